Background: an optimization exercise with open tools, aiming at small area, a short achievable clock period and few clock cycles per item. Do not read the settings as production practice.
At most, simulation tests tie the RTL to the original design; equivalence was not proved.
The runs stand in the order in which they began. Some may have run side by side, so a run need not build on the results above it, and the first need not be the original design.
Not every run is shown, and edits may drop behaviour that the tests do not exercise.
The RTL of runs 2, 6 to 8, 10, 13, 14 and 17 was laid out without a check of its function.
Power is estimated from default activity; no workload was simulated.

`config.mk`:
```
export PLATFORM = sky130hd
export DESIGN_NAME = lidar_flat_point_selector
export DESIGN_NICKNAME = lidar_flat_point_selector
export VERILOG_FILES = /design/flow/design.v
export SDC_FILE = /design/flow/constraint.sdc
export NUM_CORES = 4
export LEC_CHECK = 0
export CAP_MARGIN = 20
export CORE_MARGIN = 2
export CORE_UTILIZATION = 40
export SLEW_MARGIN = 20
```
`constraint.sdc`:
```
create_clock -name core_clock -period 9.5 [get_ports {clk}]
set_input_delay 1.9000 -clock core_clock [delete_from_list [all_inputs] [get_ports {clk}]]
set_output_delay 1.9000 -clock core_clock [all_outputs]
set_load 0.01 [all_outputs]
```
`design.v`:
```
module lidar_flat_point_selector #(
	parameter int COORD_WIDTH = 24
) (
	input  logic                          clk,
	input  logic                          arst_n,
	input  logic                          cfg_we,
	input  logic                          cfg_index,
	input  logic [53:0]                   cfg_data,
	input  logic                          points_valid,
	output logic                          points_ready,
	input  logic signed [COORD_WIDTH-1:0] points_point_x,
	input  logic signed [COORD_WIDTH-1:0] points_point_y,
	input  logic signed [COORD_WIDTH-1:0] points_point_z,
	input  logic [15:0]                   points_intensity,
	input  logic                          points_point_valid,
	input  logic                          points_frame_start,
	output logic                          features_valid,
	input  logic                          features_ready,
	output logic signed [COORD_WIDTH-1:0] features_feature_x,
	output logic signed [COORD_WIDTH-1:0] features_feature_y,
	output logic signed [COORD_WIDTH-1:0] features_feature_z,
	output logic [15:0]                   features_feature_intensity,
	output logic [53:0]                   features_curvature
);
	localparam int CURV_WIDTH   = 54;
	localparam int INTEN_WIDTH  = 16;
	localparam int STRIDE_WIDTH = 8;
	localparam int FILL_WIDTH   = 3;
	localparam int WIN_DEPTH = 4;
	localparam int AXES      = 3;
	localparam int SQ_IN_MAX = 27;
	localparam int TERM_WIDTH = CURV_WIDTH + 1;
	localparam int SUM_WIDTH  = CURV_WIDTH + 3;
	localparam logic [CURV_WIDTH-1:0] CURV_MAX = {CURV_WIDTH{1'b1}};
	localparam logic [CURV_WIDTH-1:0]   THRESH_RESET = 54'd1049;
	localparam logic [STRIDE_WIDTH-1:0] STRIDE_RESET = 8'd1;
	localparam logic [FILL_WIDTH-1:0] FILL_FULL = 3'd4;
	localparam logic REG_CURV_THRESHOLD = 1'b0;
	localparam logic REG_SAMPLE_STRIDE  = 1'b1;
	localparam int DW = COORD_WIDTH + 3;
	localparam int AW = COORD_WIDTH + 2;
	localparam int MW = (AW < SQ_IN_MAX) ? AW : SQ_IN_MAX;
	localparam int CW = COORD_WIDTH;
	logic [CURV_WIDTH-1:0]   thresh_q;
	logic [STRIDE_WIDTH-1:0] stride_q;
	logic [CW-1:0]          win_q [0:AXES-1][0:WIN_DEPTH-1];
	logic [INTEN_WIDTH-1:0] win_inten_q [0:WIN_DEPTH-1];
	logic [FILL_WIDTH-1:0]  fill_q;
	logic [STRIDE_WIDTH-1:0] cnt_q;
	logic                   valid_s1;
	logic [DW-1:0]          diff_s1 [0:AXES-1];
	logic [CW-1:0]          centre_s1 [0:AXES-1];
	logic [INTEN_WIDTH-1:0] inten_s1;
	logic                   valid_s2;
	logic [TERM_WIDTH-1:0]  term_s2 [0:AXES-1];
	logic [CW-1:0]          centre_s2 [0:AXES-1];
	logic [INTEN_WIDTH-1:0] inten_s2;
	logic                   out_valid_q;
	logic [CW-1:0]          out_pt_q [0:AXES-1];
	logic [INTEN_WIDTH-1:0] out_inten_q;
	logic [CURV_WIDTH-1:0]  out_curv_q;
	logic advance;
	logic accept;
	assign advance      = !out_valid_q || features_ready;
	assign accept       = points_valid && advance;
	assign points_ready = advance;
	always_ff @(posedge clk or negedge arst_n) begin
		if (!arst_n) begin
			thresh_q <= THRESH_RESET;
			stride_q <= STRIDE_RESET;
		end else if (cfg_we) begin
			if (cfg_index == REG_CURV_THRESHOLD)
				thresh_q <= cfg_data;
			else
				stride_q <= cfg_data[STRIDE_WIDTH-1:0];
		end
	end
	logic [CW-1:0]           pt [0:AXES-1];
	logic [FILL_WIDTH-1:0]   fill_eff;
	logic [STRIDE_WIDTH-1:0] cnt_eff;
	logic [STRIDE_WIDTH-1:0] stride_eff;
	logic [STRIDE_WIDTH:0]   cnt_inc;
	logic [STRIDE_WIDTH-1:0] cnt_next;
	logic                    keep;
	logic                    full;
	logic                    eval;
	always_comb begin
		pt[0]      = points_point_x;
		pt[1]      = points_point_y;
		pt[2]      = points_point_z;
		fill_eff   = points_frame_start ? {FILL_WIDTH{1'b0}} : fill_q;
		cnt_eff    = points_frame_start ? {STRIDE_WIDTH{1'b0}} : cnt_q;
		keep       = points_point_valid &&
		             !(points_point_x == 0 && points_point_y == 0 && points_point_z == 0);
		full       = (fill_eff == FILL_FULL);
		eval       = keep && full && (cnt_eff == 0);
		stride_eff = (stride_q == 0) ? 8'd1 : stride_q;
		cnt_inc    = {1'b0, cnt_eff} + 9'd1;
		cnt_next   = (cnt_inc >= {1'b0, stride_eff}) ? {STRIDE_WIDTH{1'b0}} :
		             cnt_inc[STRIDE_WIDTH-1:0];
	end
	always_ff @(posedge clk or negedge arst_n) begin
		if (!arst_n) begin
			fill_q <= '0;
			cnt_q  <= '0;
		end else if (accept) begin
			if (keep && !full) begin
				fill_q <= fill_eff + 3'd1;
				cnt_q  <= cnt_eff;
			end else if (keep) begin
				fill_q <= fill_eff;
				cnt_q  <= cnt_next;
			end else begin
				fill_q <= fill_eff;
				cnt_q  <= cnt_eff;
			end
		end
	end
	genvar ge, ga;
	generate
		for (ge = 0; ge < WIN_DEPTH; ge = ge + 1) begin : g_win
			always_ff @(posedge clk or negedge arst_n) begin
				if (!arst_n) begin
					win_inten_q[ge] <= '0;
				end else if (accept && keep) begin
					if (full) begin
						if (ge == WIN_DEPTH - 1)
							win_inten_q[ge] <= points_intensity;
						else
							win_inten_q[ge] <= win_inten_q[(ge+1) % WIN_DEPTH];
					end else if (fill_eff[1:0] == ge) begin
						win_inten_q[ge] <= points_intensity;
					end
				end
			end
			for (ga = 0; ga < AXES; ga = ga + 1) begin : g_axis
				always_ff @(posedge clk or negedge arst_n) begin
					if (!arst_n) begin
						win_q[ga][ge] <= '0;
					end else if (accept && keep) begin
						if (full) begin
							if (ge == WIN_DEPTH - 1)
								win_q[ga][ge] <= pt[ga];
							else
								win_q[ga][ge] <= win_q[ga][(ge+1) % WIN_DEPTH];
						end else if (fill_eff[1:0] == ge) begin
							win_q[ga][ge] <= pt[ga];
						end
					end
				end
			end
		end
	endgenerate
	always_ff @(posedge clk or negedge arst_n) begin
		if (!arst_n) begin
			valid_s1 <= 1'b0;
		end else if (advance) begin
			valid_s1 <= accept && eval;
		end
	end
	logic [DW-1:0]         diff [0:AXES-1];
	logic [AW-1:0]         mag [0:AXES-1];
	logic [63:0]           mag_ext [0:AXES-1];
	logic [2*MW-1:0]       sq [0:AXES-1];
	logic [TERM_WIDTH-1:0] term [0:AXES-1];
	generate
		for (ga = 0; ga < AXES; ga = ga + 1) begin : g_calc
			assign diff[ga] = {{3{win_q[ga][0][CW-1]}}, win_q[ga][0]}
			                + {{3{win_q[ga][1][CW-1]}}, win_q[ga][1]}
			                - {{1{win_q[ga][2][CW-1]}}, win_q[ga][2], 2'b00}
			                + {{3{win_q[ga][3][CW-1]}}, win_q[ga][3]}
			                + {{3{pt[ga][CW-1]}}, pt[ga]};
			always_ff @(posedge clk) begin
				if (advance) begin
					diff_s1[ga]   <= diff[ga];
					centre_s1[ga] <= win_q[ga][2];
				end
			end
			assign mag[ga]     = diff_s1[ga][DW-1] ? (~diff_s1[ga][AW-1:0] + 1'b1) :
			                     diff_s1[ga][AW-1:0];
			assign mag_ext[ga] = {{(64-AW){1'b0}}, mag[ga]};
			assign sq[ga]      = mag[ga][MW-1:0] * mag[ga][MW-1:0];
			assign term[ga]    = (mag_ext[ga] >= (64'd1 << SQ_IN_MAX)) ?
			                     {1'b1, {CURV_WIDTH{1'b0}}} :
			                     {{(TERM_WIDTH-2*MW){1'b0}}, sq[ga]};
			always_ff @(posedge clk) begin
				if (advance) begin
					term_s2[ga]   <= term[ga];
					centre_s2[ga] <= centre_s1[ga];
				end
			end
			always_ff @(posedge clk) begin
				if (advance)
					out_pt_q[ga] <= centre_s2[ga];
			end
		end
	endgenerate
	always_ff @(posedge clk) begin
		if (advance)
			inten_s1 <= win_inten_q[2];
	end
	always_ff @(posedge clk or negedge arst_n) begin
		if (!arst_n) begin
			valid_s2 <= 1'b0;
		end else if (advance) begin
			valid_s2 <= valid_s1;
		end
	end
	always_ff @(posedge clk) begin
		if (advance)
			inten_s2 <= inten_s1;
	end
	logic [SUM_WIDTH-1:0]  sum;
	logic [CURV_WIDTH-1:0] curv;
	logic                  flat;
	always_comb begin
		sum  = {2'b00, term_s2[0]} + {2'b00, term_s2[1]} + {2'b00, term_s2[2]};
		curv = (sum > {3'b000, CURV_MAX}) ? CURV_MAX : sum[CURV_WIDTH-1:0];
		flat = curv < thresh_q;
	end
	always_ff @(posedge clk or negedge arst_n) begin
		if (!arst_n) begin
			out_valid_q <= 1'b0;
		end else if (advance) begin
			out_valid_q <= valid_s2 && flat;
		end
	end
	always_ff @(posedge clk) begin
		if (advance) begin
			out_inten_q <= inten_s2;
			out_curv_q  <= curv;
		end
	end
	assign features_valid             = out_valid_q;
	assign features_feature_x         = out_pt_q[0];
	assign features_feature_y         = out_pt_q[1];
	assign features_feature_z         = out_pt_q[2];
	assign features_feature_intensity = out_inten_q;
	assign features_curvature         = out_curv_q;
endmodule
```
`run.sh`:
```
#!/bin/bash
# synth_recipe.tcl (not shown) runs the flow's synth.tcl, then flattens the netlist and writes it again
# the make line also repeats each setting of config.mk as NAME=value (left out here)
make -C /OpenROAD-flow-scripts/flow DESIGN_CONFIG=/design/flow/config.mk WORK_HOME=/design/flow/orfs CLKGATE_MAP_FILE= SYNTH_SCRIPT=/design/flow/synth_recipe.tcl finish
```
==> flow_metrics.tcl, run 1 <==
set metrics [dict create \
    post-synth-top-area-cell "fa_1" \
    yosys-top-cells-area "fa_1 35%, edfxtp_1 16%, dfrtp_1 9.3%" \
    finalHoldViolations 0 \
    slew_viol_final 0 \
    syn_to_final_growth_pct 12.6 \
    critPathKind "reg -> reg" \
    drt-initial-drc-count 5778 \
    synth_fp_nets 13100 \
    min_from "centre_s2[1][20]" \
    reg2regPathDepth 35 \
    cpPeakStageDelay_ns 0.55 \
    crit_top_cell "fa_1" \
    yosysSeqAreaShare_pct 25.2 \
    clkSinkCount 948 \
    place_ws_ns 0.0267 \
    fin_crit_sh_pct 96.6 \
    cp.arrival_ns 9.65 \
    worstMarginPinSlew_ns 1.10 \
    drive_gt1_share_pct 6.98 \
    cp_slowest_cell "fa_1" \
    cts.root.buffer_cell "clkbuf_16" \
    vias 73100 \
    startpoint_type "flip-flop" \
    synth-edff-count 552 \
    drt_wl_total_mm 296 \
    die-area_sq_mm 0.267 \
    setup_viol 0 \
    r2r_start "diff_s1[2][6]" \
    fp.dieW_um 517 \
    nets 13500 \
    fin_ws_ns 0.319 \
    final_design_area_no_fill_sq_mm 0.118 \
    holdPathEnd "out_pt_q[1][20]" \
    synthCells 10400 \
    synth_flop_cell "edfxtp_1" \
    yosys.cell_types.count 90 \
    ys_seq_elements 948 \
    synth_area_sq_mm 0.105 \
    required_ns 9.97 \
    relSlewSlack_pct 26.6 \
    r2r_slack_ns 0.32 \
    clk_pin_slew_ns 0.06 \
    cts_tree "built" \
    numPortBuffers 293 \
    min_period_ns 9.18 \
    grt_overflow 0 \
    yosys_warnings 14 \
    avgSynthCellArea_sq_um 10.1 \
    grt_pass1_vias 77700 \
    postRouteAntennaNets 0 \
    clk_latency_ns 0.75 \
    status "finished clean" \
    fill_cells 24500 \
    fp.dieH_um 517 \
    synth_top_area_share_pct 34.6 \
    drv_cap 0 \
    dr.pass1.iters 8 \
    track_usage_pct 22.5 \
    start_util_pct 40.1 \
    numCtsBuffers 108 \
    antenna_found_initial 28 \
    clockBufferDepth 3 \
    worstHoldPathCells 0 \
    coreArea_sq_mm 0.262 \
    htree_levels 3 \
    placed_cell_area_sq_mm 0.114 \
    grt_max_degree 188 \
    gp_congestion 0.963 \
    holdWs_ns 0.410 \
    holdCritPathClass "reg -> reg" \
    cts_hold_buffers 0 \
    dp_hpwl_mm 244 \
    synthArstFlopShare_pct 41.8 \
    worstPathMaxFanout 4 \
    max_freq_mhz 109 \
    grt_pass1_wl_mm 458 \
    clock_skew_ns 0.0636 \
    worstSetupEndpointType "flip-flop" \
    fin_util_pct 45.2 \
    drc 0 \
    r2r-end "term_s2[2][48]" \
    wl_per_cell_um 20.5 \
    row_count 188 \
    io_pins 294 \
    vias_per_cell 5.06 \
]
==> cell families after synthesis <==
group | share of synthesized area, %
buffers and inverters | 10.2
multiplexers | 1.09
AND/OR/NAND/NOR | 8.51
AO/OA/AOI/OAI | 8.02
flip-flops | 25.2
adder cells (fa/ha/maj) | 43.7
XOR/XNOR | 3.21
==> area by class of cell <==
cell class / count / area (sq um) / area share (%)
timing repair buffer: 624 / 5650 / 4.77
tap: 3515 / 4400 / 3.72
clock buffer: 133 / 2910 / 2.46
clock inverter: 72 / 951 / 0.804
antenna: 13 / 32.5 / 0.0275
multi-input combinational: 6570 / 68300 / 57.7
sequential: 948 / 26500 / 22.4
inverter: 2551 / 9590 / 8.11
timing repair inverter: 1 / 7.51 / 0.00634
==> layout by cell type, fill, tap and decap left out, drive strengths merged, types with 34 or more instances in the layout <==
cell type	n
nor3	35
nor2	905
clkbuf	133
nand2	797
xor2	128
a21oi	696
nand4	40
xnor2	245
ha	766
clkdlybuf4s50	292
o21a	57
fa	1817
nor2b	51
nand3	61
a31oi	43
buf	332
edfxtp	552
and3	34
o21ai	225
clkinv	50
a21o	157
mux2	98
inv	2541
dfrtp	391
nand2b	51
==> registers in the layout, summed over array words and instances, names as in the netlist <==
register	count
centre_s2	72
centre_s1	72
cnt_q	8
inten_s2	16
out_curv_q	54
valid_s2	1
inten_s1	16
fill_q	3
win_inten_q	32
stride_q	8
win_q	288
out_pt_q	72
thresh_q	54
term_s2	153
diff_s1	81
out_inten_q	16
out_valid_q	1
valid_s1	1
==> cell usage after synthesis (12+ instances only) <==
master and number:
a211oi_1 22, a21o_1 157, a21oi_1 696, a31oi_1 43, and2_1 21, and3_1 34, buf_1 12, buf_2 14
clkbuf_1 279, clkinv_1 17, dfrtp_1 391, edfxtp_1 552, fa_1 1817, ha_1 766, inv_1 2527, mux2_2 98
nand2_1 797, nand2b_1 50, nand3_1 61, nand4_1 40, nor2_1 903, nor2b_1 51, nor3_1 35, nor4_1 32
o211ai_1 18, o21a_1 57, o21ai_0 220, o21bai_1 32, o31a_1 19, o31ai_1 22, or3_1 22, xnor2_1 241
xor2_1 123
==> metal layers <==
metal  track usage (%)  vias to the layer above  wire [um]
met2              34.8                     2461     131000
met4              5.85                       24       9010
met3              4.39                      419      23600
li1                  -                    32900          -
met5                 0                        -        162
met1              32.2                    37200     132000
==> worst max-delay path by stage <==
stage	from	slack, ns	to
CTS	diff_s1[2][6]	0.005	term_s2[2][50]
floorplan	diff_s1[2][3]	0.17	term_s2[2][44]
global placement	diff_s1[0][4]	0.1	term_s2[0][51]
finish	diff_s1[2][6]	0.32	term_s2[2][48]
global route	diff_s1[2][3]	-0.04	term_s2[2][50]
detailed placement	diff_s1[2][6]	0.03	term_s2[2][50]
==> critical path, delay by kind of cell (launching register included) <==
family                   cells  cell delay (ns)
AND/OR/NAND/NOR              9             1.94
XOR/XNOR                     2             0.35
flip-flops                   1             0.40
buffers and inverters        9             1.09
AO/OA/AOI/OAI                7             1.21
adder cells (fa/ha/maj)      8             3.89
==> repair_timing <==
action | 4_1_cts | 5_1_grt
endpoints found under the setup margin | 0 | 43
gates resized for setup | 0 | 118
setup buffers | 0 | 24
==> per-stage QoR <==
stage | std cells | TNS, ns
floorplan | 10400 | 0
global placement | 14200 | 0
detailed placement | 14200 | 0
CTS | 14400 | 0
global route | 14400 | -0.132
finish | 14400 | 0
Testbench counts, summed over its fixed seeds: cycles 32,009, items 32,000.
Power of run 1 is left out: the tool's default activity adds up to more than one toggle a clock period on the data nets, which glitch-free logic cannot reach.
==> run 2, diff against run 1 <==
==> design.v (replaced) <==
module lidar_flat_point_selector #(
	parameter int COORD_WIDTH = 24
) (
	input  logic                          clk,
	input  logic                          arst_n,
	input  logic                          cfg_we,
	input  logic                          cfg_index,
	input  logic [53:0]                   cfg_data,
	input  logic                          points_valid,
	output logic                          points_ready,
	input  logic signed [COORD_WIDTH-1:0] points_point_x,
	input  logic signed [COORD_WIDTH-1:0] points_point_y,
	input  logic signed [COORD_WIDTH-1:0] points_point_z,
	input  logic [15:0]                   points_intensity,
	input  logic                          points_point_valid,
	input  logic                          points_frame_start,
	output logic                          features_valid,
	input  logic                          features_ready,
	output logic signed [COORD_WIDTH-1:0] features_feature_x,
	output logic signed [COORD_WIDTH-1:0] features_feature_y,
	output logic signed [COORD_WIDTH-1:0] features_feature_z,
	output logic [15:0]                   features_feature_intensity,
	output logic [53:0]                   features_curvature
);
	localparam int CW  = COORD_WIDTH;
	localparam int DW  = CW + 3;       
	localparam int MW  = DW - 1;       
	localparam int PW  = 3 * CW + 16;  
	localparam int AW  = 32;           
	localparam logic [53:0] THRESH_RESET = 54'd1049;
	localparam logic [7:0]  STRIDE_RESET = 8'd1;
	logic [53:0] thresh_q;
	logic [7:0]  stride_q;
	always_ff @(posedge clk or negedge arst_n) begin
		if (!arst_n) begin
			thresh_q <= THRESH_RESET;
			stride_q <= STRIDE_RESET;
		end else if (cfg_we) begin
			if (cfg_index == 1'b0)
				thresh_q <= cfg_data;
			else
				stride_q <= cfg_data[7:0];
		end
	end
	logic tsmall;
	logic thi;
	assign tsmall = (thresh_q[53:12] == '0);
	assign thi    = (thresh_q[53:14] != '0);
	logic          ready_q;    
	logic          kv_q;       
	logic [PW-1:0] k_pt_q;     
	logic          k_keep_q;
	logic          k_fs_q;
	logic          ev_q;       
	logic          s1v_q;      
	logic          ov_q;       
	logic          busy_q;     
	logic          fin_q;      
	logic [CW-1:0] w_q [0:2][0:4];
	logic [15:0]   wi_q [2:4];
	logic [2:0]    fill_q;
	logic [7:0]    cnt_q;
	logic [6:0]    s1_dl_q [0:2];
	logic          s1_small_q;
	logic [PW-1:0] s1_pt_q;
	logic [PW-1:0] o_pt_q;
	logic [53:0]   o_curv_q;
	logic          in_keep;
	logic          accept;
	logic          src_v;
	logic [PW-1:0] src_pt;
	logic          src_keep;
	logic          src_fs;
	logic [PW-1:0] in_pt;
	assign in_pt   = {points_intensity, points_point_z, points_point_y, points_point_x};
	assign in_keep = points_point_valid &&
	                 !(points_point_x == '0 && points_point_y == '0 && points_point_z == '0);
	assign accept  = points_valid && ready_q;
	assign src_v    = kv_q || accept;
	assign src_pt   = kv_q ? k_pt_q   : in_pt;
	assign src_keep = kv_q ? k_keep_q : in_keep;
	assign src_fs   = kv_q ? k_fs_q   : points_frame_start;
	logic o_take;      
	logic fastdec;     
	logic s1_out;      
	logic s1_load;     
	logic w_take;      
	logic proc;        
	assign o_take  = !ov_q || features_ready;
	assign fastdec = s1_small_q || tsmall;
	assign s1_out  = s1v_q && fastdec && o_take;
	assign s1_load = ev_q && (!s1v_q || s1_out) && tsmall;
	assign w_take  = tsmall ? (!ev_q || s1_load) : (!ev_q && !s1v_q);
	assign proc    = src_v && w_take;
	logic kv_next;
	logic ev_next;
	assign kv_next = kv_q ? !proc : (accept && !proc);
	always_ff @(posedge clk or negedge arst_n) begin
		if (!arst_n) begin
			kv_q    <= 1'b0;
			ready_q <= 1'b1;
		end else begin
			kv_q    <= kv_next;
			ready_q <= !kv_next && (tsmall || !ev_next);
		end
	end
	always_ff @(posedge clk) begin
		if (!kv_q) begin
			k_pt_q   <= in_pt;
			k_keep_q <= in_keep;
			k_fs_q   <= points_frame_start;
		end
	end
	assign points_ready = ready_q;
	logic [2:0] fill_eff;
	logic [7:0] cnt_eff;
	logic [7:0] stride_eff;
	logic [8:0] cnt_inc;
	logic [7:0] cnt_next;
	logic       full;
	logic       eval;
	always_comb begin
		fill_eff   = src_fs ? 3'd0 : fill_q;
		cnt_eff    = src_fs ? 8'd0 : cnt_q;
		full       = (fill_eff == 3'd4);
		eval       = src_keep && full && (cnt_eff == 8'd0);
		stride_eff = (stride_q == 8'd0) ? 8'd1 : stride_q;
		cnt_inc    = {1'b0, cnt_eff} + 9'd1;
		cnt_next   = (cnt_inc >= {1'b0, stride_eff}) ? 8'd0 : cnt_inc[7:0];
	end
	always_ff @(posedge clk or negedge arst_n) begin
		if (!arst_n) begin
			fill_q <= '0;
			cnt_q  <= '0;
			ev_q   <= 1'b0;
		end else begin
			if (proc) begin
				if (src_keep && !full) begin
					fill_q <= fill_eff + 3'd1;
					cnt_q  <= cnt_eff;
				end else if (src_keep) begin
					fill_q <= fill_eff;
					cnt_q  <= cnt_next;
				end else begin
					fill_q <= fill_eff;
					cnt_q  <= cnt_eff;
				end
			end
			ev_q <= ev_next;
		end
	end
	always_comb begin
		if (proc && eval)
			ev_next = 1'b1;
		else if (s1_load || (!tsmall && (fin_q || s1_out)))
			ev_next = 1'b0;
		else
			ev_next = ev_q;
	end
	logic w_shift;
	assign w_shift = proc && src_keep;
	genvar ga, ge;
	generate
		for (ga = 0; ga < 3; ga = ga + 1) begin : g_wa
			for (ge = 0; ge < 4; ge = ge + 1) begin : g_we
				always_ff @(posedge clk) begin
					if (w_shift)
						w_q[ga][ge] <= w_q[ga][ge+1];
				end
			end
			always_ff @(posedge clk) begin
				if (w_shift)
					w_q[ga][4] <= src_pt[ga*CW +: CW];
			end
		end
	endgenerate
	always_ff @(posedge clk) begin
		if (w_shift) begin
			wi_q[2] <= wi_q[3];
			wi_q[3] <= wi_q[4];
			wi_q[4] <= src_pt[3*CW +: 16];
		end
	end
	logic [DW-1:0] d [0:2];
	logic          d_small [0:2];
	logic [MW-1:0] d_mag1 [0:2];    
	logic          d_sgn [0:2];
	generate
		for (ga = 0; ga < 3; ga = ga + 1) begin : g_d
			logic [DW-1:0] o0, o1, o2, o3, o4;
			logic [DW-1:0] s1a, c1a, s2a, c2a, s3a, c3a;
			assign o0 = {{3{w_q[ga][0][CW-1]}}, w_q[ga][0]};
			assign o1 = {{3{w_q[ga][1][CW-1]}}, w_q[ga][1]};
			assign o2 = ~{w_q[ga][2][CW-1], w_q[ga][2], 2'b00};
			assign o3 = {{3{w_q[ga][3][CW-1]}}, w_q[ga][3]};
			assign o4 = {{3{w_q[ga][4][CW-1]}}, w_q[ga][4]};
			assign s1a = o0 ^ o1 ^ o2;
			assign c1a = {((o0 & o1) | (o0 & o2) | (o1 & o2)), 1'b1} ;
			assign s2a = s1a ^ c1a ^ o3;
			assign c2a = {((s1a & c1a) | (s1a & o3) | (c1a & o3)), 1'b0};
			assign s3a = s2a ^ c2a ^ o4;
			assign c3a = {((s2a & c2a) | (s2a & o4) | (c2a & o4)), 1'b0};
			assign d[ga] = s3a + c3a;
			assign d_small[ga] = (d[ga][DW-1:6] == '0) || (d[ga][DW-1:6] == '1);
			assign d_sgn[ga]   = d[ga][DW-1];
			assign d_mag1[ga]  = d[ga][MW-1:0] ^ {MW{d[ga][DW-1]}};
		end
	endgenerate
	always_ff @(posedge clk or negedge arst_n) begin
		if (!arst_n)
			s1v_q <= 1'b0;
		else if (s1_load || (!tsmall && ev_q && !s1v_q))
			s1v_q <= 1'b1;
		else if (s1_out || fin_q)
			s1v_q <= 1'b0;
	end
	always_ff @(posedge clk) begin
		if (s1_load || (!tsmall && ev_q && !s1v_q)) begin
			s1_dl_q[0] <= d[0][6:0];
			s1_dl_q[1] <= d[1][6:0];
			s1_dl_q[2] <= d[2][6:0];
			s1_small_q <= d_small[0] && d_small[1] && d_small[2];
			s1_pt_q    <= {wi_q[2], w_q[2][2], w_q[1][2], w_q[0][2]};
		end
	end
	logic signed [13:0] sq [0:2];
	logic [13:0]        curv_fast;
	logic               flat_fast;
	assign sq[0] = $signed(s1_dl_q[0]) * $signed(s1_dl_q[0]);
	assign sq[1] = $signed(s1_dl_q[1]) * $signed(s1_dl_q[1]);
	assign sq[2] = $signed(s1_dl_q[2]) * $signed(s1_dl_q[2]);
	assign curv_fast = sq[0] + sq[1] + sq[2];
	assign flat_fast = s1_small_q && (thi || (curv_fast < thresh_q[13:0]));
	logic [4:0]    sc_q;
	logic [MW-1:0] r_q [0:2];
	logic [AW-3:0] acc_s_q, acc_c_q;
	logic          acc_ci_q;
	logic          start;
	assign start = !tsmall && s1v_q && !s1_small_q && !ov_q && !busy_q && !fin_q;
	logic [AW-1:0] row [0:2];
	generate
		for (ga = 0; ga < 3; ga = ga + 1) begin : g_row
			assign row[ga] = (sc_q == 5'd0) ?
			                 ({{(AW-MW-3){1'b0}}, d_sgn[ga] ? {d_mag1[ga], 1'b1} : {(MW+1){1'b0}}, 2'b00}) :
			                 ({{(AW-MW-1){1'b0}}, r_q[ga][0] ? {r_q[ga][MW-1:1], 2'b01} : {(MW+1){1'b0}}});
		end
	endgenerate
	logic [AW-1:0] x0, x1, x2, x3, x4;
	logic [AW-1:0] t1s, t1c, t2s, t2c, t3s, t3c;
	logic [2:0]    lo;
	assign x0  = {2'b00, acc_s_q};
	assign x1  = {2'b00, acc_c_q};
	assign x2  = row[0];
	assign x3  = row[1];
	assign x4  = row[2];
	assign t1s = x0 ^ x1 ^ x2;
	assign t1c = {((x0 & x1) | (x0 & x2) | (x1 & x2)), 1'b0};
	assign t2s = t1s ^ t1c ^ x3;
	assign t2c = {((t1s & t1c) | (t1s & x3) | (t1c & x3)), 1'b0};
	assign t3s = t2s ^ t2c ^ x4;
	assign t3c = {((t2s & t2c) | (t2s & x4) | (t2c & x4)), 1'b0};
	assign lo  = {1'b0, t3s[1:0]} + {1'b0, t3c[1:0]} + {2'b00, acc_ci_q};
	always_ff @(posedge clk or negedge arst_n) begin
		if (!arst_n) begin
			busy_q <= 1'b0;
			fin_q  <= 1'b0;
			sc_q   <= '0;
		end else begin
			if (start) begin
				busy_q <= 1'b1;
				sc_q   <= '0;
			end else if (busy_q) begin
				sc_q <= sc_q + 5'd1;
				if (sc_q == 5'd27) begin
					busy_q <= 1'b0;
					fin_q  <= 1'b1;
				end
			end
			if (fin_q)
				fin_q <= 1'b0;
		end
	end
	always_ff @(posedge clk) begin
		if (start) begin
			acc_s_q  <= '0;
			acc_c_q  <= '0;
			acc_ci_q <= 1'b0;
		end else if (busy_q) begin
			acc_s_q  <= t3s[AW-1:2];
			acc_c_q  <= t3c[AW-1:2];
			acc_ci_q <= lo[2];
		end
	end
	generate
		for (ga = 0; ga < 3; ga = ga + 1) begin : g_r
			always_ff @(posedge clk) begin
				if (busy_q) begin
					if (sc_q == 5'd0)
						r_q[ga] <= d_mag1[ga];
					else
						r_q[ga] <= r_q[ga] >> 1;
				end
			end
		end
	endgenerate
	logic flat_slow;
	assign flat_slow = (o_curv_q < thresh_q);
	always_ff @(posedge clk or negedge arst_n) begin
		if (!arst_n)
			ov_q <= 1'b0;
		else if (fin_q)
			ov_q <= flat_slow;
		else if (o_take)
			ov_q <= s1_out && flat_fast;
	end
	always_ff @(posedge clk) begin
		if (fin_q || s1_out)
			o_pt_q <= s1_pt_q;
		if (busy_q)
			o_curv_q <= {lo[1:0], o_curv_q[53:2]};
		else if (s1_out)
			o_curv_q <= {40'd0, curv_fast};
	end
	assign features_valid             = ov_q;
	assign features_feature_x         = o_pt_q[0*CW +: CW];
	assign features_feature_y         = o_pt_q[1*CW +: CW];
	assign features_feature_z         = o_pt_q[2*CW +: CW];
	assign features_feature_intensity = o_pt_q[3*CW +: 16];
	assign features_curvature         = o_curv_q;
endmodule
==> run 2 against run 1 <==
Critical path depth fell by 8. Count of clock-buffer cells in the layout grew 16. Die area decreased by 49%. Worst hold slack better by 0.0071 ns. Maximum frequency increased by 22%. Via count decreased by 57%. Global-route usage decreased by 5.4 points. Largest cell class is now sequential cells.
==> flow_metrics.tcl, run 2 <==
set metrics [dict create \
    fin_crit_sh_pct 79.3 \
    wl_met1_mm 49.6 \
    grt_pass1_wl_mm 182 \
    syn_to_final_growth_pct 16.4 \
    cts_tree "built" \
    multiInputGateArea_sq_mm 0.0231 \
    yosys-top-cells-count "738 x edfxtp_1, 737 x inv_1, 442 x fa_1" \
    top_register "w_q" \
    grt_max_degree 158 \
    rsz0062_at_grt "false" \
    htree_levels 3 \
    cp.arrival_ns 8.14 \
    ctsResizeCount 0 \
    synthSimpleGateAreaFrac_pct 7.81 \
    fp.dieW_um 370 \
    place_ws_ns 1.95 \
    start_util_pct 40.2 \
    io_pins 294 \
    final_cell_mix "738 x edfxtp_1, 737 x inv_1, 442 x fa_1" \
    worstPathMaxFanout 12 \
    clock_skew_ns 0.0808 \
    synth_top_area_share_pct 41.5 \
    drv_cap 0 \
    gp_congestion 0.830 \
    relSlewSlack_pct 22.0 \
    worstMarginPinSlew_ns 1.17 \
    dr.pass1.iters 5 \
    dr.max_layer_used "met5" \
    fin_ws_ns 1.97 \
    synthCells 4214 \
    numPortBuffers 293 \
    synth.mux.area_fraction_pct 3.42 \
    avgSynthCellArea_sq_um 12.7 \
    die-area_sq_mm 0.137 \
    required_ns 10.11 \
    synth_adder_area_share_pct 23.9 \
    post-synth-top-area-cell "edfxtp_1" \
    status "finished clean" \
    fp.dieH_um 370 \
    yosysSeqAreaShare_pct 51.0 \
    startpoint_type "flip-flop" \
    grt_overflow 0 \
    max_freq_mhz 133 \
    cts_hold_buffers 0 \
    coreArea_sq_mm 0.133 \
    yosys-top-cells-area "edfxtp_1 41%, fa_1 17%, ha_1 7.4%" \
    largest_reg_flops 360 \
    holdCritPathClass "reg -> reg" \
    seqCellArea_sq_mm 0.0273 \
    min_period_ns 7.53 \
    clockBufferDepth 3 \
    track_usage_pct 17.1 \
    wl_met3_mm 5.44 \
    wl_met2_mm 56.9 \
    drive_gt1_share_pct 7.59 \
    setup_viol 0 \
    grt_pass1_vias 32400 \
    dp_cells 6197 \
    setup_tns_ns 0 \
    synth_fp_nets 5120 \
    synth_compound_area_share_pct 6.13 \
    synth-edff-count 738 \
    post_cts_buffers 0 \
    synth_flop_cell "edfxtp_1" \
    fill_cells 12000 \
    reg2regPathDepth 27 \
    worstSetupEndpointType "flip-flop" \
    slew_viol_final 0 \
    holdWs_ns 0.417 \
    synthArstFlopShare_pct 8.75 \
    vias_per_cell 4.88 \
    cts.root.buffer_cell "clkbuf_16" \
    postRouteAntennaNets 0 \
    finalHoldViolations 0 \
    drc 0 \
    row_count 134 \
    antenna_found_initial 4 \
    synth_area_sq_mm 0.0534 \
    wl_per_cell_um 17.9 \
    synth_comb_area_leader "adder cells" \
    clk_pin_slew_ns 0.06 \
    vias 31200 \
    drt_wl_total_mm 115 \
    clkSinkCount 971 \
    worstHoldPathCells 0 \
    ys_seq_elements 971 \
    yosysMostFrequentCell "edfxtp_1" \
    drt-initial-drc-count 1816 \
    yosys.cell_types.count 82 \
    critPathKind "reg -> reg" \
    nets 5446 \
    layout_commonest_cell "edfxtp_1" \
    clk_latency_ns 0.76 \
    synth_xor_area_share_pct 1.85 \
    stdcell_count 6405 \
    numCtsBuffers 108 \
    yosys_warnings 11 \
    dp_hpwl_mm 85.1 \
]
run 2: changes by cell type after synthesis, sizes merged, moves of 98 or more:
cell / delta
nor2: -770
a21oi: -594
fa: -1375
clkbuf: -188
ha: -452
xnor2: -162
xor2: -98
dfrtp: -312
nand2: -466
inv: -1797
dfxtp: +148
edfxtp: +186
run 2: final cells by class:
class                      instances  share of cell area, %
antenna                            1                0.00402
multi-input combinational       2407                   37.2
clock buffer                     149                   4.79
inverter                         737                   4.45
clock inverter                    57                   1.15
tap                             1768                   3.56
sequential                       971                   43.8
timing repair buffer             315                   5.03
run 2: routing by layer:
metal / track usage [%] / vias to the layer above
met2: 29.2 / 548
li1: - / 14900
met4: 4.60 / 8
met1: 22.2 / 15600
met5: 0 / -
met3: 3.26 / 163
run 2: cell families after synthesis:
kind of cell / Yosys count
and+or+nand+nor: 861
buffers and inverters: 836
xor gates and xnor gates: 113
AOI/OAI and AO/OA: 508
DFF: 971
muxes: 169
adders and majority gates: 756
run 2: critical path, cell delays in order (launching register included):
cell,delay (ns)
edfxtp_1,0.58
and2_1,0.25
inv_1,0.25
fa_1,0.49
fa_1,0.51
inv_1,0.05
fa_1,0.55
fa_1,0.43
fa_1,0.46
fa_1,0.49
inv_1,0.05
fa_1,0.47
inv_1,0.04
ha_1,0.31
a21oi_1,0.23
o21bai_1,0.09
a21oi_1,0.21
o21bai_1,0.09
a21oi_1,0.23
o21bai_1,0.09
a21oi_1,0.17
xnor2_1,0.17
ha_1,0.29
nand4_1,0.12
nor2_1,0.05
a2111oi_0,0.49
a211oi_1,0.14
o2bb2ai_1,0.15
run 2: path summary, 6_finish.rpt:
path,start,end,slack [ns]
min,wi_q[4][9],wi_q[3][9],0.42
min reg2reg,wi_q[4][9],wi_q[3][9],0.42
min in group asynchronous,arst_n,thresh_q[33],1.14
max reg2reg,s1_dl_q[1][0],ov_q,1.97
max in group asynchronous,arst_n,busy_q,7.13
max,s1_dl_q[1][0],ov_q,1.97
run 2: per-stage QoR:
step,area [sq um],utilization (%)
after detailed placement,58500,44.0
final,62200,46.8
after CTS,62200,46.8
after floorplan,53500,-
after global placement,58500,44.0
after global routing,62200,46.8
Power of run 2 is left out for the same reason.
==> run 3, diff against run 2 <==
==> design.v (replaced) <==
module lidar_flat_point_selector #(
	parameter int COORD_WIDTH = 24
) (
	input  logic                          clk,
	input  logic                          arst_n,
	input  logic                          cfg_we,
	input  logic                          cfg_index,
	input  logic [53:0]                   cfg_data,
	input  logic                          points_valid,
	output logic                          points_ready,
	input  logic signed [COORD_WIDTH-1:0] points_point_x,
	input  logic signed [COORD_WIDTH-1:0] points_point_y,
	input  logic signed [COORD_WIDTH-1:0] points_point_z,
	input  logic [15:0]                   points_intensity,
	input  logic                          points_point_valid,
	input  logic                          points_frame_start,
	output logic                          features_valid,
	input  logic                          features_ready,
	output logic signed [COORD_WIDTH-1:0] features_feature_x,
	output logic signed [COORD_WIDTH-1:0] features_feature_y,
	output logic signed [COORD_WIDTH-1:0] features_feature_z,
	output logic [15:0]                   features_feature_intensity,
	output logic [53:0]                   features_curvature
);
	localparam int CW  = COORD_WIDTH;
	localparam int DW  = CW + 3;       
	localparam int MW  = DW - 1;       
	localparam int PW  = 3 * CW + 16;  
	localparam int AW  = 32;           
	localparam int QW  = AW - 2;       
	localparam logic [53:0] THRESH_RESET = 54'd1049;
	localparam logic [7:0]  STRIDE_RESET = 8'd1;
	logic [53:0] thresh_q;
	logic [7:0]  stride_q;
	always_ff @(posedge clk or negedge arst_n) begin
		if (!arst_n) begin
			thresh_q <= THRESH_RESET;
			stride_q <= STRIDE_RESET;
		end else if (cfg_we) begin
			if (cfg_index == 1'b0)
				thresh_q <= cfg_data;
			else
				stride_q <= cfg_data[7:0];
		end
	end
	logic tsmall;
	logic thi;
	assign tsmall = (thresh_q[53:12] == '0);
	assign thi    = (thresh_q[53:14] != '0);
	logic          ready_q;    
	logic          kv_q;       
	logic [PW-1:0] k_pt_q;     
	logic          k_keep_q;
	logic          k_fs_q;
	logic          ev_q;       
	logic          s1v_q;      
	logic          sh_q;       
	logic          ov_q;       
	logic          busy_q;     
	logic          fin_q;      
	logic [DW-1:0] a_q [0:2];           
	logic [CW-1:0] w_q [0:2][1:4];
	logic [15:0]   wi_q [1:4];
	logic [2:0]    fill_q;
	logic [7:0]    cnt_q;
	logic [13:0]   s1_s_q, s1_c_q;      
	logic          s1_small_q;
	logic [PW-1:0] o_pt_q;     
	logic [53:0]   o_curv_q;
	logic          in_keep;
	logic          accept;
	logic          src_v;
	logic [PW-1:0] src_pt;
	logic          src_keep;
	logic          src_fs;
	logic [PW-1:0] in_pt;
	assign in_pt   = {points_intensity, points_point_z, points_point_y, points_point_x};
	assign in_keep = points_point_valid &&
	                 !(points_point_x == '0 && points_point_y == '0 && points_point_z == '0);
	assign accept  = points_valid && ready_q;
	assign src_v    = kv_q || accept;
	assign src_pt   = kv_q ? k_pt_q   : in_pt;
	assign src_keep = kv_q ? k_keep_q : in_keep;
	assign src_fs   = kv_q ? k_fs_q   : points_frame_start;
	logic o_take;      
	logic s1_out;      
	logic s1_load;     
	logic w_take;      
	logic proc;        
	logic w_shift;     
	assign o_take  = !ov_q || features_ready;
	assign s1_out  = s1v_q && (s1_small_q || tsmall) && o_take;
	assign s1_load = ev_q && !s1v_q ? 1'b1 : (ev_q && s1_out && tsmall);
	assign w_take  = tsmall ? ((!ev_q || s1_load) && !(s1v_q && sh_q && !s1_out)) :
	                          (!ev_q && !s1v_q);
	assign proc    = src_v && w_take;
	assign w_shift = proc && src_keep;
	logic kv_next;
	logic ev_next;
	assign kv_next = kv_q ? !proc : (accept && !proc);
	always_ff @(posedge clk or negedge arst_n) begin
		if (!arst_n) begin
			kv_q    <= 1'b0;
			ready_q <= 1'b1;
		end else begin
			kv_q    <= kv_next;
			ready_q <= !kv_next && (tsmall || !ev_next);
		end
	end
	assign points_ready = ready_q;
	logic       full;
	logic       eval;
	logic [7:0] cnt_inc;
	logic       cnt_wrap;
	logic [7:0] cnt_next;
	assign full     = !src_fs && (fill_q == 3'd4);
	assign eval     = src_keep && full && (cnt_q == 8'd0);
	assign cnt_inc  = cnt_q + 8'd1;
	assign cnt_wrap = ({1'b0, cnt_q} + 9'd1 >= {1'b0, stride_q});  
	assign cnt_next = cnt_wrap ? 8'd0 : cnt_inc;
	always_comb begin
		if (proc && eval)
			ev_next = 1'b1;
		else if (tsmall ? s1_load : (fin_q || s1_out))
			ev_next = 1'b0;
		else
			ev_next = ev_q;
	end
	always_ff @(posedge clk or negedge arst_n) begin
		if (!arst_n) begin
			fill_q <= '0;
			cnt_q  <= '0;
			ev_q   <= 1'b0;
		end else begin
			if (proc) begin
				if (src_fs) begin
					fill_q <= {2'b00, src_keep};
					cnt_q  <= 8'd0;
				end else if (src_keep && !full) begin
					fill_q <= fill_q + 3'd1;
				end else if (src_keep) begin
					cnt_q  <= cnt_next;
				end
			end
			ev_q <= ev_next;
		end
	end
	genvar ga;
	generate
		for (ga = 0; ga < 3; ga = ga + 1) begin : g_w
			logic [DW-1:0] o1, o2, o3, o4;
			logic [DW-1:0] s1a, c1a, s2a, c2a;
			logic [DW-1:0] a_next;
			assign o1 = {{3{w_q[ga][1][CW-1]}}, w_q[ga][1]};
			assign o2 = {{3{w_q[ga][2][CW-1]}}, w_q[ga][2]};
			assign o3 = ~{w_q[ga][3][CW-1], w_q[ga][3], 2'b00};
			assign o4 = {{3{w_q[ga][4][CW-1]}}, w_q[ga][4]};
			assign s1a = o1 ^ o2 ^ o4;
			assign c1a = {((o1 & o2) | (o1 & o4) | (o2 & o4)), 1'b0};
			assign s2a = s1a ^ c1a ^ o3;
			assign c2a = {((s1a & c1a) | (s1a & o3) | (c1a & o3)), 1'b0};
			assign a_next = s2a + c2a + 27'd1;
			always_ff @(posedge clk) begin
				if (w_shift) begin
					a_q[ga]    <= a_next;
					w_q[ga][1] <= w_q[ga][2];
					w_q[ga][2] <= w_q[ga][3];
					w_q[ga][3] <= w_q[ga][4];
					w_q[ga][4] <= src_pt[ga*CW +: CW];
				end
			end
		end
	endgenerate
	always_ff @(posedge clk) begin
		if (w_shift) begin
			wi_q[1] <= wi_q[2];
			wi_q[2] <= wi_q[3];
			wi_q[3] <= wi_q[4];
			wi_q[4] <= src_pt[3*CW +: 16];
		end
	end
	logic [DW-1:0] d [0:2];
	logic          d_small [0:2];
	logic [MW-1:0] d_mag1 [0:2];    
	logic          d_sgn [0:2];
	logic [12:0]   sq [0:2];        
	generate
		for (ga = 0; ga < 3; ga = ga + 1) begin : g_d
			assign d[ga]       = a_q[ga] + {{3{w_q[ga][4][CW-1]}}, w_q[ga][4]};
			assign d_small[ga] = (d[ga][DW-1:6] == '0) || (d[ga][DW-1:6] == '1);
			assign d_sgn[ga]   = d[ga][DW-1];
			assign d_mag1[ga]  = d[ga][MW-1:0] ^ {MW{d[ga][DW-1]}};
			always_comb begin
				case (d[ga][6:0])
				7'd0: sq[ga] = 13'd0;
				7'd1: sq[ga] = 13'd1;
				7'd2: sq[ga] = 13'd4;
				7'd3: sq[ga] = 13'd9;
				7'd4: sq[ga] = 13'd16;
				7'd5: sq[ga] = 13'd25;
				7'd6: sq[ga] = 13'd36;
				7'd7: sq[ga] = 13'd49;
				7'd8: sq[ga] = 13'd64;
				7'd9: sq[ga] = 13'd81;
				7'd10: sq[ga] = 13'd100;
				7'd11: sq[ga] = 13'd121;
				7'd12: sq[ga] = 13'd144;
				7'd13: sq[ga] = 13'd169;
				7'd14: sq[ga] = 13'd196;
				7'd15: sq[ga] = 13'd225;
				7'd16: sq[ga] = 13'd256;
				7'd17: sq[ga] = 13'd289;
				7'd18: sq[ga] = 13'd324;
				7'd19: sq[ga] = 13'd361;
				7'd20: sq[ga] = 13'd400;
				7'd21: sq[ga] = 13'd441;
				7'd22: sq[ga] = 13'd484;
				7'd23: sq[ga] = 13'd529;
				7'd24: sq[ga] = 13'd576;
				7'd25: sq[ga] = 13'd625;
				7'd26: sq[ga] = 13'd676;
				7'd27: sq[ga] = 13'd729;
				7'd28: sq[ga] = 13'd784;
				7'd29: sq[ga] = 13'd841;
				7'd30: sq[ga] = 13'd900;
				7'd31: sq[ga] = 13'd961;
				7'd32: sq[ga] = 13'd1024;
				7'd33: sq[ga] = 13'd1089;
				7'd34: sq[ga] = 13'd1156;
				7'd35: sq[ga] = 13'd1225;
				7'd36: sq[ga] = 13'd1296;
				7'd37: sq[ga] = 13'd1369;
				7'd38: sq[ga] = 13'd1444;
				7'd39: sq[ga] = 13'd1521;
				7'd40: sq[ga] = 13'd1600;
				7'd41: sq[ga] = 13'd1681;
				7'd42: sq[ga] = 13'd1764;
				7'd43: sq[ga] = 13'd1849;
				7'd44: sq[ga] = 13'd1936;
				7'd45: sq[ga] = 13'd2025;
				7'd46: sq[ga] = 13'd2116;
				7'd47: sq[ga] = 13'd2209;
				7'd48: sq[ga] = 13'd2304;
				7'd49: sq[ga] = 13'd2401;
				7'd50: sq[ga] = 13'd2500;
				7'd51: sq[ga] = 13'd2601;
				7'd52: sq[ga] = 13'd2704;
				7'd53: sq[ga] = 13'd2809;
				7'd54: sq[ga] = 13'd2916;
				7'd55: sq[ga] = 13'd3025;
				7'd56: sq[ga] = 13'd3136;
				7'd57: sq[ga] = 13'd3249;
				7'd58: sq[ga] = 13'd3364;
				7'd59: sq[ga] = 13'd3481;
				7'd60: sq[ga] = 13'd3600;
				7'd61: sq[ga] = 13'd3721;
				7'd62: sq[ga] = 13'd3844;
				7'd63: sq[ga] = 13'd3969;
				7'd64: sq[ga] = 13'd4096;
				7'd65: sq[ga] = 13'd3969;
				7'd66: sq[ga] = 13'd3844;
				7'd67: sq[ga] = 13'd3721;
				7'd68: sq[ga] = 13'd3600;
				7'd69: sq[ga] = 13'd3481;
				7'd70: sq[ga] = 13'd3364;
				7'd71: sq[ga] = 13'd3249;
				7'd72: sq[ga] = 13'd3136;
				7'd73: sq[ga] = 13'd3025;
				7'd74: sq[ga] = 13'd2916;
				7'd75: sq[ga] = 13'd2809;
				7'd76: sq[ga] = 13'd2704;
				7'd77: sq[ga] = 13'd2601;
				7'd78: sq[ga] = 13'd2500;
				7'd79: sq[ga] = 13'd2401;
				7'd80: sq[ga] = 13'd2304;
				7'd81: sq[ga] = 13'd2209;
				7'd82: sq[ga] = 13'd2116;
				7'd83: sq[ga] = 13'd2025;
				7'd84: sq[ga] = 13'd1936;
				7'd85: sq[ga] = 13'd1849;
				7'd86: sq[ga] = 13'd1764;
				7'd87: sq[ga] = 13'd1681;
				7'd88: sq[ga] = 13'd1600;
				7'd89: sq[ga] = 13'd1521;
				7'd90: sq[ga] = 13'd1444;
				7'd91: sq[ga] = 13'd1369;
				7'd92: sq[ga] = 13'd1296;
				7'd93: sq[ga] = 13'd1225;
				7'd94: sq[ga] = 13'd1156;
				7'd95: sq[ga] = 13'd1089;
				7'd96: sq[ga] = 13'd1024;
				7'd97: sq[ga] = 13'd961;
				7'd98: sq[ga] = 13'd900;
				7'd99: sq[ga] = 13'd841;
				7'd100: sq[ga] = 13'd784;
				7'd101: sq[ga] = 13'd729;
				7'd102: sq[ga] = 13'd676;
				7'd103: sq[ga] = 13'd625;
				7'd104: sq[ga] = 13'd576;
				7'd105: sq[ga] = 13'd529;
				7'd106: sq[ga] = 13'd484;
				7'd107: sq[ga] = 13'd441;
				7'd108: sq[ga] = 13'd400;
				7'd109: sq[ga] = 13'd361;
				7'd110: sq[ga] = 13'd324;
				7'd111: sq[ga] = 13'd289;
				7'd112: sq[ga] = 13'd256;
				7'd113: sq[ga] = 13'd225;
				7'd114: sq[ga] = 13'd196;
				7'd115: sq[ga] = 13'd169;
				7'd116: sq[ga] = 13'd144;
				7'd117: sq[ga] = 13'd121;
				7'd118: sq[ga] = 13'd100;
				7'd119: sq[ga] = 13'd81;
				7'd120: sq[ga] = 13'd64;
				7'd121: sq[ga] = 13'd49;
				7'd122: sq[ga] = 13'd36;
				7'd123: sq[ga] = 13'd25;
				7'd124: sq[ga] = 13'd16;
				7'd125: sq[ga] = 13'd9;
				7'd126: sq[ga] = 13'd4;
				7'd127: sq[ga] = 13'd1;
				default: sq[ga] = 13'd0;
				endcase
			end
		end
	endgenerate
	always_ff @(posedge clk or negedge arst_n) begin
		if (!arst_n) begin
			s1v_q <= 1'b0;
			sh_q  <= 1'b0;
		end else begin
			if (s1_load)
				s1v_q <= 1'b1;
			else if (s1_out || fin_q)
				s1v_q <= 1'b0;
			if (s1_load)
				sh_q <= w_shift;
			else if (w_shift)
				sh_q <= 1'b1;
		end
	end
	always_ff @(posedge clk) begin
		if (s1_load) begin
			s1_s_q     <= {1'b0, sq[0] ^ sq[1] ^ sq[2]};
			s1_c_q     <= {((sq[0] & sq[1]) | (sq[0] & sq[2]) | (sq[1] & sq[2])), 1'b0};
			s1_small_q <= d_small[0] && d_small[1] && d_small[2];
		end
	end
	logic [PW-1:0] centre;
	assign centre = sh_q ? {wi_q[1], w_q[2][1], w_q[1][1], w_q[0][1]} :
	                       {wi_q[2], w_q[2][2], w_q[1][2], w_q[0][2]};
	logic [13:0] curv_fast;
	logic        flat_fast;
	assign curv_fast = s1_s_q + s1_c_q;
	assign flat_fast = s1_small_q && (thi || (curv_fast < thresh_q[13:0]));
	logic [4:0]    sc_q;
	logic [2:0]    sg_q;
	logic          start;
	logic          sc0;
	logic [MW-1:0] r [0:2];
	logic [QW-1:0] acc_s, acc_c;
	logic          acc_ci;
	assign start  = !tsmall && s1v_q && !s1_small_q && !ov_q && !busy_q && !fin_q;
	assign sc0    = (sc_q == 5'd0);
	assign r[0]   = k_pt_q[0*MW +: MW];
	assign r[1]   = k_pt_q[1*MW +: MW];
	assign r[2]   = k_pt_q[2*MW +: MW];
	assign acc_s  = o_pt_q[0 +: QW];
	assign acc_c  = o_pt_q[QW +: QW];
	assign acc_ci = o_pt_q[2*QW];
	logic [AW-1:0] row [0:2];
	generate
		for (ga = 0; ga < 3; ga = ga + 1) begin : g_row
			assign row[ga] = sc0 ?
			                 ({{(AW-MW-3){1'b0}}, sg_q[ga] ? {r[ga], 1'b1} : {(MW+1){1'b0}}, 2'b00}) :
			                 ({{(AW-MW-1){1'b0}}, r[ga][0] ? {r[ga][MW-1:1], 2'b01} : {(MW+1){1'b0}}});
		end
	endgenerate
	logic [AW-1:0] x0, x1, x2, x3, x4;
	logic [AW-1:0] t1s, t1c, t2s, t2c, t3s, t3c;
	logic [2:0]    lo;
	assign x0  = {2'b00, acc_s};
	assign x1  = {2'b00, acc_c};
	assign x2  = row[0];
	assign x3  = row[1];
	assign x4  = row[2];
	assign t1s = x0 ^ x1 ^ x2;
	assign t1c = {((x0 & x1) | (x0 & x2) | (x1 & x2)), 1'b0};
	assign t2s = t1s ^ t1c ^ x3;
	assign t2c = {((t1s & t1c) | (t1s & x3) | (t1c & x3)), 1'b0};
	assign t3s = t2s ^ t2c ^ x4;
	assign t3c = {((t2s & t2c) | (t2s & x4) | (t2c & x4)), 1'b0};
	assign lo  = {1'b0, t3s[1:0]} + {1'b0, t3c[1:0]} + {2'b00, acc_ci};
	always_ff @(posedge clk or negedge arst_n) begin
		if (!arst_n) begin
			busy_q <= 1'b0;
			fin_q  <= 1'b0;
			sc_q   <= '0;
		end else begin
			if (start) begin
				busy_q <= 1'b1;
				sc_q   <= '0;
			end else if (busy_q) begin
				sc_q <= sc_q + 5'd1;
				if (sc_q == 5'd27) begin
					busy_q <= 1'b0;
					fin_q  <= 1'b1;
				end
			end
			if (fin_q)
				fin_q <= 1'b0;
		end
	end
	always_ff @(posedge clk) begin
		if (start)
			sg_q <= {d_sgn[2], d_sgn[1], d_sgn[0]};
	end
	always_ff @(posedge clk) begin
		if (start)
			k_pt_q[3*MW-1:0] <= {d_mag1[2], d_mag1[1], d_mag1[0]};
		else if (busy_q) begin
			if (!sc0)
				k_pt_q[3*MW-1:0] <= {r[2] >> 1, r[1] >> 1, r[0] >> 1};
		end else if (!kv_q) begin
			k_pt_q <= in_pt;
		end
		if (!kv_q) begin
			k_keep_q <= in_keep;
			k_fs_q   <= points_frame_start;
		end
	end
	logic flat_slow;
	assign flat_slow = (o_curv_q < thresh_q);
	always_ff @(posedge clk or negedge arst_n) begin
		if (!arst_n)
			ov_q <= 1'b0;
		else if (fin_q)
			ov_q <= flat_slow;
		else if (o_take)
			ov_q <= s1_out && flat_fast;
	end
	always_ff @(posedge clk) begin
		if (start)
			o_pt_q[2*QW:0] <= '0;
		else if (busy_q)
			o_pt_q[2*QW:0] <= {lo[2], t3c[AW-1:2], t3s[AW-1:2]};
		else if (fin_q || s1_out)
			o_pt_q[2*QW:0] <= centre[2*QW:0];
		if (fin_q || s1_out)
			o_pt_q[PW-1:2*QW+1] <= centre[PW-1:2*QW+1];
		if (busy_q)
			o_curv_q <= {lo[1:0], o_curv_q[53:2]};
		else if (s1_out)
			o_curv_q <= {40'd0, curv_fast};
	end
	assign features_valid             = ov_q;
	assign features_feature_x         = o_pt_q[0*CW +: CW];
	assign features_feature_y         = o_pt_q[1*CW +: CW];
	assign features_feature_z         = o_pt_q[2*CW +: CW];
	assign features_feature_intensity = o_pt_q[3*CW +: 16];
	assign features_curvature         = o_curv_q;
endmodule
--- a/config.mk
+++ b/config.mk
@@ -9,3 +9,4 @@
 export CORE_MARGIN = 2
-export CORE_UTILIZATION = 40
+export CORE_UTILIZATION = 60
+export SETUP_SLACK_MARGIN = 5
 export SLEW_MARGIN = 20
==> run 3 against run 2 <==
First-iteration DRC count grew 110%. Final cell count shrank 8.2%. Clock skew shrank 0.055 ns. Sequential share of layout area shrank 4.8 points. Global-route usage grew 17 points. Register-to-register slack gained 3.1 ns. Flip-flop and latch count shrank 192. Die area shrank 39%. Via count grew 15%. Worst setup slack gained 3.0 ns.
==> flow_metrics.tcl, run 3 <==
set metrics [dict create \
    status "finished clean" \
    synth_adder_area_share_pct 17.1 \
    vias_per_cell 6.11 \
    htree_levels 3 \
    synth_top_area_share_pct 38.7 \
    rsz0062_at_grt "true" \
    start_util_pct 60.6 \
    synthArstFlopShare_pct 11.0 \
    slew_viol_final 0 \
    worstMarginPinSlew_ns 1.12 \
    holdCritPathClass "reg -> reg" \
    cts_tree "built" \
    grt_pass1_wl_mm 212 \
    top_register "w_q" \
    min_period_ns 4.55 \
    numPortBuffers 293 \
    synth-edff-count 630 \
    synth_flop_cell "edfxtp_1" \
    clockBufferDepth 3 \
    yosys-top-cells-count "630 x edfxtp_1, 488 x inv_1, 317 x nor2_1" \
    startpoint_type "input pin" \
    drv_cap 0 \
    gp_congestion 0.967 \
    final_cell_mix "630 x edfxtp_1, 487 x inv_1, 312 x nor2_1" \
    grt_pass1_vias 34400 \
    clock_skew_ns 0.0261 \
    yosys_warnings 11 \
    die-area_sq_mm 0.0837 \
    clk_latency_ns 0.65 \
    yosysSeqAreaShare_pct 45.8 \
    yosys-top-cells-area "edfxtp_1 39%, fa_1 10%, ha_1 7.0%" \
    fin_util_pct 71.2 \
    dp_hpwl_mm 103 \
    fp.dieW_um 289 \
    fp.dieH_um 289 \
    synthSimpleGateAreaFrac_pct 9.16 \
    use_met1_pct 46.3 \
    setup_tns_ns 0 \
    synth_xor_area_share_pct 4.18 \
    stdcell_count 5879 \
    cp.arrival_ns 4.97 \
    cts.root.buffer_cell "clkbuf_16" \
    ys_seq_elements 779 \
    synth_comb_area_leader "adder cells" \
    nets 5414 \
    worstPathMaxFanout 8 \
    critPathKind "in -> reg" \
    synth_compound_area_share_pct 14.1 \
    syn_to_final_growth_pct 17.4 \
    synth_area_sq_mm 0.0488 \
    numCtsBuffers 85 \
    drc 0 \
    avgSynthCellArea_sq_um 11.0 \
    finalHoldViolations 0 \
    yosys.cell_types.count 78 \
    grt_max_degree 108 \
    synthCells 4443 \
    drive_gt1_share_pct 10.4 \
    vias 35900 \
    drt-initial-drc-count 3845 \
    fin_ws_ns 4.95 \
    top_usage_layer "met2" \
    row_count 104 \
    required_ns 9.91 \
    clk_pin_slew_ns 0.06 \
    reg_top3 "w_q (288), k_pt_q (88), o_pt_q (88)" \
    synth.mux.area_fraction_pct 4.52 \
    track_usage_pct 34.0 \
    coreArea_sq_mm 0.0805 \
    post-synth-top-area-cell "edfxtp_1" \
    dp_cells 5654 \
    largest_reg_flops 288 \
    grt_util_met3_pct 6.87 \
    worstSetupEndpointType "flip-flop" \
    fin_crit_sh_pct 47.9 \
    place_ws_ns 2.51 \
    postRouteAntennaNets 0 \
    relSlewSlack_pct 25.6 \
    layout_commonest_cell "edfxtp_1" \
    grt_overflow 0 \
    io_pins 294 \
    max_freq_mhz 220 \
    drt_wl_total_mm 144 \
    met2_usage_pct 53.0 \
    synth_fp_nets 5112 \
    wl_per_cell_um 24.5 \
    antenna_found_initial 11 \
    dr.pass1.iters 9 \
    clkSinkCount 779 \
    yosysMostFrequentCell "edfxtp_1" \
    setup_viol 0 \
]
==> run 3: changes by cell type after synthesis, moves of 52 or more <==
cell      before  now
a22oi_1        8  102
clkbuf_1      91  175
xnor2_1       83  177
nand2_1      331  207
a21oi_1      100  301
nor2_1       135  317
o21ai_0      173  242
inv_1        737  488
o21ai_1        5   57
dfxtp_1      148   63
fa_1         442  244
edfxtp_1     738  630
==> run 3: per-stage QoR <==
step | hold WS, ns | area (sq um)
2_1_floorplan | 0.400 | 48800
3_3_place_gp | 0.400 | 52900
3_5_place_dp | 0.405 | 52900
4_1_cts | 0.419 | 56700
5_1_grt | 0.424 | 57300
6_report | 0.417 | 57300
==> run 3: area by class of cell <==
class                   count  area, sq um
diodes                      5         12.5
clock buffers             104         2290
clock inverters            52          596
fillers                  5900        23200
inverters                 490         1850
multi-input cells        2987        24500
flip-flops and latches    779        22400
well taps                1060         1330
repair buffers            402         4370
==> run 3: path summary, 6_finish.rpt <==
check                                  startpoint            to  slack (ns)  cells after the start
min in group asynchronous                  arst_n  thresh_q[33]        1.20                      1
worst min-delay path                   wi_q[3][1]    wi_q[2][1]        0.42                      0
max in group asynchronous                  arst_n        busy_q        7.12                      2
worst min register to register         wi_q[3][1]    wi_q[2][1]        0.42                      0
worst max register to register          w_q[3][7]    s1_small_q        5.08                     13
worst max-delay path            points_point_z[6]    w_q[3][20]        4.95                     11
==> run 3: cell families after synthesis <==
family | after synthesis
muxes | 202
AOI/OAI and AO/OA | 1095
buffers and inverters | 679
xor gates and xnor gates | 232
DFF | 779
and+or+nand+nor | 937
adders and majority gates | 519
==> run 3: timing repair <==
item / in CTS / in global routing
setup buffers: 18 / 19
pin swaps: 16 / 30
hold buffers: 0 / 0
resized for setup: 89 / 63
gates cloned: 18 / 9
setup endpoints to repair: 470 / 497
==> run 3: critical path, cell delays in order <==
cell	delay [ns]
clkdlybuf4s15_1	0.24
nor4_4	0.50
nand4_1	0.43
or4_4	0.66
o21ai_4	0.29
nor2_4	0.06
a21oi_4	0.21
nor2_4	0.10
clkbuf_16	0.23
buf_12	0.16
buf_16	0.13
==> run 3: metal layers <==
| metal | up-vias | wire, um |
|---|---|---|
| li1 | 16500 | - |
| met1 | 17600 | 57800 |
| met2 | 1528 | 66100 |
| met3 | 311 | 12800 |
| met4 | 8 | 7210 |
| met5 | - | 46 |
Testbench counts for the RTL of run 3, summed over its fixed seeds: cycles 32,009, items 32,000.
Power of run 3 is left out for the same reason.
==> run 4, diff against run 3 <==
--- a/config.mk
+++ b/config.mk
@@ -9,3 +9,3 @@
 export CORE_MARGIN = 2
-export CORE_UTILIZATION = 60
+export CORE_UTILIZATION = 40
 export SETUP_SLACK_MARGIN = 5
==> run 4 against run 3 <==
Final area increased by 1.2%. Synthesized cell count stayed put. Clock skew increased by 0.0074 ns. Final cell count rose by 9.8%. Still clean on timing, DRC and antenna. Worst setup slack improved by 0.035 ns. Flip-flop and latch count did not move. Worst hold slack lost 0.0026 ns. Critical endpoint is now w_q[3][15]. Register-to-register slack got worse by 0.05 ns. Count of clock-buffer cells in the layout grew 20.
==> flow_metrics.tcl, run 4 <==
set metrics [dict create \
    slew_viol_final 0 \
    required_ns 9.92 \
    finalHoldViolations 0 \
    seqCellArea_sq_mm 0.0224 \
    yosys.cell_types.count 78 \
    fin_crit_sh_pct 47.6 \
    worstSetupEndpointType "flip-flop" \
    critPathLaunch "points_point_y[7]" \
    critPathKind "in -> reg" \
    grt_max_degree 108 \
    timing.critical_path.buf_inv 4 \
    clockBufferDepth 3 \
    ys_seq_elements 779 \
    reg_top3 "w_q (288), k_pt_q (88), o_pt_q (88)" \
    cts_hold_buffers 0 \
    vias_per_cell 5.52 \
    fin_util_pct 47.8 \
    synth-edff-count 630 \
    clkSinkCount 779 \
    final_design_area_no_fill_sq_mm 0.0580 \
    synth_fp_nets 5112 \
    placed_cell_area_sq_mm 0.0536 \
    cts.root.buffer_cell "clkbuf_16" \
    grt_overflow 0 \
    path_delay_family "simple AND/OR/NAND/NOR gates" \
    synth_top_area_share_pct 38.7 \
    endpoint "w_q[3][15]" \
    yosys-top-cells-count "630 x edfxtp_1, 488 x inv_1, 317 x nor2_1" \
    wl_per_cell_um 23.1 \
    clk_pin_slew_ns 0.06 \
    holdCritPathClass "reg -> reg" \
    yosys_warnings 11 \
    synthCells 4443 \
    yosys-top-cells-area "edfxtp_1 39%, fa_1 10%, ha_1 7.0%" \
    layout_commonest_cell "edfxtp_1" \
    top_register "w_q" \
    yosysMostFrequentCell "edfxtp_1" \
    avgSynthCellArea_sq_um 11.0 \
    htree_levels 3 \
    cp.arrival_ns 4.93 \
    drt-initial-drc-count 3633 \
    cp.depth 10 \
    yosysSeqAreaShare_pct 45.8 \
    clk_latency_ns 0.69 \
    cp_slowest_cell "nor4_1" \
    synth_area_sq_mm 0.0488 \
    drive_gt1_share_pct 10.6 \
    clock_skew_ns 0.0335 \
    io_pins 294 \
    numCtsBuffers 92 \
    vias 35600 \
    numPortBuffers 293 \
    relSlewSlack_pct 24.0 \
    rsz0062_at_grt "true" \
    cpPeakStageDelay_ns 0.72 \
    start_util_pct 40.2 \
    status "finished clean" \
    reg2regPathDepth 13 \
    r2r-end "s1_small_q" \
    drt_wl_total_mm 149 \
    post-synth-top-area-cell "edfxtp_1" \
    synth_flop_cell "edfxtp_1" \
    fill_cells 11100 \
    antenna_found_initial 21 \
    gp_congestion 0.896 \
    cts_tree "built" \
    max_freq_mhz 221 \
    coreArea_sq_mm 0.121 \
    dp_cells 6217 \
    multiInputGateArea_sq_mm 0.0246 \
    final_cell_mix "630 x edfxtp_1, 484 x inv_1, 314 x nor2_1" \
    worstMarginPinSlew_ns 1.13 \
    r2r_slack_ns 5.03 \
    setup_viol 0 \
    track_usage_pct 23.2 \
    r2r_start "w_q[3][11]" \
    drv_cap 0 \
    drc 0 \
    stdcell_count 6455 \
    worstPathMaxFanout 22 \
    grt_pass1_vias 34200 \
    fp.dieW_um 353 \
    min_from "wi_q[4][13]" \
    nets 5411 \
    worstPathCellList "clkdlybuf4s50_1, nor4_1, nand4_1, o21ai_2, nor2_1, a21oi_2, nor2_4, buf_16, buf_16, buf_16" \
    fp.dieH_um 353 \
    min_period_ns 4.52 \
    dr.pass1.iters 6 \
    syn_to_final_growth_pct 18.8 \
    startpoint_type "input pin" \
    largest_reg_flops 288 \
    crit_top_cell "buf_16" \
    dp_hpwl_mm 109 \
    die-area_sq_mm 0.125 \
    grt_pass1_wl_mm 219 \
    synthArstFlopShare_pct 11.0 \
    postRouteAntennaNets 0 \
    row_count 128 \
]
-- run 4: cell counts after synthesis --
Identical to the previous run, type by type.
-- run 4: cell type report --
class	instances	area share [%]
sequential	779	38.5
multi-input combinational	2986	42.4
clock inverter	49	1.06
clock buffer	124	4.37
timing repair buffer	393	6.94
tap	1625	3.51
antenna	9	0.0388
inverter	490	3.18
-- run 4: worst min path at each step --
stage | cells past startpoint | endpoint | slack [ns]
2_1_floorplan | 0 | wi_q[2][0] | 0.40
3_3_place_gp | 0 | wi_q[2][14] | 0.40
3_5_place_dp | 0 | wi_q[2][10] | 0.40
4_1_cts | 0 | wi_q[3][13] | 0.42
5_1_grt | 0 | wi_q[3][2] | 0.42
6_report | 0 | wi_q[3][13] | 0.41
-- run 4: worst register-to-register path: cells and delay by family (launching register included) --
family,cells,cell delay (ns)
simple gates,8,2.65
compound gates,3,0.58
flops,1,0.48
fa+ha+maj,1,0.41
xor+xnor,1,0.19
-- run 4: through the flow --
stage          hold slack, ns  setup slack (ns)  setup TNS (ns)
2_1_floorplan           0.400           -0.0629         -0.0629
3_3_place_gp            0.401              2.59               0
3_5_place_dp            0.405              2.59               0
4_1_cts                 0.417              5.00               0
5_1_grt                 0.421              4.94               0
6_report                0.414              4.98               0
-- run 4: cell families after synthesis --
family | synth area share, %
mux | 4.52
fa+ha+maj | 17.1
flops | 45.8
compound gates | 14.1
buf+inv | 5.24
xor+xnor | 4.18
simple gates | 9.16
-- run 4: timing repair --
| item | in CTS | in global routing |
|---|---|---|
| endpoints found under the setup margin | 460 | 208 |
| setup buffers | 10 | 33 |
| gates resized for setup | 60 | 74 |
| gates cloned | 10 | 2 |
| pin swaps | 11 | 39 |
-- run 4: per-layer routing --
layer | track usage [%] | wire, um
met4 | 7.78 | 4630
met5 | 0 | 39
met1 | 32.2 | 63900
met3 | 4.62 | 13000
met2 | 36.3 | 67400
Power of run 4 is left out for the same reason.
==> run 5, diff against run 4 <==
==> flow/run.sh (new file) <==
#!/bin/bash
# Standard layout, with timing repair aimed 6.0 ns below the clock period.
set -euo pipefail
bash standard.sh SETUP_SLACK_MARGIN=6.0 finish > standard_flow.log 2>&1
==> standard.sh (new file) <==
#!/bin/bash
# synth_recipe.tcl (not shown) runs the flow's synth.tcl, then flattens the netlist and writes it again
# the make line also repeats each setting of config.mk as NAME=value (left out here)
make -C /OpenROAD-flow-scripts/flow DESIGN_CONFIG=/design/flow/config.mk WORK_HOME=/design/flow/orfs CLKGATE_MAP_FILE= SYNTH_SCRIPT=/design/flow/synth_recipe.tcl "${@:-finish}"
--- a/config.mk
+++ b/config.mk
@@ -10,3 +10,2 @@
 export CORE_UTILIZATION = 40
-export SETUP_SLACK_MARGIN = 5
 export SLEW_MARGIN = 20
removed: run.sh
==> run 5 against run 4 <==
Synthesized cell count is the same. Die area is the same. Global-route usage is 2.3 points higher. Worst hold slack improved by 0.0040 ns. Final cell count increased by 5.3%. Flip-flop and latch count unchanged. Count of clock-buffer cells in the layout shrank 12. Core utilization up 6.4 points. Critical path depth up 4. Critical path type unchanged. Still clean on timing, DRC and antenna. First-iteration DRC count decreased by 3.3%.
==> flow_metrics.tcl, run 5 <==
set metrics [dict create \
    synth_fp_nets 5112 \
    status "finished clean" \
    holdPathEnd "wi_q[2][13]" \
    yosysMostFrequentCell "edfxtp_1" \
    min_from "wi_q[3][13]" \
    fp.dieH_um 353 \
    io_pins 294 \
    synthCells 4443 \
    vias 38100 \
    clk_latency_ns 0.70 \
    required_ns 9.95 \
    rsz0062_at_grt "true" \
    synth_top_area_share_pct 38.7 \
    clkSinkCount 779 \
    r2r_slack_ns 5.24 \
    wl_per_cell_um 24.5 \
    syn_to_final_growth_pct 34.8 \
    post-synth-top-area-cell "edfxtp_1" \
    nets 5764 \
    synth-edff-count 630 \
    yosys_warnings 11 \
    clock_skew_ns 0.0468 \
    finalHoldViolations 0 \
    largest_reg_flops 288 \
    avgSynthCellArea_sq_um 11.0 \
    drv_cap 0 \
    drt-initial-drc-count 3513 \
    fin_crit_sh_pct 46.5 \
    numCtsBuffers 90 \
    vias_per_cell 5.61 \
    worstPathCellList "buf_8, nor4_4, buf_4, nand4_1, or4_4, o21ai_4, nor2_2, a21oi_2, nor2_4, buf_12, buf_16, buf_12, buf_12, buf_16" \
    synthArstFlopShare_pct 11.0 \
    cp_slowest_cell "or4_4" \
    path_delay_family "simple AND/OR/NAND/NOR gates" \
    htree_levels 3 \
    cp.arrival_ns 4.87 \
    grt_overflow 0 \
    final_cell_mix "630 x edfxtp_1, 441 x inv_1, 303 x nor2_1" \
    r2r-end "s1_small_q" \
    worstPathMaxFanout 5 \
    row_count 128 \
    yosys-top-cells-count "630 x edfxtp_1, 488 x inv_1, 317 x nor2_1" \
    drt_wl_total_mm 167 \
    ys_seq_elements 779 \
    reg2regPathDepth 16 \
    antenna_found_initial 8 \
    dp_hpwl_mm 110 \
    numPortBuffers 293 \
    cts_tree "built" \
    relSlewSlack_pct 21.2 \
    startpoint_type "input pin" \
    worstHoldPathCells 0 \
    synth_area_sq_mm 0.0488 \
    start_util_pct 40.2 \
    max_freq_mhz 226 \
    die-area_sq_mm 0.125 \
    reg_top3 "w_q (288), k_pt_q (88), o_pt_q (88)" \
    timing.critical_path.buf_inv 7 \
    crit_top_cell "buf_12" \
    yosysSeqAreaShare_pct 45.8 \
    drive_gt1_share_pct 25.7 \
    cp.depth 14 \
    layout_commonest_cell "edfxtp_1" \
    fp.dieW_um 353 \
    synth_flop_cell "edfxtp_1" \
    top_register "w_q" \
    holdCritPathClass "reg -> reg" \
    grt_max_degree 196 \
    slew_viol_final 0 \
    r2r_start "w_q[3][7]" \
    gp_congestion 0.945 \
    cts.root.buffer_cell "clkbuf_16" \
    drc 0 \
    clk_pin_slew_ns 0.06 \
    fin_util_pct 54.2 \
    worstMarginPinSlew_ns 1.18 \
    grt_pass1_vias 37100 \
    cpPeakStageDelay_ns 0.63 \
    coreArea_sq_mm 0.121 \
    dr.pass1.iters 8 \
    worstSetupEndpointType "flip-flop" \
    grt_pass1_wl_mm 239 \
    track_usage_pct 25.5 \
    yosys.cell_types.count 78 \
    setup_viol 0 \
    critPathKind "in -> reg" \
    min_period_ns 4.42 \
    clockBufferDepth 3 \
    yosys-top-cells-area "edfxtp_1 39%, fa_1 10%, ha_1 7.0%" \
    postRouteAntennaNets 0 \
]
-- run 5: cell types whose count changed in the layout (fill, tap and decap cells not counted), sizes merged, moves of 3 or more --
cell	before	now
buf	96	444
clkdlybuf4s50	280	125
dlygate4sd2	8	135
dlymetal6s2s	3	16
clkinv	33	39
bufbuf	4	0
clkdlybuf4s15	0	4
diode	9	5
bufinv	10	7
clkbuf	126	129
nor2b	40	43
-- run 5: layout make-up --
type,instances,area [sq um]
Inverter,490,1860
Clock buffer,112,2410
Multi-Input combinational cell,2992,27400
Antenna cell,5,12.5
Timing Repair Buffer,741,9120
Sequential cell,779,22400
Fill cell,10300,55600
Timing Repair inverter,1,20.0
Clock inverter,51,546
Tap cell,1625,2030
-- run 5: logic make-up (layout without fill, tap and decap cells) --
group	Yosys count	count (layout)	share of synthesized area (%)
mux	202	202	4.52
other cells	0	5	0
simple gates	937	941	9.16
fa+ha+maj	519	519	17.1
xor+xnor	232	234	4.18
flops	779	779	45.8
compound gates	1095	1096	14.1
buf+inv	679	1395	5.24
-- run 5: how the worst max path moves through the flow --
stage / from / endpoint
2_1_floorplan: features_ready / ready_q
3_3_place_gp: points_point_z[6] / w_q[2][21]
3_5_place_dp: points_point_z[6] / w_q[2][22]
4_1_cts: points_point_z[6] / w_q[10][21]
5_1_grt: points_point_z[22] / wi_q[4][6]
6_report: points_point_z[18] / w_q[9][19]
-- run 5: routing by layer --
metal  global-route usage, %  vias to the layer above  wire length (um)  share of wire, %
li1                        -                    17200                 -                 -
met1                    32.8                    18900             65700                39
met2                    40.3                     1641             76900                46
met3                    6.24                      368             15000               9.0
met4                    12.3                        4              8950               5.4
met5                       0                        -                24             0.014
-- run 5: timing repair --
action / in CTS / in global routing
pin swaps: 224 / 221
endpoints found under the setup margin: 863 / 725
hold buffers: 0 / 0
endpoints found under the hold margin: 0 / 0
setup buffers: 214 / 85
resized for setup: 675 / 455
cloned: 87 / 24
-- run 5: through the flow --
step	worst slack, ns	hold slack [ns]	instances	area [sq um]	TNS (ns)
final	5.08	0.418	6796	65800	0
after floorplan	-0.0629	0.400	4443	49200	-0.0629
after global routing	5.10	0.422	6793	65800	0
after global placement	2.97	0.402	6218	53900	0
after CTS	5.16	0.416	6682	62800	0
after detailed placement	3.07	0.405	6218	53900	0
-- run 5: worst register-to-register path, cell delays in order (launching register included) --
cell and delay [ns]:
edfxtp_1 0.42, buf_6 0.14, buf_6 0.10, buf_6 0.11, ha_4 0.21, a21o_1 0.20, a21o_1 0.23, a221oi_4 0.31
o21ai_4 0.13, a21oi_2 0.18, xnor2_2 0.09, or4_1 0.40, or4_1 0.48, or4_1 0.46, nand4b_1 0.24, o31ai_4 0.15
o211a_4 0.27
Power of run 5 is left out for the same reason.
==> run 6, diff against run 5 <==
--- a/design.v
+++ b/design.v
@@ -63,2 +63,3 @@
 	logic [15:0]   wi_q [1:4];
+	logic          kq_q;                
 	logic [2:0]    fill_q;
@@ -66,3 +67,4 @@
 	logic [13:0]   s1_s_q, s1_c_q;      
-	logic          s1_small_q;
+	logic [17:0]   s1_rng_q;            
+	logic          s1_small;
 	logic [PW-1:0] o_pt_q;     
@@ -91,3 +93,3 @@
 	assign o_take  = !ov_q || features_ready;
-	assign s1_out  = s1v_q && (s1_small_q || tsmall) && o_take;
+	assign s1_out  = s1v_q && (s1_small || tsmall) && o_take;
 	assign s1_load = ev_q && !s1v_q ? 1'b1 : (ev_q && s1_out && tsmall);
@@ -96,3 +98,3 @@
 	assign proc    = src_v && w_take;
-	assign w_shift = proc && src_keep;
+	assign w_shift = proc && kq_q;
 	logic kv_next;
@@ -133,3 +135,6 @@
 			ev_q   <= 1'b0;
+			kq_q   <= 1'b0;
 		end else begin
+			if (proc)
+				kq_q <= src_keep;
 			if (proc) begin
@@ -150,4 +155,4 @@
 		for (ga = 0; ga < 3; ga = ga + 1) begin : g_w
-			logic [DW-1:0] o1, o2, o3, o4;
-			logic [DW-1:0] s1a, c1a, s2a, c2a;
+			logic [DW-1:0] o1, o2, o3;
+			logic [DW-1:0] s1a, c1a;
 			logic [DW-1:0] a_next;
@@ -156,8 +161,5 @@
 			assign o3 = ~{w_q[ga][3][CW-1], w_q[ga][3], 2'b00};
-			assign o4 = {{3{w_q[ga][4][CW-1]}}, w_q[ga][4]};
-			assign s1a = o1 ^ o2 ^ o4;
-			assign c1a = {((o1 & o2) | (o1 & o4) | (o2 & o4)), 1'b0};
-			assign s2a = s1a ^ c1a ^ o3;
-			assign c2a = {((s1a & c1a) | (s1a & o3) | (c1a & o3)), 1'b0};
-			assign a_next = s2a + c2a + 27'd1;
+			assign s1a = o1 ^ o2 ^ o3;
+			assign c1a = {((o1 & o2) | (o1 & o3) | (o2 & o3)), 1'b0};
+			assign a_next = s1a + c1a + 27'd1;
 			always_ff @(posedge clk) begin
@@ -168,4 +170,5 @@
 					w_q[ga][3] <= w_q[ga][4];
-					w_q[ga][4] <= src_pt[ga*CW +: CW];
 				end
+				if (proc)
+					w_q[ga][4] <= src_pt[ga*CW +: CW];
 			end
@@ -178,8 +181,8 @@
 			wi_q[3] <= wi_q[4];
-			wi_q[4] <= src_pt[3*CW +: 16];
 		end
+		if (proc)
+			wi_q[4] <= src_pt[3*CW +: 16];
 	end
 	logic [DW-1:0] d [0:2];
-	logic          d_small [0:2];
-	logic [MW-1:0] d_mag1 [0:2];    
+	logic [5:0]    d_rng [0:2];
 	logic          d_sgn [0:2];
@@ -188,6 +191,11 @@
 		for (ga = 0; ga < 3; ga = ga + 1) begin : g_d
-			assign d[ga]       = a_q[ga] + {{3{w_q[ga][4][CW-1]}}, w_q[ga][4]};
-			assign d_small[ga] = (d[ga][DW-1:6] == '0) || (d[ga][DW-1:6] == '1);
+			logic [DW-1:0] e3, e4, es, ec;
+			assign e3 = {{3{w_q[ga][3][CW-1]}}, w_q[ga][3]};
+			assign e4 = {{3{w_q[ga][4][CW-1]}}, w_q[ga][4]};
+			assign es = a_q[ga] ^ e3 ^ e4;
+			assign ec = {((a_q[ga] & e3) | (a_q[ga] & e4) | (e3 & e4)), 1'b0};
+			assign d[ga]       = es + ec;
+			assign d_rng[ga]   = {(d[ga][26:20] == '1), (d[ga][19:13] == '1), (d[ga][12:6] == '1),
+			                      (d[ga][26:20] == '0), (d[ga][19:13] == '0), (d[ga][12:6] == '0)};
 			assign d_sgn[ga]   = d[ga][DW-1];
-			assign d_mag1[ga]  = d[ga][MW-1:0] ^ {MW{d[ga][DW-1]}};
 			always_comb begin
@@ -346,3 +354,3 @@
 			s1_c_q     <= {((sq[0] & sq[1]) | (sq[0] & sq[2]) | (sq[1] & sq[2])), 1'b0};
-			s1_small_q <= d_small[0] && d_small[1] && d_small[2];
+			s1_rng_q   <= {d_rng[2], d_rng[1], d_rng[0]};
 		end
@@ -352,2 +360,9 @@
 	                       {wi_q[2], w_q[2][2], w_q[1][2], w_q[0][2]};
+	generate
+		for (ga = 0; ga < 3; ga = ga + 1) begin : g_small
+			logic ok;
+			assign ok = (&s1_rng_q[6*ga +: 3]) || (&s1_rng_q[6*ga+3 +: 3]);
+		end
+	endgenerate
+	assign s1_small = g_small[0].ok && g_small[1].ok && g_small[2].ok;
 	logic [13:0] curv_fast;
@@ -355,3 +370,3 @@
 	assign curv_fast = s1_s_q + s1_c_q;
-	assign flat_fast = s1_small_q && (thi || (curv_fast < thresh_q[13:0]));
+	assign flat_fast = s1_small && (thi || (curv_fast < thresh_q[13:0]));
 	logic [4:0]    sc_q;
@@ -361,5 +376,6 @@
 	logic [MW-1:0] r [0:2];
+	logic [MW-1:0] m [0:2];
 	logic [QW-1:0] acc_s, acc_c;
 	logic          acc_ci;
-	assign start  = !tsmall && s1v_q && !s1_small_q && !ov_q && !busy_q && !fin_q;
+	assign start  = !tsmall && s1v_q && !s1_small && !ov_q && !busy_q && !fin_q;
 	assign sc0    = (sc_q == 5'd0);
@@ -374,5 +390,6 @@
 		for (ga = 0; ga < 3; ga = ga + 1) begin : g_row
+			assign m[ga]   = r[ga] ^ {MW{sg_q[ga]}};
 			assign row[ga] = sc0 ?
-			                 ({{(AW-MW-3){1'b0}}, sg_q[ga] ? {r[ga], 1'b1} : {(MW+1){1'b0}}, 2'b00}) :
-			                 ({{(AW-MW-1){1'b0}}, r[ga][0] ? {r[ga][MW-1:1], 2'b01} : {(MW+1){1'b0}}});
+			                 ({{(AW-MW-3){1'b0}}, sg_q[ga] ? {m[ga], 1'b1} : {(MW+1){1'b0}}, 2'b00}) :
+			                 ({{(AW-MW-1){1'b0}}, m[ga][0] ? {m[ga][MW-1:1], 2'b01} : {(MW+1){1'b0}}});
 		end
@@ -420,6 +437,6 @@
 		if (start)
-			k_pt_q[3*MW-1:0] <= {d_mag1[2], d_mag1[1], d_mag1[0]};
+			k_pt_q[3*MW-1:0] <= {d[2][MW-1:0], d[1][MW-1:0], d[0][MW-1:0]};
 		else if (busy_q) begin
 			if (!sc0)
-				k_pt_q[3*MW-1:0] <= {r[2] >> 1, r[1] >> 1, r[0] >> 1};
+				k_pt_q[3*MW-1:0] <= {sg_q[2], r[2][MW-1:1], sg_q[1], r[1][MW-1:1], sg_q[0], r[0][MW-1:1]};
 		end else if (!kv_q) begin
==> run.sh (new file) <==
#!/bin/bash
# synth_recipe.tcl (not shown) runs the flow's synth.tcl, then flattens the netlist and writes it again
# the make line also repeats each setting of config.mk as NAME=value (left out here)
make -C /OpenROAD-flow-scripts/flow DESIGN_CONFIG=/design/flow/config.mk WORK_HOME=/design/flow/orfs CLKGATE_MAP_FILE= SYNTH_SCRIPT=/design/flow/synth_recipe.tcl finish
--- a/config.mk
+++ b/config.mk
@@ -10,2 +10,3 @@
 export CORE_UTILIZATION = 40
+export SETUP_SLACK_MARGIN = 5
 export SLEW_MARGIN = 20
removed: flow/run.sh
removed: standard.sh
==> run 6 against run 5 <==
Still clean. Register-to-register slack worse by 0.12 ns. Flip-flop and latch count is 18 higher. Global-route usage is 2.5 points lower. Via count is 5.5% lower. Core utilization is 7.3 points lower. Sequential share of layout area is 4.9 points higher. First-iteration DRC count is 3.6% higher. Critical path type unchanged. Critical endpoint is now cnt_q[6]. Highest routed layer unchanged.
==> flow_metrics.tcl, run 6 <==
set metrics [dict create \
    max_freq_mhz 219 \
    track_usage_pct 23.0 \
    cts_tree "built" \
    reg_top3 "w_q (288), k_pt_q (88), o_pt_q (88)" \
    fp.dieW_um 359 \
    fin_util_pct 46.9 \
    postRouteAntennaNets 0 \
    coreArea_sq_mm 0.125 \
    r2r_slack_ns 5.12 \
    cp.depth 11 \
    yosys-top-cells-count "647 x edfxtp_1, 631 x inv_1, 359 x ha_1" \
    fin_crit_sh_pct 48.0 \
    worstSetupEndpointType "flip-flop" \
    finalHoldViolations 0 \
    holdWs_ns 0.415 \
    synth_fp_nets 5378 \
    grt_max_degree 161 \
    fp.dieH_um 359 \
    synth_area_sq_mm 0.0505 \
    min_period_ns 4.56 \
    post-synth-top-area-cell "edfxtp_1" \
    clockBufferDepth 3 \
    synth_flop_cell "edfxtp_1" \
    startpoint_type "input pin" \
    io_pins 294 \
    grt_pass1_vias 34900 \
    drv_cap 0 \
    critPathLaunch "points_point_z[18]" \
    synthCells 4616 \
    htree_levels 3 \
    nets 5643 \
    largest_reg_flops 288 \
    start_util_pct 40.2 \
    critPathKind "in -> reg" \
    top_register "w_q" \
    final_cell_mix "647 x edfxtp_1, 630 x inv_1, 359 x ha_1" \
    r2r_start "w_q[7][3]" \
    grt_overflow 0 \
    worstHoldPathCells 0 \
    worstPathCellList "dlygate4sd2_1, nor4_4, nand4_1, nor4_4, a211oi_4, o21ai_1, a211o_2, a311o_2, nor2_1, o21ai_1, o41ai_2" \
    dr.pass1.iters 7 \
    clkSinkCount 797 \
    timing.critical_path.buf_inv 1 \
    row_count 130 \
    endpoint "cnt_q[6]" \
    avgSynthCellArea_sq_um 10.9 \
    path_delay_family "simple AND/OR/NAND/NOR gates" \
    required_ns 10.06 \
    yosys-top-cells-area "edfxtp_1 39%, fa_1 10%, ha_1 8.9%" \
    ys_seq_elements 797 \
    synth_top_area_share_pct 38.5 \
    relSlewSlack_pct 25.4 \
    reg2regPathDepth 12 \
    yosys.cell_types.count 93 \
    dp_hpwl_mm 114 \
    holdCritPathClass "reg -> reg" \
    drc 0 \
    setup_tns_ns 0 \
    antenna_found_initial 9 \
    synth-edff-count 647 \
    drt-initial-drc-count 3640 \
    clock_skew_ns 0.0416 \
    numCtsBuffers 94 \
    clk_pin_slew_ns 0.06 \
    worstPathMaxFanout 5 \
    cpPeakStageDelay_ns 0.64 \
    vias 36100 \
    drt_wl_total_mm 151 \
    layout_commonest_cell "edfxtp_1" \
    cts.root.buffer_cell "clkbuf_16" \
    slew_viol_final 0 \
    setup_viol 0 \
    cts_hold_buffers 0 \
    numPortBuffers 293 \
    yosysMostFrequentCell "edfxtp_1" \
    worstMarginPinSlew_ns 1.11 \
    cp_slowest_cell "nand4_1" \
    gp_congestion 0.920 \
    syn_to_final_growth_pct 16.6 \
    wl_per_cell_um 22.8 \
    yosys_warnings 11 \
    drive_gt1_share_pct 8.36 \
    cp.arrival_ns 5.12 \
    vias_per_cell 5.45 \
    yosysSeqAreaShare_pct 45.3 \
    status "finished clean" \
    grt_pass1_wl_mm 224 \
    synthArstFlopShare_pct 10.9 \
    die-area_sq_mm 0.129 \
    rsz0062_at_grt "false" \
    clk_latency_ns 0.70 \
    r2r-end "s1_rng_q[8]" \
]
run 6: cell types whose count changed after synthesis, sizes merged, moves of 45 or more:
cell and delta:
a211oi +52, nand2 +135, o31ai +51, ha +84
xnor2 -63, o21ai -80, inv +144, a22oi -45
run 6: worst min-delay path by stage:
stage	from	end
after floorplan	wi_q[3][0]	wi_q[2][0]
after global placement	wi_q[4][15]	wi_q[3][15]
after detailed placement	wi_q[3][10]	wi_q[2][10]
after CTS	wi_q[4][15]	wi_q[3][15]
after global routing	wi_q[3][3]	wi_q[2][3]
final	wi_q[4][15]	wi_q[3][15]
run 6: kinds of logic (layout without fill, tap and decap cells):
family / after synthesis / in the layout / share of synthesized area (%)
and+or+nand+nor: 1019 / 1020 / 9.34
AOI/OAI and AO/OA: 1009 / 1010 / 13.1
buffers and inverters: 810 / 1155 / 6.04
DFF: 797 / 797 / 45.3
adders and majority gates: 612 / 612 / 18.9
muxes: 203 / 203 / 4.38
xor gates and xnor gates: 166 / 166 / 2.90
other: 0 / 2 / 0
run 6: per-stage QoR:
stage	cell area, sq um	setup WS, ns	cells
2_1_floorplan	50500	0.863	4616
3_3_place_gp	55300	2.80	6424
3_5_place_dp	55300	2.79	6425
4_1_cts	58700	4.96	6609
5_1_grt	58800	5.01	6613
6_report	58800	4.94	6615
run 6: repair_timing:
action | in CTS | in global routing
setup endpoints to repair | 323 | 255
cloned | 2 | 0
pin swaps | 7 | 9
setup buffers | 4 | 3
gates resized for setup | 17 | 21
run 6: layer usage:
layer  track usage [%]  share of wire (%)
met5                 0              0.017
met4              6.92                2.9
met3              5.39                8.9
met2              34.9                 44
met1              32.5                 44
run 6: worst reg2reg max path, cell delays in order (launching register included):
cell and delay, ns:
edfxtp_1 0.55, fa_1 0.52, ha_1 0.44, o211ai_1 0.21, o21ai_1 0.18, o311a_1 0.39, o41ai_2 0.39, a31oi_1 0.26
a211o_1 0.34, a31o_1 0.21, a21oi_1 0.17, xnor2_1 0.27, nor4b_4 0.28
run 6: final cells by class:
type	instances	area, sq um
clock inverter	50	626
multi-input combinational	3011	24800
sequential	797	22900
tap	1650	2060
fill	11500	66600
antenna	2	5.00
inverter	633	2390
clock buffer	128	2640
timing repair buffer	344	3390
Power of run 6 is left out for the same reason.
==> run 7, diff against run 6 <==
==> flow/run.sh (new file) <==
#!/bin/bash
# Standard layout; timing repair aimed 6.0 ns below the clock period, and
# the port buffers are buf_1 cells (repair resizes those on critical paths).
set -euo pipefail
bash standard.sh SETUP_SLACK_MARGIN=6.0 "BUFFER_PORTS_ARGS=-buffer_cell sky130_fd_sc_hd__buf_1" finish > standard_flow.log 2>&1
==> standard.sh (new file) <==
#!/bin/bash
# synth_recipe.tcl (not shown) runs the flow's synth.tcl, then flattens the netlist and writes it again
# the make line also repeats each setting of config.mk as NAME=value (left out here)
make -C /OpenROAD-flow-scripts/flow DESIGN_CONFIG=/design/flow/config.mk WORK_HOME=/design/flow/orfs CLKGATE_MAP_FILE= SYNTH_SCRIPT=/design/flow/synth_recipe.tcl "${@:-finish}"
--- a/config.mk
+++ b/config.mk
@@ -10,3 +10,2 @@
 export CORE_UTILIZATION = 40
-export SETUP_SLACK_MARGIN = 5
 export SLEW_MARGIN = 20
removed: run.sh
==> run 7 against run 6 <==
Via count up 5.8%. Register-to-register slack better by 0.43 ns. Critical path type is now reg -> reg. Area after synthesis unchanged. Non-clock buffer count up 245. Count of clock-buffer cells in the layout down 5. Largest cell class unchanged.
==> flow_metrics.tcl, run 7 <==
set metrics [dict create \
    synth_adder_area_share_pct 18.9 \
    holdCritPathClass "reg -> reg" \
    grt_max_degree 156 \
    yosysSeqAreaShare_pct 45.3 \
    htree_levels 3 \
    clock_skew_ns 0.0304 \
    grt_pass1_wl_mm 234 \
    antenna_found_initial 18 \
    dr.pass1.iters 6 \
    cp_slowest_cell "fa_1" \
    yosys_warnings 11 \
    relSlewSlack_pct 17.2 \
    vias_per_cell 5.56 \
    dp_hpwl_mm 112 \
    synth_top_area_share_pct 38.5 \
    vias 38200 \
    reg_top3 "w_q (288), k_pt_q (88), o_pt_q (88)" \
    synth_comb_area_leader "adder cells" \
    min_from "wi_q[4][7]" \
    numPortBuffers 293 \
    drt-initial-drc-count 3885 \
    reg2regPathDepth 17 \
    drive_gt1_share_pct 19.2 \
    synth-edff-count 647 \
    synthSimpleGateAreaFrac_pct 9.34 \
    postRouteAntennaNets 0 \
    gp_congestion 0.940 \
    status "finished clean" \
    crit_top_cell "buf_6" \
    io_pins 294 \
    avgSynthCellArea_sq_um 10.9 \
    coreArea_sq_mm 0.125 \
    top_register "w_q" \
    setup_viol 0 \
    layout_commonest_cell "edfxtp_1" \
    setup_tns_ns 0 \
    fp.dieW_um 359 \
    start_util_pct 40.2 \
    synth_fp_nets 5378 \
    grt_pass1_vias 36200 \
    fp.dieH_um 359 \
    worstPathMaxFanout 5 \
    r2r_slack_ns 5.55 \
    row_count 130 \
    grt_overflow 0 \
    drv_cap 0 \
    holdPathEnd "wi_q[3][7]" \
    wl_per_cell_um 23.7 \
    ys_seq_elements 797 \
    synth.mux.area_fraction_pct 4.38 \
    synthCells 4616 \
    max_freq_mhz 253 \
    numCtsBuffers 95 \
    worstMarginPinSlew_ns 1.23 \
    timing.critical_path.buf_inv 5 \
    worstSetupEndpointType "flip-flop" \
    critPathKind "reg -> reg" \
    clk_pin_slew_ns 0.06 \
    required_ns 9.92 \
    final_cell_mix "647 x edfxtp_1, 616 x inv_1, 327 x nand2_1" \
    rsz0062_at_grt "true" \
    yosys-top-cells-area "edfxtp_1 39%, fa_1 10%, ha_1 8.9%" \
    cts.root.buffer_cell "clkbuf_16" \
    path_delay_family "adder cells" \
    track_usage_pct 24.1 \
    yosys-top-cells-count "647 x edfxtp_1, 631 x inv_1, 359 x ha_1" \
    drc 0 \
    post-synth-top-area-cell "edfxtp_1" \
    nets 5895 \
    largest_reg_flops 288 \
    cts_tree "built" \
    worstPathCellList "buf_6, fa_1, ha_4, inv_2, fa_2, nor2b_2, o31a_1, buf_6, a21oi_4, buf_6, buf_8, a31oi_4, nor2_1, a21oi_1, a21oi_1, o21ai_2, fa_2" \
    min_period_ns 3.95 \
    cpPeakStageDelay_ns 0.58 \
    synth_flop_cell "edfxtp_1" \
    synth_xor_area_share_pct 2.90 \
    clkSinkCount 797 \
    finalHoldViolations 0 \
    die-area_sq_mm 0.129 \
    clk_latency_ns 0.70 \
    cp.arrival_ns 4.37 \
    r2r_start "w_q[2][1]" \
    clockBufferDepth 3 \
    drt_wl_total_mm 162 \
    worstHoldPathCells 0 \
    synth_area_sq_mm 0.0505 \
    yosysMostFrequentCell "edfxtp_1" \
    r2r-end "s1_s_q[8]" \
    fin_crit_sh_pct 41.6 \
    synthArstFlopShare_pct 10.9 \
    yosys.cell_types.count 93 \
    slew_viol_final 0 \
    syn_to_final_growth_pct 23.1 \
    synth_compound_area_share_pct 13.1 \
    startpoint_type "flip-flop" \
]
==> run 7: cells by family after synthesis <==
kind of cell / Yosys count
flip-flops: 797
adder cells (fa/ha/maj): 612
AND/OR/NAND/NOR: 1019
AO/OA/AOI/OAI: 1009
buffers and inverters: 810
multiplexers: 203
XOR/XNOR: 166
==> run 7: routing by layer <==
metal | wire length (um) | track usage [%] | vias up
met5 | 117 | 0 | -
met4 | 6100 | 7.94 | 20
met3 | 13100 | 4.97 | 285
met2 | 72700 | 37.1 | 1469
met1 | 70400 | 33.8 | 19000
li1 | - | - | 17400
==> run 7: repair_timing <==
item,CTS,global route
hold buffers,0,0
pin swaps,144,179
gates resized for setup,299,301
gates cloned,16,12
setup buffers,142,90
endpoints found under the setup margin,703,506
==> run 7: cell type report <==
| cell class | count | area, sq um |
|---|---|---|
| multi-input cells | 3017 | 27400 |
| fillers | 11200 | 63300 |
| clock buffers | 123 | 2560 |
| flip-flops and latches | 797 | 22900 |
| repair buffers | 589 | 4170 |
| well taps | 1650 | 2060 |
| inverters | 633 | 2410 |
| clock inverters | 53 | 577 |
| diodes | 5 | 12.5 |
==> run 7: per-stage QoR <==
step,worst slack (ns),util [%],hold WS (ns),cells,instance area [sq um]
after CTS,5.57,47.7,0.416,6760,59900
after floorplan,0.863,-,0.400,4616,50700
final,5.55,49.5,0.415,6867,62100
after global routing,5.45,49.5,0.422,6862,62100
after global placement,4.24,42.7,0.401,6426,53600
after detailed placement,4.15,42.7,0.405,6426,53600
==> run 7: how the worst max path moves through the flow <==
stage                     depth (start not counted)  slack (ns)            to            from
final                                            17        5.55     s1_s_q[8]       w_q[2][1]
after global routing                             12        5.45  s1_rng_q[11]      w_q[6][11]
after CTS                                        13        5.57   s1_rng_q[8]       w_q[7][1]
after detailed placement                          8        4.15    w_q[6][12]  features_ready
after global placement                            8        4.24    w_q[6][12]  features_ready
after floorplan                                   5        0.86     a_q[0][0]  features_ready
Power of run 7 is left out for the same reason.
==> run 8, diff against run 7 <==
--- a/design.v
+++ b/design.v
@@ -86,2 +86,16 @@
 	assign src_fs   = kv_q ? k_fs_q   : points_frame_start;
+	logic       irn_q;     
+	logic       fq_q;      
+	logic [2:0] fill_eff;
+	logic       full;
+	logic       cnt0;
+	logic       cnt_wrap;
+	logic [7:0] cnt_next;
+	logic       ev_now;    
+	assign fill_eff = fq_q ? 3'd0 : fill_q;
+	assign full     = !fq_q && (fill_q == 3'd4);
+	assign cnt0     = fq_q || (cnt_q == 8'd0);
+	assign cnt_wrap = ({1'b0, cnt_q} + 9'd1 >= {1'b0, stride_q});  
+	assign cnt_next = cnt_wrap ? 8'd0 : cnt_q + 8'd1;
+	assign ev_now   = irn_q ? (kq_q && full && cnt0) : ev_q;
 	logic o_take;      
@@ -94,5 +108,5 @@
 	assign s1_out  = s1v_q && (s1_small || tsmall) && o_take;
-	assign s1_load = ev_q && !s1v_q ? 1'b1 : (ev_q && s1_out && tsmall);
-	assign w_take  = tsmall ? ((!ev_q || s1_load) && !(s1v_q && sh_q && !s1_out)) :
-	                          (!ev_q && !s1v_q);
+	assign s1_load = ev_now && !s1v_q ? 1'b1 : (ev_now && s1_out && tsmall);
+	assign w_take  = tsmall ? ((!ev_now || s1_load) && !(s1v_q && sh_q && !s1_out)) :
+	                          (!ev_now && !s1v_q);
 	assign proc    = src_v && w_take;
@@ -100,3 +114,2 @@
 	logic kv_next;
-	logic ev_next;
 	assign kv_next = kv_q ? !proc : (accept && !proc);
@@ -108,3 +121,3 @@
 			kv_q    <= kv_next;
-			ready_q <= !kv_next && (tsmall || !ev_next);
+			ready_q <= !kv_next && (tsmall || (!proc && !ev_now && !s1v_q));
 		end
@@ -112,20 +125,2 @@
 	assign points_ready = ready_q;
-	logic       full;
-	logic       eval;
-	logic [7:0] cnt_inc;
-	logic       cnt_wrap;
-	logic [7:0] cnt_next;
-	assign full     = !src_fs && (fill_q == 3'd4);
-	assign eval     = src_keep && full && (cnt_q == 8'd0);
-	assign cnt_inc  = cnt_q + 8'd1;
-	assign cnt_wrap = ({1'b0, cnt_q} + 9'd1 >= {1'b0, stride_q});  
-	assign cnt_next = cnt_wrap ? 8'd0 : cnt_inc;
-	always_comb begin
-		if (proc && eval)
-			ev_next = 1'b1;
-		else if (tsmall ? s1_load : (fin_q || s1_out))
-			ev_next = 1'b0;
-		else
-			ev_next = ev_q;
-	end
 	always_ff @(posedge clk or negedge arst_n) begin
@@ -136,16 +131,25 @@
 			kq_q   <= 1'b0;
+			fq_q   <= 1'b0;
+			irn_q  <= 1'b0;
 		end else begin
-			if (proc)
-				kq_q <= src_keep;
 			if (proc) begin
-				if (src_fs) begin
-					fill_q <= {2'b00, src_keep};
-					cnt_q  <= 8'd0;
-				end else if (src_keep && !full) begin
-					fill_q <= fill_q + 3'd1;
-				end else if (src_keep) begin
+				kq_q <= src_keep;
+				fq_q <= src_fs;
+			end
+			irn_q <= proc;
+			if (irn_q) begin
+				if (kq_q && !full) begin
+					fill_q <= fill_eff + 3'd1;
+					cnt_q  <= fq_q ? 8'd0 : cnt_q;
+				end else if (kq_q) begin
 					cnt_q  <= cnt_next;
+				end else begin
+					fill_q <= fill_eff;
+					cnt_q  <= fq_q ? 8'd0 : cnt_q;
 				end
 			end
-			ev_q <= ev_next;
+			if (tsmall ? s1_load : (fin_q || s1_out))
+				ev_q <= 1'b0;
+			else
+				ev_q <= ev_now;
 		end
==> run 8 against run 7 <==
Critical path depth fell by 3. Sequential share of layout area shrank 0.14 points. Via count grew 1.7%. Flip-flop and latch count up 2. Worst hold slack about the same. Global-route usage up 0.22 points. Register-to-register slack gained 0.07 ns. Area after synthesis up 0.96%. Critical path type unchanged. Synthesized cell count is 1.6% higher. Still clean. Non-clock buffer count unchanged.
==> flow_metrics.tcl, run 8 <==
set metrics [dict create \
    worstPathMaxFanout 6 \
    worstMarginPinSlew_ns 1.09 \
    io_pins 294 \
    synth_area_sq_mm 0.0509 \
    cts_hold_buffers 0 \
    drt-initial-drc-count 4002 \
    yosys_warnings 11 \
    required_ns 9.93 \
    max_freq_mhz 258 \
    clock_skew_ns 0.0325 \
    clk_pin_slew_ns 0.06 \
    yosys-top-cells-area "edfxtp_1 38%, fa_1 9.9%, ha_1 8.8%" \
    final_cell_mix "647 x edfxtp_1, 607 x inv_1, 417 x nand2_1" \
    worstSetupEndpointType "flip-flop" \
    yosys.cell_types.count 92 \
    start_util_pct 40.4 \
    dr.pass1.iters 6 \
    coreArea_sq_mm 0.126 \
    numPortBuffers 293 \
    track_usage_pct 24.3 \
    grt_max_degree 213 \
    nets 5965 \
    vias_per_cell 5.59 \
    vias 38800 \
    cts_tree "built" \
    antenna_found_initial 12 \
    yosysMostFrequentCell "edfxtp_1" \
    holdCritPathClass "reg -> reg" \
    yosys-top-cells-count "647 x edfxtp_1, 628 x inv_1, 434 x nand2_1" \
    top_register "w_q" \
    row_count 130 \
    htree_levels 3 \
    largest_reg_flops 288 \
    fp.dieW_um 361 \
    cts.root.buffer_cell "clkbuf_16" \
    grt_overflow 0 \
    ys_seq_elements 799 \
    min_from "wi_q[3][13]" \
    grt_pass1_wl_mm 239 \
    drc 0 \
    min_period_ns 3.87 \
    avgSynthCellArea_sq_um 10.9 \
    critPathLaunch "a_q[2][1]" \
    drv_cap 0 \
    syn_to_final_growth_pct 22.6 \
    fp.dieH_um 361 \
    synthCells 4689 \
    fill_cells 11300 \
    numCtsBuffers 93 \
    postRouteAntennaNets 0 \
    r2r_start "a_q[2][1]" \
    reg_top3 "w_q (288), k_pt_q (88), o_pt_q (88)" \
    synth_flop_cell "edfxtp_1" \
    rsz0062_at_grt "true" \
    die-area_sq_mm 0.130 \
    cp.arrival_ns 4.31 \
    relSlewSlack_pct 27.1 \
    status "finished clean" \
    synth-edff-count 647 \
    clkSinkCount 799 \
    drt_wl_total_mm 164 \
    gp_congestion 0.898 \
    synthArstFlopShare_pct 11.1 \
    setup_tns_ns 0 \
    fin_crit_sh_pct 40.8 \
    dp_hpwl_mm 111 \
    post-synth-top-area-cell "edfxtp_1" \
    setup_viol 0 \
    finalHoldViolations 0 \
    clk_latency_ns 0.71 \
    synth_fp_nets 5450 \
    wl_per_cell_um 23.6 \
    drive_gt1_share_pct 19.2 \
    clockBufferDepth 3 \
    slew_viol_final 0 \
    grt_pass1_vias 37400 \
    synth_top_area_share_pct 38.1 \
    critPathKind "reg -> reg" \
    layout_commonest_cell "edfxtp_1" \
    startpoint_type "flip-flop" \
    yosysSeqAreaShare_pct 45.0 \
]
run 8: cells by family (layout without fill, tap and decap cells):
logic type	count (synthesis)	in the layout	synth area share, %
compound gates	1013	1015	13.2
xor+xnor	166	173	2.85
fa+ha+maj	612	612	18.8
buf+inv	811	1393	6.01
flops	799	799	45.0
mux	204	204	4.38
other cells	0	7	0
simple gates	1084	1088	9.76
run 8: final timing paths:
path	end	slack (ns)	cells after the start
setup reg to reg	s1_s_q[9]	5.63	14
min in group asynchronous	stride_q[1]	1.07	1
max in group asynchronous	busy_q	7.41	2
hold / removal	wi_q[2][13]	0.41	0
setup / recovery	s1_s_q[9]	5.63	14
hold reg to reg	wi_q[2][13]	0.41	0
run 8: routing by layer:
metal | up-vias | wire length (um) | track usage, %
met5 | - | 73 | 0
met4 | 12 | 5640 | 8.25
met3 | 301 | 13100 | 4.94
met2 | 1567 | 74100 | 37.8
met1 | 19300 | 71100 | 33.7
li1 | 17600 | - | -
run 8: critical path, cell delays in order (launching register included):
cell and delay, ns:
edfxtp_1 0.41, fa_1 0.60, ha_4 0.16, inv_2 0.04, fa_2 0.37, buf_6 0.14, buf_12 0.14, xor2_4 0.38
buf_6 0.17, nand2_4 0.05, nor2_4 0.12, a211oi_2 0.05, o311ai_1 0.36, o21ai_2 0.18, fa_2 0.42
run 8: final cells by class:
cell class	count	area [sq um]	share of cell area, %
flip-flops and latches	799	22900	36.7
clock buffers	118	2490	3.99
diodes	7	17.5	0.0280
repair buffers	589	4110	6.58
inverters	629	2370	3.80
multi-input cells	3092	27900	44.7
well taps	1650	2060	3.31
clock inverters	57	522	0.835
run 8: through the flow:
| stage | area (sq um) | hold WS, ns | setup WS, ns | utilization, % | cells |
|---|---|---|---|---|---|
| after floorplan | 51200 | 0.400 | 0.776 | - | 4689 |
| after global placement | 54000 | 0.400 | 4.41 | 42.8 | 6496 |
| after detailed placement | 54000 | 0.405 | 4.40 | 42.8 | 6497 |
| after CTS | 60400 | 0.408 | 5.75 | 47.9 | 6844 |
| after global routing | 62400 | 0.408 | 5.53 | 49.5 | 6938 |
| final | 62500 | 0.415 | 5.63 | 49.5 | 6941 |
run 8: what timing repair did:
item	in CTS	in global routing
resized for setup	310	274
pin swaps	120	192
setup endpoints to repair	691	414
setup buffers	150	83
gates cloned	22	7
Power of run 8 is not shown: the default activity estimate is doubtful for this run.
==> run 9, diff against run 8 <==
--- a/design.v
+++ b/design.v
@@ -66,3 +66,3 @@
 	logic [7:0]    cnt_q;
-	logic [13:0]   s1_s_q, s1_c_q;      
+	logic [12:0]   s1_sq_q [0:2];       
 	logic [17:0]   s1_rng_q;            
@@ -356,4 +356,5 @@
 		if (s1_load) begin
-			s1_s_q     <= {1'b0, sq[0] ^ sq[1] ^ sq[2]};
-			s1_c_q     <= {((sq[0] & sq[1]) | (sq[0] & sq[2]) | (sq[1] & sq[2])), 1'b0};
+			s1_sq_q[0] <= sq[0];
+			s1_sq_q[1] <= sq[1];
+			s1_sq_q[2] <= sq[2];
 			s1_rng_q   <= {d_rng[2], d_rng[1], d_rng[0]};
@@ -373,4 +374,12 @@
 	logic        flat_fast;
-	assign curv_fast = s1_s_q + s1_c_q;
-	assign flat_fast = s1_small && (thi || (curv_fast < thresh_q[13:0]));
+	logic [13:0] cs_s, cs_c;
+	assign cs_s      = {1'b0, s1_sq_q[0] ^ s1_sq_q[1] ^ s1_sq_q[2]};
+	assign cs_c      = {((s1_sq_q[0] & s1_sq_q[1]) | (s1_sq_q[0] & s1_sq_q[2]) | (s1_sq_q[1] & s1_sq_q[2])), 1'b0};
+	assign curv_fast = cs_s + cs_c;
+	logic [13:0] ct_s, ct_c;
+	logic [14:0] ct;
+	assign ct_s      = cs_s ^ cs_c ^ ~thresh_q[13:0];
+	assign ct_c      = {((cs_s[12:0] & cs_c[12:0]) | (cs_s[12:0] & ~thresh_q[12:0]) | (cs_c[12:0] & ~thresh_q[12:0])), 1'b1};
+	assign ct        = {1'b0, ct_s} + {1'b0, ct_c};
+	assign flat_fast = s1_small && (thi || !ct[14]);
 	logic [4:0]    sc_q;
@@ -378,3 +387,3 @@
 	logic          start;
-	logic          sc0;
+	logic          sc0;        
 	logic [MW-1:0] r [0:2];
@@ -384,3 +393,2 @@
 	assign start  = !tsmall && s1v_q && !s1_small && !ov_q && !busy_q && !fin_q;
-	assign sc0    = (sc_q == 5'd0);
 	assign r[0]   = k_pt_q[0*MW +: MW];
@@ -420,3 +428,5 @@
 			sc_q   <= '0;
+			sc0    <= 1'b0;
 		end else begin
+			sc0 <= start;
 			if (start) begin
==> run 9 against run 8 <==
Still clean on timing, DRC and antenna. Final area is 2.1% lower. Register-to-register slack worse by 0.14 ns. First-iteration DRC count is 17% lower. Count of clock-buffer cells in the layout is 3 higher. Via count is 3.4% lower. Wire length is 7.5% lower. Non-clock buffer count is 84 lower. Global-route usage is 1.8 points lower. Area after synthesis is 0.81% higher. Worst hold slack worse by 0.0064 ns. Flip-flop and latch count is 13 higher. Final cell count is 0.29% lower. Critical path type unchanged. Critical endpoint is now s1_rng_q[8].
==> flow_metrics.tcl, run 9 <==
set metrics [dict create \
    clockBufferDepth 3 \
    grt_max_degree 158 \
    drc 0 \
    fp.dieH_um 362 \
    io_pins 294 \
    final_cell_mix "659 x edfxtp_1, 609 x inv_1, 355 x nor2_1" \
    fp.dieW_um 362 \
    required_ns 10.03 \
    yosys-top-cells-count "659 x edfxtp_1, 637 x inv_1, 376 x a21oi_1" \
    drv_cap 0 \
    clock_skew_ns 0.0196 \
    track_usage_pct 22.5 \
    synthCells 4749 \
    die-area_sq_mm 0.131 \
    yosys_warnings 12 \
    yosysSeqAreaShare_pct 45.4 \
    cpPeakStageDelay_ns 0.60 \
    min_period_ns 4.01 \
    setup_viol 0 \
    synth_fp_nets 5514 \
    synth_area_sq_mm 0.0513 \
    reg_top3 "w_q (288), k_pt_q (88), o_pt_q (88)" \
    grt_overflow 0 \
    yosys-top-cells-area "edfxtp_1 39%, fa_1 10%, ha_1 8.6%" \
    largest_reg_flops 288 \
    ys_seq_elements 812 \
    finalHoldViolations 0 \
    cp_slowest_cell "fa_1" \
    clk_pin_slew_ns 0.06 \
    postRouteAntennaNets 0 \
    gp_congestion 0.921 \
    numPortBuffers 293 \
    coreArea_sq_mm 0.128 \
    fin_crit_sh_pct 42.3 \
    post-synth-top-area-cell "edfxtp_1" \
    drt_wl_total_mm 152 \
    slew_viol_final 0 \
    drt-initial-drc-count 3321 \
    antenna_found_initial 17 \
    vias_per_cell 5.42 \
    rsz0062_at_grt "true" \
    cts_tree "built" \
    final_design_area_no_fill_sq_mm 0.0612 \
    top_register "w_q" \
    clk_latency_ns 0.70 \
    path_delay_family "compound AO/OA/AOI/OAI gates" \
    dp_cells 6572 \
    startpoint_type "flip-flop" \
    status "finished clean" \
    placed_cell_area_sq_mm 0.0545 \
    crit_top_cell "nor4b_4" \
    avgSynthCellArea_sq_um 10.8 \
    max_freq_mhz 249 \
    cp.arrival_ns 4.54 \
    row_count 131 \
    place_ws_ns 3.92 \
    fill_cells 11700 \
    drive_gt1_share_pct 16.3 \
    cts_hold_buffers 0 \
    holdCritPathClass "reg -> reg" \
    synth_flop_cell "edfxtp_1" \
    wl_per_cell_um 21.9 \
    worstMarginPinSlew_ns 1.07 \
    clkSinkCount 812 \
    worstPathMaxFanout 3 \
    grt_pass1_vias 36400 \
    worstSetupEndpointType "flip-flop" \
    nets 5940 \
    syn_to_final_growth_pct 19.1 \
    grt_pass1_wl_mm 224 \
    dr.pass1.iters 6 \
    synthArstFlopShare_pct 11.1 \
    htree_levels 3 \
    vias 37500 \
    relSlewSlack_pct 27.7 \
    cts.root.buffer_cell "clkbuf_16" \
    worstPathCellList "fa_1, ha_4, inv_2, fa_2, nand2b_4, a21oi_4, o41ai_4, o31ai_4, nor3b_4, o21a_1, o221ai_2, nor4b_4, a2111oi_4, buf_6, nor4b_4" \
    start_util_pct 40.3 \
    stdcell_count 6921 \
    synth_top_area_share_pct 38.5 \
    fin_ws_ns 5.49 \
    yosysMostFrequentCell "edfxtp_1" \
    layout_commonest_cell "edfxtp_1" \
    numCtsBuffers 96 \
    setup_tns_ns 0 \
    yosys.cell_types.count 91 \
    synth-edff-count 659 \
    dp_hpwl_mm 109 \
    critPathKind "reg -> reg" \
    timing.critical_path.buf_inv 2 \
]
-- run 9: cell types whose count changed after synthesis, sizes merged, moves of 14 or more --
cell / previous run / this run
nand2: 434 / 321
nor3: 65 / 51
o21ai: 219 / 331
a211o: 66 / 8
nor2: 271 / 364
mux2i: 69 / 134
a21oi: 271 / 378
a221o: 40 / 5
o31ai: 70 / 20
nand4: 40 / 24
clkbuf: 150 / 167
buf: 32 / 14
o221ai: 37 / 5
-- run 9: through the flow --
stage	util (%)	hold WS, ns
after global routing	48.0	0.416
after global placement	42.7	0.400
after floorplan	-	0.400
after CTS	46.5	0.410
final	48.0	0.408
after detailed placement	42.7	0.405
-- run 9: timing repair --
| action | in CTS | in global routing |
|---|---|---|
| gates resized for setup | 206 | 265 |
| endpoints found under the setup margin | 755 | 411 |
| setup buffers | 86 | 71 |
| gates cloned | 5 | 5 |
| pin swaps | 105 | 172 |
-- run 9: final cells by class --
cell class | count | area (sq um) | area share (%)
antenna | 6 | 15.0 | 0.0245
clock buffer | 121 | 2650 | 4.34
clock inverter | 55 | 443 | 0.724
inverter | 637 | 2400 | 3.93
multi-input combinational | 3123 | 27200 | 44.4
sequential | 812 | 23300 | 38.1
tap | 1662 | 2080 | 3.40
timing repair buffer | 505 | 3090 | 5.06
-- run 9: routing by layer --
layer	global-route usage, %	vias to the layer above	wire length [um]
met4	6.84	16	4650
met5	0	-	97
met3	4.81	246	12300
li1	-	17400	-
met2	35.1	1275	68300
met1	31.3	18500	66300
-- run 9: kinds of logic (layout without fill, tap and decap cells) --
logic type,after synthesis,count (layout),synth area share (%)
buffers and inverters,818,1318,6.03
AOI/OAI and AO/OA,1040,1040,12.2
and+or+nand+nor,1039,1043,9.36
DFF,812,812,45.4
xor gates and xnor gates,168,168,2.87
adders and majority gates,615,615,18.8
other,0,6,0
muxes,257,257,5.33
-- run 9: final timing paths --
kind | slack [ns] | cells after the start | end | from
min in group asynchronous | 1.17 | 1 | cnt_q[4] | arst_n
min reg2reg | 0.41 | 0 | wi_q[2][4] | wi_q[3][4]
max | 5.49 | 15 | s1_rng_q[8] | a_q[1][1]
min | 0.41 | 0 | wi_q[2][4] | wi_q[3][4]
max in group asynchronous | 7.09 | 2 | thresh_q[36] | arst_n
max reg2reg | 5.49 | 15 | s1_rng_q[8] | a_q[1][1]
-- run 9: worst register-to-register path, cell delays in order (launching register included) --
cell and delay [ns]:
edfxtp_1 0.40, fa_1 0.60, ha_4 0.17, inv_2 0.04, fa_2 0.36, nand2b_4 0.16
a21oi_4 0.19, o41ai_4 0.13, o31ai_4 0.30, nor3b_4 0.26, o21a_1 0.22, o221ai_2 0.14
nor4b_4 0.17, a2111oi_4 0.35, buf_6 0.18, nor4b_4 0.18
Testbench counts for the RTL of run 9, summed over its fixed seeds: cycles 32,009, items 32,000.
Power of run 9 is not shown: the default activity estimate is doubtful for this run.
==> run 10, diff against run 9 <==
--- a/design.v
+++ b/design.v
@@ -67,3 +67,3 @@
 	logic [12:0]   s1_sq_q [0:2];       
-	logic [17:0]   s1_rng_q;            
+	logic [29:0]   s1_rng_q;            
 	logic          s1_small;
@@ -190,3 +190,3 @@
 	logic [DW-1:0] d [0:2];
-	logic [5:0]    d_rng [0:2];
+	logic [9:0]    d_rng [0:2];
 	logic          d_sgn [0:2];
@@ -201,4 +201,11 @@
 			assign d[ga]       = es + ec;
-			assign d_rng[ga]   = {(d[ga][26:20] == '1), (d[ga][19:13] == '1), (d[ga][12:6] == '1),
-			                      (d[ga][26:20] == '0), (d[ga][19:13] == '0), (d[ga][12:6] == '0)};
+			logic [20:0] px, gx, zb, tb;
+			logic        cy;
+			assign px = es[26:6] ^ ec[26:6];
+			assign gx = es[26:6] & ec[26:6];
+			assign zb = {px[20:1] ^ ~(px[19:0] | gx[19:0]), ~px[0]};
+			assign tb = {px[20:2] ^ gx[19:1], px[1] ^ (px[0] | gx[0]), ~px[0]};
+			assign cy = ({1'b0, es[5:0]} + {1'b0, ec[5:0]}) >> 6;
+			assign d_rng[ga] = {cy, &tb[20:14], &tb[13:7], &tb[6:0], &zb[20:14], &zb[13:7], &zb[6:0],
+			                    &px[20:14], &px[13:7], &px[6:0]};
 			assign d_sgn[ga]   = d[ga][DW-1];
@@ -368,3 +375,5 @@
 			logic ok;
-			assign ok = (&s1_rng_q[6*ga +: 3]) || (&s1_rng_q[6*ga+3 +: 3]);
+			logic [9:0] q;
+			assign q  = s1_rng_q[10*ga +: 10];
+			assign ok = (&q[2:0]) || (!q[9] && (&q[5:3])) || (q[9] && (&q[8:6]));
 		end
==> run 10 against run 9 <==
Non-clock buffer count decreased by 61. Synthesized cell count increased by 5.4%. Largest cell class unchanged. Register-to-register slack improved by 0.35 ns. Critical path type unchanged. Worst hold slack improved by 0.0092 ns. Maximum frequency increased by 9.6%. Still clean on timing, DRC and antenna.
==> flow_metrics.tcl, run 10 <==
set metrics [dict create \
    status "finished clean" \
    yosys.cell_types.count 85 \
    nets 6232 \
    postRouteAntennaNets 0 \
    multiInputGateArea_sq_mm 0.0285 \
    largest_reg_flops 288 \
    syn_to_final_growth_pct 15.3 \
    p_comb_share_pct 52.6 \
    synth-edff-count 671 \
    fill_cells 12600 \
    p_seq_share_pct 28.3 \
    placed_cell_area_sq_mm 0.0576 \
    crit_top_cell "a2111o_1" \
    powerDensity_mw_per_mm2 306 \
    wl_per_cell_um 22.6 \
    track_usage_pct 22.8 \
    finalHoldViolations 0 \
    synthCells 5007 \
    die-area_sq_mm 0.139 \
    top_register "w_q" \
    htree_levels 3 \
    holdWs_ns 0.418 \
    synth_area_sq_mm 0.0546 \
    synth_fp_nets 5887 \
    synth_comb_area_leader "adder cells" \
    seqCellArea_sq_mm 0.0237 \
    synth_compound_area_share_pct 11.6 \
    timing.critical_path.buf_inv 1 \
    grt_pass1_wl_mm 241 \
    r2r_slack_ns 5.84 \
    fp.dieH_um 373 \
    setup_viol 0 \
    p_leak_nw 26.1 \
    slew_viol_final 0 \
    path_delay_family "compound AO/OA/AOI/OAI gates" \
    clkSinkCount 824 \
    layout_commonest_cell "inv_1" \
    min_period_ns 3.66 \
    fin_ws_ns 5.84 \
    yosys-top-cells-count "741 x inv_1, 671 x edfxtp_1, 413 x ha_1" \
    numCtsBuffers 97 \
    drt-initial-drc-count 3373 \
    synthSimpleGateAreaFrac_pct 8.77 \
    dp_cells 6922 \
    synth_top_area_share_pct 36.9 \
    worstPathMaxFanout 4 \
    fin_crit_sh_pct 38.5 \
    cp_slowest_cell "fa_1" \
    setup_tns_ns 0 \
    clockBufferDepth 3 \
    cp.arrival_ns 4.12 \
    dr.pass1.iters 8 \
    clk_pin_slew_ns 0.06 \
    required_ns 9.96 \
    reg_top3 "w_q (288), k_pt_q (88), o_pt_q (88)" \
    relSlewSlack_pct 17.9 \
    worstPathCellList "fa_1, inv_1, ha_1, a2111o_1, a31oi_4, o311ai_4, a221oi_4, o21ai_4, a211o_1, a2111o_1, o211a_1" \
    start_util_pct 40.3 \
    grt_pass1_vias 38100 \
    synth_flop_cell "edfxtp_1" \
    numPortBuffers 293 \
    clk_latency_ns 0.72 \
    drive_gt1_share_pct 11.7 \
    drv_cap 0 \
    worstSetupEndpointType "flip-flop" \
    cts.root.buffer_cell "clkbuf_16" \
    yosysMostFrequentCell "inv_1" \
    cts_hold_buffers 0 \
    grt_overflow 0 \
    io_pins 294 \
    ir_drop_mv 0.247 \
    yosys_warnings 12 \
    switching_share_pct 43.0 \
    yosys-top-cells-area "edfxtp_1 37%, fa_1 12%, ha_1 9.5%" \
    final_cell_mix "737 x inv_1, 671 x edfxtp_1, 395 x nand2_1" \
    synth_xor_area_share_pct 3.61 \
    gp_congestion 0.917 \
    startpoint_type "flip-flop" \
    vias_per_cell 5.42 \
    fp.dieW_um 373 \
    clkPwrFrac_pct 19.0 \
    ys_seq_elements 824 \
    clock_skew_ns 0.0331 \
    max_freq_mhz 273 \
    rsz0062_at_grt "true" \
    avgSynthCellArea_sq_um 10.9 \
    dp_hpwl_mm 119 \
    synth_adder_area_share_pct 21.1 \
    synthArstFlopShare_pct 10.9 \
    drc 0 \
    worstMarginPinSlew_ns 1.20 \
    cts_tree "built" \
    row_count 135 \
    stdcell_count 7227 \
    place_ws_ns 4.20 \
    cpPeakStageDelay_ns 0.52 \
    post-synth-top-area-cell "edfxtp_1" \
    p_sw_mw 8.30 \
    yosysSeqAreaShare_pct 43.4 \
    coreArea_sq_mm 0.135 \
    grt_max_degree 110 \
    p_int_mw 11.0 \
    vias 39200 \
    synth.mux.area_fraction_pct 4.96 \
    final_design_area_no_fill_sq_mm 0.0630 \
    drt_wl_total_mm 163 \
    critPathKind "reg -> reg" \
    holdCritPathClass "reg -> reg" \
    antenna_found_initial 31 \
]
-- run 10: layout make-up --
| cell class | count | area share, % |
|---|---|---|
| well taps | 1781 | 3.54 |
| clock inverters | 61 | 0.789 |
| clock buffers | 121 | 4.08 |
| inverters | 744 | 4.47 |
| repair buffers | 444 | 4.12 |
| repair inverters | 1 | 0.0139 |
| multi-input cells | 3240 | 45.3 |
| diodes | 11 | 0.0437 |
| flip-flops and latches | 824 | 37.6 |
-- run 10: kinds of logic after synthesis --
family / count (synthesis)
adders and majority gates: 730
muxes: 253
and+or+nand+nor: 1023
xor gates and xnor gates: 225
DFF: 824
buffers and inverters: 950
AOI/OAI and AO/OA: 1002
-- run 10: worst paths after layout --
path | from | to | depth (start not counted)
setup / recovery | w_q[10][4] | a_q[2][26] | 11
hold / removal | wi_q[4][11] | wi_q[3][11] | 0
setup reg to reg | w_q[10][4] | a_q[2][26] | 11
hold reg to reg | wi_q[4][11] | wi_q[3][11] | 0
max in group asynchronous | arst_n | thresh_q[18] | 2
min in group asynchronous | arst_n | fill_q[2] | 1
-- run 10: metal layers --
metal,GRT usage (%),share of wire [%],up-vias
li1,-,-,18100
met1,32.3,44,19400
met2,35.5,46,1417
met3,3.98,7.8,239
met4,7.13,2.7,16
met5,0,0.061,-
-- run 10: per-stage QoR --
step,total power [mW],utilization (%)
after floorplan,11.9,-
after global placement,14.5,42.5
after detailed placement,14.6,42.6
after CTS,18.8,45.6
after global routing,20.7,46.5
final,19.3,46.5
-- run 10: what timing repair did --
| action | 4_1_cts | 5_1_grt |
|---|---|---|
| pin swaps | 43 | 68 |
| setup buffers | 49 | 48 |
| resized for setup | 138 | 137 |
| gates cloned | 8 | 7 |
| setup endpoints to repair | 656 | 480 |
-- run 10: power by group through the flow --
stage               clock network, mW  logic, mW  registers (mW)
floorplan                           0       6.56            5.36
global placement                    0       8.94            5.54
detailed placement                  0       9.09            5.56
CTS                              3.75       9.59            5.47
global route                     3.88       11.3            5.53
finish                           3.67       10.1            5.46
-- run 10: worst reg2reg max path: cells and delay by family, from the launching register on --
kind | cells | cell delay [ns]
AO/OA/AOI/OAI | 8 | 2.10
flip-flops | 1 | 0.50
buffers and inverters | 1 | 0.04
adder cells (fa/ha/maj) | 2 | 0.78
==> run 11, diff against run 10 <==
--- a/design.v
+++ b/design.v
@@ -67,3 +67,3 @@
 	logic [12:0]   s1_sq_q [0:2];       
-	logic [29:0]   s1_rng_q;            
+	logic [17:0]   s1_rng_q;            
 	logic          s1_small;
@@ -190,3 +190,3 @@
 	logic [DW-1:0] d [0:2];
-	logic [9:0]    d_rng [0:2];
+	logic [5:0]    d_rng [0:2];
 	logic          d_sgn [0:2];
@@ -201,11 +201,4 @@
 			assign d[ga]       = es + ec;
-			logic [20:0] px, gx, zb, tb;
-			logic        cy;
-			assign px = es[26:6] ^ ec[26:6];
-			assign gx = es[26:6] & ec[26:6];
-			assign zb = {px[20:1] ^ ~(px[19:0] | gx[19:0]), ~px[0]};
-			assign tb = {px[20:2] ^ gx[19:1], px[1] ^ (px[0] | gx[0]), ~px[0]};
-			assign cy = ({1'b0, es[5:0]} + {1'b0, ec[5:0]}) >> 6;
-			assign d_rng[ga] = {cy, &tb[20:14], &tb[13:7], &tb[6:0], &zb[20:14], &zb[13:7], &zb[6:0],
-			                    &px[20:14], &px[13:7], &px[6:0]};
+			assign d_rng[ga]   = {(d[ga][26:20] == '1), (d[ga][19:13] == '1), (d[ga][12:6] == '1),
+			                      (d[ga][26:20] == '0), (d[ga][19:13] == '0), (d[ga][12:6] == '0)};
 			assign d_sgn[ga]   = d[ga][DW-1];
@@ -375,5 +368,3 @@
 			logic ok;
-			logic [9:0] q;
-			assign q  = s1_rng_q[10*ga +: 10];
-			assign ok = (&q[2:0]) || (!q[9] && (&q[5:3])) || (q[9] && (&q[8:6]));
+			assign ok = (&s1_rng_q[6*ga +: 3]) || (&s1_rng_q[6*ga+3 +: 3]);
 		end
==> flow/run.sh (replaced) <==
#!/bin/bash
# Standard layout; timing repair aimed 5.5 ns below the clock period, and
# the port buffers are buf_1 cells (repair resizes those on critical paths).
set -euo pipefail
bash standard.sh SETUP_SLACK_MARGIN=5.5 "BUFFER_PORTS_ARGS=-buffer_cell sky130_fd_sc_hd__buf_1" finish > standard_flow.log 2>&1
==> run 11 against run 10 <==
Worst hold slack worse by 0.0080 ns. Worst setup slack worse by 0.30 ns. Total power is 6.5% higher. Clock skew is 0.013 ns higher. Critical path type unchanged. Non-clock buffer count is 68 lower. Via count is 6.9% lower. Critical path depth is 3 higher.
==> flow_metrics.tcl, run 11 <==
set metrics [dict create \
    finalHoldViolations 0 \
    worstMarginPinSlew_ns 1.13 \
    yosys-top-cells-area "edfxtp_1 39%, fa_1 10%, ha_1 8.6%" \
    worstPathCellList "fa_1, ha_1, fa_2, a211oi_1, nor2_1, o21ai_2, buf_4, o21bai_1, a21o_1, a21o_1, a21oi_1, xnor2_2, and4_1, and4b_2" \
    required_ns 9.94 \
    post-synth-top-area-cell "edfxtp_1" \
    p_sw_mw 9.16 \
    p_seq_share_pct 27.5 \
    synth_compound_area_share_pct 12.2 \
    min_from "wi_q[3][12]" \
    numCtsBuffers 95 \
    timing.critical_path.buf_inv 1 \
    r2r_start "w_q[10][1]" \
    cp.arrival_ns 4.40 \
    worstPathMaxFanout 4 \
    avgSynthCellArea_sq_um 10.8 \
    clockBufferDepth 3 \
    finalPower_mw 20.5 \
    clock_skew_ns 0.0462 \
    yosys-top-cells-count "659 x edfxtp_1, 637 x inv_1, 376 x a21oi_1" \
    clkSinkCount 812 \
    reg2regPathDepth 14 \
    worstHoldPathCells 0 \
    switching_share_pct 44.6 \
    nets 5808 \
    fp.dieH_um 362 \
    status "finished clean" \
    setup_tns_ns 0 \
    cts.root.buffer_cell "clkbuf_16" \
    final_cell_mix "659 x edfxtp_1, 635 x inv_1, 362 x nor2_1" \
    startpoint_type "flip-flop" \
    r2r-end "s1_rng_q[16]" \
    critPathKind "reg -> reg" \
    vias_per_cell 5.38 \
    cp_slowest_cell "fa_1" \
    synth_area_sq_mm 0.0513 \
    clk_pin_slew_ns 0.06 \
    grt_pass1_vias 35500 \
    p_leak_nw 24.1 \
    holdWs_ns 0.410 \
    dp_hpwl_mm 109 \
    dr.pass1.iters 5 \
    fin_util_pct 45.6 \
    grt_pass1_wl_mm 220 \
    synth_fp_nets 5514 \
    cpPeakStageDelay_ns 0.50 \
    relSlewSlack_pct 24.4 \
    yosys.cell_types.count 91 \
    ys_seq_elements 812 \
    powerDensity_mw_per_mm2 353 \
    drc 0 \
    start_util_pct 40.3 \
    reg_top3 "w_q (288), k_pt_q (88), o_pt_q (88)" \
    layout_commonest_cell "edfxtp_1" \
    drive_gt1_share_pct 9.30 \
    gp_congestion 0.914 \
    grt_max_degree 158 \
    drv_cap 0 \
    max_freq_mhz 253 \
    worstSetupEndpointType "flip-flop" \
    yosysMostFrequentCell "edfxtp_1" \
    holdPathEnd "wi_q[2][12]" \
    synthCells 4749 \
    coreArea_sq_mm 0.128 \
    drt_wl_total_mm 146 \
    synth_comb_area_leader "adder cells" \
    yosysSeqAreaShare_pct 45.4 \
    top_register "w_q" \
    path_delay_family "adder cells" \
    largest_reg_flops 288 \
    cts_hold_buffers 0 \
    ir_drop_mv 0.225 \
    vias 36500 \
    synth_xor_area_share_pct 2.87 \
    crit_top_cell "a21o_1" \
    synth_top_area_share_pct 38.5 \
    synth_adder_area_share_pct 18.8 \
    fin_crit_sh_pct 41.7 \
    p_comb_share_pct 54.6 \
    min_period_ns 3.96 \
    cts_tree "built" \
    fp.dieW_um 362 \
    io_pins 294 \
    htree_levels 3 \
    die-area_sq_mm 0.131 \
    grt_overflow 0 \
    postRouteAntennaNets 0 \
    synth_flop_cell "edfxtp_1" \
    r2r_slack_ns 5.54 \
    slew_viol_final 0 \
    clk_latency_ns 0.72 \
    row_count 131 \
    synth.mux.area_fraction_pct 5.33 \
    wl_per_cell_um 21.6 \
    track_usage_pct 22.0 \
    antenna_found_initial 18 \
    drt-initial-drc-count 3386 \
    syn_to_final_growth_pct 13.3 \
    rsz0062_at_grt "true" \
    numPortBuffers 293 \
    synthArstFlopShare_pct 11.1 \
    yosys_warnings 12 \
    clkPwrFrac_pct 17.9 \
    p_int_mw 11.4 \
    synthSimpleGateAreaFrac_pct 9.36 \
    setup_viol 0 \
    holdCritPathClass "reg -> reg" \
    synth-edff-count 659 \
]
-- run 11: area by class of cell --
| type | count | area (sq um) |
|---|---|---|
| fillers | 11900 | 69300 |
| inverters | 637 | 2400 |
| clock inverters | 46 | 462 |
| flip-flops and latches | 812 | 23300 |
| repair buffers | 376 | 1830 |
| clock buffers | 127 | 2590 |
| diodes | 2 | 5.00 |
| multi-input cells | 3121 | 25500 |
| well taps | 1662 | 2080 |
-- run 11: worst max-delay path by stage --
stage | from | to | cells after the start
after floorplan | features_ready | a_q[0][0] | 5
after global placement | features_ready | a_q[2][26] | 8
after detailed placement | features_ready | w_q[9][23] | 8
after CTS | w_q[2][0] | a_q[0][21] | 13
after global routing | w_q[6][5] | a_q[1][26] | 13
final | w_q[10][1] | s1_rng_q[16] | 14
-- run 11: cells by family (layout without fill, tap and decap cells) --
group | Yosys count | in the layout
buffers and inverters | 818 | 1186
flip-flops | 812 | 812
AND/OR/NAND/NOR | 1039 | 1041
AO/OA/AOI/OAI | 1040 | 1040
adder cells (fa/ha/maj) | 615 | 615
multiplexers | 257 | 257
XOR/XNOR | 168 | 168
other | 0 | 2
-- run 11: metal layers --
layer	vias up	global-route usage, %	part of all wire (%)
li1	17200	-	-
met1	18000	31.2	45
met2	1144	34.6	46
met3	198	3.94	6.9
met4	14	6.13	2.4
met5	-	0	0.062
-- run 11: through the flow --
| stage | instance area, sq um | std cells | setup WS [ns] |
|---|---|---|---|
| CTS | 57600 | 6754 | 5.50 |
| global route | 58200 | 6782 | 5.47 |
| floorplan | 51400 | 4749 | 1.12 |
| finish | 58200 | 6783 | 5.54 |
| detailed placement | 54300 | 6566 | 4.44 |
| global placement | 54200 | 6566 | 4.47 |
-- run 11: power groups by stage --
stage | registers, mW | clock network, mW | logic (mW)
2_1_floorplan | 5.55 | 0 | 7.68
3_5_place_dp | 5.72 | 0 | 10.6
4_1_cts | 5.65 | 3.76 | 10.9
5_1_grt | 5.74 | 3.90 | 12.5
6_report | 5.65 | 3.67 | 11.2
3_3_place_gp | 5.71 | 0 | 10.5
-- run 11: repair_timing --
action / CTS / global route
gates resized for setup: 40 / 69
endpoints found under the setup margin: 502 / 221
cloned: 3 / 0
setup buffers: 12 / 27
pin swaps: 15 / 42
Testbench counts for the RTL of run 11, summed over its fixed seeds: cycles 32,009, items 32,000.
==> run 12, diff against run 11 <==
==> flow/run.sh (replaced) <==
#!/bin/bash
# Standard layout; timing repair aimed 5.5 ns below the clock period, buf_1
# port buffers (repair resizes those on critical paths), and a clock tree of
# clkbuf_8 cells with larger sink clusters.
set -euo pipefail
bash standard.sh SETUP_SLACK_MARGIN=5.5 "BUFFER_PORTS_ARGS=-buffer_cell sky130_fd_sc_hd__buf_1" \
	CTS_BUF_LIST=sky130_fd_sc_hd__clkbuf_8 CTS_CLUSTER_SIZE=30 finish > standard_flow.log 2>&1
==> run 12 against run 11 <==
Still clean on timing, DRC and antenna. Combinational power hardly changed. Synthesized cell count stayed put. Critical path depth is 2 lower. Clock skew is 0.017 ns higher. Worst setup slack worse by 0.0070 ns. Sequential share of layout area is 0.21 points higher. Final area is 0.51% lower. Wire length is 0.74% higher. Global-route usage is 0.27 points higher.
==> flow_metrics.tcl, run 12 <==
set metrics [dict create \
    fp.dieH_um 362 \
    fp.dieW_um 362 \
    synthCells 4749 \
    post-synth-top-area-cell "edfxtp_1" \
    min_period_ns 3.96 \
    worstPathMaxFanout 26 \
    ys_seq_elements 812 \
    cp.arrival_ns 4.72 \
    seqCellArea_sq_mm 0.0233 \
    io_pins 294 \
    stdcell_count 6889 \
    clk_latency_ns 0.90 \
    layout_commonest_cell "inv_1" \
    powerDensity_mw_per_mm2 348 \
    met2_usage_pct 34.9 \
    track_usage_pct 22.3 \
    synth_top_area_share_pct 38.5 \
    ir_drop_mv 0.224 \
    required_ns 10.26 \
    synth-edff-count 659 \
    min_from "wi_q[3][2]" \
    worstSetupEndpointType "flip-flop" \
    synth_flop_cell "edfxtp_1" \
    start_util_pct 40.3 \
    fin_crit_sh_pct 41.7 \
    synth_comb_area_leader "adder cells" \
    antenna_found_initial 22 \
    setup_viol 0 \
    coreArea_sq_mm 0.128 \
    yosys_warnings 12 \
    postRouteAntennaNets 0 \
    fill_cells 11900 \
    p_leak_nw 24.2 \
    grt_pass1_vias 36100 \
    reg2regPathDepth 12 \
    synthArstFlopShare_pct 11.1 \
    critPathLaunch "sg_q[0]" \
    relSlewSlack_pct 25.2 \
    die-area_sq_mm 0.131 \
    fin_util_pct 45.4 \
    vias 36900 \
    grt_max_degree 158 \
    setup_tns_ns 0 \
    rsz0062_at_grt "true" \
    synth_area_sq_mm 0.0513 \
    drc 0 \
    top_usage_layer "met2" \
    yosysMostFrequentCell "edfxtp_1" \
    synth_adder_area_share_pct 18.8 \
    final_design_area_no_fill_sq_mm 0.0579 \
    placed_cell_area_sq_mm 0.0543 \
    slew_viol_final 0 \
    yosys-top-cells-area "edfxtp_1 39%, fa_1 10%, ha_1 8.6%" \
    holdPathEnd "wi_q[2][2]" \
    largest_reg_flops 288 \
    critPathKind "reg -> reg" \
    synthSimpleGateAreaFrac_pct 9.36 \
    syn_to_final_growth_pct 12.8 \
    finalHoldViolations 0 \
    holdCritPathClass "reg -> reg" \
    r2r-end "o_pt_q[19]" \
    startpoint_type "flip-flop" \
    wl_per_cell_um 21.4 \
    grt_overflow 0 \
    synth_fp_nets 5514 \
    nets 5866 \
    multiInputGateArea_sq_mm 0.0254 \
    synth_xor_area_share_pct 2.87 \
    clkSinkCount 812 \
    numPortBuffers 293 \
    grt_util_met3_pct 4.69 \
    vias_per_cell 5.36 \
    cts_tree "built" \
    final_cell_mix "689 x inv_1, 659 x edfxtp_1, 362 x nor2_1" \
    worstMarginPinSlew_ns 1.12 \
    synth.mux.area_fraction_pct 5.33 \
    yosys.cell_types.count 91 \
    drt-initial-drc-count 3406 \
    worstHoldPathCells 0 \
    max_freq_mhz 252 \
    reg_top3 "w_q (288), k_pt_q (88), o_pt_q (88)" \
    avgSynthCellArea_sq_um 10.8 \
    r2r_slack_ns 5.54 \
    dp_cells 6566 \
    status "finished clean" \
    htree_levels 4 \
    clk_pin_slew_ns 0.06 \
    row_count 131 \
    cts.root.buffer_cell "clkbuf_8" \
    top_register "w_q" \
    yosysSeqAreaShare_pct 45.4 \
    clockBufferDepth 3 \
    clock_skew_ns 0.0636 \
    drv_cap 0 \
    numCtsBuffers 150 \
    use_met1_pct 31.2 \
    grt_pass1_wl_mm 221 \
    synth_compound_area_share_pct 12.2 \
    dr.pass1.iters 6 \
    r2r_start "sg_q[0]" \
    drt_wl_total_mm 147 \
    yosys-top-cells-count "659 x edfxtp_1, 637 x inv_1, 376 x a21oi_1" \
    drive_gt1_share_pct 10.1 \
    dp_hpwl_mm 109 \
    gp_congestion 0.914 \
    cts_hold_buffers 0 \
]
run 12: cell type report:
type	instances	area share, %
Multi-Input combinational cell	3121	43.9
Sequential cell	812	40.3
Inverter	637	4.14
Clock buffer	159	3.78
Tap cell	1662	3.59
Timing Repair Buffer	379	3.15
Clock inverter	114	1.09
Antenna cell	5	0.0216
run 12: per-stage QoR:
stage,hold slack [ns],power [mW],setup slack (ns)
5_1_grt,0.404,21.7,5.43
6_report,0.407,20.1,5.54
2_1_floorplan,0.400,13.2,1.12
3_3_place_gp,0.401,16.2,4.47
3_5_place_dp,0.405,16.3,4.44
4_1_cts,0.406,19.9,5.47
run 12: what timing repair did:
action / in CTS / in global routing
resized for setup: 38 / 55
endpoints found under the hold margin: 0 / 0
pin swaps: 14 / 42
gates cloned: 3 / 0
endpoints found under the setup margin: 500 / 39
setup buffers: 12 / 30
run 12: worst max-delay path by stage:
stage / end / slack (ns) / cells past startpoint
floorplan: a_q[0][0] / 1.12 / 5
global placement: a_q[2][26] / 4.47 / 8
detailed placement: w_q[9][23] / 4.44 / 8
CTS: a_q[0][21] / 5.47 / 13
global route: o_pt_q[19] / 5.43 / 12
finish: o_pt_q[19] / 5.54 / 12
run 12: layer usage:
layer  part of all wire (%)  wire length (um)  vias to the layer above
li1                       -                 -                    17300
met1                     45             66100                    18100
met2                     45             66700                     1254
met3                    7.3             10700                      204
met4                    2.5              3710                       10
met5                  0.042                62                        -
run 12: kinds of logic after synthesis:
group                    Yosys count
AO/OA/AOI/OAI                   1040
adder cells (fa/ha/maj)          615
flip-flops                       812
buffers and inverters            818
XOR/XNOR                         168
multiplexers                     257
AND/OR/NAND/NOR                 1039
run 12: report_power, final:
group	internal (mW)	leakage (nW)	switching, mW
Sequential	4.98	7.86	0.666
Combinational	4.25	14.7	6.96
Clock	1.67	1.64	1.60
Total	10.9	24.2	9.22
run 12: critical path: stages (launching register included):
cell      delay, ns
edfxtp_1       0.50
ha_1           0.31
or2_2          0.50
o21ai_0        0.57
fa_1           0.52
inv_1          0.08
fa_1           0.40
inv_1          0.07
fa_1           0.40
a21oi_1        0.22
nor2_1         0.06
a21oi_1        0.15
nor2_1         0.05
==> run 13, diff against run 12 <==
--- a/design.v
+++ b/design.v
@@ -28,3 +28,3 @@
 	localparam int PW  = 3 * CW + 16;  
-	localparam int AW  = 32;           
+	localparam int AW  = 31;           
 	localparam int QW  = AW - 2;       
@@ -67,3 +67,3 @@
 	logic [12:0]   s1_sq_q [0:2];       
-	logic [17:0]   s1_rng_q;            
+	logic [29:0]   s1_rng_q;            
 	logic          s1_small;
@@ -166,4 +166,4 @@
 			assign s1a = o1 ^ o2 ^ o3;
-			assign c1a = {((o1 & o2) | (o1 & o3) | (o2 & o3)), 1'b0};
-			assign a_next = s1a + c1a + 27'd1;
+			assign c1a = {((o1 & o2) | (o1 & o3) | (o2 & o3)), 1'b1};   
+			assign a_next = s1a + c1a;
 			always_ff @(posedge clk) begin
@@ -190,3 +190,3 @@
 	logic [DW-1:0] d [0:2];
-	logic [5:0]    d_rng [0:2];
+	logic [9:0]    d_rng [0:2];
 	logic          d_sgn [0:2];
@@ -201,4 +201,11 @@
 			assign d[ga]       = es + ec;
-			assign d_rng[ga]   = {(d[ga][26:20] == '1), (d[ga][19:13] == '1), (d[ga][12:6] == '1),
-			                      (d[ga][26:20] == '0), (d[ga][19:13] == '0), (d[ga][12:6] == '0)};
+			logic [20:0] px, gx, zb, tb;
+			logic        cy;
+			assign px = es[26:6] ^ ec[26:6];
+			assign gx = es[26:6] & ec[26:6];
+			assign zb = {px[20:1] ^ ~(px[19:0] | gx[19:0]), ~px[0]};
+			assign tb = {px[20:2] ^ gx[19:1], px[1] ^ (px[0] | gx[0]), ~px[0]};
+			assign cy = ({1'b0, es[5:0]} + {1'b0, ec[5:0]}) >> 6;
+			assign d_rng[ga] = {cy, &tb[20:14], &tb[13:7], &tb[6:0], &zb[20:14], &zb[13:7], &zb[6:0],
+			                    &px[20:14], &px[13:7], &px[6:0]};
 			assign d_sgn[ga]   = d[ga][DW-1];
@@ -368,3 +375,5 @@
 			logic ok;
-			assign ok = (&s1_rng_q[6*ga +: 3]) || (&s1_rng_q[6*ga+3 +: 3]);
+			logic [9:0] q;
+			assign q  = s1_rng_q[10*ga +: 10];
+			assign ok = (&q[2:0]) || (!q[9] && (&q[5:3])) || (q[9] && (&q[8:6]));
 		end
==> flow/run.sh (replaced) <==
#!/bin/bash
# Standard layout; timing repair aimed 6.0 ns below the clock period, and
# the port buffers are buf_1 cells (repair resizes those on critical paths).
set -euo pipefail
bash standard.sh SETUP_SLACK_MARGIN=6.0 "BUFFER_PORTS_ARGS=-buffer_cell sky130_fd_sc_hd__buf_1" finish > standard_flow.log 2>&1
==> run 13 against run 12 <==
Die area increased by 4.6%. Sequential share of layout area decreased by 2.7 points. Final cell count increased by 3.7%. Wire length increased by 7.9%. Flip-flop and latch count increased by 12. Worst hold slack got worse by 0.0014 ns. Register-to-register slack improved by 0.22 ns. Area after synthesis increased by 4.7%. First-iteration DRC count decreased by 7.5%. Maximum frequency increased by 5.9%. Via count increased by 3.2%.
==> flow_metrics.tcl, run 13 <==
set metrics [dict create \
    clockBufferDepth 3 \
    die-area_sq_mm 0.137 \
    largest_reg_flops 288 \
    syn_to_final_growth_pct 17.3 \
    rsz0062_at_grt "true" \
    avgSynthCellArea_sq_um 11.0 \
    grt_max_degree 109 \
    fp.dieH_um 371 \
    nets 6164 \
    yosys-top-cells-area "edfxtp_1 38%, fa_1 12%, ha_1 9.5%" \
    path_delay_family "compound AO/OA/AOI/OAI gates" \
    grt_overflow 0 \
    max_freq_mhz 267 \
    worstMarginPinSlew_ns 1.04 \
    ys_seq_elements 824 \
    worstSetupEndpointType "flip-flop" \
    drv_cap 0 \
    cp_slowest_cell "fa_1" \
    cts_tree "built" \
    setup_viol 0 \
    yosysSeqAreaShare_pct 44.1 \
    timing.critical_path.buf_inv 0 \
    synthArstFlopShare_pct 10.9 \
    worstPathMaxFanout 3 \
    synthCells 4899 \
    clock_skew_ns 0.0477 \
    dp_hpwl_mm 117 \
    min_period_ns 3.74 \
    r2r_slack_ns 5.76 \
    reg_top3 "w_q (288), k_pt_q (88), o_pt_q (88)" \
    synth-edff-count 673 \
    cp.arrival_ns 4.23 \
    htree_levels 3 \
    relSlewSlack_pct 30.1 \
    synth_area_sq_mm 0.0537 \
    yosys_warnings 12 \
    critPathKind "reg -> reg" \
    antenna_found_initial 29 \
    holdCritPathClass "reg -> reg" \
    vias_per_cell 5.33 \
    cpPeakStageDelay_ns 0.50 \
    post-synth-top-area-cell "edfxtp_1" \
    synth_top_area_share_pct 37.6 \
    worstPathCellList "fa_1, ha_2, fa_2, a21o_1, a21oi_4, o21ai_4, a311oi_2, o31a_1, o41ai_4, a31oi_2, nor2_2, or3_1, a31o_2" \
    final_cell_mix "737 x inv_1, 673 x edfxtp_1, 377 x ha_1" \
    worstHoldPathCells 0 \
    top_register "w_q" \
    required_ns 9.99 \
    row_count 134 \
    clk_latency_ns 0.73 \
    numPortBuffers 293 \
    drc 0 \
    fin_util_pct 47.2 \
    layout_commonest_cell "inv_1" \
    track_usage_pct 22.6 \
    clkSinkCount 824 \
    cts.root.buffer_cell "clkbuf_16" \
    gp_congestion 0.894 \
    r2r-end "k_pt_q[25]" \
    min_from "wi_q[4][0]" \
    synth_fp_nets 5775 \
    vias 38100 \
    drive_gt1_share_pct 13.5 \
    coreArea_sq_mm 0.133 \
    status "finished clean" \
    grt_pass1_wl_mm 232 \
    r2r_start "w_q[3][1]" \
    reg2regPathDepth 13 \
    postRouteAntennaNets 0 \
    grt_pass1_vias 37500 \
    finalHoldViolations 0 \
    wl_per_cell_um 22.3 \
    yosys-top-cells-count "747 x inv_1, 673 x edfxtp_1, 410 x ha_1" \
    fp.dieW_um 371 \
    yosysMostFrequentCell "inv_1" \
    drt_wl_total_mm 159 \
    io_pins 294 \
    drt-initial-drc-count 3150 \
    startpoint_type "flip-flop" \
    synth_flop_cell "edfxtp_1" \
    numCtsBuffers 97 \
    fill_cells 12300 \
    fin_crit_sh_pct 39.4 \
    slew_viol_final 0 \
    clk_pin_slew_ns 0.06 \
    dr.pass1.iters 5 \
    yosys.cell_types.count 81 \
    holdPathEnd "wi_q[3][0]" \
    setup_tns_ns 0 \
    start_util_pct 40.3 \
]
run 13: cell count changes after synthesis, moves of 22 or more:
cell	before	now
a21o_1	84	62
xnor2_1	110	153
nand2_1	321	351
fa_1	263	316
a211oi_1	27	73
xor2_1	58	88
nor2_1	363	276
a31oi_1	15	37
a21oi_1	376	261
inv_1	637	747
ha_1	352	410
run 13: routing by layer:
| metal | share of wire [%] | up-vias | track usage, % |
|---|---|---|---|
| met4 | 3.8 | 24 | 8.77 |
| met2 | 45 | 1261 | 35.0 |
| met1 | 42 | 18900 | 30.1 |
| met5 | 0.094 | - | 0 |
| met3 | 8.8 | 275 | 6.15 |
| li1 | - | 17700 | - |
run 13: logic make-up after synthesis:
family | synth area share [%]
AND/OR/NAND/NOR | 8.26
AO/OA/AOI/OAI | 10.7
buffers and inverters | 6.56
flip-flops | 44.1
adder cells (fa/ha/maj) | 21.3
multiplexers | 5.12
XOR/XNOR | 3.93
run 13: area by class of cell:
class                           count  area (sq um)  area share, %
Clock buffer                      122          2590           4.12
Clock inverter                     60           694           1.10
Antenna cell                        7          17.5         0.0278
Multi-Input combinational cell   3144         28200           44.7
Timing Repair Buffer              473          2800           4.44
Sequential cell                   824         23700           37.6
Inverter                          748          2830           4.49
Tap cell                         1768          2210           3.51
run 13: worst max-delay path by stage:
stage | from | endpoint | cells past startpoint
2_1_floorplan | features_ready | a_q[0][0] | 5
3_3_place_gp | features_ready | w_q[0][20] | 8
3_5_place_dp | features_ready | w_q[0][19] | 8
4_1_cts | w_q[3][1] | k_pt_q[25] | 13
5_1_grt | w_q[3][1] | k_pt_q[25] | 13
6_report | w_q[3][1] | k_pt_q[25] | 13
run 13: metrics by stage:
stage | hold slack [ns] | cells | cell area (sq um) | setup WS, ns
finish | 0.406 | 7146 | 63000 | 5.76
global route | 0.415 | 7145 | 63000 | 5.64
CTS | 0.402 | 7079 | 61700 | 5.70
detailed placement | 0.405 | 6814 | 56800 | 4.14
global placement | 0.401 | 6814 | 56800 | 4.21
floorplan | 0.400 | 4899 | 53900 | 1.12
run 13: what timing repair did:
action / CTS / global route
gates cloned: 4 / 7
setup endpoints to repair: 728 / 478
pin swaps: 86 / 90
hold buffers: 0 / 0
gates resized for setup: 188 / 181
setup buffers: 79 / 53
Power of run 13 is not shown: the default activity estimate is doubtful for this run.
==> run 14, diff against run 13 <==
==> flow/run.sh (replaced) <==
#!/bin/bash
# Standard layout; timing repair aimed 6.2 ns below the clock period, and
# the port buffers are buf_1 cells (repair resizes those on critical paths).
set -euo pipefail
bash standard.sh SETUP_SLACK_MARGIN=6.2 "BUFFER_PORTS_ARGS=-buffer_cell sky130_fd_sc_hd__buf_1" finish > standard_flow.log 2>&1
==> run 14 against run 13 <==
First-iteration DRC count decreased by 0.48%. Area after synthesis stayed put. Sequential share of layout area fell by 1.3 points. Still clean on timing, DRC and antenna. Worst hold slack better by 0.0070 ns. Via count rose by 2.5%. Worst setup slack improved by 0.16 ns.
==> flow_metrics.tcl, run 14 <==
set metrics [dict create \
    status "finished clean" \
    crit_top_cell "a21oi_4" \
    holdCritPathClass "reg -> reg" \
    reg2regPathDepth 14 \
    multiInputGateArea_sq_mm 0.0294 \
    grt_overflow 0 \
    clkSinkCount 824 \
    relSlewSlack_pct 12.6 \
    rsz0062_at_grt "true" \
    io_pins 294 \
    vias_per_cell 5.38 \
    slew_viol_final 0 \
    clockBufferDepth 3 \
    avgSynthCellArea_sq_um 11.0 \
    required_ns 9.95 \
    cp.depth 14 \
    synthArstFlopShare_pct 10.9 \
    worstSetupEndpointType "flip-flop" \
    fp.dieW_um 371 \
    drc 0 \
    yosys.cell_types.count 81 \
    vias 39000 \
    yosys-top-cells-area "edfxtp_1 38%, fa_1 12%, ha_1 9.5%" \
    final_cell_mix "729 x inv_1, 673 x edfxtp_1, 358 x ha_1" \
    worstHoldPathCells 0 \
    fp.dieH_um 371 \
    numPortBuffers 293 \
    grt_pass1_vias 38300 \
    drv_cap 0 \
    largest_reg_flops 288 \
    cts_tree "built" \
    fin_crit_sh_pct 37.8 \
    yosys_warnings 12 \
    numCtsBuffers 98 \
    antenna_found_initial 19 \
    synth_flop_cell "edfxtp_1" \
    worstPathMaxFanout 3 \
    critPathKind "reg -> reg" \
    top_register "w_q" \
    fill_cells 12000 \
    start_util_pct 40.3 \
    dp_hpwl_mm 116 \
    cts.root.buffer_cell "clkbuf_16" \
    yosysMostFrequentCell "inv_1" \
    critPathLaunch "w_q[6][2]" \
    row_count 134 \
    yosys-top-cells-count "747 x inv_1, 673 x edfxtp_1, 410 x ha_1" \
    coreArea_sq_mm 0.133 \
    clk_latency_ns 0.73 \
    min_period_ns 3.59 \
    layout_commonest_cell "inv_1" \
    drt-initial-drc-count 3135 \
    synth-edff-count 673 \
    max_freq_mhz 279 \
    nets 6274 \
    postRouteAntennaNets 0 \
    synthCells 4899 \
    finalHoldViolations 0 \
    synth_fp_nets 5775 \
    startpoint_type "flip-flop" \
    cp_slowest_cell "fa_1" \
    reg_top3 "w_q (288), k_pt_q (88), o_pt_q (88)" \
    grt_pass1_wl_mm 240 \
    drt_wl_total_mm 164 \
    clock_skew_ns 0.0327 \
    syn_to_final_growth_pct 21.7 \
    dr.pass1.iters 6 \
    seqCellArea_sq_mm 0.0237 \
    worstMarginPinSlew_ns 1.30 \
    r2r_start "w_q[6][2]" \
    die-area_sq_mm 0.137 \
    setup_viol 0 \
    htree_levels 3 \
    synth_area_sq_mm 0.0537 \
    track_usage_pct 23.2 \
    clk_pin_slew_ns 0.06 \
    path_delay_family "compound AO/OA/AOI/OAI gates" \
    cp.arrival_ns 4.04 \
    post-synth-top-area-cell "edfxtp_1" \
    grt_max_degree 144 \
    setup_tns_ns 0 \
    min_from "wi_q[4][0]" \
    timing.critical_path.buf_inv 2 \
    ys_seq_elements 824 \
    cpPeakStageDelay_ns 0.51 \
    yosysSeqAreaShare_pct 44.1 \
    synth_top_area_share_pct 37.6 \
    wl_per_cell_um 22.5 \
    worstPathCellList "fa_1, buf_4, fa_2, a21o_1, a21oi_4, buf_6, nor2b_4, o41ai_4, a21oi_4, a21oi_4, o21ai_2, a31oi_2, xor2_1, o21ai_1" \
    gp_congestion 0.896 \
    drive_gt1_share_pct 18.7 \
]
run 14: cell count changes in the layout (fill, tap and decap cells not counted), moves of 10 or more:
cell,previous run,this run
clkbuf_1,21,11
buf_1,287,248
a21oi_1,238,210
o21ai_0,279,231
ha_4,19,44
ha_1,377,358
buf_6,26,49
o21ai_2,15,31
nand2_1,347,336
buf_2,2,19
buf_4,134,218
a21oi_2,16,42
o21ai_1,31,55
run 14: timing repair:
action                     in CTS  in global routing
pin swaps                     150                177
setup endpoints to repair     853                611
setup buffers                 157                 80
cloned                         14                  4
resized for setup             338                307
hold endpoints to repair        0                  0
hold buffers                    0                  0
run 14: worst paths after layout:
kind	slack [ns]	endpoint
hold reg to reg	0.41	wi_q[3][0]
min in group asynchronous	1.16	thresh_q[39]
max in group asynchronous	6.99	sc0
hold / removal	0.41	wi_q[3][0]
setup reg to reg	5.91	k_pt_q[51]
setup / recovery	5.91	k_pt_q[51]
run 14: through the flow:
step           utilization, %  instance area, sq um  instances  worst slack, ns  hold WS, ns
3_5_place_dp             42.8                 57100       6811             4.68        0.405
6_report                 49.0                 65400       7259             5.91        0.413
2_1_floorplan               -                 54100       4899             1.12        0.400
4_1_cts                  47.5                 63400       7166             5.81        0.419
5_1_grt                  49.0                 65400       7252             5.82        0.427
3_3_place_gp             42.8                 57100       6811             4.78        0.400
run 14: cell type report:
| class | count | share of cell area [%] |
|---|---|---|
| clock buffers | 113 | 3.91 |
| well taps | 1768 | 3.38 |
| diodes | 9 | 0.0344 |
| multi-input cells | 3145 | 44.9 |
| clock inverters | 71 | 1.01 |
| flip-flops and latches | 824 | 36.3 |
| inverters | 748 | 4.33 |
| repair buffers | 581 | 6.17 |
run 14: logic make-up after synthesis:
group | synth area share (%)
flops | 44.1
simple gates | 8.26
fa+ha+maj | 21.3
mux | 5.12
compound gates | 10.7
xor+xnor | 3.93
buf+inv | 6.56
run 14: per-layer routing:
layer | vias to the layer above | share of wire, % | global-route usage (%)
li1 | 17900 | - | -
met3 | 249 | 8.0 | 5.03
met1 | 19500 | 43 | 31.6
met4 | 16 | 3.0 | 6.53
met2 | 1371 | 46 | 37.3
met5 | - | 0.067 | 0
run 14: worst register-to-register path, delay by kind of cell (launching register included):
family | cells | cell delay (ns)
AOI/OAI and AO/OA | 8 | 1.48
adders and majority gates | 2 | 0.87
DFF | 1 | 0.43
buffers and inverters | 2 | 0.29
xor gates and xnor gates | 1 | 0.22
and+or+nand+nor | 1 | 0.05
Power of run 14 is not shown: the default activity estimate is doubtful for this run.
==> run 15, diff against run 14 <==
--- a/design.v
+++ b/design.v
@@ -28,3 +28,3 @@
 	localparam int PW  = 3 * CW + 16;  
-	localparam int AW  = 31;           
+	localparam int AW  = 32;           
 	localparam int QW  = AW - 2;       
@@ -67,3 +67,3 @@
 	logic [12:0]   s1_sq_q [0:2];       
-	logic [29:0]   s1_rng_q;            
+	logic [17:0]   s1_rng_q;            
 	logic          s1_small;
@@ -166,4 +166,4 @@
 			assign s1a = o1 ^ o2 ^ o3;
-			assign c1a = {((o1 & o2) | (o1 & o3) | (o2 & o3)), 1'b1};   
-			assign a_next = s1a + c1a;
+			assign c1a = {((o1 & o2) | (o1 & o3) | (o2 & o3)), 1'b0};
+			assign a_next = s1a + c1a + 27'd1;
 			always_ff @(posedge clk) begin
@@ -190,3 +190,3 @@
 	logic [DW-1:0] d [0:2];
-	logic [9:0]    d_rng [0:2];
+	logic [5:0]    d_rng [0:2];
 	logic          d_sgn [0:2];
@@ -201,11 +201,4 @@
 			assign d[ga]       = es + ec;
-			logic [20:0] px, gx, zb, tb;
-			logic        cy;
-			assign px = es[26:6] ^ ec[26:6];
-			assign gx = es[26:6] & ec[26:6];
-			assign zb = {px[20:1] ^ ~(px[19:0] | gx[19:0]), ~px[0]};
-			assign tb = {px[20:2] ^ gx[19:1], px[1] ^ (px[0] | gx[0]), ~px[0]};
-			assign cy = ({1'b0, es[5:0]} + {1'b0, ec[5:0]}) >> 6;
-			assign d_rng[ga] = {cy, &tb[20:14], &tb[13:7], &tb[6:0], &zb[20:14], &zb[13:7], &zb[6:0],
-			                    &px[20:14], &px[13:7], &px[6:0]};
+			assign d_rng[ga]   = {(d[ga][26:20] == '1), (d[ga][19:13] == '1), (d[ga][12:6] == '1),
+			                      (d[ga][26:20] == '0), (d[ga][19:13] == '0), (d[ga][12:6] == '0)};
 			assign d_sgn[ga]   = d[ga][DW-1];
@@ -375,5 +368,3 @@
 			logic ok;
-			logic [9:0] q;
-			assign q  = s1_rng_q[10*ga +: 10];
-			assign ok = (&q[2:0]) || (!q[9] && (&q[5:3])) || (q[9] && (&q[8:6]));
+			assign ok = (&s1_rng_q[6*ga +: 3]) || (&s1_rng_q[6*ga+3 +: 3]);
 		end
==> flow/run.sh (replaced) <==
#!/bin/bash
# Standard layout; timing repair aimed 5.75 ns below the clock period, and
# the port buffers are buf_1 cells (repair resizes those on critical paths).
set -euo pipefail
bash standard.sh SETUP_SLACK_MARGIN=5.75 "BUFFER_PORTS_ARGS=-buffer_cell sky130_fd_sc_hd__buf_1" finish > standard_flow.log 2>&1
==> run 15 against run 14 <==
Final cell count fell by 5.7%. Worst setup slack got worse by 0.32 ns. Wire length fell by 10%. Global-route usage fell by 1.2 points. Flip-flop and latch count fell by 12. Worst hold slack got worse by 0.015 ns. Die area fell by 4.4%. Critical endpoint is now s1_rng_q[2]. Highest routed layer unchanged.
==> flow_metrics.tcl, run 15 <==
set metrics [dict create \
    synth_top_area_share_pct 38.5 \
    wl_per_cell_um 21.5 \
    vias 36800 \
    ys_seq_elements 812 \
    avgSynthCellArea_sq_um 10.8 \
    slew_viol_final 0 \
    dr.pass1.iters 6 \
    clock_skew_ns 0.0330 \
    reg_top3 "w_q (288), k_pt_q (88), o_pt_q (88)" \
    synth_area_sq_mm 0.0513 \
    cts_hold_buffers 0 \
    wl_met2_mm 67.4 \
    cts_tree "built" \
    finalHoldViolations 0 \
    top_register "w_q" \
    worstMarginPinSlew_ns 1.00 \
    vias_per_cell 5.37 \
    timing.critical_path.buf_inv 0 \
    grt_pass1_vias 35800 \
    clockBufferDepth 3 \
    yosys-top-cells-count "659 x edfxtp_1, 637 x inv_1, 376 x a21oi_1" \
    coreArea_sq_mm 0.128 \
    dp_hpwl_mm 109 \
    setup_tns_ns 0 \
    clk_pin_slew_ns 0.06 \
    cts.root.buffer_cell "clkbuf_16" \
    path_delay_family "compound AO/OA/AOI/OAI gates" \
    final_cell_mix "659 x edfxtp_1, 632 x inv_1, 359 x nor2_1" \
    status "finished clean" \
    yosys.cell_types.count 91 \
    yosysMostFrequentCell "edfxtp_1" \
    clk_latency_ns 0.70 \
    clkSinkCount 812 \
    grt_overflow 0 \
    worstSetupEndpointType "flip-flop" \
    cpPeakStageDelay_ns 0.51 \
    row_count 131 \
    fp.dieH_um 362 \
    nets 5857 \
    antenna_found_initial 22 \
    drt-initial-drc-count 3338 \
    final_design_area_no_fill_sq_mm 0.0593 \
    relSlewSlack_pct 33.3 \
    synthCells 4749 \
    placed_cell_area_sq_mm 0.0543 \
    grt_max_degree 153 \
    dr.max_layer_used "met5" \
    startpoint_type "flip-flop" \
    htree_levels 3 \
    start_util_pct 40.3 \
    numCtsBuffers 95 \
    drt_wl_total_mm 147 \
    dp_cells 6568 \
    finalPower_mw 21.3 \
    synth_fp_nets 5514 \
    cp_slowest_cell "or4b_4" \
    wl_met3_mm 10.8 \
    die-area_sq_mm 0.131 \
    holdCritPathClass "reg -> reg" \
    yosysSeqAreaShare_pct 45.4 \
    synthArstFlopShare_pct 11.1 \
    yosys_warnings 12 \
    io_pins 294 \
    fp.dieW_um 362 \
    synth_flop_cell "edfxtp_1" \
    drc 0 \
    grt_pass1_wl_mm 220 \
    min_period_ns 3.90 \
    drive_gt1_share_pct 11.5 \
    wl_met1_mm 65.5 \
    numPortBuffers 293 \
    postRouteAntennaNets 0 \
    rsz0062_at_grt "true" \
    p_leak_nw 24.5 \
    worstPathMaxFanout 4 \
    post-synth-top-area-cell "edfxtp_1" \
    required_ns 10.01 \
    fill_cells 11900 \
    cp.arrival_ns 4.42 \
    holdWs_ns 0.398 \
    drv_cap 0 \
    ir_drop_mv 0.200 \
    worstPathCellList "fa_1, ha_2, fa_2, a211oi_4, o21ai_2, a21oi_2, o21a_2, o221ai_4, or4b_4, a21oi_4, a22oi_2, xnor2_2, nor4b_4" \
    stdcell_count 6844 \
    setup_viol 0 \
    critPathKind "reg -> reg" \
    fin_crit_sh_pct 41.1 \
    synth-edff-count 659 \
    track_usage_pct 22.1 \
    max_freq_mhz 256 \
    gp_congestion 0.921 \
    syn_to_final_growth_pct 15.4 \
    yosys-top-cells-area "edfxtp_1 39%, fa_1 10%, ha_1 8.6%" \
    largest_reg_flops 288 \
    powerDensity_mw_per_mm2 359 \
    layout_commonest_cell "edfxtp_1" \
]
## run 15: cell types whose count changed after synthesis, sizes merged, moves of 47 or more
cell	previous run	this run
nor2	276	364
a21oi	268	378
fa	316	263
inv	747	637
ha	410	352
a211oi	76	29
## run 15: what timing repair did
item	CTS	global route
cloned	3	0
setup buffers	41	45
setup endpoints to repair	572	274
pin swaps	57	81
resized for setup	117	87
## run 15: final cells by class
class | instances | area (sq um) | area share [%]
clock inverter | 57 | 631 | 1.06
tap | 1662 | 2080 | 3.51
antenna | 11 | 27.5 | 0.0464
sequential | 812 | 23300 | 39.4
timing repair buffer | 425 | 2230 | 3.76
clock buffer | 119 | 2570 | 4.34
inverter | 637 | 2400 | 4.04
multi-input combinational | 3121 | 26000 | 43.9
## run 15: final timing paths
kind / from / slack [ns] / end / depth (start not counted)
setup / recovery: w_q[2][0] / 5.60 / s1_rng_q[2] / 13
hold / removal: wi_q[3][5] / 0.40 / wi_q[2][5] / 0
setup reg to reg: w_q[2][0] / 5.60 / s1_rng_q[2] / 13
hold reg to reg: wi_q[3][5] / 0.40 / wi_q[2][5] / 0
max in group asynchronous: arst_n / 6.95 / busy_q / 2
min in group asynchronous: arst_n / 1.17 / thresh_q[35] / 1
## run 15: where the power goes
group | internal [mW] | total, mW | leakage (nW) | switching, mW
combinational | 4.62 | 11.8 | 15.1 | 7.18
sequential | 4.98 | 5.64 | 7.86 | 0.662
clock | 2.27 | 3.81 | 1.57 | 1.54
## run 15: logic make-up (layout without fill, tap and decap cells)
group / count (synthesis) / after routing / synth area share [%]
xor+xnor: 168 / 168 / 2.87
fa+ha+maj: 615 / 615 / 18.8
compound gates: 1040 / 1040 / 12.2
simple gates: 1039 / 1041 / 9.36
other cells: 0 / 11 / 0
mux: 257 / 257 / 5.33
flops: 812 / 812 / 45.4
buf+inv: 818 / 1238 / 6.03
## run 15: per-stage QoR
stage	setup WS (ns)	utilization, %
final	5.60	46.5
after global routing	5.49	46.5
after CTS	5.54	45.8
after detailed placement	4.55	42.6
after global placement	4.56	42.6
after floorplan	1.12	-
## run 15: routing by layer
metal	track usage (%)	up-vias
li1	-	17300
met3	4.49	169
met4	6.11	16
met2	35.0	1087
met5	0	-
met1	30.7	18200
Testbench counts for the RTL of run 15, summed over its fixed seeds: cycles 32,009, items 32,000.
==> run 16, diff against run 15 <==
==> flow/run.sh (replaced) <==
#!/bin/bash
# Standard layout; timing repair aimed 5.8 ns below the clock period on the
# worst paths only (TNS_END_PERCENT 0), and buf_1 port buffers (repair
# resizes those on critical paths).
set -euo pipefail
bash standard.sh SETUP_SLACK_MARGIN=5.8 TNS_END_PERCENT=0 "BUFFER_PORTS_ARGS=-buffer_cell sky130_fd_sc_hd__buf_1" finish > standard_flow.log 2>&1
==> run 16 against run 15 <==
Still clean on timing, DRC and antenna. Worst setup slack improved by 0.0065 ns. Sequential share of layout area rose by 0.55 points. Die area did not move. Worst hold slack improved by 0.016 ns. Flip-flop and latch count did not move. Clock power rose by 3%. Wire length fell by 1.0%. Clock skew rose by 0.0017 ns. Combinational power fell by 5%. Maximum frequency rose by 0.17%. Area after synthesis did not move.
==> flow_metrics.tcl, run 16 <==
set metrics [dict create \
    status "finished clean" \
    synthCells 4749 \
    dr.pass1.iters 8 \
    slew_viol_final 0 \
    synthArstFlopShare_pct 11.1 \
    fp.dieH_um 362 \
    clockBufferDepth 3 \
    nets 5820 \
    layout_commonest_cell "edfxtp_1" \
    clock_skew_ns 0.0347 \
    postRouteAntennaNets 0 \
    start_util_pct 40.3 \
    drc 0 \
    min_period_ns 3.90 \
    worstMarginPinSlew_ns 1.16 \
    clkSinkCount 812 \
    worstSetupEndpointType "flip-flop" \
    vias 36400 \
    finalPower_mw 20.8 \
    die-area_sq_mm 0.131 \
    synth_top_area_share_pct 38.5 \
    r2r_slack_ns 5.60 \
    dp_cells 6570 \
    antenna_found_initial 18 \
    fin_crit_sh_pct 41.0 \
    yosys-top-cells-count "659 x edfxtp_1, 637 x inv_1, 376 x a21oi_1" \
    synth_flop_cell "edfxtp_1" \
    cp_slowest_cell "fa_1" \
    clk_pin_slew_ns 0.06 \
    cp.depth 15 \
    reg_top3 "w_q (288), k_pt_q (88), o_pt_q (88)" \
    gp_congestion 0.920 \
    largest_reg_flops 288 \
    yosysMostFrequentCell "edfxtp_1" \
    synth_area_sq_mm 0.0513 \
    stdcell_count 6803 \
    coreArea_sq_mm 0.128 \
    io_pins 294 \
    worstPathMaxFanout 4 \
    avgSynthCellArea_sq_um 10.8 \
    yosysSeqAreaShare_pct 45.4 \
    relSlewSlack_pct 22.8 \
    holdWs_ns 0.414 \
    synth_fp_nets 5514 \
    synth-edff-count 659 \
    path_delay_family "compound AO/OA/AOI/OAI gates" \
    setup_viol 0 \
    critPathKind "reg -> reg" \
    cts_tree "built" \
    worstPathCellList "buf_4, fa_1, ha_2, fa_2, a211oi_2, nor2_1, o21ai_2, buf_4, o21bai_1, a21o_1, a21o_1, a21oi_2, xnor2_2, and4_1, and4b_2" \
    row_count 131 \
    p_leak_nw 24.3 \
    drt-initial-drc-count 2988 \
    grt_pass1_wl_mm 218 \
    startpoint_type "flip-flop" \
    drive_gt1_share_pct 9.40 \
    reg2regPathDepth 15 \
    fin_util_pct 45.8 \
    cp.arrival_ns 4.34 \
    wl_per_cell_um 21.4 \
    final_cell_mix "659 x edfxtp_1, 635 x inv_1, 362 x nor2_1, 362 x a21oi_1, 350 x ha_1" \
    track_usage_pct 22.0 \
    yosys_warnings 12 \
    htree_levels 3 \
    cpPeakStageDelay_ns 0.45 \
    drv_cap 0 \
    yosys-top-cells-area "edfxtp_1 39%, fa_1 10%, ha_1 8.6%" \
    powerDensity_mw_per_mm2 355 \
    required_ns 9.94 \
    yosys.cell_types.count 91 \
    clk_latency_ns 0.70 \
    top_register "w_q" \
    post-synth-top-area-cell "edfxtp_1" \
    numPortBuffers 293 \
    cts_hold_buffers 0 \
    setup_tns_ns 0 \
    holdCritPathClass "reg -> reg" \
    critPathLaunch "w_q[10][0]" \
    grt_max_degree 157 \
    dp_hpwl_mm 109 \
    ys_seq_elements 812 \
    syn_to_final_growth_pct 13.8 \
    vias_per_cell 5.35 \
    grt_pass1_vias 35300 \
    fp.dieW_um 362 \
    ir_drop_mv 0.226 \
    r2r_start "w_q[10][0]" \
    rsz0062_at_grt "true" \
    numCtsBuffers 97 \
    grt_overflow 0 \
    r2r-end "s1_rng_q[16]" \
    endpoint "s1_rng_q[16]" \
    timing.critical_path.buf_inv 2 \
    finalHoldViolations 0 \
    drt_wl_total_mm 146 \
    cts.root.buffer_cell "clkbuf_16" \
    max_freq_mhz 257 \
]
run 16: how the worst min path moves through the flow:
stage,from,to,slack [ns],cells after the start
finish,wi_q[4][1],wi_q[3][1],0.41,0
global route,wi_q[4][9],wi_q[3][9],0.42,0
CTS,wi_q[4][1],wi_q[3][1],0.42,0
detailed placement,wi_q[3][5],wi_q[2][5],0.40,0
global placement,wi_q[4][6],wi_q[3][6],0.40,0
floorplan,wi_q[3][0],wi_q[2][0],0.40,0
run 16: through the flow:
stage,setup WS [ns],cell area [sq um]
floorplan,1.12,51400
global placement,4.18,54300
detailed placement,4.14,54300
CTS,5.59,58200
global route,5.44,58400
finish,5.60,58400
run 16: timing repair:
item | in CTS | in global routing
gates resized for setup | 53 | 28
endpoints found under the setup margin | 537 | 470
pin swaps | 28 | 34
cloned | 3 | 0
setup buffers | 31 | 14
run 16: power breakdown:
group / switching, mW / leakage [nW] / internal (mW) / total (mW)
Clock: 1.57 / 1.62 / 2.35 / 3.91
Sequential: 0.668 / 7.86 / 4.98 / 5.65
Combinational: 6.91 / 14.8 / 4.28 / 11.2
run 16: kinds of logic (layout without fill, tap and decap cells):
group	Yosys count	count (layout)	synth area share, %
buffers and inverters	818	1204	6.03
and+or+nand+nor	1039	1041	9.36
xor gates and xnor gates	168	168	2.87
AOI/OAI and AO/OA	1040	1040	12.2
muxes	257	257	5.33
other	0	4	0
adders and majority gates	615	615	18.8
DFF	812	812	45.4
run 16: area by class of cell:
cell class	count	area (sq um)
Tap cell	1662	2080
Timing Repair Buffer	386	1900
Fill cell	11900	69100
Inverter	637	2400
Clock buffer	112	2610
Sequential cell	812	23300
Multi-Input combinational cell	3121	25400
Clock inverter	69	714
Antenna cell	4	10.0
run 16: layer usage:
layer / vias up / global-route usage [%] / share of wire [%] / routed length [um]
met4: 8 / 7.14 / 3.0 / 4360
li1: 17200 / - / - / -
met2: 1106 / 34.3 / 45 / 65700
met1: 17900 / 30.1 / 44 / 63900
met5: - / 0 / 0.033 / 48
met3: 197 / 5.26 / 7.9 / 11500
==> run 17, diff against run 16 <==
--- a/design.v
+++ b/design.v
@@ -28,3 +28,3 @@
 	localparam int PW  = 3 * CW + 16;  
-	localparam int AW  = 32;           
+	localparam int AW  = 31;           
 	localparam int QW  = AW - 2;       
@@ -67,3 +67,3 @@
 	logic [12:0]   s1_sq_q [0:2];       
-	logic [17:0]   s1_rng_q;            
+	logic [29:0]   s1_rng_q;            
 	logic          s1_small;
@@ -166,4 +166,4 @@
 			assign s1a = o1 ^ o2 ^ o3;
-			assign c1a = {((o1 & o2) | (o1 & o3) | (o2 & o3)), 1'b0};
-			assign a_next = s1a + c1a + 27'd1;
+			assign c1a = {((o1 & o2) | (o1 & o3) | (o2 & o3)), 1'b1};   
+			assign a_next = s1a + c1a;
 			always_ff @(posedge clk) begin
@@ -190,3 +190,3 @@
 	logic [DW-1:0] d [0:2];
-	logic [5:0]    d_rng [0:2];
+	logic [9:0]    d_rng [0:2];
 	logic          d_sgn [0:2];
@@ -201,4 +201,11 @@
 			assign d[ga]       = es + ec;
-			assign d_rng[ga]   = {(d[ga][26:20] == '1), (d[ga][19:13] == '1), (d[ga][12:6] == '1),
-			                      (d[ga][26:20] == '0), (d[ga][19:13] == '0), (d[ga][12:6] == '0)};
+			logic [20:0] px, gx, zb, tb;
+			logic        cy;
+			assign px = es[26:6] ^ ec[26:6];
+			assign gx = es[26:6] & ec[26:6];
+			assign zb = {px[20:1] ^ ~(px[19:0] | gx[19:0]), ~px[0]};
+			assign tb = {px[20:2] ^ gx[19:1], px[1] ^ (px[0] | gx[0]), ~px[0]};
+			assign cy = ({1'b0, es[5:0]} + {1'b0, ec[5:0]}) >> 6;
+			assign d_rng[ga] = {cy, &tb[20:14], &tb[13:7], &tb[6:0], &zb[20:14], &zb[13:7], &zb[6:0],
+			                    &px[20:14], &px[13:7], &px[6:0]};
 			assign d_sgn[ga]   = d[ga][DW-1];
@@ -368,3 +375,5 @@
 			logic ok;
-			assign ok = (&s1_rng_q[6*ga +: 3]) || (&s1_rng_q[6*ga+3 +: 3]);
+			logic [9:0] q;
+			assign q  = s1_rng_q[10*ga +: 10];
+			assign ok = (&q[2:0]) || (!q[9] && (&q[5:3])) || (q[9] && (&q[8:6]));
 		end
==> flow/run.sh (replaced) <==
#!/bin/bash
# Standard layout; timing repair aimed 6.3 ns below the clock period on the
# worst paths only (TNS_END_PERCENT 0), and buf_1 port buffers (repair
# resizes those on critical paths).
set -euo pipefail
bash standard.sh SETUP_SLACK_MARGIN=6.3 TNS_END_PERCENT=0 "BUFFER_PORTS_ARGS=-buffer_cell sky130_fd_sc_hd__buf_1" finish > standard_flow.log 2>&1
==> run 17 against run 16 <==
Synthesized cell count increased by 3.2%. Final area is 4.8% higher. Global-route usage rose by 0.25 points. Still clean. Core utilization grew 0.082 points. Worst setup slack improved by 0.094 ns. Final cell count up 3.8%. Count of clock-buffer cells in the layout up 5. First-iteration DRC count rose by 10%. Register-to-register slack improved by 0.09 ns. Die area grew 4.6%. Wire length rose by 5.3%. Sequential share of layout area decreased by 1.2 points.
==> flow_metrics.tcl, run 17 <==
set metrics [dict create \
    start_util_pct 40.3 \
    path_delay_family "compound AO/OA/AOI/OAI gates" \
    row_count 134 \
    max_freq_mhz 263 \
    min_period_ns 3.80 \
    dp_cells 6813 \
    fp.dieW_um 371 \
    fin_crit_sh_pct 40.0 \
    worstPathMaxFanout 2 \
    rsz0062_at_grt "true" \
    synth-edff-count 673 \
    cts.root.buffer_cell "clkbuf_16" \
    holdWs_ns 0.405 \
    clk_pin_slew_ns 0.06 \
    yosys_warnings 12 \
    drt-initial-drc-count 3298 \
    nets 6074 \
    synthArstFlopShare_pct 10.9 \
    post-synth-top-area-cell "edfxtp_1" \
    placed_cell_area_sq_mm 0.0568 \
    track_usage_pct 22.2 \
    dp_hpwl_mm 115 \
    vias_per_cell 5.30 \
    syn_to_final_growth_pct 14.0 \
    drt_wl_total_mm 153 \
    drv_cap 0 \
    drc 0 \
    setup_tns_ns 0 \
    cpPeakStageDelay_ns 0.40 \
    required_ns 9.97 \
    crit_top_cell "fa_2" \
    stdcell_count 7059 \
    yosys-top-cells-count "747 x inv_1, 673 x edfxtp_1, 410 x ha_1" \
    synth_top_area_share_pct 37.6 \
    critPathKind "reg -> reg" \
    layout_commonest_cell "inv_1" \
    cp_slowest_cell "fa_2" \
    worstMarginPinSlew_ns 1.14 \
    wl_per_cell_um 21.7 \
    synth_area_sq_mm 0.0537 \
    yosys-top-cells-area "edfxtp_1 38%, fa_1 12%, ha_1 9.5%" \
    clockBufferDepth 3 \
    timing.critical_path.buf_inv 1 \
    worstSetupEndpointType "flip-flop" \
    largest_reg_flops 288 \
    final_design_area_no_fill_sq_mm 0.0613 \
    yosysSeqAreaShare_pct 44.1 \
    postRouteAntennaNets 0 \
    io_pins 294 \
    status "finished clean" \
    grt_pass1_vias 37000 \
    numPortBuffers 293 \
    clk_latency_ns 0.74 \
    cts_tree "built" \
    clock_skew_ns 0.0399 \
    synth_fp_nets 5775 \
    coreArea_sq_mm 0.133 \
    top_register "w_q" \
    critPathLaunch "w_q[2][0]" \
    gp_congestion 0.903 \
    die-area_sq_mm 0.137 \
    grt_max_degree 159 \
    antenna_found_initial 29 \
    grt_overflow 0 \
    ys_seq_elements 824 \
    yosys.cell_types.count 81 \
    worstPathCellList "buf_4, fa_2, ha_2, fa_2, a21o_1, a21oi_4, o21ai_4, a311oi_2, o31a_1, o41ai_4, a31oi_2, nor2_1, or3_1, a31o_2" \
    startpoint_type "flip-flop" \
    fill_cells 12500 \
    holdCritPathClass "reg -> reg" \
    reg_top3 "w_q (288), k_pt_q (88), o_pt_q (88)" \
    slew_viol_final 0 \
    fp.dieH_um 371 \
    vias 37400 \
    dr.pass1.iters 5 \
    min_from "wi_q[4][2]" \
    avgSynthCellArea_sq_um 11.0 \
    grt_pass1_wl_mm 231 \
    cp.arrival_ns 4.27 \
    clkSinkCount 824 \
    finalHoldViolations 0 \
    synthCells 4899 \
    htree_levels 3 \
    setup_viol 0 \
    numCtsBuffers 98 \
    yosysMostFrequentCell "inv_1" \
    relSlewSlack_pct 21.7 \
    synth_flop_cell "edfxtp_1" \
    final_cell_mix "745 x inv_1, 673 x edfxtp_1, 398 x ha_1" \
    r2r_start "w_q[2][0]" \
    drive_gt1_share_pct 9.69 \
]
run 17: cells by family after synthesis:
logic type                 Yosys count  synth area share [%]
and+or+nand+nor                    965                  8.26
AOI/OAI and AO/OA                  949                  10.7
buffers and inverters              936                  6.56
DFF                                824                  44.1
adders and majority gates          726                  21.3
muxes                              258                  5.12
xor gates and xnor gates           241                  3.93
run 17: path summary, 6_finish.rpt:
kind	slack [ns]	cells after the start	end
max in group asynchronous	7.00	2	sh_q
worst max register to register	5.70	14	k_pt_q[25]
worst max-delay path	5.70	14	k_pt_q[25]
worst min-delay path	0.40	0	wi_q[3][2]
min in group asynchronous	1.11	1	thresh_q[25]
worst min register to register	0.40	0	wi_q[3][2]
run 17: layer usage:
metal	up-vias	routed length, um	global-route usage, %
met5	-	129	0
met2	1137	69100	34.5
met3	206	12800	5.07
met4	20	4050	6.61
li1	17500	-	-
met1	18600	67300	31.0
run 17: through the flow:
| stage | utilization (%) | setup WS [ns] |
|---|---|---|
| final | 45.9 | 5.70 |
| after global routing | 45.9 | 5.60 |
| after CTS | 45.7 | 5.78 |
| after detailed placement | 42.5 | 4.10 |
| after global placement | 42.5 | 4.17 |
| after floorplan | - | 1.12 |
run 17: layout make-up:
cell class	count	area, sq um	share of cell area, %
Antenna cell	7	17.5	0.0286
Clock buffer	117	2560	4.18
Tap cell	1768	2210	3.61
Sequential cell	824	23700	38.7
Multi-Input combinational cell	3142	27200	44.5
Inverter	748	2820	4.61
Clock inverter	69	811	1.32
Timing Repair Buffer	384	1910	3.11
run 17: timing repair:
item	in CTS	in global routing
resized for setup	96	26
gates cloned	4	0
setup buffers	37	12
hold buffers	0	0
pin swaps	44	33
setup endpoints to repair	1008	887
Power of run 17 is not shown: the default activity estimate is doubtful for this run.
==> run 18, diff against run 17 <==
--- a/design.v
+++ b/design.v
@@ -28,3 +28,3 @@
 	localparam int PW  = 3 * CW + 16;  
-	localparam int AW  = 31;           
+	localparam int AW  = 32;           
 	localparam int QW  = AW - 2;       
@@ -67,3 +67,3 @@
 	logic [12:0]   s1_sq_q [0:2];       
-	logic [29:0]   s1_rng_q;            
+	logic [17:0]   s1_rng_q;            
 	logic          s1_small;
@@ -166,4 +166,4 @@
 			assign s1a = o1 ^ o2 ^ o3;
-			assign c1a = {((o1 & o2) | (o1 & o3) | (o2 & o3)), 1'b1};   
-			assign a_next = s1a + c1a;
+			assign c1a = {((o1 & o2) | (o1 & o3) | (o2 & o3)), 1'b0};
+			assign a_next = s1a + c1a + 27'd1;
 			always_ff @(posedge clk) begin
@@ -190,3 +190,3 @@
 	logic [DW-1:0] d [0:2];
-	logic [9:0]    d_rng [0:2];
+	logic [5:0]    d_rng [0:2];
 	logic          d_sgn [0:2];
@@ -201,11 +201,4 @@
 			assign d[ga]       = es + ec;
-			logic [20:0] px, gx, zb, tb;
-			logic        cy;
-			assign px = es[26:6] ^ ec[26:6];
-			assign gx = es[26:6] & ec[26:6];
-			assign zb = {px[20:1] ^ ~(px[19:0] | gx[19:0]), ~px[0]};
-			assign tb = {px[20:2] ^ gx[19:1], px[1] ^ (px[0] | gx[0]), ~px[0]};
-			assign cy = ({1'b0, es[5:0]} + {1'b0, ec[5:0]}) >> 6;
-			assign d_rng[ga] = {cy, &tb[20:14], &tb[13:7], &tb[6:0], &zb[20:14], &zb[13:7], &zb[6:0],
-			                    &px[20:14], &px[13:7], &px[6:0]};
+			assign d_rng[ga]   = {(d[ga][26:20] == '1), (d[ga][19:13] == '1), (d[ga][12:6] == '1),
+			                      (d[ga][26:20] == '0), (d[ga][19:13] == '0), (d[ga][12:6] == '0)};
 			assign d_sgn[ga]   = d[ga][DW-1];
@@ -375,5 +368,3 @@
 			logic ok;
-			logic [9:0] q;
-			assign q  = s1_rng_q[10*ga +: 10];
-			assign ok = (&q[2:0]) || (!q[9] && (&q[5:3])) || (q[9] && (&q[8:6]));
+			assign ok = (&s1_rng_q[6*ga +: 3]) || (&s1_rng_q[6*ga+3 +: 3]);
 		end
==> flow/run.sh (replaced) <==
#!/bin/bash
# Standard layout; timing repair aimed 6.2 ns below the clock period on the
# worst paths only (TNS_END_PERCENT 0), and buf_1 port buffers (repair
# resizes those on critical paths).
set -euo pipefail
bash standard.sh SETUP_SLACK_MARGIN=6.2 TNS_END_PERCENT=0 "BUFFER_PORTS_ARGS=-buffer_cell sky130_fd_sc_hd__buf_1" finish > standard_flow.log 2>&1
==> run 18 against run 17 <==
First-iteration DRC count shrank 9.0%. Global-route usage shrank 0.23 points. Sequential share of layout area grew 1.0 points. Worst hold slack gained 0.0094 ns. Core utilization grew 0.14 points. Area after synthesis shrank 4.5%. Critical path depth shrank 3. Final area shrank 4.2%. Die area shrank 4.4%. Worst setup slack lost 0.061 ns.
==> flow_metrics.tcl, run 18 <==
set metrics [dict create \
    ir_drop_mv 0.225 \
    layout_commonest_cell "edfxtp_1" \
    yosys-top-cells-area "edfxtp_1 39%, fa_1 10%, ha_1 8.6%" \
    relSlewSlack_pct 23.8 \
    p_leak_nw 24.3 \
    nets 5835 \
    cp_slowest_cell "fa_2" \
    cpPeakStageDelay_ns 0.61 \
    die-area_sq_mm 0.131 \
    rsz0062_at_grt "true" \
    yosysSeqAreaShare_pct 45.4 \
    vias_per_cell 5.36 \
    start_util_pct 40.3 \
    final_cell_mix "659 x edfxtp_1, 635 x inv_1, 361 x nor2_1" \
    p_seq_share_pct 27.0 \
    p_sw_mw 9.20 \
    synth_fp_nets 5514 \
    htree_levels 3 \
    clockBufferDepth 3 \
    postRouteAntennaNets 0 \
    numCtsBuffers 97 \
    yosys_warnings 12 \
    dp_hpwl_mm 109 \
    clock_skew_ns 0.0348 \
    clk_latency_ns 0.71 \
    switching_share_pct 44.0 \
    setup_tns_ns 0 \
    wl_per_cell_um 21.4 \
    cts.root.buffer_cell "clkbuf_16" \
    yosysMostFrequentCell "edfxtp_1" \
    top_register "w_q" \
    stdcell_count 6817 \
    r2r_slack_ns 5.63 \
    antenna_found_initial 17 \
    setup_viol 0 \
    required_ns 10.01 \
    clkSinkCount 812 \
    worstPathCellList "fa_2, ha_1, a211o_1, a2111oi_4, o31a_4, o21bai_4, o21a_4, nor2_4, xnor2_1, or4_1, nor4b_2" \
    synth-edff-count 659 \
    synth_top_area_share_pct 38.5 \
    p_comb_share_pct 54.2 \
    largest_reg_flops 288 \
    finalPower_mw 20.9 \
    post-synth-top-area-cell "edfxtp_1" \
    yosys-top-cells-count "659 x edfxtp_1, 637 x inv_1, 376 x a21oi_1" \
    grt_max_degree 157 \
    worstPathMaxFanout 4 \
    cts_tree "built" \
    ys_seq_elements 812 \
    fin_ws_ns 5.63 \
    dr.pass1.iters 6 \
    drt-initial-drc-count 3002 \
    coreArea_sq_mm 0.128 \
    worstSetupEndpointType "flip-flop" \
    syn_to_final_growth_pct 14.4 \
    synthCells 4749 \
    fp.dieW_um 362 \
    cp.arrival_ns 4.38 \
    max_freq_mhz 259 \
    row_count 131 \
    finalHoldViolations 0 \
    p_int_mw 11.7 \
    yosys.cell_types.count 91 \
    drive_gt1_share_pct 10.1 \
    track_usage_pct 22.0 \
    vias 36500 \
    synthArstFlopShare_pct 11.1 \
    drc 0 \
    reg_top3 "w_q (288), k_pt_q (88), o_pt_q (88)" \
    numPortBuffers 293 \
    min_period_ns 3.87 \
    synth_flop_cell "edfxtp_1" \
    fp.dieH_um 362 \
    slew_viol_final 0 \
    synth_area_sq_mm 0.0513 \
    drt_wl_total_mm 146 \
    gp_congestion 0.920 \
    dp_cells 6570 \
    clk_pin_slew_ns 0.06 \
    place_ws_ns 4.14 \
    critPathKind "reg -> reg" \
    holdCritPathClass "reg -> reg" \
    fin_crit_sh_pct 40.7 \
    io_pins 294 \
    avgSynthCellArea_sq_um 10.8 \
    grt_overflow 0 \
    drv_cap 0 \
    status "finished clean" \
    grt_pass1_wl_mm 218 \
    startpoint_type "flip-flop" \
    worstMarginPinSlew_ns 1.14 \
    grt_pass1_vias 35300 \
    clkPwrFrac_pct 18.8 \
    powerDensity_mw_per_mm2 356 \
]
## run 18: cell types whose count changed after synthesis, sizes merged, moves of 43 or more
cell / delta
xnor2: -43
fa: -53
ha: -58
nor2: +88
a211oi: -47
a21oi: +110
inv: -110
## run 18: final timing paths
check	from	end	cells after the start
worst max-delay path	w_q[11][2]	s1_rng_q[13]	11
worst min-delay path	wi_q[4][1]	wi_q[3][1]	0
worst max register to register	w_q[11][2]	s1_rng_q[13]	11
worst min register to register	wi_q[4][1]	wi_q[3][1]	0
max in group asynchronous	arst_n	busy_q	2
min in group asynchronous	arst_n	thresh_q[35]	1
## run 18: stage by stage
step,area [sq um],hold slack (ns),util [%]
floorplan,51400,0.400,-
global route,58700,0.423,46.0
detailed placement,54300,0.405,42.6
finish,58700,0.414,46.0
global placement,54300,0.402,42.6
CTS,58200,0.415,45.7
## run 18: area by class of cell
type / instances / area [sq um]
Tap cell: 1662 / 2080
Multi-Input combinational cell: 3121 / 25600
Fill cell: 11800 / 68800
Timing Repair Buffer: 401 / 2020
Sequential cell: 812 / 23300
Antenna cell: 3 / 7.51
Clock buffer: 112 / 2610
Inverter: 637 / 2400
Clock inverter: 69 / 714
## run 18: routing by layer
metal	wire (um)	track usage [%]
met1	64400	30.2
met2	65800	34.3
met3	11400	5.25
met4	4440	7.14
met5	48	0
## run 18: kinds of logic after synthesis
logic type      count (synthesis)  synth area share [%]
compound gates               1040                  12.2
buf+inv                       818                  6.03
simple gates                 1039                  9.36
xor+xnor                      168                  2.87
flops                         812                  45.4
fa+ha+maj                     615                  18.8
mux                           257                  5.33
## run 18: power groups by stage
stage	clock network, mW	registers (mW)	logic [mW]
after floorplan	0	5.55	7.68
after global placement	0	5.71	10.5
after detailed placement	0	5.73	10.6
after CTS	4.00	5.66	11.0
after global routing	4.13	5.74	12.7
final	3.92	5.65	11.3
## run 18: worst max-delay path: cells and delay by family (launching register included)
kind / cells / cell delay [ns]
XOR/XNOR: 1 / 0.11
flip-flops: 1 / 0.47
adder cells (fa/ha/maj): 2 / 0.86
AO/OA/AOI/OAI: 5 / 1.31
AND/OR/NAND/NOR: 3 / 0.94
## run 18: what timing repair did
action,in CTS,in global routing
gates cloned,3,0
setup endpoints to repair,866,822
hold buffers,0,0
setup buffers,37,23
pin swaps,32,36
resized for setup,60,56
Testbench counts for the RTL of run 18, summed over its fixed seeds: cycles 32,009, items 32,000.
==> run 19, diff against run 18 <==
==> flow/run.sh (replaced) <==
#!/bin/bash
# Standard layout; timing repair aimed 6.2 ns below the clock period on the
# worst paths only (TNS_END_PERCENT 0), buf_1 port buffers (repair resizes
# those on critical paths), and larger clock-tree sink clusters.
set -euo pipefail
bash standard.sh SETUP_SLACK_MARGIN=6.2 TNS_END_PERCENT=0 "BUFFER_PORTS_ARGS=-buffer_cell sky130_fd_sc_hd__buf_1" \
	CTS_CLUSTER_SIZE=25 CTS_CLUSTER_DIAMETER=60 finish > standard_flow.log 2>&1
==> run 19 against run 18 <==
Still clean on timing, DRC and antenna. Clock skew is 0.011 ns higher. First-iteration DRC count rose by 2.1%. Core utilization is 0.063 points higher. Worst hold slack worse by 0.0071 ns. Area after synthesis did not move. Critical path depth down 4. Via count is essentially flat. Final cell count is essentially flat. Non-clock buffer count fell by 1. Maximum frequency is 0.30% lower. Combinational power hardly changed. Sequential power about the same. Largest cell class unchanged. Largest power group unchanged. Highest routed layer unchanged.
==> flow_metrics.tcl, run 19 <==
set metrics [dict create \
    worstMarginPinSlew_ns 1.20 \
    p_leak_nw 24.4 \
    cts_hold_buffers 0 \
    vias 36500 \
    required_ns 10.07 \
    largest_reg_flops 288 \
    reg_top3 "w_q (288), k_pt_q (88), o_pt_q (88)" \
    clk_latency_ns 0.73 \
    numPortBuffers 293 \
    fp.dieW_um 362 \
    antenna_found_initial 20 \
    fin_crit_sh_pct 40.8 \
    switching_share_pct 45.3 \
    fill_cells 11800 \
    wl_per_cell_um 21.4 \
    gp_congestion 0.920 \
    yosys.cell_types.count 91 \
    fp.dieH_um 362 \
    drive_gt1_share_pct 10.5 \
    crit_top_cell "o21ai_0" \
    yosys-top-cells-area "edfxtp_1 39%, fa_1 10%, ha_1 8.6%" \
    yosys_warnings 12 \
    post-synth-top-area-cell "edfxtp_1" \
    powerDensity_mw_per_mm2 356 \
    clkPwrFrac_pct 19.0 \
    p_seq_share_pct 27.0 \
    synth_fp_nets 5514 \
    p_int_mw 11.4 \
    vias_per_cell 5.35 \
    numCtsBuffers 96 \
    cts.root.buffer_cell "clkbuf_16" \
    slew_viol_final 0 \
    track_usage_pct 22.1 \
    finalHoldViolations 0 \
    grt_max_degree 157 \
    grt_pass1_wl_mm 219 \
    startpoint_type "input pin" \
    min_period_ns 3.88 \
    yosysSeqAreaShare_pct 45.4 \
    layout_commonest_cell "edfxtp_1" \
    rsz0062_at_grt "true" \
    yosysMostFrequentCell "edfxtp_1" \
    postRouteAntennaNets 0 \
    place_ws_ns 4.14 \
    yosys-top-cells-count "659 x edfxtp_1, 637 x inv_1, 376 x a21oi_1" \
    seqCellArea_sq_mm 0.0233 \
    row_count 131 \
    p_comb_share_pct 54.0 \
    ys_seq_elements 812 \
    grt_pass1_vias 35400 \
    reg2regPathDepth 14 \
    clockBufferDepth 3 \
    syn_to_final_growth_pct 14.5 \
    synthCells 4749 \
    io_pins 294 \
    die-area_sq_mm 0.131 \
    setup_tns_ns 0 \
    grt_overflow 0 \
    setup_viol 0 \
    start_util_pct 40.3 \
    synth_top_area_share_pct 38.5 \
    synth_flop_cell "edfxtp_1" \
    synth_area_sq_mm 0.0513 \
    coreArea_sq_mm 0.128 \
    status "finished clean" \
    drv_cap 0 \
    p_sw_mw 9.48 \
    cp_slowest_cell "nor4_1" \
    dp_hpwl_mm 109 \
    max_freq_mhz 258 \
    fin_ws_ns 5.62 \
    cpPeakStageDelay_ns 0.65 \
    dr.pass1.iters 6 \
    relSlewSlack_pct 20.3 \
    clock_skew_ns 0.0458 \
    cp.arrival_ns 4.45 \
    htree_levels 3 \
    worstSetupEndpointType "flip-flop" \
    worstPathCellList "buf_1, nor4_1, nand4_1, or4_1, o21ai_0, o21ai_0, mux2_2" \
    critPathKind "in -> reg" \
    synth-edff-count 659 \
    nets 5833 \
    avgSynthCellArea_sq_um 10.8 \
    synthArstFlopShare_pct 11.1 \
    drt-initial-drc-count 3065 \
    worstHoldPathCells 0 \
    ir_drop_mv 0.240 \
    cts_tree "built" \
    top_register "w_q" \
    clkSinkCount 812 \
    clk_pin_slew_ns 0.09 \
    drt_wl_total_mm 146 \
    drc 0 \
    multiInputGateArea_sq_mm 0.0255 \
    final_cell_mix "659 x edfxtp_1, 635 x inv_1, 361 x nor2_1" \
    holdCritPathClass "reg -> reg" \
    worstPathMaxFanout 3 \
]
## run 19: metrics by stage
stage          total power [mW]  std cells  area, sq um  hold slack (ns)  util [%]
2_1_floorplan              13.2       4749        51400            0.400         -
3_3_place_gp               16.2       6570        54300            0.402      42.6
3_5_place_dp               16.3       6570        54300            0.405      42.6
4_1_cts                    20.7       6790        58300            0.409      45.7
5_1_grt                    22.6       6815        58800            0.413      46.1
6_report                   20.9       6819        58800            0.407      46.1
## run 19: power by group through the flow
stage	combinational, mW	clock [mW]	sequential (mW)
2_1_floorplan	7.68	0	5.55
3_3_place_gp	10.5	0	5.71
3_5_place_dp	10.6	0	5.73
4_1_cts	11.0	4.06	5.65
5_1_grt	12.6	4.20	5.74
6_report	11.3	3.98	5.65
## run 19: cell type report
cell class / count / area share, %
diodes: 6 / 0.0255
clock buffers: 98 / 4.10
clock inverters: 83 / 1.79
inverters: 637 / 4.07
multi-input cells: 3121 / 43.4
flip-flops and latches: 812 / 39.7
well taps: 1662 / 3.54
repair buffers: 400 / 3.41
## run 19: cells by family (layout without fill, tap and decap cells)
| logic type | count (synthesis) | in the layout | synth area share [%] |
|---|---|---|---|
| compound gates | 1040 | 1040 | 12.2 |
| xor+xnor | 168 | 168 | 2.87 |
| fa+ha+maj | 615 | 615 | 18.8 |
| buf+inv | 818 | 1218 | 6.03 |
| flops | 812 | 812 | 45.4 |
| mux | 257 | 257 | 5.33 |
| other cells | 0 | 6 | 0 |
| simple gates | 1039 | 1041 | 9.36 |
## run 19: critical path, delay by kind of cell
kind,cells,cell delay (ns)
buf+inv,1,0.28
mux,1,0.31
simple gates,3,1.68
compound gates,2,0.28
## run 19: per-layer routing
layer	GRT usage [%]	up-vias	share of wire (%)
met5	0	-	0.047
met4	7.66	10	3.3
met3	5.14	199	7.8
met2	34.2	1089	45
met1	30.3	18000	44
li1	-	17200	-
## run 19: timing repair
item	4_1_cts	5_1_grt
gates cloned	3	0
resized for setup	56	57
setup buffers	36	23
pin swaps	32	33
setup endpoints to repair	868	837
## run 19: final timing paths
check | slack, ns | end | from
min reg2reg | 0.41 | wi_q[3][1] | wi_q[4][1]
min in group asynchronous | 1.21 | thresh_q[35] | arst_n
max in group asynchronous | 7.03 | busy_q | arst_n
min | 0.41 | wi_q[3][1] | wi_q[4][1]
max reg2reg | 5.64 | s1_rng_q[11] | a_q[1][1]
max | 5.62 | kq_q | points_point_y[16]
==> run 20, diff against run 19 <==
--- a/flow/run.sh
+++ b/flow/run.sh
@@ -6,2 +6,2 @@
 bash standard.sh SETUP_SLACK_MARGIN=6.2 TNS_END_PERCENT=0 "BUFFER_PORTS_ARGS=-buffer_cell sky130_fd_sc_hd__buf_1" \
-	CTS_CLUSTER_SIZE=25 CTS_CLUSTER_DIAMETER=60 finish > standard_flow.log 2>&1
+	CTS_CLUSTER_SIZE=30 CTS_CLUSTER_DIAMETER=80 finish > standard_flow.log 2>&1
==> run 20 against run 19 <==
Synthesized cell count stayed put. Critical endpoint is now s1_rng_q[16]. Die area stayed put. Highest routed layer unchanged. Worst setup slack improved by 0.013 ns. Wire length is 0.92% lower. Worst hold slack better by 0.0063 ns. Total power shrank 5.9%. Critical path type is now reg -> reg.
==> flow_metrics.tcl, run 20 <==
set metrics [dict create \
    status "finished clean" \
    worstMarginPinSlew_ns 1.21 \
    antenna_found_initial 14 \
    start_util_pct 40.3 \
    vias 36300 \
    slew_viol_final 0 \
    grt_max_degree 157 \
    dp_hpwl_mm 109 \
    synthCells 4749 \
    syn_to_final_growth_pct 11.6 \
    reg_top3 "w_q (288), k_pt_q (88), o_pt_q (88)" \
    cpPeakStageDelay_ns 0.50 \
    crit_top_cell "a21o_1" \
    yosys-top-cells-area "edfxtp_1 39%, fa_1 10%, ha_1 8.6%" \
    synth_comb_area_leader "adder cells" \
    drt-initial-drc-count 2978 \
    clkPwrFrac_pct 14.2 \
    drv_cap 0 \
    timing.critical_path.buf_inv 1 \
    htree_levels 2 \
    max_freq_mhz 259 \
    clockBufferDepth 3 \
    required_ns 9.95 \
    setup_tns_ns 0 \
    powerDensity_mw_per_mm2 344 \
    wl_per_cell_um 21.5 \
    ir_drop_mv 0.245 \
    p_sw_mw 9.11 \
    track_usage_pct 21.8 \
    row_count 131 \
    numCtsBuffers 55 \
    finalHoldViolations 0 \
    synth_top_area_share_pct 38.5 \
    cts.root.buffer_cell "clkbuf_16" \
    clk_latency_ns 0.70 \
    worstPathMaxFanout 3 \
    post-synth-top-area-cell "edfxtp_1" \
    synth.mux.area_fraction_pct 5.33 \
    yosysSeqAreaShare_pct 45.4 \
    synth_flop_cell "edfxtp_1" \
    worstSetupEndpointType "flip-flop" \
    nets 5786 \
    synth_area_sq_mm 0.0513 \
    synth-edff-count 659 \
    startpoint_type "flip-flop" \
    coreArea_sq_mm 0.128 \
    io_pins 294 \
    synthSimpleGateAreaFrac_pct 9.36 \
    drive_gt1_share_pct 8.84 \
    final_cell_mix "659 x edfxtp_1, 635 x inv_1, 362 x nor2_1, 362 x a21oi_1, 348 x ha_1" \
    fp.dieW_um 362 \
    top_register "w_q" \
    layout_commonest_cell "edfxtp_1" \
    cts_hold_buffers 0 \
    critPathKind "reg -> reg" \
    grt_pass1_vias 35000 \
    fill_cells 12000 \
    yosysMostFrequentCell "edfxtp_1" \
    postRouteAntennaNets 0 \
    vias_per_cell 5.39 \
    drt_wl_total_mm 145 \
    p_seq_share_pct 28.6 \
    p_int_mw 10.6 \
    multiInputGateArea_sq_mm 0.0255 \
    yosys.cell_types.count 91 \
    grt_pass1_wl_mm 218 \
    switching_share_pct 46.2 \
    drc 0 \
    yosys_warnings 12 \
    clock_skew_ns 0.0384 \
    cp_slowest_cell "fa_1" \
    p_leak_nw 23.7 \
    numPortBuffers 293 \
    die-area_sq_mm 0.131 \
    setup_viol 0 \
    grt_overflow 0 \
    path_delay_family "compound AO/OA/AOI/OAI gates" \
    cp.arrival_ns 4.32 \
    yosys-top-cells-count "659 x edfxtp_1, 637 x inv_1, 376 x a21oi_1" \
    synth_xor_area_share_pct 2.87 \
    synth_compound_area_share_pct 12.2 \
    clk_pin_slew_ns 0.11 \
    fp.dieH_um 362 \
    gp_congestion 0.920 \
    relSlewSlack_pct 19.2 \
    dr.pass1.iters 6 \
    holdCritPathClass "reg -> reg" \
    rsz0062_at_grt "true" \
    synth_adder_area_share_pct 18.8 \
    largest_reg_flops 288 \
    p_comb_share_pct 57.1 \
    fin_crit_sh_pct 40.7 \
    cts_tree "built" \
    ys_seq_elements 812 \
    clkSinkCount 812 \
    seqCellArea_sq_mm 0.0233 \
    avgSynthCellArea_sq_um 10.8 \
    synth_fp_nets 5514 \
    min_period_ns 3.86 \
    synthArstFlopShare_pct 11.1 \
    worstPathCellList "fa_1, ha_1, fa_2, a211oi_2, nor2_1, o21ai_2, buf_4, o21bai_1, a21o_1, a21o_1, a21oi_2, xnor2_2, and4_1, and4b_2" \
    finalPower_mw 19.7 \
]
## run 20: cell types whose count changed in the layout (fill, tap and decap cells not counted), moves of 3 or more
cell and delta:
inv_6 -7, ha_4 +3, clkinvlp_4 -8, clkbuf_16 -36, bufinv_16 -3, diode_2 -4
clkinv_1 -4, buf_4 -6, ha_2 -5, clkinv_8 -10, clkinv_4 -5
## run 20: layout make-up
type,count,area share [%]
multi-input combinational,3121,44.5
clock inverter,42,0.978
timing repair buffer,394,3.40
tap,1662,3.63
inverter,637,4.18
antenna,2,0.00873
sequential,812,40.7
clock buffer,61,2.63
## run 20: worst register-to-register path: stages, from the launching register on
cell      delay (ns)
edfxtp_1        0.46
fa_1            0.50
ha_1            0.26
fa_2            0.39
a211oi_2        0.24
nor2_1          0.11
o21ai_2         0.26
buf_4           0.17
o21bai_1        0.06
a21o_1          0.21
a21o_1          0.20
a21oi_2         0.19
xnor2_2         0.13
and4_1          0.22
and4b_2         0.23
## run 20: logic make-up (layout without fill, tap and decap cells)
family                   Yosys count  after routing
AO/OA/AOI/OAI                   1040           1040
XOR/XNOR                         168            168
adder cells (fa/ha/maj)          615            615
buffers and inverters            818           1134
flip-flops                       812            812
multiplexers                     257            257
other                              0              2
AND/OR/NAND/NOR                 1039           1041
## run 20: final timing paths
kind                       startpoint            to  slack [ns]  cells past startpoint
setup / recovery           w_q[10][1]  s1_rng_q[16]        5.64                     14
hold / removal             wi_q[4][4]    wi_q[3][4]        0.41                      0
setup reg to reg           w_q[10][1]  s1_rng_q[16]        5.64                     14
hold reg to reg            wi_q[4][4]    wi_q[3][4]        0.41                      0
max in group asynchronous      arst_n        busy_q        7.01                      2
min in group asynchronous      arst_n  thresh_q[35]        1.21                      1
## run 20: timing repair
| item | CTS | global route |
|---|---|---|
| setup buffers | 38 | 15 |
| endpoints found under the setup margin | 869 | 850 |
| cloned | 3 | 0 |
| gates resized for setup | 64 | 29 |
| pin swaps | 34 | 26 |
## run 20: power groups by stage
stage	logic (mW)	clock network [mW]	registers, mW
2_1_floorplan	7.68	0	5.55
4_1_cts	11.0	2.88	5.65
6_report	11.3	2.81	5.64
3_5_place_dp	10.6	0	5.73
3_3_place_gp	10.5	0	5.71
5_1_grt	12.6	2.98	5.73
## run 20: metrics by stage
stage	hold slack [ns]	instances	util, %	worst slack [ns]	instance area (sq um)
4_1_cts	0.414	6714	44.7	5.65	57000
6_report	0.413	6731	44.9	5.64	57300
5_1_grt	0.430	6729	44.9	5.51	57300
2_1_floorplan	0.400	4749	-	1.12	51400
3_3_place_gp	0.402	6570	42.6	4.18	54300
3_5_place_dp	0.405	6570	42.6	4.14	54300
## run 20: routing by layer
metal / GRT usage [%] / wire [um]
met5: 0 / 56
met4: 5.17 / 3430
met3: 3.42 / 10100
met2: 34.8 / 66200
met1: 31.1 / 65100
==> run 21, diff against run 20 <==
==> flow/run.sh (replaced) <==
#!/bin/bash
# Standard layout; timing repair aimed 6.5 ns below the clock period on the
# worst paths only (TNS_END_PERCENT 0), buf_1 port buffers (repair resizes
# those on critical paths), and larger clock-tree sink clusters.
set -euo pipefail
bash standard.sh SETUP_SLACK_MARGIN=6.5 TNS_END_PERCENT=0 "BUFFER_PORTS_ARGS=-buffer_cell sky130_fd_sc_hd__buf_1" \
	CTS_CLUSTER_SIZE=30 CTS_CLUSTER_DIAMETER=80 finish > standard_flow.log 2>&1
==> run 21 against run 20 <==
Still clean. Worst setup slack did not move. Combinational power barely moved. Final area stayed put. Maximum frequency unchanged. Die area stayed put. Critical endpoint unchanged. Largest cell class unchanged.
==> flow_metrics.tcl, run 21 <==
set metrics [dict create \
    min_period_ns 3.86 \
    clk_latency_ns 0.70 \
    vias_per_cell 5.39 \
    worstSetupEndpointType "flip-flop" \
    cp.depth 14 \
    seqCellArea_sq_mm 0.0233 \
    finalHoldViolations 0 \
    yosys-top-cells-area "edfxtp_1 39%, fa_1 10%, ha_1 8.6%" \
    synth_comb_area_leader "adder cells" \
    synth_top_area_share_pct 38.5 \
    grt_pass1_wl_mm 218 \
    status "finished clean" \
    grt_overflow 0 \
    worstPathMaxFanout 3 \
    worstMarginPinSlew_ns 1.21 \
    htree_levels 2 \
    cts_hold_buffers 0 \
    clkSinkCount 812 \
    r2r-end "s1_rng_q[16]" \
    cp_slowest_cell "fa_1" \
    multiInputGateArea_sq_mm 0.0255 \
    final_cell_mix "659 x edfxtp_1, 635 x inv_1, 362 x nor2_1, 362 x a21oi_1, 348 x ha_1" \
    slew_viol_final 0 \
    rsz0062_at_grt "true" \
    holdWs_ns 0.413 \
    fin_ws_ns 5.64 \
    powerDensity_mw_per_mm2 344 \
    drive_gt1_share_pct 8.84 \
    synthArstFlopShare_pct 11.1 \
    endpoint "s1_rng_q[16]" \
    crit_top_cell "a21o_1" \
    wl_per_cell_um 21.5 \
    synth_fp_nets 5514 \
    holdCritPathClass "reg -> reg" \
    r2r_start "w_q[10][1]" \
    numPortBuffers 293 \
    yosys_warnings 12 \
    synth_flop_cell "edfxtp_1" \
    die-area_sq_mm 0.131 \
    timing.critical_path.buf_inv 1 \
    synth_adder_area_share_pct 18.8 \
    post-synth-top-area-cell "edfxtp_1" \
    io_pins 294 \
    finalPower_mw 19.7 \
    cts.root.buffer_cell "clkbuf_16" \
    relSlewSlack_pct 19.2 \
    synth-edff-count 659 \
    cp.arrival_ns 4.32 \
    critPathKind "reg -> reg" \
    synth.mux.area_fraction_pct 5.33 \
    nets 5786 \
    row_count 131 \
    yosys.cell_types.count 91 \
    postRouteAntennaNets 0 \
    place_ws_ns 4.14 \
    required_ns 9.95 \
    max_freq_mhz 259 \
    r2r_slack_ns 5.64 \
    yosysMostFrequentCell "edfxtp_1" \
    layout_commonest_cell "edfxtp_1" \
    cpPeakStageDelay_ns 0.50 \
    reg_top3 "w_q (288), k_pt_q (88), o_pt_q (88)" \
    track_usage_pct 21.8 \
    fp.dieH_um 362 \
    grt_max_degree 157 \
    critPathLaunch "w_q[10][1]" \
    syn_to_final_growth_pct 11.6 \
    dr.pass1.iters 6 \
    ir_drop_mv 0.245 \
    avgSynthCellArea_sq_um 10.8 \
    start_util_pct 40.3 \
    numCtsBuffers 55 \
    drc 0 \
    top_register "w_q" \
    synthSimpleGateAreaFrac_pct 9.36 \
    clk_pin_slew_ns 0.11 \
    vias 36300 \
    synth_compound_area_share_pct 12.2 \
    largest_reg_flops 288 \
    yosysSeqAreaShare_pct 45.4 \
    dp_hpwl_mm 109 \
    synth_xor_area_share_pct 2.87 \
    startpoint_type "flip-flop" \
    path_delay_family "compound AO/OA/AOI/OAI gates" \
    fill_cells 12000 \
    synth_area_sq_mm 0.0513 \
    reg2regPathDepth 14 \
    setup_tns_ns 0 \
    dp_cells 6570 \
    ys_seq_elements 812 \
    stdcell_count 6731 \
    drt-initial-drc-count 2978 \
    fp.dieW_um 362 \
    coreArea_sq_mm 0.128 \
    clock_skew_ns 0.0384 \
    clockBufferDepth 3 \
    worstPathCellList "fa_1, ha_1, fa_2, a211oi_2, nor2_1, o21ai_2, buf_4, o21bai_1, a21o_1, a21o_1, a21oi_2, xnor2_2, and4_1, and4b_2" \
    antenna_found_initial 14 \
    drt_wl_total_mm 145 \
    drv_cap 0 \
    setup_viol 0 \
    gp_congestion 0.920 \
    yosys-top-cells-count "659 x edfxtp_1, 637 x inv_1, 376 x a21oi_1" \
    p_leak_nw 23.7 \
    cts_tree "built" \
    fin_crit_sh_pct 40.7 \
    grt_pass1_vias 35000 \
    synthCells 4749 \
]
-- run 21: kinds of logic after synthesis --
logic type	Yosys count
multiplexers	257
flip-flops	812
adder cells (fa/ha/maj)	615
AND/OR/NAND/NOR	1039
XOR/XNOR	168
AO/OA/AOI/OAI	1040
buffers and inverters	818
-- run 21: layer usage --
metal	vias to the layer above	GRT usage, %	wire, um
li1	17100	-	-
met1	17900	31.1	65100
met2	1139	34.8	66200
met3	173	3.42	10100
met4	10	5.17	3430
met5	-	0	56
-- run 21: final cells by class --
type | instances | area share, %
tap | 1662 | 3.63
multi-input combinational | 3121 | 44.5
sequential | 812 | 40.7
clock buffer | 61 | 2.63
inverter | 637 | 4.18
antenna | 2 | 0.00873
clock inverter | 42 | 0.978
timing repair buffer | 394 | 3.40
-- run 21: timing repair --
| item | CTS | global route |
|---|---|---|
| gates cloned | 3 | 0 |
| hold endpoints to repair | 0 | 0 |
| setup endpoints to repair | 1045 | 1023 |
| pin swaps | 34 | 26 |
| setup buffers | 38 | 15 |
| resized for setup | 64 | 29 |
-- run 21: per-stage QoR --
| step | instance area [sq um] | util [%] |
|---|---|---|
| 3_5_place_dp | 54300 | 42.6 |
| 6_report | 57300 | 44.9 |
| 2_1_floorplan | 51400 | - |
| 4_1_cts | 57000 | 44.7 |
| 5_1_grt | 57300 | 44.9 |
| 3_3_place_gp | 54300 | 42.6 |
-- run 21: worst min-delay path by stage --
stage                           from    endpoint  slack [ns]  cells after the start
after global routing      wi_q[4][5]  wi_q[3][5]        0.43                      0
after global placement    wi_q[4][6]  wi_q[3][6]        0.40                      0
final                     wi_q[4][4]  wi_q[3][4]        0.41                      0
after floorplan           wi_q[3][0]  wi_q[2][0]        0.40                      0
after detailed placement  wi_q[3][5]  wi_q[2][5]        0.40                      0
after CTS                 wi_q[4][4]  wi_q[3][4]        0.41                      0
-- run 21: power by group --
part,internal [mW],switching [mW]
Sequential,4.97,0.668
Clock,1.30,1.50
Combinational,4.32,6.94
Total,10.6,9.11
-- run 21: worst register-to-register path, stage by stage, from the launching register on --
cell and delay, ns:
edfxtp_1 0.46, fa_1 0.50, ha_1 0.26, fa_2 0.39
a211oi_2 0.24, nor2_1 0.11, o21ai_2 0.26, buf_4 0.17
o21bai_1 0.06, a21o_1 0.21, a21o_1 0.20, a21oi_2 0.19
xnor2_2 0.13, and4_1 0.22, and4b_2 0.23

## static timing again, ports no longer ideal
In the flow no input, the clock included, has a driving cell. The finished layouts below were timed again as built, in two steps. Step 1: set_driving_cell puts a clkbuf_16 on clk and a buf_2 on each other input, an assumption about the parent block. Step 2 times the ports against the registers' clock, not the clock port: input delays grow and output delays shrink by t, the midpoint of the rising clock arrivals with the driver on. a / b / c = no drivers / after step 1 / after step 2; a / b = the first two.
run	t, ns	slack for setup (ns)	worst hold slack (ns)	worst setup path at the end	clock arrival spread, ns
run 1	0.822	0.319 / 0.319 / 0.319	0.410 / 0.410 / 0.410	register to register	0.077 / 0.078
run 2	0.794	1.968 / 1.968 / 1.968	0.417 / 0.417 / 0.417	register to register	0.080 / 0.081
run 3	0.707	4.947 / 4.945 / 4.238	0.417 / 0.417 / 0.417	input to register	0.027 / 0.028
run 4	0.750	4.983 / 5.013 / 4.263	0.414 / 0.414 / 0.414	input to register	0.041 / 0.041
run 5	0.762	5.080 / 5.074 / 4.312	0.418 / 0.418 / 0.418	input to register	0.048 / 0.048
run 6	0.754	4.941 / 4.998 / 4.244	0.415 / 0.415 / 0.415	input to register	0.045 / 0.045
run 7	0.760	5.552 / 5.552 / 4.961	0.415 / 0.415 / 0.415	input to register	0.031 / 0.031
run 8	0.773	5.625 / 5.625 / 5.170	0.415 / 0.415 / 0.415	input to register	0.034 / 0.034
run 9	0.766	5.485 / 5.485 / 5.316	0.408 / 0.408 / 0.408	input to register	0.021 / 0.021
run 10	0.788	5.838 / 5.838 / 5.229	0.418 / 0.418 / 0.418	input to register	0.034 / 0.034
run 11	0.768	5.542 / 5.542 / 4.945	0.410 / 0.410 / 0.410	input to register	0.046 / 0.046
run 12	0.939	5.535 / 5.535 / 4.919	0.407 / 0.407 / 0.407	input to register	0.064 / 0.064
run 13	0.784	5.755 / 5.755 / 5.323	0.406 / 0.406 / 0.406	input to register	0.048 / 0.049
run 14	0.792	5.911 / 5.911 / 5.389	0.413 / 0.413 / 0.413	input to register	0.034 / 0.035
run 15	0.755	5.595 / 5.595 / 5.088	0.398 / 0.398 / 0.398	input to register	0.036 / 0.036
run 16	0.764	5.601 / 5.601 / 4.943	0.414 / 0.414 / 0.414	input to register	0.036 / 0.035
run 17	0.792	5.696 / 5.696 / 5.007	0.405 / 0.405 / 0.405	input to register	0.043 / 0.043
run 18	0.764	5.634 / 5.634 / 4.931	0.414 / 0.414 / 0.414	input to register	0.036 / 0.036
run 19	0.781	5.623 / 5.636 / 4.855	0.407 / 0.407 / 0.407	input to register	0.048 / 0.048
run 20	0.760	5.635 / 5.635 / 4.948	0.413 / 0.413 / 0.413	input to register	0.038 / 0.038
run 21	0.760	5.635 / 5.635 / 4.948	0.413 / 0.413 / 0.413	input to register	0.038 / 0.038
After both steps every run listed still meets setup and hold.
